This is an optimization exercise on Yosys and OpenROAD, whose aim is small area, a short achievable clock period and few clock cycles per item, not a production implementation. RTL that was checked went through simulation tests only; none was proved equivalent to the original. The runs stand in the order in which they began. Some may have run side by side, so a run need not build on the results above it, and the first need not be the original design. The series may have gaps, and a smaller design here may also do less where the tests do not look. The RTL of runs 2 to 8 was laid out without a check of its function. Power figures rest on the tool's default switching activity, not on a simulated workload.

===== run.sh =====
#!/bin/bash
# synth_recipe.tcl (not shown) runs the flow's synth.tcl, then flattens the netlist and writes it again
# the make line also repeats each setting of config.mk as NAME=value (left out here)
make -C /OpenROAD-flow-scripts/flow DESIGN_CONFIG=/design/flow/config.mk WORK_HOME=/design/flow/orfs CLKGATE_MAP_FILE= SYNTH_SCRIPT=/design/flow/synth_recipe.tcl finish

===== config.mk =====
export PLATFORM = sky130hd
export DESIGN_NAME = pi_current_loop_pwm
export DESIGN_NICKNAME = pi_current_loop_pwm
export VERILOG_FILES = /design/flow/design.v
export SDC_FILE = /design/flow/constraint.sdc
export NUM_CORES = 4
export LEC_CHECK = 0
export CAP_MARGIN = 20
export CORE_MARGIN = 2
export CORE_UTILIZATION = 40
export SLEW_MARGIN = 20

===== constraint.sdc =====
create_clock -name core_clock -period 19.0 [get_ports {i_clk}]
set_input_delay 3.8000 -clock core_clock [delete_from_list [all_inputs] [get_ports {i_clk}]]
set_output_delay 3.8000 -clock core_clock [all_outputs]
set_load 0.01 [all_outputs]

===== design.v =====
`timescale 1ns / 1ps
package picl_pkg;
    localparam int CFG_ADDR_W = 5;
    localparam int CFG_DATA_W = 32;
    localparam int CUR_W   = 10;
    localparam int PWM_W   = 9;
    localparam int SR_W    = 10;
    localparam int FB_W    = 12;
    localparam int AVG_W   = 16;
    localparam int ERR_W   = 13;
    localparam int ACC_W   = 32;
    localparam int AVG_SEL_W = 2;
    localparam int SR_DEAD_TIME   = 8;
    localparam int VREF_RAW_MIN   = 102;
    localparam int FB_GAIN        = 19;
    localparam int FB_FRAC        = 3;
    localparam int LEVEL_MAX      = 508;
    localparam int LEVEL_SAT      = 510;
    localparam int PWM_SAT        = 511;
    localparam int SR_FULL        = 512;
    localparam int SR_CUR_MIN     = 10;
    localparam int AVG_SHIFT_BASE = 7;
    localparam int AVG_FRAC       = 7;
    localparam int RST_ZERO_OFFSET = 512;
    localparam int RST_CUR_LIMIT   = 1023;
    typedef enum logic [2:0] {
        REG_KP          = 3'd0,
        REG_KI          = 3'd1,
        REG_ZERO_OFFSET = 3'd2,
        REG_PWM_LIMIT   = 3'd3,
        REG_CUR_LIMIT   = 3'd4,
        REG_AVG_SEL     = 3'd5
    } t_reg_idx;
    typedef struct packed {
        logic signed [ACC_W-1:0] kp;
        logic signed [ACC_W-1:0] ki;
        logic [CUR_W-1:0]        zero_offset;
        logic [PWM_W-1:0]        pwm_limit;
        logic [CUR_W-1:0]        cur_limit;
        logic [AVG_SEL_W-1:0]    avg_sel;
    } t_cfg;
    typedef struct packed {
        logic [CUR_W-1:0] raw_current;
        logic [CUR_W-1:0] current_target;
        logic [PWM_W-1:0] throttle_level;
        logic [CUR_W-1:0] current_ceiling;
        logic             other_fault;
    } t_in_item;
    typedef struct packed {
        logic [PWM_W-1:0] duty_width;
        logic [SR_W-1:0]  sr_width;
        logic             vref_flag;
        logic [FB_W-1:0]  norm_current;
        logic [CUR_W-1:0] peak_current;
        logic [AVG_W-1:0] pwm_average;
        logic             fault_off;
    } t_out_item;
endpackage
`timescale 1ns / 1ps
module picl_regs (
    input  logic                                i_clk,
    input  logic                                i_rst_n,
    input  logic                                psel,
    input  logic                                penable,
    input  logic                                pwrite,
    input  logic [picl_pkg::CFG_ADDR_W-1:0]     paddr,
    input  logic [picl_pkg::CFG_DATA_W-1:0]     pwdata,
    output logic [picl_pkg::CFG_DATA_W-1:0]     prdata,
    output logic                                pready,
    output picl_pkg::t_cfg                      o_cfg
);
    picl_pkg::t_cfg     r_cfg;
    picl_pkg::t_reg_idx w_idx;
    logic               w_wr;
    assign pready = 1'b1;
    assign w_idx  = picl_pkg::t_reg_idx'(paddr[picl_pkg::CFG_ADDR_W-1:2]);
    assign w_wr   = psel && penable && pwrite;
    assign o_cfg  = r_cfg;
    always_ff @(posedge i_clk) begin
        if (!i_rst_n) begin
            r_cfg.kp          <= '0;
            r_cfg.ki          <= '0;
            r_cfg.zero_offset <= picl_pkg::CUR_W'(picl_pkg::RST_ZERO_OFFSET);
            r_cfg.pwm_limit   <= '0;
            r_cfg.cur_limit   <= picl_pkg::CUR_W'(picl_pkg::RST_CUR_LIMIT);
            r_cfg.avg_sel     <= '0;
        end else if (w_wr) begin
            unique case (w_idx)
                picl_pkg::REG_KP:          r_cfg.kp          <= pwdata;
                picl_pkg::REG_KI:          r_cfg.ki          <= pwdata;
                picl_pkg::REG_ZERO_OFFSET: r_cfg.zero_offset <= pwdata[picl_pkg::CUR_W-1:0];
                picl_pkg::REG_PWM_LIMIT:   r_cfg.pwm_limit   <= pwdata[picl_pkg::PWM_W-1:0];
                picl_pkg::REG_CUR_LIMIT:   r_cfg.cur_limit   <= pwdata[picl_pkg::CUR_W-1:0];
                picl_pkg::REG_AVG_SEL:     r_cfg.avg_sel     <= pwdata[picl_pkg::AVG_SEL_W-1:0];
                default: ;
            endcase
        end
    end
    always_comb begin
        unique case (w_idx)
            picl_pkg::REG_KP:          prdata = r_cfg.kp;
            picl_pkg::REG_KI:          prdata = r_cfg.ki;
            picl_pkg::REG_ZERO_OFFSET: prdata = picl_pkg::CFG_DATA_W'(r_cfg.zero_offset);
            picl_pkg::REG_PWM_LIMIT:   prdata = picl_pkg::CFG_DATA_W'(r_cfg.pwm_limit);
            picl_pkg::REG_CUR_LIMIT:   prdata = picl_pkg::CFG_DATA_W'(r_cfg.cur_limit);
            picl_pkg::REG_AVG_SEL:     prdata = picl_pkg::CFG_DATA_W'(r_cfg.avg_sel);
            default:                   prdata = '0;
        endcase
    end
endmodule
`timescale 1ns / 1ps
module picl_core (
    input  logic                 i_clk,
    input  logic                 i_rst_n,
    input  picl_pkg::t_cfg       i_cfg,
    input  picl_pkg::t_in_item   i_item,
    input  logic                 i_load,
    output picl_pkg::t_out_item  o_result
);
    localparam int CUR_W = picl_pkg::CUR_W;
    localparam int PWM_W = picl_pkg::PWM_W;
    localparam int ERR_W = picl_pkg::ERR_W;
    localparam int ACC_W = picl_pkg::ACC_W;
    localparam int AVG_W = picl_pkg::AVG_W;
    localparam int FB_W  = picl_pkg::FB_W;
    localparam int SR_W  = picl_pkg::SR_W;
    localparam int HALF  = ACC_W / 2;
    localparam int FBP_W = CUR_W + 5;
    localparam int DIF_W = AVG_W + 2;
    logic [ACC_W-1:0]        r_acc;
    logic signed [ERR_W-1:0] r_prev_err;
    logic [AVG_W-1:0]        r_avg;
    logic [CUR_W-1:0]        r_peak;
    picl_pkg::t_out_item     r_result;
    logic [ACC_W-1:0]        n_acc;
    logic signed [ERR_W-1:0] n_prev_err;
    logic [AVG_W-1:0]        n_avg;
    logic [CUR_W-1:0]        n_peak;
    picl_pkg::t_out_item     n_result;
    logic signed [CUR_W:0]     w_mc;
    logic                      w_mc_neg;
    logic [CUR_W-1:0]          w_mc_mag;
    logic [FBP_W-1:0]          w_fb_prod;
    logic [FB_W-1:0]           w_fb;
    logic signed [ERR_W-1:0]   w_err;
    logic signed [ACC_W+ERR_W-1:0] w_p_kp;
    logic signed [ACC_W+ERR_W-1:0] w_p_ki;
    logic [ACC_W-1:0]          w_acc_sum;
    logic [PWM_W-1:0]          w_width;
    logic [PWM_W-1:0]          w_direct;
    logic                      w_fault_off;
    logic [SR_W-1:0]           w_sr;
    logic [2:0]                w_shift;
    logic signed [DIF_W-1:0]   w_diff;
    logic signed [DIF_W-1:0]   w_step;
    always_comb begin
        w_mc     = $signed({1'b0, i_cfg.zero_offset}) - $signed({1'b0, i_item.raw_current});
        w_mc_neg = w_mc[CUR_W];
        w_mc_mag = w_mc[CUR_W-1:0];
        w_fb_prod = FBP_W'(w_mc_mag) * FBP_W'(picl_pkg::FB_GAIN);
        w_fb      = w_mc_neg ? '0 : FB_W'(w_fb_prod >> picl_pkg::FB_FRAC);
        n_peak = (!w_mc_neg && (w_mc_mag > r_peak)) ? w_mc_mag : r_peak;
        w_err  = $signed(ERR_W'(i_item.current_target)) - $signed({1'b0, w_fb});
        w_p_kp = i_cfg.kp * w_err;
        w_p_ki = i_cfg.ki * r_prev_err;
        w_acc_sum = r_acc + w_p_kp[ACC_W-1:0] + w_p_ki[ACC_W-1:0];
        w_direct = (i_item.throttle_level < i_cfg.pwm_limit)
                 ? i_item.throttle_level : i_cfg.pwm_limit;
        n_acc       = r_acc;
        n_prev_err  = r_prev_err;
        w_fault_off = 1'b0;
        w_width     = '0;
        if (i_cfg.pwm_limit != '0) begin
            if (i_item.other_fault) begin
                w_fault_off = 1'b1;
            end else if (w_fb <= FB_W'(i_item.current_ceiling)) begin
                w_width = w_direct;
            end
        end else if (i_item.current_target == '0) begin
            n_acc      = '0;
            n_prev_err = '0;
        end else begin
            n_prev_err = w_err;
            if (w_acc_sum[ACC_W-1]) begin
                n_acc = '0;
            end else if (w_acc_sum[ACC_W-2:HALF] > (HALF-1)'(picl_pkg::LEVEL_MAX)) begin
                n_acc   = ACC_W'(picl_pkg::LEVEL_SAT) << HALF;
                w_width = PWM_W'(picl_pkg::PWM_SAT);
            end else begin
                n_acc   = w_acc_sum;
                w_width = PWM_W'(w_acc_sum[ACC_W-2:HALF]) + PWM_W'(w_acc_sum[HALF-1]);
            end
        end
        if (!w_mc_neg && (w_mc_mag > i_cfg.cur_limit)) begin
            w_width = '0;
        end
        if (w_width != '0) begin
            w_sr = SR_W'(w_width) + SR_W'(picl_pkg::SR_DEAD_TIME);
        end else if (!w_mc_neg && (w_mc_mag > CUR_W'(picl_pkg::SR_CUR_MIN))) begin
            w_sr = '0;
        end else begin
            w_sr = SR_W'(picl_pkg::SR_FULL);
        end
        w_shift = 3'(picl_pkg::AVG_SHIFT_BASE) - {1'b0, i_cfg.avg_sel};
        w_diff  = $signed({2'b00, w_width, picl_pkg::AVG_FRAC'(0)})
                - $signed({2'b00, r_avg});
        w_step  = w_diff >>> w_shift;
        n_avg   = r_avg + w_step[AVG_W-1:0];
        n_result.duty_width       = w_width;
        n_result.sr_width         = w_sr;
        n_result.vref_flag        = w_mc_neg &&
                                    (i_item.raw_current < CUR_W'(picl_pkg::VREF_RAW_MIN));
        n_result.norm_current     = w_fb;
        n_result.peak_current     = n_peak;
        n_result.pwm_average      = n_avg;
        n_result.fault_off        = w_fault_off;
    end
    always_ff @(posedge i_clk) begin
        if (!i_rst_n) begin
            r_acc      <= '0;
            r_prev_err <= '0;
            r_avg      <= '0;
            r_peak     <= '0;
        end else if (i_load) begin
            r_acc      <= n_acc;
            r_prev_err <= n_prev_err;
            r_avg      <= n_avg;
            r_peak     <= n_peak;
        end
    end
    always_ff @(posedge i_clk) begin
        if (i_load) begin
            r_result <= n_result;
        end
    end
    assign o_result = r_result;
endmodule
`timescale 1ns / 1ps
module pi_current_loop_pwm (
    input  logic                              i_clk,
    input  logic                              i_rst_n,
    input  logic                              i_in_valid,
    output logic                              i_in_ready,
    input  logic [picl_pkg::CUR_W-1:0]        i_in_raw_current,
    input  logic [picl_pkg::CUR_W-1:0]        i_in_current_target,
    input  logic [picl_pkg::PWM_W-1:0]        i_in_throttle_level,
    input  logic [picl_pkg::CUR_W-1:0]        i_in_current_ceiling,
    input  logic                              i_in_other_fault,
    output logic                              o_out_valid,
    input  logic                              o_out_ready,
    output logic [picl_pkg::PWM_W-1:0]        o_out_duty_width,
    output logic [picl_pkg::SR_W-1:0]         o_out_sr_width,
    output logic                              o_out_vref_flag,
    output logic [picl_pkg::FB_W-1:0]         o_out_norm_current,
    output logic [picl_pkg::CUR_W-1:0]        o_out_peak_current,
    output logic [picl_pkg::AVG_W-1:0]        o_out_pwm_average,
    output logic                              o_out_fault_off,
    input  logic                              psel,
    input  logic                              penable,
    input  logic                              pwrite,
    input  logic [picl_pkg::CFG_ADDR_W-1:0]   paddr,
    input  logic [picl_pkg::CFG_DATA_W-1:0]   pwdata,
    output logic [picl_pkg::CFG_DATA_W-1:0]   prdata,
    output logic                              pready
);
    picl_pkg::t_cfg      w_cfg;
    picl_pkg::t_in_item  r_item;
    picl_pkg::t_out_item w_result;
    logic                r_in_valid;
    logic                r_out_valid;
    logic                w_load;
    logic                w_in_ready;
    picl_regs u_regs (
        .i_clk   (i_clk),
        .i_rst_n (i_rst_n),
        .psel    (psel),
        .penable (penable),
        .pwrite  (pwrite),
        .paddr   (paddr),
        .pwdata  (pwdata),
        .prdata  (prdata),
        .pready  (pready),
        .o_cfg   (w_cfg)
    );
    assign w_load     = r_in_valid && (!r_out_valid || o_out_ready);
    assign w_in_ready = !r_in_valid || w_load;
    assign i_in_ready = w_in_ready;
    always_ff @(posedge i_clk) begin
        if (!i_rst_n) begin
            r_in_valid  <= 1'b0;
            r_out_valid <= 1'b0;
        end else begin
            if (w_in_ready) begin
                r_in_valid <= i_in_valid;
            end
            if (w_load) begin
                r_out_valid <= 1'b1;
            end else if (o_out_ready) begin
                r_out_valid <= 1'b0;
            end
        end
    end
    always_ff @(posedge i_clk) begin
        if (w_in_ready && i_in_valid) begin
            r_item.raw_current     <= i_in_raw_current;
            r_item.current_target  <= i_in_current_target;
            r_item.throttle_level  <= i_in_throttle_level;
            r_item.current_ceiling <= i_in_current_ceiling;
            r_item.other_fault     <= i_in_other_fault;
        end
    end
    picl_core u_core (
        .i_clk    (i_clk),
        .i_rst_n  (i_rst_n),
        .i_cfg    (w_cfg),
        .i_item   (r_item),
        .i_load   (w_load),
        .o_result (w_result)
    );
    assign o_out_valid            = r_out_valid;
    assign o_out_duty_width       = w_result.duty_width;
    assign o_out_sr_width         = w_result.sr_width;
    assign o_out_vref_flag        = w_result.vref_flag;
    assign o_out_norm_current     = w_result.norm_current;
    assign o_out_peak_current     = w_result.peak_current;
    assign o_out_pwm_average      = w_result.pwm_average;
    assign o_out_fault_off        = w_result.fault_off;
endmodule

==> impl_metrics.ini, run 1 <==
[status]
status = complete, no violations

[power_and_ir_drop]
comb_power_share_pct = 71.2
seqPwrFrac_pct = 16.9
ir_worst_vdd_v = 0.000164
cellInternalPower_w = 0.00236
p_leak_nw = 18.4
switching_share_pct = 49.4
power.density_mw_per_mm2 = 117
switchingPower_w = 0.00230
clkPwrFrac_pct = 11.9

[finish]
finalNonFillerCells = 5251
num-fill-cells = 8519
drive_above_1_share_pct = 4.85
regArea_mm2 = 0.00632
fin_area_mm2 = 0.0398
area.growth.synth_to_final_pct = 11.9
multi_input_area_mm2 = 0.0259
nNetsFinal = 5003
fin_util_pct = 45.2

[logic_synthesis]
synth_mux_area_share_pct = 1.69
synth_comb_area_leader = adder cells
ys_types = 84
synth_xor_area_share_pct = 3.27
yosys_warnings = 3
yosys.area_share.simple_pct = 15.7
synth_area_leaders = fa_1, dfxtp_1, ha_1
ys.flop_type = dfxtp_1
yosysMostFrequentCell = inv_1
synth_compound_area_share_pct = 8.76
yosys.area.top_type = fa_1
avgSynthCellArea_um2 = 8.99
yosys-top-cells-count = inv_1, nand2_1, fa_1
async_reset_ff_share_pct = 0
synth_top_area_share_pct = 34.1
synth.cell_area_mm2 = 0.0356
synth_edf_count = 99
synthCells = 3960
yosysSeqAreaShare_pct = 17.7
syn_nets = 4900
synthAdderAreaFrac_pct = 42.9
synth-seq-cells = 266

[timing]
hold_viol_final = 0
setup_tns_ns = 0
period_share_pct = 95.2
relSlewSlack_pct = 29.3
setup_violations = 0
tightestPinTransition_ns = 1.06
min_period_ns = 18.08
rsz0062_at_grt = false
skew_ns = 0.0236
slew_viol_final = 0
max_freq_mhz = 55.3

[worst_setup_path]
crit_arrival_ns = 18.57
cp.required_ns = 19.49
start_kind = register
r2r_end = u_core.r_avg[15]$_SDFFE_PN0P_
r2r_start = u_regs.r_cfg[21]$_SDFFE_PN0P_
crit_path_max_incr_delay_ns = 0.64
r2r_cells = 71
setup.worst_path.end_class = register
crit_fanout = 7
slowest_stage = or4b_2
crit_top_cell = fa_1
critical_path_class = register to register
ff2ff_setup_slack_ns = 0.92

[hold_path]
holdPathStages = 2
hp-class = register to register
min-delay-start = u_core.r_acc[17]$_SDFFE_PN0P_
hold_end = u_core.r_acc[17]$_SDFFE_PN0P_

[floorplan]
initial_core_util_pct = 40.3
die_width_um = 302
die-area_mm2 = 0.0914
core_mm2 = 0.0882
dieHeight_um = 302
io_pins = 178
rows = 109

[drt]
wl_um = 104000
drt_iter0_markers = 1750
drc = 0
drt_first_pass_iters = 5
vias = 27000
antenna_left = 0
via_per_inst = 5.14
wl_per_cell_um = 19.7

[flow_run]
max_cap_violations = 0

[clock_tree]
clk_path_buf_depth = 3
clkSlewWorstSetupHoldPaths_ns = 0.07
cts_tree = done
cts_root_buffer = clkbuf_16
cts.sinks = 266
cts_max_level = 1
ctsHoldBuffers = 0
insertion_delay_ns = 0.58
cts_buffers = 27

[global_route]
grt_use_total_pct = 23.2
grt.overflow.total = 0
grt_start_max_net_pins = 84
antenna_found_initial = 6
grt_pass1_wl_um = 163000
grt_pass1_vias = 28200

[placed_design]
place_inst = 5195
gp_congestion = 0.902
dpl_cell_area_mm2 = 0.0388
io_buffers = 174
place_hpwl_um = 84800
-- state kept, by name, summed over array words and instances (netlist names) --
register,cells
u_core.r_result,59
u_core.r_avg,16
u_core.r_prev_err,13
r_item,40
u_core.r_peak,10
u_regs.r_cfg,95
r_out_valid,1
u_core.r_acc,31
r_in_valid,1
-- worst max path at each step --
| stage | startpoint | end |
|---|---|---|
| after CTS | u_regs.r_cfg[21]$_SDFFE_PN0P_ | u_core.r_avg[15]$_SDFFE_PN0P_ |
| after global routing | u_regs.r_cfg[21]$_SDFFE_PN0P_ | u_core.r_avg[15]$_SDFFE_PN0P_ |
| after global placement | u_regs.r_cfg[21]$_SDFFE_PN0P_ | u_core.r_avg[15]$_SDFFE_PN0P_ |
| after floorplan | r_item[30]$_DFFE_PP_ | u_core.r_avg[15]$_SDFFE_PN0P_ |
| after detailed placement | u_regs.r_cfg[21]$_SDFFE_PN0P_ | u_core.r_avg[15]$_SDFFE_PN0P_ |
| final | u_regs.r_cfg[21]$_SDFFE_PN0P_ | u_core.r_avg[15]$_SDFFE_PN0P_ |
-- per-layer routing --
metal	vias to the layer above	global-route usage, %	routed length (µm)
li1	12500	-	-
met1	13500	29.8	43200
met2	788	38.7	48600
met3	187	4.86	7590
met4	8	8.47	4200
met5	-	0	47
-- cell type report --
class | count | share of cell area (%)
antenna | 3 | 0.0188
clock buffer | 35 | 1.95
clock inverter | 14 | 0.295
inverter | 749 | 7.07
multi-input combinational | 2751 | 65.0
sequential | 266 | 15.9
tap | 1165 | 3.66
timing repair buffer | 268 | 6.14
-- power by group through the flow --
stage	clock network (W)	registers (W)	logic [W]
after floorplan	0	0.000806	0.00218
after global placement	0	0.000798	0.00322
after detailed placement	0	0.000798	0.00322
after CTS	0.000567	0.000787	0.00328
after global routing	0.000585	0.000794	0.00364
final	0.000556	0.000787	0.00331
-- worst max-delay path: cells and delay by family, from the launching register on --
family / cells / cell delay [ns]
multiplexers: 1 / 0.19
buffers and inverters: 5 / 0.43
XOR/XNOR: 5 / 1.30
flip-flops: 1 / 0.42
adder cells (fa/ha/maj): 17 / 7.00
AND/OR/NAND/NOR: 14 / 3.25
AO/OA/AOI/OAI: 29 / 5.39
-- per-stage QoR --
stage | hold WS (ns) | worst slack [ns] | power, W
2_1_floorplan | 0.432 | 2.25 | 0.00298
3_3_place_gp | 0.439 | 0.190 | 0.00401
3_5_place_dp | 0.446 | 0.0704 | 0.00402
4_1_cts | 0.455 | 0.0657 | 0.00463
5_1_grt | 0.467 | 0.0216 | 0.00502
6_report | 0.453 | 0.921 | 0.00466
-- logic make-up (layout without fill, tap and decap cells) --
kind of cell	after synthesis	after routing
AO/OA/AOI/OAI	481	481
adder cells (fa/ha/maj)	856	856
other	1	4
XOR/XNOR	120	120
flip-flops	266	266
AND/OR/NAND/NOR	1235	1235
buffers and inverters	943	1066
multiplexers	58	58
-- layout by cell type (no fill, tap or decap), types with 7 or more instances in the layout --
cell | netlist | layout
a211oi_1 | 16 | 16
a21o_1 | 30 | 30
a21oi_1 | 190 | 186
a22o_1 | 22 | 22
a22oi_1 | 29 | 29
and2_1 | 123 | 123
and3_1 | 21 | 21
buf_4 | 1 | 94
clkbuf_16 | 0 | 29
clkdlybuf4s50_1 | 0 | 174
dfxtp_1 | 167 | 167
edfxtp_1 | 99 | 99
fa_1 | 606 | 606
ha_1 | 250 | 250
inv_1 | 747 | 747
mux2i_1 | 51 | 51
nand2_1 | 721 | 720
nand2b_1 | 77 | 77
nand3_1 | 26 | 26
nand4_1 | 7 | 7
nor2_1 | 123 | 120
nor2b_1 | 40 | 40
nor3_1 | 43 | 38
nor4_1 | 13 | 11
o211ai_1 | 30 | 30
o21a_1 | 31 | 31
o21ai_0 | 48 | 46
o21bai_1 | 16 | 16
o22ai_1 | 7 | 7
or2_2 | 9 | 9
or3_1 | 7 | 7
xnor2_1 | 93 | 85
xnor2_2 | 0 | 7
xnor3_1 | 7 | 7
xor2_1 | 19 | 19
-- what timing repair did --
item,4_1_cts,5_1_grt
setup buffers,0,4
gates resized for setup,1,16
endpoints found under the setup margin,1,11
pin swaps,0,4
endpoints found under the hold margin,0,0
Testbench counts, summed over its fixed seeds: cycles 15,552, items 15,360.
--- run 2: outline of the changes from run 1 ---
design.v: 328 -> 2585 lines; modules unchanged: 0
  picl_regs: edited, 51 -> 55 lines
  picl_core: edited, 126 -> 247 lines
  picl_mac: new, 2156 lines, shown in part
  pi_current_loop_pwm: edited, 90 -> 66 lines
==> module picl_regs, changes in run 2 <==
@@ -12,6 +12,7 @@
 );
     picl_pkg::t_cfg     r_cfg;
     picl_pkg::t_reg_idx w_idx;
+    logic [2:0]         r_ridx;
     logic               w_wr;
     assign pready = 1'b1;
     assign w_idx  = picl_pkg::t_reg_idx'(paddr[picl_pkg::CFG_ADDR_W-1:2]);
@@ -37,15 +38,18 @@
             endcase
         end
     end
+    always_ff @(posedge i_clk) begin
+        r_ridx <= paddr[picl_pkg::CFG_ADDR_W-1:2];
+    end
     always_comb begin
-        unique case (w_idx)
-            picl_pkg::REG_KP:          prdata = r_cfg.kp;
-            picl_pkg::REG_KI:          prdata = r_cfg.ki;
-            picl_pkg::REG_ZERO_OFFSET: prdata = picl_pkg::CFG_DATA_W'(r_cfg.zero_offset);
-            picl_pkg::REG_PWM_LIMIT:   prdata = picl_pkg::CFG_DATA_W'(r_cfg.pwm_limit);
-            picl_pkg::REG_CUR_LIMIT:   prdata = picl_pkg::CFG_DATA_W'(r_cfg.cur_limit);
-            picl_pkg::REG_AVG_SEL:     prdata = picl_pkg::CFG_DATA_W'(r_cfg.avg_sel);
-            default:                   prdata = '0;
+        case (r_ridx)
+            3'd0:    prdata = r_cfg.kp;
+            3'd1:    prdata = r_cfg.ki;
+            3'd2:    prdata = picl_pkg::CFG_DATA_W'(r_cfg.zero_offset);
+            3'd3:    prdata = picl_pkg::CFG_DATA_W'(r_cfg.pwm_limit);
+            3'd4:    prdata = picl_pkg::CFG_DATA_W'(r_cfg.cur_limit);
+            3'd5:    prdata = picl_pkg::CFG_DATA_W'(r_cfg.avg_sel);
+            default: prdata = '0;
         endcase
     end
 endmodule
==> module picl_core as of run 2 <==
module picl_core (
    input  logic                 i_clk,
    input  logic                 i_rst_n,
    input  picl_pkg::t_cfg       i_cfg,
    input  logic                 i_in_valid,
    output logic                 o_in_ready,
    input  picl_pkg::t_in_item   i_item,
    output logic                 o_out_valid,
    input  logic                 i_out_ready,
    output picl_pkg::t_out_item  o_result
);
    localparam int CUR_W = picl_pkg::CUR_W;
    localparam int PWM_W = picl_pkg::PWM_W;
    localparam int ERR_W = picl_pkg::ERR_W;
    localparam int ACC_W = picl_pkg::ACC_W;
    localparam int AVG_W = picl_pkg::AVG_W;
    localparam int FB_W  = picl_pkg::FB_W;
    localparam int SR_W  = picl_pkg::SR_W;
    localparam int HALF  = ACC_W / 2;
    localparam int FBP_W = CUR_W + 5;
    localparam int DIF_W = AVG_W + 2;
    localparam int IN_W  = 3 * CUR_W;
    logic w_pi;         
    logic w_adv;        
    logic w_ld0;        
    logic w_take;       
    logic r_vs, r_v0, r_v1, r_v2, r_v3, r_v4;
    assign w_pi       = (i_cfg.pwm_limit == '0);
    assign w_adv      = !r_v4 || i_out_ready;
    assign w_ld0      = w_adv || !r_v0;
    assign w_take     = i_in_valid && !r_vs;
    assign o_in_ready = !r_vs;
    assign o_out_valid = r_v4;
    always_ff @(posedge i_clk) begin
        if (!i_rst_n) begin
            r_vs <= 1'b0;
            r_v0 <= 1'b0;
            r_v1 <= 1'b0;
            r_v2 <= 1'b0;
            r_v3 <= 1'b0;
            r_v4 <= 1'b0;
        end else begin
            if (w_ld0) begin
                r_v0 <= r_vs || w_take;
                r_vs <= 1'b0;
            end else if (w_take) begin
                r_vs <= 1'b1;
            end
            if (w_adv) begin
                r_v1 <= r_v0;
                r_v2 <= r_v1;
                r_v3 <= r_v2;
                r_v4 <= r_v3;
            end
        end
    end
    logic [IN_W-1:0] w_pin;
    logic [IN_W-1:0] r_s0;
    logic [IN_W-1:0] r_skid;
    assign w_pin = {i_item.raw_current,
                    w_pi ? i_item.current_target : i_item.current_ceiling,
                    i_item.other_fault, i_item.throttle_level};
    always_ff @(posedge i_clk) begin
        if (!r_vs) begin
            r_skid <= w_pin;
        end
        if (w_ld0) begin
            r_s0 <= r_vs ? r_skid : w_pin;
        end
    end
    logic [CUR_W-1:0]        w0_raw;
    logic [CUR_W-1:0]        w0_a;
    logic                    w0_flt;
    logic [PWM_W-1:0]        w0_thr;
    logic signed [CUR_W:0]   w0_mc;
    logic                    w0_mc_neg;
    logic [CUR_W-1:0]        w0_mc_mag;
    logic [FBP_W-1:0]        w0_fb_prod;
    logic [FB_W-1:0]         w0_fb;
    logic [ERR_W-1:0]        w0_err;
    logic [PWM_W-1:0]        w0_direct;
    logic [PWM_W-1:0]        w0_wd;
    logic [ERR_W-1:0]        w0_x;
    logic                    w0_clip;
    always_comb begin
        {w0_raw, w0_a, w0_flt, w0_thr} = r_s0;
        w0_mc     = $signed({1'b0, i_cfg.zero_offset}) - $signed({1'b0, w0_raw});
        w0_mc_neg = w0_mc[CUR_W];
        w0_mc_mag = w0_mc[CUR_W-1:0];
        w0_fb_prod = FBP_W'(w0_mc_mag) * FBP_W'(picl_pkg::FB_GAIN);
        w0_fb     = w0_mc_neg ? '0 : FB_W'(w0_fb_prod >> picl_pkg::FB_FRAC);
        w0_err    = ERR_W'(w0_a) - ERR_W'(w0_fb);
        w0_direct = (w0_thr < i_cfg.pwm_limit) ? w0_thr : i_cfg.pwm_limit;
        if (w0_flt || (w0_fb > FB_W'(w0_a))) begin
            w0_wd = '0;
        end else begin
            w0_wd = w0_direct;
        end
        w0_x    = w_pi ? w0_err : ERR_W'({w0_flt, w0_wd});
        w0_clip = !w0_mc_neg && (w0_mc_mag > i_cfg.cur_limit);
    end
    logic [CUR_W-1:0]        r_s1_raw;
    logic [ERR_W-1:0]        r_s1_x;       
    logic                    r_s1_zt;      
    logic                    r_s1_clip;
    logic [ERR_W-1:0]        r_prev_err;
    always_ff @(posedge i_clk) begin
        if (w_adv) begin
            r_s1_raw  <= w0_raw;
            r_s1_x    <= w0_x;
            r_s1_zt   <= (w0_a == '0);
            r_s1_clip <= w0_clip;
        end
    end
    always_ff @(posedge i_clk) begin
        if (!i_rst_n) begin
            r_prev_err <= '0;
        end else if (w_adv && r_v1 && w_pi) begin
            r_prev_err <= r_s1_zt ? '0 : r_s1_x;
        end
    end
    logic [ACC_W-1:0]        w1_p;
    logic [ACC_W-1:0]        w1_q;
    picl_mac u_mac (
        .i_x0 (i_cfg.kp),
        .i_y0 (r_s1_x),
        .i_x1 (i_cfg.ki),
        .i_y1 (r_prev_err),
        .o_p  (w1_p)
    );
    assign w1_q = w_pi ? w1_p : ACC_W'(r_s1_x[PWM_W:0]);
    logic [CUR_W-1:0]        r_s2_raw;
    logic [ACC_W-1:0]        r_s2_p;       
    logic                    r_s2_zt;
    logic                    r_s2_clip;
    always_ff @(posedge i_clk) begin
        if (w_adv) begin
            r_s2_raw  <= r_s1_raw;
            r_s2_p    <= w1_q;
            r_s2_zt   <= r_s1_zt;
            r_s2_clip <= r_s1_clip;
        end
    end
    logic [ACC_W-1:0]        r_acc;
    logic [ACC_W-1:0]        w2_sum;
    logic [ACC_W-1:0]        w2_acc;
    logic [PWM_W-1:0]        w2_width;
    logic                    w2_flt;
    always_comb begin
        w2_sum   = r_acc + r_s2_p;
        w2_acc   = r_acc;
        w2_width = '0;
        w2_flt   = 1'b0;
        if (!w_pi) begin
            w2_width = r_s2_p[PWM_W-1:0];
            w2_flt   = r_s2_p[PWM_W];
        end else if (r_s2_zt) begin
            w2_acc = '0;
        end else if (w2_sum[ACC_W-1]) begin
            w2_acc = '0;
        end else if (w2_sum[ACC_W-2:HALF] > (HALF-1)'(picl_pkg::LEVEL_MAX)) begin
            w2_acc   = ACC_W'(picl_pkg::LEVEL_SAT) << HALF;
            w2_width = PWM_W'(picl_pkg::PWM_SAT);
        end else begin
            w2_acc   = w2_sum;
            w2_width = PWM_W'(w2_sum[ACC_W-2:HALF]) + PWM_W'(w2_sum[HALF-1]);
        end
        if (r_s2_clip) begin
            w2_width = '0;
        end
    end
    always_ff @(posedge i_clk) begin
        if (!i_rst_n) begin
            r_acc <= '0;
        end else if (w_adv && r_v2 && w_pi) begin
            r_acc <= w2_acc;
        end
    end
    logic [CUR_W-1:0]        r_s3_raw;
    logic [PWM_W-1:0]        r_s3_width;
    logic                    r_s3_flt;
    always_ff @(posedge i_clk) begin
        if (w_adv) begin
            r_s3_raw   <= r_s2_raw;
            r_s3_width <= w2_width;
            r_s3_flt   <= w2_flt;
        end
    end
    logic [AVG_W-1:0]          r_avg;
    logic [CUR_W-1:0]          r_peak;
    picl_pkg::t_out_item       r_result;
    picl_pkg::t_out_item       n_result;
    logic signed [CUR_W:0]     w3_mc;
    logic                      w3_mc_neg;
    logic [CUR_W-1:0]          w3_mc_mag;
    logic [FBP_W-1:0]          w3_fb_prod;
    logic [FB_W-1:0]           w3_fb;
    logic [CUR_W-1:0]          w3_peak;
    logic [SR_W-1:0]           w3_sr;
    logic [2:0]                w3_shift;
    logic signed [DIF_W-1:0]   w3_diff;
    logic signed [DIF_W-1:0]   w3_step;
    logic [AVG_W-1:0]          w3_avg;
    always_comb begin
        w3_mc      = $signed({1'b0, i_cfg.zero_offset}) - $signed({1'b0, r_s3_raw});
        w3_mc_neg  = w3_mc[CUR_W];
        w3_mc_mag  = w3_mc[CUR_W-1:0];
        w3_fb_prod = FBP_W'(w3_mc_mag) * FBP_W'(picl_pkg::FB_GAIN);
        w3_fb      = w3_mc_neg ? '0 : FB_W'(w3_fb_prod >> picl_pkg::FB_FRAC);
        w3_peak    = (!w3_mc_neg && (w3_mc_mag > r_peak)) ? w3_mc_mag : r_peak;
        if (r_s3_width != '0) begin
            w3_sr = SR_W'(r_s3_width) + SR_W'(picl_pkg::SR_DEAD_TIME);
        end else if (!w3_mc_neg && (w3_mc_mag > CUR_W'(picl_pkg::SR_CUR_MIN))) begin
            w3_sr = '0;
        end else begin
            w3_sr = SR_W'(picl_pkg::SR_FULL);
        end
        w3_shift = 3'(picl_pkg::AVG_SHIFT_BASE) - {1'b0, i_cfg.avg_sel};
        w3_diff  = $signed({2'b00, r_s3_width, picl_pkg::AVG_FRAC'(0)})
                 - $signed({2'b00, r_avg});
        w3_step  = w3_diff >>> w3_shift;
        w3_avg   = r_avg + w3_step[AVG_W-1:0];
        n_result.duty_width   = r_s3_width;
        n_result.sr_width     = w3_sr;
        n_result.vref_flag    = w3_mc_neg &&
                                (r_s3_raw < CUR_W'(picl_pkg::VREF_RAW_MIN));
        n_result.norm_current = w3_fb;
        n_result.peak_current = w3_peak;
        n_result.pwm_average  = w3_avg;
        n_result.fault_off    = r_s3_flt;
    end
    always_ff @(posedge i_clk) begin
        if (!i_rst_n) begin
            r_avg  <= '0;
            r_peak <= '0;
        end else if (w_adv && r_v3) begin
            r_avg  <= w3_avg;
            r_peak <= w3_peak;
        end
    end
    always_ff @(posedge i_clk) begin
        if (w_adv) begin
            r_result <= n_result;
        end
    end
    assign o_result = r_result;
endmodule
==> module picl_mac as of run 2, first 97 of 2156 lines <==
module picl_mac (
    input  logic [31:0] i_x0,
    input  logic [12:0] i_y0,
    input  logic [31:0] i_x1,
    input  logic [12:0] i_y1,
    output logic [31:0] o_p
);
    logic w_neg0_0;
    logic w_one0_0;
    logic w_two0_0;
    logic w_pp1;
    logic w_pp2;
    logic w_pp3;
    logic w_pp4;
    logic w_pp5;
    logic w_pp6;
    logic w_pp7;
    logic w_pp8;
    logic w_pp9;
    logic w_pp10;
    logic w_pp11;
    logic w_pp12;
    logic w_pp13;
    logic w_pp14;
    logic w_pp15;
    logic w_pp16;
    logic w_pp17;
    logic w_pp18;
    logic w_pp19;
    logic w_pp20;
    logic w_pp21;
    logic w_pp22;
    logic w_pp23;
    logic w_pp24;
    logic w_pp25;
    logic w_pp26;
    logic w_pp27;
    logic w_pp28;
    logic w_pp29;
    logic w_pp30;
    logic w_pp31;
    logic w_pp32;
    logic w_neg0_1;
    logic w_one0_1;
    logic w_two0_1;
    logic w_pp33;
    logic w_pp34;
    logic w_pp35;
    logic w_pp36;
    logic w_pp37;
    logic w_pp38;
    logic w_pp39;
    logic w_pp40;
    logic w_pp41;
    logic w_pp42;
    logic w_pp43;
    logic w_pp44;
    logic w_pp45;
    logic w_pp46;
    logic w_pp47;
    logic w_pp48;
    logic w_pp49;
    logic w_pp50;
    logic w_pp51;
    logic w_pp52;
    logic w_pp53;
    logic w_pp54;
    logic w_pp55;
    logic w_pp56;
    logic w_pp57;
    logic w_pp58;
    logic w_pp59;
    logic w_pp60;
    logic w_pp61;
    logic w_pp62;
    logic w_neg0_2;
    logic w_one0_2;
    logic w_two0_2;
    logic w_pp63;
    logic w_pp64;
    logic w_pp65;
    logic w_pp66;
    logic w_pp67;
    logic w_pp68;
    logic w_pp69;
    logic w_pp70;
    logic w_pp71;
    logic w_pp72;
    logic w_pp73;
    logic w_pp74;
    logic w_pp75;
    logic w_pp76;
    logic w_pp77;
    logic w_pp78;
    logic w_pp79;
    logic w_pp80;
    logic w_pp81;
==> module pi_current_loop_pwm as of run 2 <==
module pi_current_loop_pwm (
    input  logic                              i_clk,
    input  logic                              i_rst_n,
    input  logic                              i_in_valid,
    output logic                              i_in_ready,
    input  logic [picl_pkg::CUR_W-1:0]        i_in_raw_current,
    input  logic [picl_pkg::CUR_W-1:0]        i_in_current_target,
    input  logic [picl_pkg::PWM_W-1:0]        i_in_throttle_level,
    input  logic [picl_pkg::CUR_W-1:0]        i_in_current_ceiling,
    input  logic                              i_in_other_fault,
    output logic                              o_out_valid,
    input  logic                              o_out_ready,
    output logic [picl_pkg::PWM_W-1:0]        o_out_duty_width,
    output logic [picl_pkg::SR_W-1:0]         o_out_sr_width,
    output logic                              o_out_vref_flag,
    output logic [picl_pkg::FB_W-1:0]         o_out_norm_current,
    output logic [picl_pkg::CUR_W-1:0]        o_out_peak_current,
    output logic [picl_pkg::AVG_W-1:0]        o_out_pwm_average,
    output logic                              o_out_fault_off,
    input  logic                              psel,
    input  logic                              penable,
    input  logic                              pwrite,
    input  logic [picl_pkg::CFG_ADDR_W-1:0]   paddr,
    input  logic [picl_pkg::CFG_DATA_W-1:0]   pwdata,
    output logic [picl_pkg::CFG_DATA_W-1:0]   prdata,
    output logic                              pready
);
    picl_pkg::t_cfg      w_cfg;
    picl_pkg::t_in_item  w_item;
    picl_pkg::t_out_item w_result;
    picl_regs u_regs (
        .i_clk   (i_clk),
        .i_rst_n (i_rst_n),
        .psel    (psel),
        .penable (penable),
        .pwrite  (pwrite),
        .paddr   (paddr),
        .pwdata  (pwdata),
        .prdata  (prdata),
        .pready  (pready),
        .o_cfg   (w_cfg)
    );
    assign w_item.raw_current     = i_in_raw_current;
    assign w_item.current_target  = i_in_current_target;
    assign w_item.throttle_level  = i_in_throttle_level;
    assign w_item.current_ceiling = i_in_current_ceiling;
    assign w_item.other_fault     = i_in_other_fault;
    picl_core u_core (
        .i_clk       (i_clk),
        .i_rst_n     (i_rst_n),
        .i_cfg       (w_cfg),
        .i_in_valid  (i_in_valid),
        .o_in_ready  (i_in_ready),
        .i_item      (w_item),
        .o_out_valid (o_out_valid),
        .i_out_ready (o_out_ready),
        .o_result    (w_result)
    );
    assign o_out_duty_width       = w_result.duty_width;
    assign o_out_sr_width         = w_result.sr_width;
    assign o_out_vref_flag        = w_result.vref_flag;
    assign o_out_norm_current     = w_result.norm_current;
    assign o_out_peak_current     = w_result.peak_current;
    assign o_out_pwm_average      = w_result.pwm_average;
    assign o_out_fault_off        = w_result.fault_off;
endmodule
==> run 2 against run 1 <==
Still clean on timing, DRC and antenna. Synthesized cell count grew 44%. Clock skew grew 0.0027 ns. Critical path depth shrank 48. Count of clock-buffer cells in the layout grew 25. Hold slack lost 0.039 ns. Routed wire length grew 33%.
==> impl_metrics.ini, run 2 <==
[global_route]
antenna_found_initial = 5
grt_start_max_net_pins = 92
grt_use_total_pct = 24.2
grt.overflow.total = 0
grt_pass1_wl_um = 214000
grt_pass1_vias = 36900

[worst_setup_path]
cp.required_ns = 19.33
crit_path_max_incr_delay_ns = 0.91
r2r_start = u_core.r_s1_x[1]$_DFFE_PN_
start_kind = register
crit_fanout = 19
r2r_end = u_core.r_s2_p[31]$_SDFFCE_PN0N_
setup.worst_path.end_class = register
cp_top_family = adder cells
r2r_cells = 23
path_depth = 23
critical_path_class = register to register
crit_top_cell = fa_1
critPathBufInv = 3
ff2ff_setup_slack_ns = 10.35
path_cells = xor2_1 > and2_1 > buf_4 > a221oi_1 > fa_1 > fa_1 > fa_1 > fa_1 > inv_1 > fa_1 > inv_1 > fa_1 > ha_1 > nand2_1 > nand2b_1 > a21o_1 > a21o_1 > a21oi_1 > o21bai_1 > a2111oi_0 > o31ai_1 > xnor2_1 > nor2_1
crit_arrival_ns = 8.98
slowest_stage = edfxtp_1

[drt]
wl_per_cell_um = 19.8
drt_iter0_markers = 3692
drt_first_pass_iters = 6
vias = 39900
wl_um = 138000
antenna_left = 0
via_per_inst = 5.73
drc = 0

[finish]
fin_area_mm2 = 0.0475
largest_reg_flops = 95
layout.cells.most_common = nand2_1
layout_common_cells = nand2_1, a21oi_1, nor2_1, inv_1, o21ai_0
num-fill-cells = 10800
area.growth.synth_to_final_pct = 9.12
nNetsFinal = 6114
drive_above_1_share_pct = 4.96
max_flop_register = u_regs.r_cfg
finalNonFillerCells = 6961
reg.largest.list = u_regs.r_cfg: 95 flops, u_core.r_result: 59 flops, u_core.r_s2_p: 32 flops

[timing]
max_freq_mhz = 116
skew_ns = 0.0264
period_share_pct = 45.5
setup_violations = 0
rsz0062_at_grt = false
hold_viol_final = 0
setup_tns_ns = 0
min_period_ns = 8.65
tightestPinTransition_ns = 1.22
slew_viol_final = 0
relSlewSlack_pct = 18.4

[hold_path]
holdPathStages = 0
hold_end = u_core.r_s2_raw[7]$_DFFE_PN_
hp-class = register to register
min-delay-start = u_core.r_s1_raw[7]$_DFFE_PN_

[placed_design]
gp_congestion = 0.919
io_buffers = 174
place_inst = 6873
dpl_cell_area_mm2 = 0.0460
place_hpwl_um = 101000

[floorplan]
rows = 121
io_pins = 178
core_mm2 = 0.108
dieHeight_um = 334
die-area_mm2 = 0.112
initial_core_util_pct = 40.2
die_width_um = 334

[logic_synthesis]
async_reset_ff_share_pct = 0
yosysSeqAreaShare_pct = 21.6
synth-seq-cells = 382
yosys_warnings = 2
synth_mux_area_share_pct = 2.82
synth_comb_area_leader = compound AO/OA/AOI/OAI gates
yosys-top-cells-count = nand2_1, a21oi_1, nor2_1
synth_top_area_share_pct = 13.8
synth_compound_area_share_pct = 23.8
synthAdderAreaFrac_pct = 22.5
synthCells = 5687
syn_nets = 6295
synth_area_leaders = fa_1, edfxtp_1, dfxtp_1
synth_xor_area_share_pct = 4.40
yosys.area_share.simple_pct = 16.0
yosys.area.top_type = fa_1
yosysMostFrequentCell = nand2_1
synth.cell_area_mm2 = 0.0436
ys.flop_type = dfxtp_1
ys_types = 96
avgSynthCellArea_um2 = 7.66
synth_edf_count = 178

[flow_run]
max_cap_violations = 0

[clock_tree]
post_cts_buffers = 0
cts.sinks = 382
cts_tree = done
ctsHoldBuffers = 0
cts_root_buffer = clkbuf_16
clkSlewWorstSetupHoldPaths_ns = 0.07
cts-resized-gates = 0
clk_path_buf_depth = 3
insertion_delay_ns = 0.62
cts_max_level = 2
cts_buffers = 45

[status]
status = complete, no violations
## run 2: cell types whose count changed in the layout (fill, tap and decap cells not counted), moves of 87 or more
cell	delta
o21ai_0	+347
inv_1	-258
fa_1	-305
maj3_1	+100
o22ai_1	+111
and2_1	-98
a21boi_0	+87
a21oi_1	+436
nor2_1	+387
## run 2: area by class of cell
| type | instances | area (µm²) | area share (%) |
|---|---|---|---|
| clock buffer | 60 | 1260 | 2.64 |
| timing repair buffer | 281 | 2540 | 5.35 |
| clock inverter | 24 | 251 | 0.529 |
| inverter | 505 | 1900 | 4.00 |
| antenna | 4 | 10.0 | 0.0211 |
| tap | 1414 | 1770 | 3.72 |
| sequential | 382 | 9470 | 19.9 |
| multi-input combinational | 4291 | 30300 | 63.8 |
## run 2: kinds of logic after synthesis
kind of cell    count (synthesis)
flops                         382
xor+xnor                      218
mux                           117
fa+ha+maj                     624
buf+inv                      1014
simple gates                 1621
other cells                     1
compound gates               1710
## run 2: worst register-to-register path, delay by kind of cell (launching register included)
kind	cells	cell delay (ns)
simple gates	4	0.75
buf+inv	3	0.48
compound gates	7	1.89
fa+ha+maj	7	3.66
flops	1	0.91
xor+xnor	2	0.68
## run 2: metal layers
metal | part of all wire [%] | GRT usage, % | up-vias
met5 | 0 | 0 | -
met4 | 3.1 | 7.62 | 0
met3 | 7.0 | 3.13 | 225
met2 | 46 | 39.6 | 1437
met1 | 44 | 33.0 | 19100
li1 | - | - | 19100
## run 2: how the worst max path moves through the flow
stage	start	end	slack, ns
floorplan	o_out_ready	u_core.r_peak[3]$_SDFFE_PN0P_	9.91
global placement	u_core.r_s1_x[1]$_DFFE_PN_	u_core.r_s2_p[31]$_SDFFCE_PN0N_	10.49
detailed placement	u_core.r_s1_x[1]$_DFFE_PN_	u_core.r_s2_p[31]$_SDFFCE_PN0N_	10.49
CTS	u_core.r_s1_x[1]$_DFFE_PN_	u_core.r_s2_p[31]$_SDFFCE_PN0N_	10.43
global route	u_core.r_s1_x[1]$_DFFE_PN_	u_core.r_s2_p[31]$_SDFFCE_PN0N_	9.94
finish	u_core.r_s1_x[1]$_DFFE_PN_	u_core.r_s2_p[31]$_SDFFCE_PN0N_	10.35
## run 2: stage by stage
step | setup WS, ns | utilization (%) | hold slack [ns]
2_1_floorplan | 9.91 | - | 0.400
3_5_place_dp | 10.49 | 42.5 | 0.405
6_report | 10.35 | 43.9 | 0.413
3_3_place_gp | 10.49 | 42.5 | 0.401
5_1_grt | 9.94 | 43.9 | 0.425
4_1_cts | 10.43 | 43.8 | 0.419
Power of run 2 is not shown: default switching activity piles up to over one toggle a cycle in this logic, so the estimate is an artifact.
==> run 3, diff against run 2 <==
--- a/config.mk
+++ b/config.mk
@@ -5,6 +5,7 @@
 export SDC_FILE = /design/flow/constraint.sdc
 export NUM_CORES = 4
 export LEC_CHECK = 0
+export ABC_CLOCK_PERIOD_IN_PS = 4000
 export CAP_MARGIN = 20
 export CORE_MARGIN = 2
 export CORE_UTILIZATION = 40
==> run 3 against run 2 <==
Still clean on timing, DRC and antenna. Routed wire length did not move. Via count did not move. First-iteration DRC count did not move. Synthesized cell count did not move. Fmax did not move. Design area did not move. Final cell count did not move. Sequential cell count did not move. Count of clock-buffer cells in the layout did not move. Critical path type unchanged.
==> impl_metrics.ini, run 3 <==
[clock_tree]
post_cts_buffers = 0
cts_max_level = 2
clk_path_buf_depth = 3
insertion_delay_ns = 0.62
cts_root_buffer = clkbuf_16
cts_tree = done
cts-resized-gates = 0
ctsHoldBuffers = 0
cts_buffers = 45
cts.sinks = 382
clkSlewWorstSetupHoldPaths_ns = 0.07

[worst_setup_path]
cp.required_ns = 19.33
crit_arrival_ns = 8.98
critical_path_class = register to register
slowest_stage = edfxtp_1
r2r_cells = 23
crit_path_max_incr_delay_ns = 0.91
crit_fanout = 19
path_depth = 23
cp_top_family = adder cells
crit_top_cell = fa_1
start_kind = register
setup.worst_path.end_class = register
critPathBufInv = 3
path_cells = xor2_1 > and2_1 > buf_4 > a221oi_1 > fa_1 > fa_1 > fa_1 > fa_1 > inv_1 > fa_1 > inv_1 > fa_1 > ha_1 > nand2_1 > nand2b_1 > a21o_1 > a21o_1 > a21oi_1 > o21bai_1 > a2111oi_0 > o31ai_1 > xnor2_1 > nor2_1

[finish]
largest_reg_flops = 95
area.growth.synth_to_final_pct = 9.12
reg.largest.list = u_regs.r_cfg: 95 flops, u_core.r_result: 59 flops, u_core.r_s2_p: 32 flops
layout_common_cells = nand2_1, a21oi_1, nor2_1, inv_1, o21ai_0
layout.cells.most_common = nand2_1
nNetsFinal = 6114
max_flop_register = u_regs.r_cfg
drive_above_1_share_pct = 4.96

[logic_synthesis]
synth.cell_area_mm2 = 0.0436
synth-seq-cells = 382
yosys_warnings = 2
synth_area_leaders = fa_1, edfxtp_1, dfxtp_1
yosysSeqAreaShare_pct = 21.6
yosys-top-cells-count = nand2_1, a21oi_1, nor2_1
yosysMostFrequentCell = nand2_1
synth_top_area_share_pct = 13.8
yosys.area.top_type = fa_1
async_reset_ff_share_pct = 0
ys.flop_type = dfxtp_1
avgSynthCellArea_um2 = 7.66
synth_edf_count = 178
synthCells = 5687
syn_nets = 6295
ys_types = 96

[floorplan]
rows = 121
dieHeight_um = 334
io_pins = 178
die_width_um = 334
core_mm2 = 0.108
initial_core_util_pct = 40.2
die-area_mm2 = 0.112

[global_route]
antenna_found_initial = 5
grt_start_max_net_pins = 92
grt_pass1_vias = 36900
grt.overflow.total = 0
grt_pass1_wl_um = 214000
grt_use_total_pct = 24.2

[timing]
slew_viol_final = 0
setup_ws_ns = 10.35
skew_ns = 0.0264
rsz0062_at_grt = false
period_share_pct = 45.5
setup_violations = 0
tightestPinTransition_ns = 1.22
hold_viol_final = 0
min_period_ns = 8.65
max_freq_mhz = 116
setup_tns_ns = 0
relSlewSlack_pct = 18.4

[status]
status = complete, no violations

[placed_design]
place_hpwl_um = 101000
io_buffers = 174
gp_congestion = 0.919
place_ws_ns = 10.49

[drt]
via_per_inst = 5.73
vias = 39900
drt_iter0_markers = 3692
drc = 0
wl_per_cell_um = 19.8
wl_um = 138000
antenna_left = 0
drt_first_pass_iters = 6

[flow_run]
max_cap_violations = 0

[hold_path]
hp-class = register to register
holdPathStages = 0
==> run 3: cell counts after synthesis <==
Identical to the previous run, type by type.
==> run 3: area by class of cell <==
type | instances | area (µm²)
Multi-Input combinational cell | 4291 | 30300
Sequential cell | 382 | 9470
Tap cell | 1414 | 1770
Clock inverter | 24 | 251
Timing Repair Buffer | 281 | 2540
Clock buffer | 60 | 1260
Fill cell | 10800 | 60900
Inverter | 505 | 1900
Antenna cell | 4 | 10.0
==> run 3: kinds of logic after synthesis <==
logic type,count (synthesis),share of synthesized area [%]
and+or+nand+nor,1621,16.0
xor gates and xnor gates,218,4.40
DFF,382,21.6
muxes,117,2.82
adders and majority gates,624,22.5
AOI/OAI and AO/OA,1710,23.8
other,1,0.00861
buffers and inverters,1014,8.81
==> run 3: final timing paths <==
check	endpoint	slack, ns	start
setup / recovery	u_core.r_s2_p[31]$_SDFFCE_PN0N_	10.35	u_core.r_s1_x[1]$_DFFE_PN_
hold / removal	u_core.r_s2_raw[7]$_DFFE_PN_	0.41	u_core.r_s1_raw[7]$_DFFE_PN_
setup reg to reg	u_core.r_s2_p[31]$_SDFFCE_PN0N_	10.35	u_core.r_s1_x[1]$_DFFE_PN_
hold reg to reg	u_core.r_s2_raw[7]$_DFFE_PN_	0.41	u_core.r_s1_raw[7]$_DFFE_PN_
==> run 3: through the flow <==
step	util [%]	cells	cell area (µm²)	hold slack, ns
final	43.9	6961	47500	0.413
after global routing	43.9	6960	47500	0.425
after CTS	43.8	6957	47500	0.419
after detailed placement	42.5	6873	46000	0.405
after global placement	42.5	6873	46000	0.401
after floorplan	-	5687	43600	0.400
==> run 3: routing by layer <==
metal / track usage, % / vias up / share of wire [%]
li1: - / 19100 / -
met1: 33.0 / 19100 / 44
met2: 39.6 / 1437 / 46
met3: 3.13 / 225 / 7.0
met4: 7.62 / 0 / 3.1
met5: 0 / - / 0
Power of run 3 is left out for the same reason.
==> run 4, diff against run 3 <==
==> flow/run.sh (new file) <==
#!/bin/bash
# Standard ORFS layout, with the repair steps asked to leave extra setup
# slack (the clock constraint itself is the design's, unchanged).
set -euo pipefail
export SETUP_SLACK_MARGIN=${PICL_SETUP_MARGIN:-13}
bash standard.sh > standard.log 2>&1
==> standard.sh (new file) <==
#!/bin/bash
# synth_recipe.tcl (not shown) runs the flow's synth.tcl, then flattens the netlist and writes it again
# the make line also repeats each setting of config.mk as NAME=value (left out here)
make -C /OpenROAD-flow-scripts/flow DESIGN_CONFIG=/design/flow/config.mk WORK_HOME=/design/flow/orfs CLKGATE_MAP_FILE= SYNTH_SCRIPT=/design/flow/synth_recipe.tcl "${@:-finish}"
--- a/config.mk
+++ b/config.mk
@@ -5,7 +5,6 @@
 export SDC_FILE = /design/flow/constraint.sdc
 export NUM_CORES = 4
 export LEC_CHECK = 0
-export ABC_CLOCK_PERIOD_IN_PS = 4000
 export CAP_MARGIN = 20
 export CORE_MARGIN = 2
 export CORE_UTILIZATION = 40
removed: run.sh
==> run 4 against run 3 <==
Utilization up 3.0 points. Routed wire length up 2.3%. Highest routed layer is now met5. Clock skew down 0.0040 ns. Global-route usage up 0.47 points. Critical endpoint is now u_core.r_s2_p[28]$_SDFFCE_PN0N_. Design area up 6.8%. First-iteration DRC count down 0.60%. Fmax up 23%. Sequential share of layout area down 1.2 points. Count of clock-buffer cells in the layout down 9.
==> impl_metrics.ini, run 4 <==
[status]
status = complete, no violations

[logic_synthesis]
yosysSeqAreaShare_pct = 21.6
async_reset_ff_share_pct = 0
yosys-top-cells-count = nand2_1, a21oi_1, nor2_1
synth_edf_count = 178
yosys_warnings = 2
synth.cell_area_mm2 = 0.0436
yosys.area.top_type = fa_1
synth_top_area_share_pct = 13.8
synth_area_leaders = fa_1, edfxtp_1, dfxtp_1
synth-seq-cells = 382
yosysMostFrequentCell = nand2_1
synthCells = 5687
ys.flop_type = dfxtp_1
syn_nets = 6295
ys_types = 96
avgSynthCellArea_um2 = 7.66

[drt]
wl_um = 141000
vias = 40600
via_per_inst = 5.73
antenna_left = 0
drt_iter0_markers = 3670
drc = 0
wl_per_cell_um = 19.9
drt_first_pass_iters = 6

[clock_tree]
cts_buffers = 43
clk_path_buf_depth = 3
cts_tree = done
ctsHoldBuffers = 0
cts_max_level = 2
insertion_delay_ns = 0.62
cts_root_buffer = clkbuf_16
cts.sinks = 382
clkSlewWorstSetupHoldPaths_ns = 0.06

[floorplan]
dieHeight_um = 334
rows = 121
die_width_um = 334
core_mm2 = 0.108
io_pins = 178
initial_core_util_pct = 40.2
die-area_mm2 = 0.112

[timing]
period_share_pct = 37.1
max_freq_mhz = 142
min_period_ns = 7.05
setup_violations = 0
tightestPinTransition_ns = 1.03
rsz0062_at_grt = true
relSlewSlack_pct = 31.6
slew_viol_final = 0
setup_ws_ns = 11.95
setup_tns_ns = 0
hold_viol_final = 0
skew_ns = 0.0223

[worst_setup_path]
critical_path_class = register to register
start_kind = register
setup.worst_path.end_class = register
r2r_end = u_core.r_s2_p[28]$_SDFFCE_PN0N_
r2r_cells = 23
cp.required_ns = 19.40
crit_arrival_ns = 7.46
r2r_start = u_core.r_s1_x[2]$_DFFE_PN_
ff2ff_setup_slack_ns = 11.95
crit_fanout = 7

[finish]
layout_common_cells = nand2_1, a21oi_1, nor2_1, inv_1, o21ai_0
reg.largest.list = u_regs.r_cfg: 95 flops, u_core.r_result: 59 flops, u_core.r_s2_p: 32 flops
fin_util_pct = 46.8
largest_reg_flops = 95
finalNonFillerCells = 7088
layout.cells.most_common = nand2_1
num-fill-cells = 10400
multi_input_area_mm2 = 0.0319
area.growth.synth_to_final_pct = 16.5
regArea_mm2 = 0.00950
max_flop_register = u_regs.r_cfg
nNetsFinal = 6241
drive_above_1_share_pct = 10.8

[placed_design]
gp_congestion = 0.928
place_ws_ns = 10.60
io_buffers = 174
place_inst = 6863
place_hpwl_um = 98000

[global_route]
grt.overflow.total = 0
grt_start_max_net_pins = 118
grt_pass1_wl_um = 218000
antenna_found_initial = 5
grt_pass1_vias = 37300
grt_use_total_pct = 24.6

[hold_path]
hold_end = u_core.r_s3_raw[4]$_DFFE_PN_
min-delay-start = u_core.r_s2_raw[4]$_DFFE_PN_
hp-class = register to register
holdPathStages = 0

[flow_run]
max_cap_violations = 0
-- run 4: changes by cell type in the layout (fill, tap and decap cells not counted), moves of 21 or more --
cell,delta
buf_6,+38
a221oi_1,-22
ha_1,-22
buf_4,+42
a21oi_1,-21
buf_12,+24
clkdlybuf4s50_1,-32
o21ai_0,-22
-- run 4: routing by layer --
| layer | vias to the layer above | track usage [%] | share of wire [%] |
|---|---|---|---|
| li1 | 19400 | - | - |
| met1 | 19400 | 32.7 | 42 |
| met2 | 1494 | 40.3 | 47 |
| met3 | 274 | 3.75 | 7.2 |
| met4 | 2 | 9.58 | 4.0 |
| met5 | - | 0 | 0.0092 |
-- run 4: what timing repair did --
item / in CTS / in global routing
setup buffers: 90 / 29
gates cloned: 20 / 0
setup endpoints to repair: 98 / 66
pin swaps: 54 / 32
resized for setup: 328 / 91
-- run 4: how the worst max path moves through the flow --
stage                               startpoint                               to  slack (ns)  depth (start not counted)
detailed placement  u_core.r_s1_x[3]$_DFFE_PN_  u_core.r_s2_p[31]$_SDFFCE_PN0N_       10.60                         21
CTS                 u_core.r_s1_x[8]$_DFFE_PN_  u_core.r_s2_p[31]$_SDFFCE_PN0N_       12.04                         25
finish              u_core.r_s1_x[2]$_DFFE_PN_  u_core.r_s2_p[28]$_SDFFCE_PN0N_       11.95                         23
floorplan           u_core.r_s1_x[2]$_DFFE_PN_  u_core.r_s2_p[29]$_SDFFCE_PN0N_       12.81                         25
global placement    u_core.r_s1_x[3]$_DFFE_PN_  u_core.r_s2_p[26]$_SDFFCE_PN0N_       10.60                         23
global route        u_core.r_s1_x[2]$_DFFE_PN_  u_core.r_s2_p[30]$_SDFFCE_PN0N_       11.74                         22
-- run 4: cell type report --
cell class | count | share of cell area, %
antenna | 6 | 0.0296
clock buffer | 51 | 2.22
clock inverter | 29 | 0.525
inverter | 505 | 3.84
multi-input combinational | 4294 | 62.8
sequential | 382 | 18.7
tap | 1414 | 3.49
timing repair buffer | 406 | 8.38
timing repair inverter | 1 | 0.0320
-- run 4: kinds of logic after synthesis --
kind of cell	count (synthesis)	synth area share (%)
multiplexers	117	2.82
AO/OA/AOI/OAI	1710	23.8
AND/OR/NAND/NOR	1621	16.0
XOR/XNOR	218	4.40
flip-flops	382	21.6
other	1	0.00861
buffers and inverters	1014	8.81
adder cells (fa/ha/maj)	624	22.5
-- run 4: metrics by stage --
| step | hold slack, ns | cell area [µm²] |
|---|---|---|
| after global placement | 0.402 | 46300 |
| after detailed placement | 0.405 | 46300 |
| final | 0.413 | 50800 |
| after CTS | 0.415 | 50100 |
| after global routing | 0.423 | 50800 |
| after floorplan | 0.400 | 44100 |
-- run 4: worst max-delay path, cell delays in order, from the launching register on --
cell and delay (ns):
edfxtp_1 0.44, buf_12 0.17, xor2_4 0.18, and2_4 0.20
buf_12 0.16, a221oi_4 0.30, fa_2 0.55, fa_1 0.58
fa_1 0.46, fa_1 0.57, inv_2 0.04, fa_1 0.52
inv_1 0.05, fa_2 0.54, ha_4 0.22, buf_6 0.12
a41oi_2 0.20, buf_4 0.14, o21ai_2 0.05, a21o_1 0.23
o211a_1 0.28, o31a_1 0.32, o21a_1 0.22, nor3_4 0.26
Power of run 4 is left out for the same reason.
--- run 5: outline of the changes from run 4 ---
design.v: 2585 -> 2518 lines; modules unchanged: 1
  picl_regs: edited, 55 -> 54 lines
  picl_core: edited, 247 -> 266 lines
  picl_mac: edited, 2156 -> 2071 lines, shown in part
==> module picl_regs, changes in run 5 <==
@@ -12,7 +12,7 @@
 );
     picl_pkg::t_cfg     r_cfg;
     picl_pkg::t_reg_idx w_idx;
-    logic [2:0]         r_ridx;
+    logic [5:0]         r_rsel;      
     logic               w_wr;
     assign pready = 1'b1;
     assign w_idx  = picl_pkg::t_reg_idx'(paddr[picl_pkg::CFG_ADDR_W-1:2]);
@@ -39,17 +39,16 @@
         end
     end
     always_ff @(posedge i_clk) begin
-        r_ridx <= paddr[picl_pkg::CFG_ADDR_W-1:2];
+        for (int i = 0; i < 6; i++) begin
+            r_rsel[i] <= (paddr[picl_pkg::CFG_ADDR_W-1:2] == 3'(i));
+        end
     end
     always_comb begin
-        case (r_ridx)
-            3'd0:    prdata = r_cfg.kp;
-            3'd1:    prdata = r_cfg.ki;
-            3'd2:    prdata = picl_pkg::CFG_DATA_W'(r_cfg.zero_offset);
-            3'd3:    prdata = picl_pkg::CFG_DATA_W'(r_cfg.pwm_limit);
-            3'd4:    prdata = picl_pkg::CFG_DATA_W'(r_cfg.cur_limit);
-            3'd5:    prdata = picl_pkg::CFG_DATA_W'(r_cfg.avg_sel);
-            default: prdata = '0;
-        endcase
+        prdata = ({32{r_rsel[0]}} & r_cfg.kp)
+               | ({32{r_rsel[1]}} & r_cfg.ki)
+               | ({32{r_rsel[2]}} & picl_pkg::CFG_DATA_W'(r_cfg.zero_offset))
+               | ({32{r_rsel[3]}} & picl_pkg::CFG_DATA_W'(r_cfg.pwm_limit))
+               | ({32{r_rsel[4]}} & picl_pkg::CFG_DATA_W'(r_cfg.cur_limit))
+               | ({32{r_rsel[5]}} & picl_pkg::CFG_DATA_W'(r_cfg.avg_sel));
     end
 endmodule
==> module picl_core as of run 5 <==
module picl_core (
    input  logic                 i_clk,
    input  logic                 i_rst_n,
    input  picl_pkg::t_cfg       i_cfg,
    input  logic                 i_in_valid,
    output logic                 o_in_ready,
    input  picl_pkg::t_in_item   i_item,
    output logic                 o_out_valid,
    input  logic                 i_out_ready,
    output picl_pkg::t_out_item  o_result
);
    localparam int CUR_W = picl_pkg::CUR_W;
    localparam int PWM_W = picl_pkg::PWM_W;
    localparam int ERR_W = picl_pkg::ERR_W;
    localparam int ACC_W = picl_pkg::ACC_W;
    localparam int AVG_W = picl_pkg::AVG_W;
    localparam int FB_W  = picl_pkg::FB_W;
    localparam int SR_W  = picl_pkg::SR_W;
    localparam int HALF  = ACC_W / 2;
    localparam int FBP_W = CUR_W + 5;
    localparam int DIF_W = AVG_W + 2;
    localparam int IN_W  = 3 * CUR_W;
    localparam int NDIG  = (ERR_W + 1) / 2;    
    localparam int DIG_W = 3 * NDIG;           
    localparam int K_W   = ERR_W + picl_pkg::FB_FRAC;
    logic w_pi;         
    logic w_adv;        
    logic w_ld0;        
    logic w_take;       
    logic r_vs, r_v0, r_v1, r_v2, r_v3, r_v4;
    assign w_pi        = (i_cfg.pwm_limit == '0);
    assign w_adv       = !r_v4 || i_out_ready;
    assign w_ld0       = w_adv || !r_v0;
    assign w_take      = i_in_valid && !r_vs;
    assign o_in_ready  = !r_vs;
    assign o_out_valid = r_v4;
    always_ff @(posedge i_clk) begin
        if (!i_rst_n) begin
            r_vs <= 1'b0;
            r_v0 <= 1'b0;
            r_v1 <= 1'b0;
            r_v2 <= 1'b0;
            r_v3 <= 1'b0;
            r_v4 <= 1'b0;
        end else begin
            if (w_ld0) begin
                r_v0 <= r_vs || w_take;
                r_vs <= 1'b0;
            end else if (w_take) begin
                r_vs <= 1'b1;
            end
            if (w_adv) begin
                r_v1 <= r_v0;
                r_v2 <= r_v1;
                r_v3 <= r_v2;
                r_v4 <= r_v3;
            end
        end
    end
    logic [K_W-1:0] r_kofs;
    always_ff @(posedge i_clk) begin
        r_kofs <= K_W'(7) - K_W'(i_cfg.zero_offset) * K_W'(picl_pkg::FB_GAIN);
    end
    logic [IN_W-1:0] w_pin;
    logic [IN_W-1:0] r_s0;
    logic [IN_W-1:0] r_skid;
    assign w_pin = {i_item.raw_current,
                    w_pi ? i_item.current_target : i_item.current_ceiling,
                    i_item.other_fault, i_item.throttle_level};
    always_ff @(posedge i_clk) begin
        if (!r_vs) begin
            r_skid <= w_pin;
        end
        if (w_ld0) begin
            r_s0 <= r_vs ? r_skid : w_pin;
        end
    end
    logic [CUR_W-1:0]        w0_raw;
    logic [CUR_W-1:0]        w0_a;
    logic                    w0_flt;
    logic [PWM_W-1:0]        w0_thr;
    logic                    w0_mc_neg;
    logic [K_W-1:0]          w0_sum;
    logic [ERR_W-1:0]        w0_err;
    logic [PWM_W-1:0]        w0_direct;
    logic [PWM_W-1:0]        w0_wd;
    logic [DIG_W-1:0]        w0_dig;
    logic [DIG_W-1:0]        w0_x;
    logic                    w0_clip;
    logic [ERR_W+1:0]        w0_ext;
    always_comb begin
        {w0_raw, w0_a, w0_flt, w0_thr} = r_s0;
        w0_mc_neg = (w0_raw > i_cfg.zero_offset);
        w0_sum    = {w0_a, 3'b000} + {w0_raw, 4'b0000} + K_W'({w0_raw, 1'b0})
                  + K_W'(w0_raw) + r_kofs;
        w0_err    = w0_mc_neg ? ERR_W'(w0_a) : w0_sum[K_W-1:picl_pkg::FB_FRAC];
        w0_direct = (w0_thr < i_cfg.pwm_limit) ? w0_thr : i_cfg.pwm_limit;
        if (w0_flt || (!w0_mc_neg && w0_sum[K_W-1])) begin
            w0_wd = '0;
        end else begin
            w0_wd = w0_direct;
        end
        w0_ext = {w0_err[ERR_W-1], w0_err, 1'b0};
        for (int j = 0; j < NDIG; j++) begin
            w0_dig[3*j]   = w0_ext[2*j+1] ^ w0_ext[2*j];
            w0_dig[3*j+1] = (w0_ext[2*j+2] & !w0_ext[2*j+1] & !w0_ext[2*j])
                          | (!w0_ext[2*j+2] & w0_ext[2*j+1] & w0_ext[2*j]);
            w0_dig[3*j+2] = w0_ext[2*j+2] & !(w0_ext[2*j+1] & w0_ext[2*j]);
        end
        w0_x    = w_pi ? w0_dig : DIG_W'({w0_flt, w0_wd});
        w0_clip = !w0_mc_neg &&
                  (CUR_W'(i_cfg.zero_offset - w0_raw) > i_cfg.cur_limit);
    end
    logic [CUR_W-1:0]        r_s1_raw;
    logic [DIG_W-1:0]        r_s1_x;       
    logic                    r_s1_zt;      
    logic                    r_s1_clip;
    logic [DIG_W-1:0]        r_prev_err;   
    always_ff @(posedge i_clk) begin
        if (w_adv) begin
            r_s1_raw  <= w0_raw;
            r_s1_x    <= w0_x;
            r_s1_zt   <= (w0_a == '0);
            r_s1_clip <= w0_clip;
        end
    end
    always_ff @(posedge i_clk) begin
        if (!i_rst_n) begin
            r_prev_err <= '0;
        end else if (w_adv && r_v1 && w_pi) begin
            r_prev_err <= r_s1_zt ? '0 : r_s1_x;
        end
    end
    logic [ACC_W-1:0]        w1_s;
    logic [ACC_W-1:0]        w1_c;
    picl_mac u_mac (
        .i_x0 (i_cfg.kp),
        .i_d0 (r_s1_x),
        .i_x1 (i_cfg.ki),
        .i_d1 (r_prev_err),
        .o_s  (w1_s),
        .o_c  (w1_c)
    );
    logic [CUR_W-1:0]        r_s2_raw;
    logic [ACC_W-1:0]        r_s2_s;       
    logic [ACC_W-1:0]        r_s2_c;       
    logic                    r_s2_zt;
    logic                    r_s2_clip;
    always_ff @(posedge i_clk) begin
        if (w_adv) begin
            r_s2_raw  <= r_s1_raw;
            r_s2_s    <= w_pi ? w1_s : ACC_W'(r_s1_x[PWM_W:0]);
            r_s2_c    <= w1_c;
            r_s2_zt   <= r_s1_zt;
            r_s2_clip <= r_s1_clip;
        end
    end
    logic [ACC_W-1:0]        r_acc;
    logic [ACC_W-1:0]        w2_sum;
    logic [ACC_W-1:0]        w2_acc;
    logic [PWM_W-1:0]        w2_width;
    logic                    w2_flt;
    always_comb begin
        w2_sum   = r_acc + r_s2_s + r_s2_c;
        w2_acc   = r_acc;
        w2_width = '0;
        w2_flt   = 1'b0;
        if (!w_pi) begin
            w2_width = r_s2_s[PWM_W-1:0];
            w2_flt   = r_s2_s[PWM_W];
        end else if (r_s2_zt) begin
            w2_acc = '0;
        end else if (w2_sum[ACC_W-1]) begin
            w2_acc = '0;
        end else if (w2_sum[ACC_W-2:HALF] > (HALF-1)'(picl_pkg::LEVEL_MAX)) begin
            w2_acc   = ACC_W'(picl_pkg::LEVEL_SAT) << HALF;
            w2_width = PWM_W'(picl_pkg::PWM_SAT);
        end else begin
            w2_acc   = w2_sum;
            w2_width = PWM_W'(w2_sum[ACC_W-2:HALF]) + PWM_W'(w2_sum[HALF-1]);
        end
        if (r_s2_clip) begin
            w2_width = '0;
        end
    end
    always_ff @(posedge i_clk) begin
        if (!i_rst_n) begin
            r_acc <= '0;
        end else if (w_adv && r_v2 && w_pi) begin
            r_acc <= w2_acc;
        end
    end
    logic [CUR_W-1:0]        r_s3_raw;
    logic [PWM_W-1:0]        r_s3_width;
    logic                    r_s3_flt;
    always_ff @(posedge i_clk) begin
        if (w_adv) begin
            r_s3_raw   <= r_s2_raw;
            r_s3_width <= w2_width;
            r_s3_flt   <= w2_flt;
        end
    end
    logic [AVG_W-1:0]          r_avg;
    logic [CUR_W-1:0]          r_peak;
    logic [PWM_W-1:0]          r_duty;
    logic [SR_W-1:0]           r_sr;
    logic                      r_vref;
    logic [FB_W-1:0]           r_norm;
    logic                      r_flt;
    logic signed [CUR_W:0]     w3_mc;
    logic                      w3_mc_neg;
    logic [CUR_W-1:0]          w3_mc_mag;
    logic [FBP_W-1:0]          w3_fb_prod;
    logic [FB_W-1:0]           w3_fb;
    logic [CUR_W-1:0]          w3_peak;
    logic [SR_W-1:0]           w3_sr;
    logic [2:0]                w3_shift;
    logic signed [DIF_W-1:0]   w3_diff;
    logic signed [DIF_W-1:0]   w3_step;
    logic [AVG_W-1:0]          w3_avg;
    always_comb begin
        w3_mc      = $signed({1'b0, i_cfg.zero_offset}) - $signed({1'b0, r_s3_raw});
        w3_mc_neg  = w3_mc[CUR_W];
        w3_mc_mag  = w3_mc[CUR_W-1:0];
        w3_fb_prod = FBP_W'(w3_mc_mag) * FBP_W'(picl_pkg::FB_GAIN);
        w3_fb      = w3_mc_neg ? '0 : FB_W'(w3_fb_prod >> picl_pkg::FB_FRAC);
        w3_peak    = (!w3_mc_neg && (w3_mc_mag > r_peak)) ? w3_mc_mag : r_peak;
        if (r_s3_width != '0) begin
            w3_sr = SR_W'(r_s3_width) + SR_W'(picl_pkg::SR_DEAD_TIME);
        end else if (!w3_mc_neg && (w3_mc_mag > CUR_W'(picl_pkg::SR_CUR_MIN))) begin
            w3_sr = '0;
        end else begin
            w3_sr = SR_W'(picl_pkg::SR_FULL);
        end
        w3_shift = 3'(picl_pkg::AVG_SHIFT_BASE) - {1'b0, i_cfg.avg_sel};
        w3_diff  = $signed({2'b00, r_s3_width, picl_pkg::AVG_FRAC'(0)})
                 - $signed({2'b00, r_avg});
        w3_step  = w3_diff >>> w3_shift;
        w3_avg   = r_avg + w3_step[AVG_W-1:0];
    end
    always_ff @(posedge i_clk) begin
        if (!i_rst_n) begin
            r_avg  <= '0;
            r_peak <= '0;
        end else if (w_adv && r_v3) begin
            r_avg  <= w3_avg;
            r_peak <= w3_peak;
        end
    end
    always_ff @(posedge i_clk) begin
        if (w_adv) begin
            r_duty <= r_s3_width;
            r_sr   <= w3_sr;
            r_vref <= w3_mc_neg && (r_s3_raw < CUR_W'(picl_pkg::VREF_RAW_MIN));
            r_norm <= w3_fb;
            r_flt  <= r_s3_flt;
        end
    end
    assign o_result.duty_width   = r_duty;
    assign o_result.sr_width     = r_sr;
    assign o_result.vref_flag    = r_vref;
    assign o_result.norm_current = r_norm;
    assign o_result.peak_current = r_peak;
    assign o_result.pwm_average  = r_avg;
    assign o_result.fault_off    = r_flt;
endmodule
==> module picl_mac, changes in run 5, first 86 of 1065 lines <==
@@ -1,13 +1,11 @@
 module picl_mac (
     input  logic [31:0] i_x0,
-    input  logic [12:0] i_y0,
+    input  logic [20:0] i_d0,
     input  logic [31:0] i_x1,
-    input  logic [12:0] i_y1,
-    output logic [31:0] o_p
+    input  logic [20:0] i_d1,
+    output logic [31:0] o_s,
+    output logic [31:0] o_c
 );
-    logic w_neg0_0;
-    logic w_one0_0;
-    logic w_two0_0;
     logic w_pp1;
     logic w_pp2;
     logic w_pp3;
@@ -40,9 +38,6 @@
     logic w_pp30;
     logic w_pp31;
     logic w_pp32;
-    logic w_neg0_1;
-    logic w_one0_1;
-    logic w_two0_1;
     logic w_pp33;
     logic w_pp34;
     logic w_pp35;
@@ -73,9 +68,6 @@
     logic w_pp60;
     logic w_pp61;
     logic w_pp62;
-    logic w_neg0_2;
-    logic w_one0_2;
-    logic w_two0_2;
     logic w_pp63;
     logic w_pp64;
     logic w_pp65;
@@ -104,9 +96,6 @@
     logic w_pp88;
     logic w_pp89;
     logic w_pp90;
-    logic w_neg0_3;
-    logic w_one0_3;
-    logic w_two0_3;
     logic w_pp91;
     logic w_pp92;
     logic w_pp93;
@@ -133,9 +122,6 @@
     logic w_pp114;
     logic w_pp115;
     logic w_pp116;
-    logic w_neg0_4;
-    logic w_one0_4;
-    logic w_two0_4;
     logic w_pp117;
     logic w_pp118;
     logic w_pp119;
@@ -160,9 +146,6 @@
     logic w_pp138;
     logic w_pp139;
     logic w_pp140;
-    logic w_neg0_5;
-    logic w_one0_5;
-    logic w_two0_5;
     logic w_pp141;
     logic w_pp142;
     logic w_pp143;
@@ -185,9 +168,6 @@
     logic w_pp160;
     logic w_pp161;
     logic w_pp162;
-    logic w_neg0_6;
-    logic w_one0_6;
-    logic w_two0_6;
     logic w_pp163;
     logic w_pp164;
     logic w_pp165;
@@ -208,9 +188,6 @@
     logic w_pp180;
     logic w_pp181;
     logic w_pp182;
-    logic w_neg1_0;
-    logic w_one1_0;
-    logic w_two1_0;
     logic w_pp183;
removed: flow/run.sh
removed: standard.sh
==> run.sh (new file) <==
#!/bin/bash
# synth_recipe.tcl (not shown) runs the flow's synth.tcl, then flattens the netlist and writes it again
# the make line also repeats each setting of config.mk as NAME=value (left out here)
make -C /OpenROAD-flow-scripts/flow DESIGN_CONFIG=/design/flow/config.mk WORK_HOME=/design/flow/orfs CLKGATE_MAP_FILE= SYNTH_SCRIPT=/design/flow/synth_recipe.tcl finish
==> run 5 against run 4 <==
Still clean. Sequential cell count is 39 higher. Non-clock buffer count shrank 167. Area after synthesis down 14%. Design area is 18% lower. Fmax is 11% higher. Synthesized cell count down 32%. Global-route usage is 1.7 points lower. Via count fell by 30%. Critical path depth down 20.
==> impl_metrics.ini, run 5 <==
[worst_setup_path]
path_cells = a222oi_1 > nand2_1 > clkdlybuf4s50_1
slowest_stage = dfxtp_1
crit_path_max_incr_delay_ns = 0.88
cp_top_family = flip-flops
crit_arrival_ns = 2.57
start_kind = register
cp.required_ns = 15.20
critPathBufInv = 1
ff2ff_setup_slack_ns = 13.62
critical_path_class = register to output pin
crit_fanout = 15
setup.worst_path.end_class = output pin

[logic_synthesis]
yosysMostFrequentCell = inv_1
avgSynthCellArea_um2 = 9.63
yosys_warnings = 2
synth.cell_area_mm2 = 0.0373
synth_area_leaders = fa_1, edfxtp_1, dfxtp_1
synth-seq-cells = 421
ys_types = 88
yosysSeqAreaShare_pct = 27.7
syn_nets = 4526
async_reset_ff_share_pct = 0
yosys-top-cells-count = inv_1, fa_1, nand2_1
synthCells = 3872
synth_top_area_share_pct = 18.7
synth_edf_count = 191
ys.flop_type = dfxtp_1
yosys.area.top_type = fa_1

[finish]
drive_above_1_share_pct = 5.81
num_antenna_cells = 0
largest_reg_flops = 95
layout_common_cells = inv_1, fa_1, nand2_1, a22oi_1, xor2_1
area.growth.synth_to_final_pct = 12.3
num-fill-cells = 8751
reg.largest.list = u_regs.r_cfg: 95 flops, u_core.r_s2_c: 32 flops, u_core.r_s2_s: 32 flops
max_flop_register = u_regs.r_cfg
nNetsFinal = 4555
regArea_mm2 = 0.0103
finalNonFillerCells = 5184
multi_input_area_mm2 = 0.0244
layout.cells.most_common = inv_1

[drt]
drc = 0
vias = 28300
drt_first_pass_iters = 6
antenna_left = 0
wl_um = 109000
drt_iter0_markers = 2398
wl_per_cell_um = 21.0
via_per_inst = 5.46

[flow_run]
max_cap_violations = 0

[timing]
hold_viol_final = 0
setup_violations = 0
max_freq_mhz = 157
slew_viol_final = 0
period_share_pct = 33.5
min_period_ns = 6.37
skew_ns = 0.0416
rsz0062_at_grt = false
tightestPinTransition_ns = 1.20
relSlewSlack_pct = 20.2
holdWs_ns = 0.412
setup_tns_ns = 0

[clock_tree]
insertion_delay_ns = 0.64
cts_buffers = 49
cts-resized-gates = 0
clkSlewWorstSetupHoldPaths_ns = 0.06
cts_tree = done
cts_root_buffer = clkbuf_16
cts.sinks = 421
ctsHoldBuffers = 0
post_cts_buffers = 0
cts_max_level = 2
clk_path_buf_depth = 3

[global_route]
grt_start_max_net_pins = 89
grt_pass1_wl_um = 170000
grt_use_total_pct = 22.9
grt.overflow.total = 0
grt_pass1_vias = 28700
antenna_found_initial = 3

[status]
status = complete, no violations

[placed_design]
gp_congestion = 0.889
place_hpwl_um = 78600
place_inst = 5092
io_buffers = 174

[floorplan]
dieHeight_um = 309
rows = 111
die-area_mm2 = 0.0957
core_mm2 = 0.0921
io_pins = 178
die_width_um = 309
initial_core_util_pct = 40.5

[hold_path]
hp-class = register to register
run 5: cell types whose count changed after synthesis, moves of 54 or more:
cell	previous run	this run
inv_1	489	407
o22ai_1	118	4
a221oi_1	56	2
a22oi_1	27	328
xor2_1	84	293
a21boi_0	89	3
a21oi_1	622	201
nand2_1	777	337
maj3_1	100	0
clkbuf_1	411	216
nor2_1	513	185
xnor2_1	133	197
o21ai_0	393	69
o211ai_1	104	17
run 5: metrics by stage:
step / instance area, µm² / util, % / setup slack [ns]
floorplan: 37300 / - / 10.57
global placement: 40100 / 43.5 / 12.14
detailed placement: 40100 / 43.5 / 12.13
CTS: 41800 / 45.4 / 12.64
global route: 41900 / 45.5 / 12.57
finish: 41900 / 45.5 / 12.63
run 5: worst paths after layout:
kind,end,cells after the start,startpoint
worst max register to register,u_core.r_s2_s[31]$_SDFFCE_PN0N_,18,u_core.r_s1_x[0]$_DFFE_PN_
worst min register to register,u_core.r_s3_raw[2]$_DFFE_PN_,0,u_core.r_s2_raw[2]$_DFFE_PN_
worst max-delay path,prdata[7],3,u_regs.r_cfg[70]$_SDFFE_PN0P_
worst min-delay path,u_core.r_s3_raw[2]$_DFFE_PN_,0,u_core.r_s2_raw[2]$_DFFE_PN_
run 5: cell type report:
type,instances,share of cell area [%]
timing repair buffer,239,5.35
inverter,407,3.67
clock buffer,70,3.39
clock inverter,21,0.762
multi-input combinational,2783,58.4
sequential,421,24.7
tap,1243,3.72
run 5: metal layers:
layer	wire length, µm	track usage (%)
met5	0	0
met4	3300	7.10
met3	8070	3.99
met2	50900	37.9
met1	46700	30.6
run 5: kinds of logic (layout without fill, tap and decap cells):
logic type,after synthesis,count (layout),synth area share [%]
xor gates and xnor gates,490,490,11.5
other,1,1,0.0101
and+or+nand+nor,774,774,9.44
buffers and inverters,668,737,6.78
adders and majority gates,570,570,26.2
DFF,421,421,27.7
AOI/OAI and AO/OA,849,849,15.6
muxes,99,99,2.79
run 5: worst reg2reg max path, stage by stage (launching register included):
cell      delay, ns
edfxtp_1       0.33
buf_4          0.43
a22oi_1        0.17
xor2_1         0.21
fa_1           0.52
fa_1           0.50
inv_1          0.06
fa_1           0.53
inv_1          0.05
fa_1           0.52
inv_1          0.06
fa_1           0.46
xnor2_1        0.16
xnor2_1        0.16
xnor2_1        0.21
xnor2_1        0.17
xnor2_1        0.16
xnor2_1        0.11
nor2_1         0.32
Power of run 5 is not shown: the default activity estimate is doubtful for this run.
==> run 6, diff against run 5 <==
==> flow/run.sh (new file) <==
#!/bin/bash
# Standard ORFS layout, with the repair steps asked to leave extra setup
# slack (the clock constraint itself is the design's, unchanged).
set -euo pipefail
export SETUP_SLACK_MARGIN=${PICL_SETUP_MARGIN:-13}
bash standard.sh > standard.log 2>&1
==> standard.sh (new file) <==
#!/bin/bash
# synth_recipe.tcl (not shown) runs the flow's synth.tcl, then flattens the netlist and writes it again
# the make line also repeats each setting of config.mk as NAME=value (left out here)
make -C /OpenROAD-flow-scripts/flow DESIGN_CONFIG=/design/flow/config.mk WORK_HOME=/design/flow/orfs CLKGATE_MAP_FILE= SYNTH_SCRIPT=/design/flow/synth_recipe.tcl "${@:-finish}"
removed: run.sh
==> run 6 against run 5 <==
Still clean. Largest cell class unchanged. Fmax rose by 6.7%. Critical path depth fell by 1. Synthesized cell count did not move. Clock skew fell by 0.0084 ns. Critical path type unchanged. Die area did not move. Sequential share of layout area barely moved.
==> impl_metrics.ini, run 6 <==
[status]
status = complete, no violations

[global_route]
grt_use_met3_pct = 3.74
grt_pass1_wl_um = 171000
grt_use_met1_pct = 30.8
antenna_found_initial = 3
grt.overflow.total = 0
grt_pass1_vias = 28700
gr-usage-met2_pct = 38.0
busiest_layer = met2
grt_use_total_pct = 23.0
grt_start_max_net_pins = 81

[floorplan]
rows = 111
die_width_um = 309
dieHeight_um = 309
io_pins = 178
initial_core_util_pct = 40.5
core_mm2 = 0.0921
die-area_mm2 = 0.0957

[clock_tree]
cts_buffers = 49
cts_max_level = 2
clk_path_buf_depth = 3
cts_tree = done
cts.sinks = 421
insertion_delay_ns = 0.64
clkSlewWorstSetupHoldPaths_ns = 0.06
cts_root_buffer = clkbuf_16

[logic_synthesis]
avgSynthCellArea_um2 = 9.63
synth_edf_count = 191
async_reset_ff_share_pct = 0
yosys.area.top_type = fa_1
synth_area_leaders = fa_1, edfxtp_1, dfxtp_1
ys_types = 88
synth.cell_area_mm2 = 0.0373
syn_nets = 4526
yosysMostFrequentCell = inv_1
yosys_warnings = 2
synth_top_area_share_pct = 18.7
ys.flop_type = dfxtp_1
yosysSeqAreaShare_pct = 27.7
synth-seq-cells = 421
yosys-top-cells-count = inv_1, fa_1, nand2_1
synthCells = 3872

[placed_design]
io_buffers = 174
place_inst = 5094
place_hpwl_um = 79000
dpl_cell_area_mm2 = 0.0401
gp_congestion = 0.900

[timing]
relSlewSlack_pct = 18.7
tightestPinTransition_ns = 1.22
max_freq_mhz = 168
rsz0062_at_grt = false
setup_violations = 0
period_share_pct = 31.4
setup_tns_ns = 0
skew_ns = 0.0332
holdWs_ns = 0.412
slew_viol_final = 0
min_period_ns = 5.97
hold_viol_final = 0

[worst_setup_path]
crit_path_max_incr_delay_ns = 0.76
slowest_stage = dfxtp_1
critical_path_class = register to output pin
r2r_end = u_core.r_s2_s[31]$_SDFFCE_PN0N_
cp_top_family = flip-flops
crit_fanout = 12
start_kind = register
path_depth = 2
setup.worst_path.end_class = output pin
path_cells = a22o_1 > clkdlybuf4s50_1
r2r_start = u_core.r_s1_x[1]$_DFFE_PN_
cp.required_ns = 15.20
ff2ff_setup_slack_ns = 13.76
critPathBufInv = 1
r2r_cells = 18
crit_arrival_ns = 2.17

[hold_path]
holdPathStages = 0
hp-class = register to register
hold_end = u_core.r_s2_raw[0]$_DFFE_PN_
min-delay-start = u_core.r_s1_raw[0]$_DFFE_PN_

[finish]
finalNonFillerCells = 5193
max_flop_register = u_regs.r_cfg
layout_common_cells = inv_1, fa_1, nand2_1, a22oi_1, xor2_1
largest_reg_flops = 95
reg.largest.list = u_regs.r_cfg: 95 flops, u_core.r_s2_c: 32 flops, u_core.r_s2_s: 32 flops
nNetsFinal = 4561
area.growth.synth_to_final_pct = 12.6
fin_area_mm2 = 0.0420
drive_above_1_share_pct = 7.07
layout.cells.most_common = inv_1

[drt]
via_per_inst = 5.49
drt_iter0_markers = 2328
antenna_left = 0
vias = 28500
drt_first_pass_iters = 5
wl_per_cell_um = 21.1
wl_um = 109000
drc = 0

[flow_run]
max_cap_violations = 0
## run 6: how the worst max path moves through the flow
stage,startpoint,endpoint
floorplan,o_out_ready,u_core.r_acc[12]$_SDFFE_PN0P_
finish,u_regs.r_cfg[53]$_SDFFE_PN0P_,prdata[22]
global placement,o_out_ready,u_core.r_s2_s[24]$_SDFFCE_PN0N_
detailed placement,o_out_ready,u_core.r_s2_c[23]$_DFFE_PN_
CTS,u_regs.r_rsel[0]$_DFF_P_,prdata[7]
global route,u_regs.r_cfg[53]$_SDFFE_PN0P_,prdata[22]
## run 6: cells by family after synthesis
group | count (synthesis) | synth area share [%]
buffers and inverters | 668 | 6.78
AND/OR/NAND/NOR | 774 | 9.44
adder cells (fa/ha/maj) | 570 | 26.2
flip-flops | 421 | 27.7
AO/OA/AOI/OAI | 849 | 15.6
other | 1 | 0.0101
multiplexers | 99 | 2.79
XOR/XNOR | 490 | 11.5
## run 6: layer usage
metal | wire (µm) | vias up | share of wire (%)
met5 | 13 | - | 0.012
met4 | 3100 | 2 | 2.8
met3 | 7970 | 206 | 7.3
met2 | 51300 | 1104 | 47
met1 | 47100 | 14000 | 43
li1 | - | 13200 | -
## run 6: area by class of cell
class | instances | area (µm²)
diodes | 2 | 5.00
repair buffers | 244 | 2300
well taps | 1243 | 1560
fillers | 8797 | 50100
multi-input cells | 2783 | 24500
clock inverters | 29 | 388
inverters | 407 | 1530
flip-flops and latches | 421 | 10400
repair inverters | 1 | 5.00
clock buffers | 63 | 1350
## run 6: stage by stage
| step | utilization (%) | setup slack (ns) |
|---|---|---|
| after floorplan | - | 11.78 |
| after global placement | 43.6 | 12.10 |
| after detailed placement | 43.6 | 12.06 |
| after CTS | 45.6 | 12.89 |
| after global routing | 45.6 | 13.01 |
| final | 45.6 | 13.03 |
## run 6: repair_timing
item,in CTS,in global routing
hold buffers,0,0
setup endpoints to repair,111,66
setup buffers,0,3
resized for setup,47,5
gates cloned,1,0
pin swaps,6,2
Power of run 6 is not shown: the default activity estimate is doubtful for this run.
==> run 7, diff against run 6 <==
--- a/config.mk
+++ b/config.mk
@@ -5,6 +5,7 @@
 export SDC_FILE = /design/flow/constraint.sdc
 export NUM_CORES = 4
 export LEC_CHECK = 0
+export ABC_AREA = 1
 export CAP_MARGIN = 20
 export CORE_MARGIN = 2
 export CORE_UTILIZATION = 40
==> run 7 against run 6 <==
Die area increased by 2.5%. Area after synthesis increased by 2.5%. Sequential share of layout area decreased by 0.78 points. Sequential cell count unchanged. Fmax decreased by 1.0%. First-iteration DRC count increased by 7.9%. Setup slack got worse by 0.062 ns. Routed wire length increased by 10%. Final cell count increased by 14%. Via count increased by 11%. Critical endpoint is now prdata[5]. Largest cell class unchanged.
==> impl_metrics.ini, run 7 <==
[worst_setup_path]
ff2ff_setup_slack_ns = 13.34
r2r_start = u_core.r_s0[20]$_DFFE_PP_
slowest_stage = clkdlybuf4s50_1
setup.worst_path.end_class = output pin
crit_path_end = prdata[5]
r2r_end = u_core.r_s1_x[6]$_DFFE_PN_
r2r_cells = 21
critPathBufInv = 3
path_depth = 6
start_kind = register
crit_fanout = 32
crit_arrival_ns = 2.23
critical_path_class = register to output pin
cp_top_family = buffers and inverters
cp-startpoint = u_regs.r_rsel[1]$_DFF_P_
cp.required_ns = 15.20
path_cells = inv_1 > buf_12 > o22ai_1 > a21oi_1 > o221ai_2 > clkdlybuf4s50_1
crit_path_max_incr_delay_ns = 0.51

[logic_synthesis]
synthCells = 4536
ys_types = 57
yosys_warnings = 2
yosys.area.top_type = fa_1
yosys-top-cells-count = inv_1, nand2_1, xor2_1
synth_edf_count = 191
synth-seq-cells = 421
yosysMostFrequentCell = inv_1
synth_area_leaders = fa_1, edfxtp_1, dfxtp_1
avgSynthCellArea_um2 = 8.43
async_reset_ff_share_pct = 0
ys.flop_type = dfxtp_1
synth_top_area_share_pct = 18.3
synth.cell_area_mm2 = 0.0382
syn_nets = 5190
yosysSeqAreaShare_pct = 27.1

[clock_tree]
cts.sinks = 421
cts_tree = done
cts_root_buffer = clkbuf_16
clk_path_buf_depth = 3
cts_max_level = 2
cts_buffers = 51
ctsHoldBuffers = 0
insertion_delay_ns = 0.64
clkSlewWorstSetupHoldPaths_ns = 0.06

[drt]
wl_met2_um = 53900
drt_first_pass_iters = 5
via_per_inst = 5.33
wl_met1_um = 51700
wl_met3_um = 10200
vias = 31500
drc = 0
wl_um = 121000
top_layer_used = met4
wl_per_cell_um = 20.5
drt_iter0_markers = 2513
antenna_left = 0

[floorplan]
initial_core_util_pct = 40.3
die_width_um = 313
core_mm2 = 0.0949
dieHeight_um = 313
io_pins = 178
rows = 113
die-area_mm2 = 0.0980

[finish]
multi_input_area_mm2 = 0.0240
layout_common_cells = inv_1, nand2_1, xor2_1, fa_1, o22ai_1
drive_above_1_share_pct = 5.92
reg.largest.list = u_regs.r_cfg: 95 flops, u_core.r_s2_c: 32 flops, u_core.r_s2_s: 32 flops
num_antenna_cells = 0
area.growth.synth_to_final_pct = 13.0
regArea_mm2 = 0.0104
layout.cells.most_common = inv_1
num-fill-cells = 9263
nNetsFinal = 5254
max_flop_register = u_regs.r_cfg
largest_reg_flops = 95

[global_route]
grt_start_max_net_pins = 163
grt.overflow.total = 0
grt_pass1_vias = 31000
grt_pass1_wl_um = 184000
antenna_found_initial = 1
grt_use_total_pct = 24.2

[timing]
slew_viol_final = 0
min_period_ns = 6.03
setup_tns_ns = 0
tightestPinTransition_ns = 1.11
skew_ns = 0.0671
period_share_pct = 31.7
hold_viol_final = 0
setup_violations = 0
rsz0062_at_grt = true
max_freq_mhz = 166
relSlewSlack_pct = 26.2

[placed_design]
gp_congestion = 0.943
place_hpwl_um = 88400
io_buffers = 174

[flow_run]
max_cap_violations = 0

[hold_path]
min-delay-start = u_core.r_s1_raw[8]$_DFFE_PN_
hp-class = register to register

[status]
status = complete, no violations
run 7: cell types whose count changed in the layout (fill, tap and decap cells not counted), moves of 159 or more:
cell and delta:
a22oi_1 -328, nand2_1 +333, o22ai_1 +336, xnor2_1 -159, inv_1 +348
run 7: per-stage QoR:
stage / hold slack, ns / std cells / setup slack, ns / instance area, µm² / utilization [%]
2_1_floorplan: 0.400 / 4536 / 11.88 / 38200 / -
3_3_place_gp: 0.401 / 5795 / 12.51 / 41100 / 43.3
3_5_place_dp: 0.405 / 5795 / 12.52 / 41100 / 43.3
4_1_cts: 0.420 / 5899 / 12.85 / 43100 / 45.4
5_1_grt: 0.422 / 5908 / 12.92 / 43200 / 45.5
6_report: 0.421 / 5908 / 12.97 / 43200 / 45.5
run 7: layer usage:
layer / up-vias / GRT usage, %
li1: 14900 / -
met1: 15000 / 32.6
met2: 1290 / 38.2
met3: 270 / 4.86
met4: 0 / 9.74
met5: - / 0
run 7: worst min path at each step:
stage,cells after the start,endpoint
after global routing,0,u_core.r_s2_raw[7]$_DFFE_PN_
final,0,u_core.r_s2_raw[8]$_DFFE_PN_
after detailed placement,0,u_core.r_s2_raw[7]$_DFFE_PN_
after global placement,0,u_core.r_s3_raw[6]$_DFFE_PN_
after CTS,0,u_core.r_s2_raw[7]$_DFFE_PN_
after floorplan,0,u_core.r_flt$_DFFE_PN_
run 7: final cells by class:
cell class                 count  area share [%]
clock buffer                  67            3.43
timing repair buffer         244            5.36
multi-input combinational   3079            55.7
sequential                   421            24.0
tap                         1265            3.66
inverter                     803            7.11
clock inverter                29           0.805
run 7: cell families (layout without fill, tap and decap cells):
group	Yosys count	after routing	synth area share [%]
flops	421	421	27.1
fa+ha+maj	570	570	25.5
mux	5	5	0.144
xor+xnor	469	469	10.8
compound gates	945	945	14.1
simple gates	1089	1089	12.2
other cells	1	1	0.00981
buf+inv	1036	1143	10.3
run 7: repair_timing:
| item | CTS | global route |
|---|---|---|
| pin swaps | 0 | 1 |
| resized for setup | 39 | 14 |
| setup buffers | 8 | 8 |
| gates cloned | 0 | 1 |
| endpoints found under the setup margin | 18 | 14 |
Power of run 7 is not shown: the default activity estimate is doubtful for this run.
==> run 8, diff against run 7 <==
==> flow/run.sh (replaced) <==
#!/bin/bash
# Standard ORFS layout, with the repair steps asked to leave extra setup
# slack (the clock constraint itself is the design's, unchanged).
set -euo pipefail
export SETUP_SLACK_MARGIN=${PICL_SETUP_MARGIN:-14}
bash standard.sh > standard.log 2>&1
--- a/config.mk
+++ b/config.mk
@@ -5,7 +5,6 @@
 export SDC_FILE = /design/flow/constraint.sdc
 export NUM_CORES = 4
 export LEC_CHECK = 0
-export ABC_AREA = 1
 export CAP_MARGIN = 20
 export CORE_MARGIN = 2
 export CORE_UTILIZATION = 40
==> run 8 against run 7 <==
Utilization is 1.7 points higher. Area after synthesis shrank 2.5%. Fmax up 3.9%. Final cell count decreased by 11%. Non-clock buffer count grew 82. Setup slack improved by 0.23 ns. Critical path type unchanged.
==> impl_metrics.ini, run 8 <==
[drt]
via_per_inst = 5.55
vias = 29300
wl_per_cell_um = 22.2
antenna_left = 0
wl_um = 117000
drt_first_pass_iters = 8
drt_iter0_markers = 2652
drc = 0

[finish]
drive_above_1_share_pct = 14.8
area.growth.synth_to_final_pct = 16.5
reg.largest.list = u_regs.r_cfg: 95 flops, u_core.r_s2_c: 32 flops, u_core.r_s2_s: 32 flops
max_flop_register = u_regs.r_cfg
largest_reg_flops = 95
layout.cells.most_common = inv_1
layout_common_cells = inv_1, fa_1, nand2_1, a22oi_1, xor2_1
nNetsFinal = 4648

[floorplan]
core_mm2 = 0.0921
die-area_mm2 = 0.0957
initial_core_util_pct = 40.5
io_pins = 178
die_width_um = 309
rows = 111
dieHeight_um = 309

[worst_setup_path]
ff2ff_setup_slack_ns = 14.00
path_cells = buf_12 > buf_16 > a222oi_1 > nand2_1 > buf_2
cp_top_family = buffers and inverters
setup.worst_path.end_class = output pin
crit_arrival_ns = 2.00
crit_path_end = prdata[4]
path_depth = 5
critPathBufInv = 3
r2r_start = u_core.r_s1_x[3]$_DFFE_PN_
r2r_end = u_core.r_s2_s[31]$_SDFFCE_PN0N_
crit_fanout = 6
critical_path_class = register to output pin
cp-startpoint = u_regs.r_rsel[0]$_DFF_P_
cp.required_ns = 15.20
r2r_cells = 18
crit_path_max_incr_delay_ns = 0.36
start_kind = register
slowest_stage = dfxtp_4

[timing]
tightestPinTransition_ns = 0.994
setup_tns_ns = 0
slew_viol_final = 0
skew_ns = 0.0369
relSlewSlack_pct = 33.8
period_share_pct = 30.5
rsz0062_at_grt = true
max_freq_mhz = 172
min_period_ns = 5.80
setup_violations = 0
hold_viol_final = 0

[logic_synthesis]
synth.cell_area_mm2 = 0.0373
synth_edf_count = 191
yosys_warnings = 2
synth_area_leaders = fa_1, edfxtp_1, dfxtp_1
ys.flop_type = dfxtp_1
synth_top_area_share_pct = 18.7
avgSynthCellArea_um2 = 9.63
synthCells = 3872
async_reset_ff_share_pct = 0
yosysSeqAreaShare_pct = 27.7
synth-seq-cells = 421
ys_types = 88
yosys.area.top_type = fa_1
syn_nets = 4526
yosysMostFrequentCell = inv_1
yosys-top-cells-count = inv_1, fa_1, nand2_1

[clock_tree]
cts_buffers = 49
cts_root_buffer = clkbuf_16
clkSlewWorstSetupHoldPaths_ns = 0.06
cts_max_level = 2
insertion_delay_ns = 0.64
ctsHoldBuffers = 0
cts_tree = done
cts.sinks = 421
clk_path_buf_depth = 3

[hold_path]
holdPathStages = 0
hp-class = register to register

[global_route]
antenna_found_initial = 7
grt_pass1_vias = 29500
grt_pass1_wl_um = 178000
grt_start_max_net_pins = 84
grt.overflow.total = 0
grt_use_total_pct = 24.3

[flow_run]
max_cap_violations = 0

[placed_design]
place_hpwl_um = 78100
io_buffers = 174
gp_congestion = 0.929

[status]
status = complete, no violations
## run 8: worst min path at each step
stage	start	endpoint	slack (ns)
2_1_floorplan	u_core.r_s3_flt$_SDFFCE_PP0N_	u_core.r_flt$_DFFE_PN_	0.40
3_3_place_gp	u_core.r_s1_raw[0]$_DFFE_PN_	u_core.r_s2_raw[0]$_DFFE_PN_	0.40
3_5_place_dp	u_core.r_s1_raw[5]$_DFFE_PN_	u_core.r_s2_raw[5]$_DFFE_PN_	0.41
4_1_cts	u_core.r_s1_raw[1]$_DFFE_PN_	u_core.r_s2_raw[1]$_DFFE_PN_	0.42
5_1_grt	u_core.r_s1_raw[1]$_DFFE_PN_	u_core.r_s2_raw[1]$_DFFE_PN_	0.42
6_report	u_core.r_s1_raw[1]$_DFFE_PN_	u_core.r_s2_raw[1]$_DFFE_PN_	0.41
## run 8: kinds of logic after synthesis
group	after synthesis	share of synthesized area (%)
AOI/OAI and AO/OA	849	15.6
xor gates and xnor gates	490	11.5
other	1	0.0101
DFF	421	27.7
buffers and inverters	668	6.78
and+or+nand+nor	774	9.44
muxes	99	2.79
adders and majority gates	570	26.2
## run 8: final cells by class
cell class                 instances  area [µm²]
inverter                         407        1540
antenna                            2        5.00
timing repair buffer             326        3140
fill                            8697       48600
clock buffer                      64        1380
tap                             1243        1560
multi-input combinational       2789       25000
sequential                       421       10500
clock inverter                    27         338
## run 8: metrics by stage
stage	setup WS [ns]	hold WS, ns	std cells	cell area [µm²]	util (%)
after floorplan	11.78	0.400	3872	37400	-
after global placement	12.39	0.401	5089	40100	43.6
after detailed placement	12.39	0.405	5089	40100	43.6
after CTS	13.18	0.418	5245	42600	46.2
after global routing	13.10	0.419	5279	43400	47.2
final	13.20	0.414	5279	43400	47.2
## run 8: worst reg2reg max path, stage by stage (launching register included)
cell and delay, ns:
edfxtp_1 0.59, buf_4 0.23, a22oi_2 0.21, xor2_2 0.10, fa_2 0.40, fa_1 0.50, inv_1 0.06, fa_1 0.53
inv_1 0.06, fa_1 0.53, inv_1 0.06, fa_2 0.36, xnor2_2 0.15, xnor2_1 0.20, xnor2_1 0.15, xnor2_1 0.15
xnor2_1 0.15, xnor2_1 0.11, nor2_2 0.26
## run 8: metal layers
layer  share of wire (%)  vias up  track usage, %
li1                    -    13400               -
met1                  41    14400            31.7
met2                  46     1272            40.0
met3                 8.4      290            4.52
met4                 4.2        0            9.61
met5                   0        -               0
## run 8: repair_timing
item,4_1_cts,5_1_grt
gates resized for setup,547,133
setup endpoints to repair,285,186
gates cloned,15,5
pin swaps,41,107
setup buffers,50,25
Power of run 8 is not shown: the default activity estimate is doubtful for this run.
==> run 9, diff against run 8 <==
--- a/design.v
+++ b/design.v
@@ -71,7 +71,7 @@
 );
     picl_pkg::t_cfg     r_cfg;
     picl_pkg::t_reg_idx w_idx;
-    logic [5:0]         r_rsel;      
+    logic [picl_pkg::CFG_DATA_W-1:0] r_prdata;
     logic               w_wr;
     assign pready = 1'b1;
     assign w_idx  = picl_pkg::t_reg_idx'(paddr[picl_pkg::CFG_ADDR_W-1:2]);
@@ -98,18 +98,17 @@
         end
     end
     always_ff @(posedge i_clk) begin
-        for (int i = 0; i < 6; i++) begin
-            r_rsel[i] <= (paddr[picl_pkg::CFG_ADDR_W-1:2] == 3'(i));
-        end
-    end
-    always_comb begin
-        prdata = ({32{r_rsel[0]}} & r_cfg.kp)
-               | ({32{r_rsel[1]}} & r_cfg.ki)
-               | ({32{r_rsel[2]}} & picl_pkg::CFG_DATA_W'(r_cfg.zero_offset))
-               | ({32{r_rsel[3]}} & picl_pkg::CFG_DATA_W'(r_cfg.pwm_limit))
-               | ({32{r_rsel[4]}} & picl_pkg::CFG_DATA_W'(r_cfg.cur_limit))
-               | ({32{r_rsel[5]}} & picl_pkg::CFG_DATA_W'(r_cfg.avg_sel));
+        case (w_idx)
+            picl_pkg::REG_KP:          r_prdata <= r_cfg.kp;
+            picl_pkg::REG_KI:          r_prdata <= r_cfg.ki;
+            picl_pkg::REG_ZERO_OFFSET: r_prdata <= picl_pkg::CFG_DATA_W'(r_cfg.zero_offset);
+            picl_pkg::REG_PWM_LIMIT:   r_prdata <= picl_pkg::CFG_DATA_W'(r_cfg.pwm_limit);
+            picl_pkg::REG_CUR_LIMIT:   r_prdata <= picl_pkg::CFG_DATA_W'(r_cfg.cur_limit);
+            picl_pkg::REG_AVG_SEL:     r_prdata <= picl_pkg::CFG_DATA_W'(r_cfg.avg_sel);
+            default:                   r_prdata <= '0;
+        endcase
     end
+    assign prdata = r_prdata;
 endmodule
 `timescale 1ns / 1ps
 module picl_core (
==> run 9 against run 8 <==
Utilization shrank 0.55 points. First-iteration DRC count shrank 5.1%. Clock skew grew 0.0058 ns. Die area rose by 3.1%. Setup slack improved by 0.65 ns. Critical path depth unchanged. Global-route usage shrank 0.85 points. Critical path type is now primary input to register.
==> impl_metrics.ini, run 9 <==
[floorplan]
initial_core_util_pct = 40.4
rows = 113
die-area_mm2 = 0.0986
dieHeight_um = 314
core_mm2 = 0.0952
io_pins = 178
die_width_um = 314

[worst_setup_path]
crit_arrival_ns = 5.59
start_kind = primary input
path_depth = 5
critical_path_class = primary input to register
critPathBufInv = 3
slowest_stage = o21ai_0
crit_path_max_incr_delay_ns = 0.81
cp.required_ns = 19.44
setup.worst_path.end_class = register
path_cells = clkdlybuf4s50_1 > buf_6 > mux4_2 > inv_1 > o21ai_0
r2r_cells = 14
ff2ff_setup_slack_ns = 14.06
crit_fanout = 18
cp_top_family = compound AO/OA/AOI/OAI gates

[global_route]
grt_use_total_pct = 23.5
grt.overflow.total = 0
grt_pass1_vias = 29800
grt_start_max_net_pins = 99
antenna_found_initial = 3
grt_pass1_wl_um = 179000

[hold_path]
hp-class = register to register
holdPathStages = 0

[finish]
largest_reg_flops = 95
layout.cells.most_common = inv_1
area.growth.synth_to_final_pct = 15.4
num-fill-cells = 8959
layout_common_cells = inv_1, nand2_1, fa_1, xor2_1, a22oi_1
max_flop_register = u_regs.r_cfg
regArea_mm2 = 0.0110
nNetsFinal = 4684
fin_area_mm2 = 0.0444
drive_above_1_share_pct = 12.5
multi_input_area_mm2 = 0.0255
fin_util_pct = 46.6

[logic_synthesis]
yosysMostFrequentCell = inv_1
synth.cell_area_mm2 = 0.0384
avgSynthCellArea_um2 = 9.75
yosysSeqAreaShare_pct = 28.2
synth_area_leaders = fa_1, edfxtp_1, dfxtp_1
synthCells = 3943
yosys.area.top_type = fa_1
synth_edf_count = 191
ys.flop_type = dfxtp_1
async_reset_ff_share_pct = 0
synth_top_area_share_pct = 18.2
ys_types = 85
yosys-top-cells-count = inv_1, nand2_1, fa_1
syn_nets = 4597
synth-seq-cells = 447
yosys_warnings = 2

[timing]
hold_viol_final = 0
skew_ns = 0.0426
rsz0062_at_grt = true
setup_violations = 0
slew_viol_final = 0
relSlewSlack_pct = 28.1
period_share_pct = 27.1
setup_ws_ns = 13.85
setup_tns_ns = 0
min_period_ns = 5.15
max_freq_mhz = 194
tightestPinTransition_ns = 1.07

[clock_tree]
clk_path_buf_depth = 3
cts_buffers = 53
insertion_delay_ns = 0.66
cts_tree = done
clkSlewWorstSetupHoldPaths_ns = 0.06
cts.sinks = 447
cts_max_level = 2
cts_root_buffer = clkbuf_16

[drt]
antenna_left = 0
drc = 0
via_per_inst = 5.54
vias = 29600
wl_per_cell_um = 22.2
wl_um = 119000
drt_iter0_markers = 2517
drt_first_pass_iters = 10

[placed_design]
place_hpwl_um = 79200
place_ws_ns = 11.99
dpl_cell_area_mm2 = 0.0413
gp_congestion = 0.870
io_buffers = 174

[status]
status = complete, no violations

[flow_run]
max_cap_violations = 0
-- run 9: worst paths after layout --
check / from / end
max reg2reg: u_core.r_s1_x[3]$_DFFE_PN_ / u_core.r_s2_s[19]$_SDFFCE_PN0N_
max: paddr[3] / u_regs.r_prdata[3]$_DFF_P_
min reg2reg: u_core.r_s2_raw[0]$_DFFE_PN_ / u_core.r_s3_raw[0]$_DFFE_PN_
min: u_core.r_s2_raw[0]$_DFFE_PN_ / u_core.r_s3_raw[0]$_DFFE_PN_
-- run 9: repair_timing --
item / CTS / global route
setup buffers: 32 / 14
resized for setup: 491 / 128
setup endpoints to repair: 487 / 150
pin swaps: 6 / 73
hold buffers: 0 / 0
gates cloned: 12 / 7
-- run 9: area by class of cell --
cell class | instances | share of cell area [%]
multi-input combinational | 2808 | 57.6
sequential | 447 | 24.7
timing repair buffer | 296 | 6.12
inverter | 420 | 3.62
tap | 1265 | 3.57
clock buffer | 73 | 3.45
clock inverter | 27 | 0.832
timing repair inverter | 4 | 0.147
antenna | 2 | 0.0113
-- run 9: cell families (layout without fill, tap and decap cells) --
| family | count (synthesis) | count (layout) | synth area share [%] |
|---|---|---|---|
| compound gates | 857 | 858 | 15.8 |
| simple gates | 778 | 779 | 9.42 |
| buf+inv | 691 | 820 | 6.87 |
| fa+ha+maj | 570 | 570 | 25.4 |
| xor+xnor | 491 | 491 | 11.2 |
| flops | 447 | 447 | 28.2 |
| mux | 108 | 109 | 3.09 |
| other cells | 1 | 3 | 0.00975 |
-- run 9: through the flow --
step                      hold WS (ns)  std cells
after floorplan                  0.400       3943
after global placement           0.401       5174
after detailed placement         0.405       5175
after CTS                        0.417       5319
after global routing             0.424       5341
final                            0.414       5342
-- run 9: metal layers --
metal	vias to the layer above	routed length (µm)	track usage [%]
met5	-	0	0
met4	0	4690	8.93
met2	1154	54100	37.9
li1	13600	-	-
met1	14600	50500	31.4
met3	266	9230	4.20
Testbench counts for the RTL of run 9, summed over its fixed seeds: cycles 15,840, items 15,360.
Power of run 9 is not shown: the default activity estimate is doubtful for this run.
==> run 10, diff against run 9 <==
--- a/config.mk
+++ b/config.mk
@@ -7,5 +7,5 @@
 export LEC_CHECK = 0
 export CAP_MARGIN = 20
 export CORE_MARGIN = 2
-export CORE_UTILIZATION = 40
+export CORE_UTILIZATION = 55
 export SLEW_MARGIN = 20
==> run 10 against run 9 <==
Area after synthesis unchanged. Critical path type is now register to output pin. Critical endpoint is now o_out_norm_current[0]. Register-to-register slack got worse by 0.02 ns. Non-clock buffer count decreased by 11. First-iteration DRC count increased by 16%. Hold slack improved by 0.0052 ns. Fmax increased by 3.1%. Count of clock-buffer cells in the layout increased by 4. Sequential cell count unchanged. Design area decreased by 1.8%. Final cell count decreased by 6.6%.
==> impl_metrics.ini, run 10 <==
[logic_synthesis]
synth_compound_area_share_pct = 15.8
ys.flop_type = dfxtp_1
synth_top_area_share_pct = 18.2
yosysSeqAreaShare_pct = 28.2
synth.cell_area_mm2 = 0.0384
async_reset_ff_share_pct = 0
synth-seq-cells = 447
synth_xor_area_share_pct = 11.2
avgSynthCellArea_um2 = 9.75
synth_area_leaders = fa_1, edfxtp_1, dfxtp_1
yosys.area_share.simple_pct = 9.42
synth_edf_count = 191
synthCells = 3943
synth_mux_area_share_pct = 3.09
synth_comb_area_leader = adder cells
synthAdderAreaFrac_pct = 25.4
ys_types = 85
syn_nets = 4597
yosysMostFrequentCell = inv_1
yosys-top-cells-count = inv_1, nand2_1, fa_1
yosys.area.top_type = fa_1
yosys_warnings = 2

[clock_tree]
cts_tree = done
insertion_delay_ns = 0.66
cts_root_buffer = clkbuf_16
clkSlewWorstSetupHoldPaths_ns = 0.06
ctsHoldBuffers = 0
cts.sinks = 447
cts_max_level = 2
cts_buffers = 50
clk_path_buf_depth = 3

[global_route]
grt_use_total_pct = 33.2
antenna_found_initial = 4
grt_start_max_net_pins = 100
grt_pass1_wl_um = 182000
grt_pass1_vias = 31700
grt.overflow.total = 0

[timing]
slew_viol_final = 0
period_share_pct = 26.3
min_period_ns = 5.00
relSlewSlack_pct = 15.8
max_freq_mhz = 200
tightestPinTransition_ns = 1.26
setup_violations = 0
setup_tns_ns = 0
skew_ns = 0.0669
hold_viol_final = 0
rsz0062_at_grt = true

[worst_setup_path]
critical_path_class = register to output pin
crit_fanout = 1
cp.required_ns = 15.20
slowest_stage = edfxtp_1
setup.worst_path.end_class = output pin
crit_arrival_ns = 1.20
cp_top_family = flip-flops
path_cells = buf_2
crit_path_max_incr_delay_ns = 0.40
cp-startpoint = u_core.r_norm[0]$_SDFFCE_PP0N_
critPathBufInv = 1
start_kind = register
r2r_start = u_regs.r_cfg[85]$_SDFFE_PN0P_

[finish]
nNetsFinal = 4668
max_flop_register = u_regs.r_cfg
layout_common_cells = inv_1, nand2_1, fa_1, a22oi_1, xor2_1
drive_above_1_share_pct = 12.2
layout.cells.most_common = inv_1
area.growth.synth_to_final_pct = 13.4
largest_reg_flops = 95

[floorplan]
dieHeight_um = 268
initial_core_util_pct = 55.8
die_width_um = 268
rows = 96
core_mm2 = 0.0689
die-area_mm2 = 0.0720
io_pins = 178

[drt]
vias = 30600
drt_iter0_markers = 2929
wl_um = 120000
drc = 0
via_per_inst = 6.13
antenna_left = 0
drt_first_pass_iters = 7
wl_per_cell_um = 24.1

[placed_design]
place_hpwl_um = 81500
gp_congestion = 0.936
io_buffers = 174

[status]
status = complete, no violations

[hold_path]
min-delay-start = u_core.r_s2_raw[3]$_DFFE_PN_
hp-class = register to register

[flow_run]
max_cap_violations = 0
## run 10: cell counts after synthesis
No cell type changed its count.
## run 10: worst paths after layout
check / endpoint / slack [ns] / cells past startpoint
worst max-delay path: o_out_norm_current[0] / 14.00 / 1
worst min-delay path: u_core.r_s3_raw[3]$_DFFE_PN_ / 0.42 / 0
worst max register to register: u_core.r_s2_s[22]$_SDFFCE_PN0N_ / 14.04 / 12
worst min register to register: u_core.r_s3_raw[3]$_DFFE_PN_ / 0.42 / 0
## run 10: area by class of cell
cell class,instances,area [µm²]
antenna,1,2.50
clock buffer,77,1520
clock inverter,17,273
fill,5736,25400
inverter,420,1610
multi-input combinational,2807,25500
sequential,447,11000
tap,931,1160
timing repair buffer,285,2490
timing repair inverter,3,48.8
## run 10: layer usage
layer | GRT usage (%) | vias up | wire [µm]
met2 | 53.0 | 1565 | 54700
li1 | - | 13500 | -
met5 | 0 | - | 13
met4 | 14.9 | 2 | 5860
met1 | 44.2 | 15100 | 48500
met3 | 6.02 | 385 | 11000
## run 10: logic make-up after synthesis
kind of cell,Yosys count
AOI/OAI and AO/OA,857
and+or+nand+nor,778
buffers and inverters,691
adders and majority gates,570
xor gates and xnor gates,491
DFF,447
muxes,108
other,1
## run 10: timing repair
action / CTS / global route
resized for setup: 483 / 119
setup buffers: 31 / 16
setup endpoints to repair: 356 / 158
cloned: 7 / 4
pin swaps: 10 / 56
## run 10: metrics by stage
step	setup WS, ns	hold WS [ns]	std cells	utilization, %	instance area [µm²]
floorplan	13.50	0.400	3943	-	38600
global placement	12.24	0.402	4834	59.2	40800
detailed placement	12.16	0.405	4834	59.2	40800
CTS	13.91	0.419	4966	62.4	43000
global route	13.91	0.425	4987	63.2	43600
finish	14.00	0.419	4988	63.2	43600
Power of run 10 is not shown: the default activity estimate is doubtful for this run.
==> run 11, diff against run 10 <==
--- a/design.v
+++ b/design.v
@@ -77,27 +77,29 @@
     assign w_idx  = picl_pkg::t_reg_idx'(paddr[picl_pkg::CFG_ADDR_W-1:2]);
     assign w_wr   = psel && penable && pwrite;
     assign o_cfg  = r_cfg;
-    always_ff @(posedge i_clk) begin
-        if (!i_rst_n) begin
-            r_cfg.kp          <= '0;
-            r_cfg.ki          <= '0;
-            r_cfg.zero_offset <= picl_pkg::CUR_W'(picl_pkg::RST_ZERO_OFFSET);
-            r_cfg.pwm_limit   <= '0;
-            r_cfg.cur_limit   <= picl_pkg::CUR_W'(picl_pkg::RST_CUR_LIMIT);
-            r_cfg.avg_sel     <= '0;
-        end else if (w_wr) begin
-            unique case (w_idx)
-                picl_pkg::REG_KP:          r_cfg.kp          <= pwdata;
-                picl_pkg::REG_KI:          r_cfg.ki          <= pwdata;
-                picl_pkg::REG_ZERO_OFFSET: r_cfg.zero_offset <= pwdata[picl_pkg::CUR_W-1:0];
-                picl_pkg::REG_PWM_LIMIT:   r_cfg.pwm_limit   <= pwdata[picl_pkg::PWM_W-1:0];
-                picl_pkg::REG_CUR_LIMIT:   r_cfg.cur_limit   <= pwdata[picl_pkg::CUR_W-1:0];
-                picl_pkg::REG_AVG_SEL:     r_cfg.avg_sel     <= pwdata[picl_pkg::AVG_SEL_W-1:0];
-                default: ;
-            endcase
+    logic [picl_pkg::CFG_DATA_W-1:0] w_wdat;     
+    logic [picl_pkg::CUR_W-1:0]      w_wzo;      
+    logic [picl_pkg::CUR_W-1:0]      w_wcl;      
+    logic [5:0]                      w_ld;
+    assign w_wdat = pwdata & {picl_pkg::CFG_DATA_W{i_rst_n}};
+    assign w_wzo  = w_wdat[picl_pkg::CUR_W-1:0]
+                  | (picl_pkg::CUR_W'(picl_pkg::RST_ZERO_OFFSET) & {picl_pkg::CUR_W{!i_rst_n}});
+    assign w_wcl  = w_wdat[picl_pkg::CUR_W-1:0]
+                  | (picl_pkg::CUR_W'(picl_pkg::RST_CUR_LIMIT) & {picl_pkg::CUR_W{!i_rst_n}});
+    always_comb begin
+        for (int i = 0; i < 6; i++) begin
+            w_ld[i] = !i_rst_n || (w_wr && (w_idx == picl_pkg::t_reg_idx'(i)));
         end
     end
     always_ff @(posedge i_clk) begin
+        if (w_ld[picl_pkg::REG_KP])          r_cfg.kp          <= w_wdat;
+        if (w_ld[picl_pkg::REG_KI])          r_cfg.ki          <= w_wdat;
+        if (w_ld[picl_pkg::REG_ZERO_OFFSET]) r_cfg.zero_offset <= w_wzo;
+        if (w_ld[picl_pkg::REG_PWM_LIMIT])   r_cfg.pwm_limit   <= w_wdat[picl_pkg::PWM_W-1:0];
+        if (w_ld[picl_pkg::REG_CUR_LIMIT])   r_cfg.cur_limit   <= w_wcl;
+        if (w_ld[picl_pkg::REG_AVG_SEL])     r_cfg.avg_sel     <= w_wdat[picl_pkg::AVG_SEL_W-1:0];
+    end
+    always_ff @(posedge i_clk) begin
         case (w_idx)
             picl_pkg::REG_KP:          r_prdata <= r_cfg.kp;
             picl_pkg::REG_KI:          r_prdata <= r_cfg.ki;
@@ -1782,669 +1784,669 @@
     assign w_s365 = w_pp11 ^ w_pp41;
     assign w_c366 = w_pp11 & w_pp41;
     assign w_s367 = w_pp13 ^ w_pp43 ^ w_pp71;
-    assign w_c368 = (w_pp13 & w_pp43) | (w_pp13 & w_pp71) | (w_pp43 & w_pp71);
+    assign w_c368 = (w_pp13 & w_pp43) | (w_pp71 & (w_pp13 ^ w_pp43));
     assign w_s369 = w_pp97 ^ w_pp121;
     assign w_c370 = w_pp97 & w_pp121;
     assign w_s371 = w_pp14 ^ w_pp44 ^ w_pp72;
-    assign w_c372 = (w_pp14 & w_pp44) | (w_pp14 & w_pp72) | (w_pp44 & w_pp72);
+    assign w_c372 = (w_pp14 & w_pp44) | (w_pp72 & (w_pp14 ^ w_pp44));
     assign w_s373 = w_pp98 ^ w_pp122;
     assign w_c374 = w_pp98 & w_pp122;
     assign w_s375 = w_pp15 ^ w_pp45 ^ w_pp73;
-    assign w_c376 = (w_pp15 & w_pp45) | (w_pp15 & w_pp73) | (w_pp45 & w_pp73);
+    assign w_c376 = (w_pp15 & w_pp45) | (w_pp73 & (w_pp15 ^ w_pp45));
     assign w_s377 = w_pp99 ^ w_pp123;
     assign w_c378 = w_pp99 & w_pp123;
     assign w_s379 = w_pp16 ^ w_pp46 ^ w_pp74;
-    assign w_c380 = (w_pp16 & w_pp46) | (w_pp16 & w_pp74) | (w_pp46 & w_pp74);
+    assign w_c380 = (w_pp16 & w_pp46) | (w_pp74 & (w_pp16 ^ w_pp46));
     assign w_s381 = w_pp100 ^ w_pp124;
     assign w_c382 = w_pp100 & w_pp124;
     assign w_s383 = w_pp17 ^ w_pp47 ^ w_pp75;
-    assign w_c384 = (w_pp17 & w_pp47) | (w_pp17 & w_pp75) | (w_pp47 & w_pp75);
+    assign w_c384 = (w_pp17 & w_pp47) | (w_pp75 & (w_pp17 ^ w_pp47));
     assign w_s385 = w_pp101 ^ w_pp125;
     assign w_c386 = w_pp101 & w_pp125;
     assign w_s387 = w_pp18 ^ w_pp48 ^ w_pp76;
-    assign w_c388 = (w_pp18 & w_pp48) | (w_pp18 & w_pp76) | (w_pp48 & w_pp76);
+    assign w_c388 = (w_pp18 & w_pp48) | (w_pp76 & (w_pp18 ^ w_pp48));
     assign w_s389 = w_pp102 ^ w_pp126;
     assign w_c390 = w_pp102 & w_pp126;
     assign w_s391 = w_pp19 ^ w_pp49 ^ w_pp77;
-    assign w_c392 = (w_pp19 & w_pp49) | (w_pp19 & w_pp77) | (w_pp49 & w_pp77);
+    assign w_c392 = (w_pp19 & w_pp49) | (w_pp77 & (w_pp19 ^ w_pp49));
     assign w_s393 = w_pp103 ^ w_pp127;
     assign w_c394 = w_pp103 & w_pp127;
     assign w_s395 = w_pp20 ^ w_pp50 ^ w_pp78;
-    assign w_c396 = (w_pp20 & w_pp50) | (w_pp20 & w_pp78) | (w_pp50 & w_pp78);
+    assign w_c396 = (w_pp20 & w_pp50) | (w_pp78 & (w_pp20 ^ w_pp50));
     assign w_s397 = w_pp104 ^ w_pp128;
     assign w_c398 = w_pp104 & w_pp128;
     assign w_s399 = w_pp21 ^ w_pp51 ^ w_pp79;
-    assign w_c400 = (w_pp21 & w_pp51) | (w_pp21 & w_pp79) | (w_pp51 & w_pp79);
+    assign w_c400 = (w_pp21 & w_pp51) | (w_pp79 & (w_pp21 ^ w_pp51));
     assign w_s401 = w_pp105 ^ w_pp129;
     assign w_c402 = w_pp105 & w_pp129;
     assign w_s403 = w_pp22 ^ w_pp52 ^ w_pp80;
-    assign w_c404 = (w_pp22 & w_pp52) | (w_pp22 & w_pp80) | (w_pp52 & w_pp80);
+    assign w_c404 = (w_pp22 & w_pp52) | (w_pp80 & (w_pp22 ^ w_pp52));
     assign w_s405 = w_pp106 ^ w_pp130;
     assign w_c406 = w_pp106 & w_pp130;
     assign w_s407 = w_pp23 ^ w_pp53 ^ w_pp81;
-    assign w_c408 = (w_pp23 & w_pp53) | (w_pp23 & w_pp81) | (w_pp53 & w_pp81);
+    assign w_c408 = (w_pp23 & w_pp53) | (w_pp81 & (w_pp23 ^ w_pp53));
     assign w_s409 = w_pp107 ^ w_pp131;
     assign w_c410 = w_pp107 & w_pp131;
     assign w_s411 = w_pp24 ^ w_pp54 ^ w_pp82;
-    assign w_c412 = (w_pp24 & w_pp54) | (w_pp24 & w_pp82) | (w_pp54 & w_pp82);
+    assign w_c412 = (w_pp24 & w_pp54) | (w_pp82 & (w_pp24 ^ w_pp54));
     assign w_s413 = w_pp108 ^ w_pp132;
     assign w_c414 = w_pp108 & w_pp132;
     assign w_s415 = w_pp25 ^ w_pp55 ^ w_pp83;
-    assign w_c416 = (w_pp25 & w_pp55) | (w_pp25 & w_pp83) | (w_pp55 & w_pp83);
+    assign w_c416 = (w_pp25 & w_pp55) | (w_pp83 & (w_pp25 ^ w_pp55));
     assign w_s417 = w_pp109 ^ w_pp133;
     assign w_c418 = w_pp109 & w_pp133;
     assign w_s419 = w_pp26 ^ w_pp56 ^ w_pp84;
-    assign w_c420 = (w_pp26 & w_pp56) | (w_pp26 & w_pp84) | (w_pp56 & w_pp84);
+    assign w_c420 = (w_pp26 & w_pp56) | (w_pp84 & (w_pp26 ^ w_pp56));
     assign w_s421 = w_pp110 ^ w_pp134;
     assign w_c422 = w_pp110 & w_pp134;
     assign w_s423 = w_pp27 ^ w_pp57 ^ w_pp85;
-    assign w_c424 = (w_pp27 & w_pp57) | (w_pp27 & w_pp85) | (w_pp57 & w_pp85);
+    assign w_c424 = (w_pp27 & w_pp57) | (w_pp85 & (w_pp27 ^ w_pp57));
     assign w_s425 = w_pp111 ^ w_pp135;
     assign w_c426 = w_pp111 & w_pp135;
     assign w_s427 = w_pp28 ^ w_pp58 ^ w_pp86;
-    assign w_c428 = (w_pp28 & w_pp58) | (w_pp28 & w_pp86) | (w_pp58 & w_pp86);
+    assign w_c428 = (w_pp28 & w_pp58) | (w_pp86 & (w_pp28 ^ w_pp58));
     assign w_s429 = w_pp112 ^ w_pp136;
     assign w_c430 = w_pp112 & w_pp136;
     assign w_s431 = w_pp29 ^ w_pp59 ^ w_pp87;
-    assign w_c432 = (w_pp29 & w_pp59) | (w_pp29 & w_pp87) | (w_pp59 & w_pp87);
+    assign w_c432 = (w_pp29 & w_pp59) | (w_pp87 & (w_pp29 ^ w_pp59));
     assign w_s433 = w_pp113 ^ w_pp137;
     assign w_c434 = w_pp113 & w_pp137;
     assign w_s435 = w_pp30 ^ w_pp60 ^ w_pp88;
-    assign w_c436 = (w_pp30 & w_pp60) | (w_pp30 & w_pp88) | (w_pp60 & w_pp88);
+    assign w_c436 = (w_pp30 & w_pp60) | (w_pp88 & (w_pp30 ^ w_pp60));
     assign w_s437 = w_pp114 ^ w_pp138;
     assign w_c438 = w_pp114 & w_pp138;
     assign w_s439 = w_pp31 ^ w_pp61 ^ w_pp89;
-    assign w_c440 = (w_pp31 & w_pp61) | (w_pp31 & w_pp89) | (w_pp61 & w_pp89);
+    assign w_c440 = (w_pp31 & w_pp61) | (w_pp89 & (w_pp31 ^ w_pp61));
     assign w_s441 = w_pp115 ^ w_pp139;
     assign w_c442 = w_pp115 & w_pp139;
     assign w_s443 = w_pp32 ^ w_pp62 ^ w_pp90;
-    assign w_c444 = (w_pp32 & w_pp62) | (w_pp32 & w_pp90) | (w_pp62 & w_pp90);
+    assign w_c444 = (w_pp32 & w_pp62) | (w_pp90 & (w_pp32 ^ w_pp62));
     assign w_s445 = w_pp116 ^ w_pp140;
     assign w_c446 = w_pp116 & w_pp140;
     assign w_s447 = w_pp7 ^ w_pp37;
     assign w_c448 = w_pp7 & w_pp37;
     assign w_s449 = w_pp9 ^ w_pp39 ^ w_pp67;
-    assign w_c450 = (w_pp9 & w_pp39) | (w_pp9 & w_pp67) | (w_pp39 & w_pp67);
+    assign w_c450 = (w_pp9 & w_pp39) | (w_pp67 & (w_pp9 ^ w_pp39));
     assign w_s451 = w_pp93 ^ w_pp117;
     assign w_c452 = w_pp93 & w_pp117;
     assign w_s453 = w_pp10 ^ w_pp40 ^ w_pp68;
-    assign w_c454 = (w_pp10 & w_pp40) | (w_pp10 & w_pp68) | (w_pp40 & w_pp68);
+    assign w_c454 = (w_pp10 & w_pp40) | (w_pp68 & (w_pp10 ^ w_pp40));
     assign w_s455 = w_pp94 ^ w_pp118;
     assign w_c456 = w_pp94 & w_pp118;
     assign w_s457 = w_s365 ^ w_pp69 ^ w_pp95;
-    assign w_c458 = (w_s365 & w_pp69) | (w_s365 & w_pp95) | (w_pp69 & w_pp95);
+    assign w_c458 = (w_s365 & w_pp69) | (w_pp95 & (w_s365 ^ w_pp69));
     assign w_s459 = w_pp119 ^ w_pp141 ^ i_d0[17];
-    assign w_c460 = (w_pp119 & w_pp141) | (w_pp119 & i_d0[17]) | (w_pp141 & i_d0[17]);
+    assign w_c460 = (w_pp119 & w_pp141) | (i_d0[17] & (w_pp119 ^ w_pp141));
     assign w_s461 = w_pp193 ^ w_pp223 ^ w_pp251;
-    assign w_c462 = (w_pp193 & w_pp223) | (w_pp193 & w_pp251) | (w_pp223 & w_pp251);
+    assign w_c462 = (w_pp193 & w_pp223) | (w_pp251 & (w_pp193 ^ w_pp223));
     assign w_s463 = w_pp12 ^ w_pp42 ^ w_pp70;
-    assign w_c464 = (w_pp12 & w_pp42) | (w_pp12 & w_pp70) | (w_pp42 & w_pp70);
+    assign w_c464 = (w_pp12 & w_pp42) | (w_pp70 & (w_pp12 ^ w_pp42));
     assign w_s465 = w_pp96 ^ w_pp120 ^ w_pp142;
-    assign w_c466 = (w_pp96 & w_pp120) | (w_pp96 & w_pp142) | (w_pp120 & w_pp142);
+    assign w_c466 = (w_pp96 & w_pp120) | (w_pp142 & (w_pp96 ^ w_pp120));
     assign w_s467 = w_pp194 ^ w_pp224 ^ w_pp252;
-    assign w_c468 = (w_pp194 & w_pp224) | (w_pp194 & w_pp252) | (w_pp224 & w_pp252);
+    assign w_c468 = (w_pp194 & w_pp224) | (w_pp252 & (w_pp194 ^ w_pp224));
     assign w_s469 = w_pp278 ^ w_pp302;
     assign w_c470 = w_pp278 & w_pp302;
     assign w_s471 = w_s367 ^ w_s369 ^ w_pp143;
-    assign w_c472 = (w_s367 & w_s369) | (w_s367 & w_pp143) | (w_s369 & w_pp143);
+    assign w_c472 = (w_s367 & w_s369) | (w_pp143 & (w_s367 ^ w_s369));
     assign w_s473 = w_pp163 ^ i_d0[20] ^ w_pp195;
-    assign w_c474 = (w_pp163 & i_d0[20]) | (w_pp163 & w_pp195) | (i_d0[20] & w_pp195);
+    assign w_c474 = (w_pp163 & i_d0[20]) | (w_pp195 & (w_pp163 ^ i_d0[20]));
     assign w_s475 = w_pp225 ^ w_pp253 ^ w_pp279;
-    assign w_c476 = (w_pp225 & w_pp253) | (w_pp225 & w_pp279) | (w_pp253 & w_pp279);
+    assign w_c476 = (w_pp225 & w_pp253) | (w_pp279 & (w_pp225 ^ w_pp253));
     assign w_s477 = w_pp303 ^ w_pp325 ^ w_pp345;
-    assign w_c478 = (w_pp303 & w_pp325) | (w_pp303 & w_pp345) | (w_pp325 & w_pp345);
+    assign w_c478 = (w_pp303 & w_pp325) | (w_pp345 & (w_pp303 ^ w_pp325));
     assign w_s479 = w_s371 ^ w_s373 ^ w_pp144;
-    assign w_c480 = (w_s371 & w_s373) | (w_s371 & w_pp144) | (w_s373 & w_pp144);
+    assign w_c480 = (w_s371 & w_s373) | (w_pp144 & (w_s371 ^ w_s373));
     assign w_s481 = w_pp164 ^ w_pp196 ^ w_pp226;
-    assign w_c482 = (w_pp164 & w_pp196) | (w_pp164 & w_pp226) | (w_pp196 & w_pp226);
+    assign w_c482 = (w_pp164 & w_pp196) | (w_pp226 & (w_pp164 ^ w_pp196));
     assign w_s483 = w_pp254 ^ w_pp280 ^ w_pp304;
-    assign w_c484 = (w_pp254 & w_pp280) | (w_pp254 & w_pp304) | (w_pp280 & w_pp304);
+    assign w_c484 = (w_pp254 & w_pp280) | (w_pp304 & (w_pp254 ^ w_pp280));
     assign w_s485 = w_pp326 ^ w_pp346 ^ w_c368;
-    assign w_c486 = (w_pp326 & w_pp346) | (w_pp326 & w_c368) | (w_pp346 & w_c368);
+    assign w_c486 = (w_pp326 & w_pp346) | (w_c368 & (w_pp326 ^ w_pp346));
     assign w_s487 = w_s375 ^ w_s377 ^ w_pp145;
-    assign w_c488 = (w_s375 & w_s377) | (w_s375 & w_pp145) | (w_s377 & w_pp145);
+    assign w_c488 = (w_s375 & w_s377) | (w_pp145 & (w_s375 ^ w_s377));
     assign w_s489 = w_pp165 ^ w_pp197 ^ w_pp227;
-    assign w_c490 = (w_pp165 & w_pp197) | (w_pp165 & w_pp227) | (w_pp197 & w_pp227);
+    assign w_c490 = (w_pp165 & w_pp197) | (w_pp227 & (w_pp165 ^ w_pp197));
     assign w_s491 = w_pp255 ^ w_pp281 ^ w_pp305;
-    assign w_c492 = (w_pp255 & w_pp281) | (w_pp255 & w_pp305) | (w_pp281 & w_pp305);
+    assign w_c492 = (w_pp255 & w_pp281) | (w_pp305 & (w_pp255 ^ w_pp281));
     assign w_s493 = w_pp327 ^ w_pp347 ^ w_c372;
-    assign w_c494 = (w_pp327 & w_pp347) | (w_pp327 & w_c372) | (w_pp347 & w_c372);
+    assign w_c494 = (w_pp327 & w_pp347) | (w_c372 & (w_pp327 ^ w_pp347));
     assign w_s495 = w_s379 ^ w_s381 ^ w_pp146;
-    assign w_c496 = (w_s379 & w_s381) | (w_s379 & w_pp146) | (w_s381 & w_pp146);
+    assign w_c496 = (w_s379 & w_s381) | (w_pp146 & (w_s379 ^ w_s381));
     assign w_s497 = w_pp166 ^ w_pp198 ^ w_pp228;
-    assign w_c498 = (w_pp166 & w_pp198) | (w_pp166 & w_pp228) | (w_pp198 & w_pp228);
+    assign w_c498 = (w_pp166 & w_pp198) | (w_pp228 & (w_pp166 ^ w_pp198));
     assign w_s499 = w_pp256 ^ w_pp282 ^ w_pp306;
-    assign w_c500 = (w_pp256 & w_pp282) | (w_pp256 & w_pp306) | (w_pp282 & w_pp306);
+    assign w_c500 = (w_pp256 & w_pp282) | (w_pp306 & (w_pp256 ^ w_pp282));
     assign w_s501 = w_pp328 ^ w_pp348 ^ w_c376;
-    assign w_c502 = (w_pp328 & w_pp348) | (w_pp328 & w_c376) | (w_pp348 & w_c376);
+    assign w_c502 = (w_pp328 & w_pp348) | (w_c376 & (w_pp328 ^ w_pp348));
     assign w_s503 = w_s383 ^ w_s385 ^ w_pp147;
-    assign w_c504 = (w_s383 & w_s385) | (w_s383 & w_pp147) | (w_s385 & w_pp147);
+    assign w_c504 = (w_s383 & w_s385) | (w_pp147 & (w_s383 ^ w_s385));
     assign w_s505 = w_pp167 ^ w_pp199 ^ w_pp229;
-    assign w_c506 = (w_pp167 & w_pp199) | (w_pp167 & w_pp229) | (w_pp199 & w_pp229);
+    assign w_c506 = (w_pp167 & w_pp199) | (w_pp229 & (w_pp167 ^ w_pp199));
     assign w_s507 = w_pp257 ^ w_pp283 ^ w_pp307;
-    assign w_c508 = (w_pp257 & w_pp283) | (w_pp257 & w_pp307) | (w_pp283 & w_pp307);
+    assign w_c508 = (w_pp257 & w_pp283) | (w_pp307 & (w_pp257 ^ w_pp283));
     assign w_s509 = w_pp329 ^ w_pp349 ^ w_c380;
-    assign w_c510 = (w_pp329 & w_pp349) | (w_pp329 & w_c380) | (w_pp349 & w_c380);
+    assign w_c510 = (w_pp329 & w_pp349) | (w_c380 & (w_pp329 ^ w_pp349));
     assign w_s511 = w_s387 ^ w_s389 ^ w_pp148;
-    assign w_c512 = (w_s387 & w_s389) | (w_s387 & w_pp148) | (w_s389 & w_pp148);
+    assign w_c512 = (w_s387 & w_s389) | (w_pp148 & (w_s387 ^ w_s389));
     assign w_s513 = w_pp168 ^ w_pp200 ^ w_pp230;
-    assign w_c514 = (w_pp168 & w_pp200) | (w_pp168 & w_pp230) | (w_pp200 & w_pp230);
+    assign w_c514 = (w_pp168 & w_pp200) | (w_pp230 & (w_pp168 ^ w_pp200));
     assign w_s515 = w_pp258 ^ w_pp284 ^ w_pp308;
-    assign w_c516 = (w_pp258 & w_pp284) | (w_pp258 & w_pp308) | (w_pp284 & w_pp308);
+    assign w_c516 = (w_pp258 & w_pp284) | (w_pp308 & (w_pp258 ^ w_pp284));
     assign w_s517 = w_pp330 ^ w_pp350 ^ w_c384;
-    assign w_c518 = (w_pp330 & w_pp350) | (w_pp330 & w_c384) | (w_pp350 & w_c384);
+    assign w_c518 = (w_pp330 & w_pp350) | (w_c384 & (w_pp330 ^ w_pp350));
     assign w_s519 = w_s391 ^ w_s393 ^ w_pp149;
-    assign w_c520 = (w_s391 & w_s393) | (w_s391 & w_pp149) | (w_s393 & w_pp149);
+    assign w_c520 = (w_s391 & w_s393) | (w_pp149 & (w_s391 ^ w_s393));
     assign w_s521 = w_pp169 ^ w_pp201 ^ w_pp231;
-    assign w_c522 = (w_pp169 & w_pp201) | (w_pp169 & w_pp231) | (w_pp201 & w_pp231);
+    assign w_c522 = (w_pp169 & w_pp201) | (w_pp231 & (w_pp169 ^ w_pp201));
     assign w_s523 = w_pp259 ^ w_pp285 ^ w_pp309;
-    assign w_c524 = (w_pp259 & w_pp285) | (w_pp259 & w_pp309) | (w_pp285 & w_pp309);
+    assign w_c524 = (w_pp259 & w_pp285) | (w_pp309 & (w_pp259 ^ w_pp285));
     assign w_s525 = w_pp331 ^ w_pp351 ^ w_c388;
-    assign w_c526 = (w_pp331 & w_pp351) | (w_pp331 & w_c388) | (w_pp351 & w_c388);
+    assign w_c526 = (w_pp331 & w_pp351) | (w_c388 & (w_pp331 ^ w_pp351));
     assign w_s527 = w_s395 ^ w_s397 ^ w_pp150;
-    assign w_c528 = (w_s395 & w_s397) | (w_s395 & w_pp150) | (w_s397 & w_pp150);
+    assign w_c528 = (w_s395 & w_s397) | (w_pp150 & (w_s395 ^ w_s397));
     assign w_s529 = w_pp170 ^ w_pp202 ^ w_pp232;
-    assign w_c530 = (w_pp170 & w_pp202) | (w_pp170 & w_pp232) | (w_pp202 & w_pp232);
+    assign w_c530 = (w_pp170 & w_pp202) | (w_pp232 & (w_pp170 ^ w_pp202));
     assign w_s531 = w_pp260 ^ w_pp286 ^ w_pp310;
-    assign w_c532 = (w_pp260 & w_pp286) | (w_pp260 & w_pp310) | (w_pp286 & w_pp310);
+    assign w_c532 = (w_pp260 & w_pp286) | (w_pp310 & (w_pp260 ^ w_pp286));
     assign w_s533 = w_pp332 ^ w_pp352 ^ w_c392;
-    assign w_c534 = (w_pp332 & w_pp352) | (w_pp332 & w_c392) | (w_pp352 & w_c392);
+    assign w_c534 = (w_pp332 & w_pp352) | (w_c392 & (w_pp332 ^ w_pp352));
     assign w_s535 = w_s399 ^ w_s401 ^ w_pp151;
-    assign w_c536 = (w_s399 & w_s401) | (w_s399 & w_pp151) | (w_s401 & w_pp151);
+    assign w_c536 = (w_s399 & w_s401) | (w_pp151 & (w_s399 ^ w_s401));
     assign w_s537 = w_pp171 ^ w_pp203 ^ w_pp233;
-    assign w_c538 = (w_pp171 & w_pp203) | (w_pp171 & w_pp233) | (w_pp203 & w_pp233);
+    assign w_c538 = (w_pp171 & w_pp203) | (w_pp233 & (w_pp171 ^ w_pp203));
     assign w_s539 = w_pp261 ^ w_pp287 ^ w_pp311;
-    assign w_c540 = (w_pp261 & w_pp287) | (w_pp261 & w_pp311) | (w_pp287 & w_pp311);
+    assign w_c540 = (w_pp261 & w_pp287) | (w_pp311 & (w_pp261 ^ w_pp287));
     assign w_s541 = w_pp333 ^ w_pp353 ^ w_c396;
-    assign w_c542 = (w_pp333 & w_pp353) | (w_pp333 & w_c396) | (w_pp353 & w_c396);
+    assign w_c542 = (w_pp333 & w_pp353) | (w_c396 & (w_pp333 ^ w_pp353));
     assign w_s543 = w_s403 ^ w_s405 ^ w_pp152;
-    assign w_c544 = (w_s403 & w_s405) | (w_s403 & w_pp152) | (w_s405 & w_pp152);
+    assign w_c544 = (w_s403 & w_s405) | (w_pp152 & (w_s403 ^ w_s405));
     assign w_s545 = w_pp172 ^ w_pp204 ^ w_pp234;
-    assign w_c546 = (w_pp172 & w_pp204) | (w_pp172 & w_pp234) | (w_pp204 & w_pp234);
+    assign w_c546 = (w_pp172 & w_pp204) | (w_pp234 & (w_pp172 ^ w_pp204));
     assign w_s547 = w_pp262 ^ w_pp288 ^ w_pp312;
-    assign w_c548 = (w_pp262 & w_pp288) | (w_pp262 & w_pp312) | (w_pp288 & w_pp312);
+    assign w_c548 = (w_pp262 & w_pp288) | (w_pp312 & (w_pp262 ^ w_pp288));
     assign w_s549 = w_pp334 ^ w_pp354 ^ w_c400;
-    assign w_c550 = (w_pp334 & w_pp354) | (w_pp334 & w_c400) | (w_pp354 & w_c400);
+    assign w_c550 = (w_pp334 & w_pp354) | (w_c400 & (w_pp334 ^ w_pp354));
     assign w_s551 = w_s407 ^ w_s409 ^ w_pp153;
-    assign w_c552 = (w_s407 & w_s409) | (w_s407 & w_pp153) | (w_s409 & w_pp153);
+    assign w_c552 = (w_s407 & w_s409) | (w_pp153 & (w_s407 ^ w_s409));
     assign w_s553 = w_pp173 ^ w_pp205 ^ w_pp235;
-    assign w_c554 = (w_pp173 & w_pp205) | (w_pp173 & w_pp235) | (w_pp205 & w_pp235);
+    assign w_c554 = (w_pp173 & w_pp205) | (w_pp235 & (w_pp173 ^ w_pp205));
     assign w_s555 = w_pp263 ^ w_pp289 ^ w_pp313;
-    assign w_c556 = (w_pp263 & w_pp289) | (w_pp263 & w_pp313) | (w_pp289 & w_pp313);
+    assign w_c556 = (w_pp263 & w_pp289) | (w_pp313 & (w_pp263 ^ w_pp289));
     assign w_s557 = w_pp335 ^ w_pp355 ^ w_c404;
-    assign w_c558 = (w_pp335 & w_pp355) | (w_pp335 & w_c404) | (w_pp355 & w_c404);
+    assign w_c558 = (w_pp335 & w_pp355) | (w_c404 & (w_pp335 ^ w_pp355));
     assign w_s559 = w_s411 ^ w_s413 ^ w_pp154;
-    assign w_c560 = (w_s411 & w_s413) | (w_s411 & w_pp154) | (w_s413 & w_pp154);
+    assign w_c560 = (w_s411 & w_s413) | (w_pp154 & (w_s411 ^ w_s413));
     assign w_s561 = w_pp174 ^ w_pp206 ^ w_pp236;
-    assign w_c562 = (w_pp174 & w_pp206) | (w_pp174 & w_pp236) | (w_pp206 & w_pp236);
+    assign w_c562 = (w_pp174 & w_pp206) | (w_pp236 & (w_pp174 ^ w_pp206));
     assign w_s563 = w_pp264 ^ w_pp290 ^ w_pp314;
-    assign w_c564 = (w_pp264 & w_pp290) | (w_pp264 & w_pp314) | (w_pp290 & w_pp314);
+    assign w_c564 = (w_pp264 & w_pp290) | (w_pp314 & (w_pp264 ^ w_pp290));
     assign w_s565 = w_pp336 ^ w_pp356 ^ w_c408;
-    assign w_c566 = (w_pp336 & w_pp356) | (w_pp336 & w_c408) | (w_pp356 & w_c408);
+    assign w_c566 = (w_pp336 & w_pp356) | (w_c408 & (w_pp336 ^ w_pp356));
     assign w_s567 = w_s415 ^ w_s417 ^ w_pp155;
-    assign w_c568 = (w_s415 & w_s417) | (w_s415 & w_pp155) | (w_s417 & w_pp155);
+    assign w_c568 = (w_s415 & w_s417) | (w_pp155 & (w_s415 ^ w_s417));
     assign w_s569 = w_pp175 ^ w_pp207 ^ w_pp237;
-    assign w_c570 = (w_pp175 & w_pp207) | (w_pp175 & w_pp237) | (w_pp207 & w_pp237);
+    assign w_c570 = (w_pp175 & w_pp207) | (w_pp237 & (w_pp175 ^ w_pp207));
     assign w_s571 = w_pp265 ^ w_pp291 ^ w_pp315;
-    assign w_c572 = (w_pp265 & w_pp291) | (w_pp265 & w_pp315) | (w_pp291 & w_pp315);
+    assign w_c572 = (w_pp265 & w_pp291) | (w_pp315 & (w_pp265 ^ w_pp291));
     assign w_s573 = w_pp337 ^ w_pp357 ^ w_c412;
-    assign w_c574 = (w_pp337 & w_pp357) | (w_pp337 & w_c412) | (w_pp357 & w_c412);
+    assign w_c574 = (w_pp337 & w_pp357) | (w_c412 & (w_pp337 ^ w_pp357));
     assign w_s575 = w_s419 ^ w_s421 ^ w_pp156;
-    assign w_c576 = (w_s419 & w_s421) | (w_s419 & w_pp156) | (w_s421 & w_pp156);
+    assign w_c576 = (w_s419 & w_s421) | (w_pp156 & (w_s419 ^ w_s421));
     assign w_s577 = w_pp176 ^ w_pp208 ^ w_pp238;
-    assign w_c578 = (w_pp176 & w_pp208) | (w_pp176 & w_pp238) | (w_pp208 & w_pp238);
+    assign w_c578 = (w_pp176 & w_pp208) | (w_pp238 & (w_pp176 ^ w_pp208));
     assign w_s579 = w_pp266 ^ w_pp292 ^ w_pp316;
-    assign w_c580 = (w_pp266 & w_pp292) | (w_pp266 & w_pp316) | (w_pp292 & w_pp316);
+    assign w_c580 = (w_pp266 & w_pp292) | (w_pp316 & (w_pp266 ^ w_pp292));
     assign w_s581 = w_pp338 ^ w_pp358 ^ w_c416;
-    assign w_c582 = (w_pp338 & w_pp358) | (w_pp338 & w_c416) | (w_pp358 & w_c416);
+    assign w_c582 = (w_pp338 & w_pp358) | (w_c416 & (w_pp338 ^ w_pp358));
     assign w_s583 = w_s423 ^ w_s425 ^ w_pp157;
-    assign w_c584 = (w_s423 & w_s425) | (w_s423 & w_pp157) | (w_s425 & w_pp157);
+    assign w_c584 = (w_s423 & w_s425) | (w_pp157 & (w_s423 ^ w_s425));
     assign w_s585 = w_pp177 ^ w_pp209 ^ w_pp239;
-    assign w_c586 = (w_pp177 & w_pp209) | (w_pp177 & w_pp239) | (w_pp209 & w_pp239);
+    assign w_c586 = (w_pp177 & w_pp209) | (w_pp239 & (w_pp177 ^ w_pp209));
     assign w_s587 = w_pp267 ^ w_pp293 ^ w_pp317;
-    assign w_c588 = (w_pp267 & w_pp293) | (w_pp267 & w_pp317) | (w_pp293 & w_pp317);
+    assign w_c588 = (w_pp267 & w_pp293) | (w_pp317 & (w_pp267 ^ w_pp293));
     assign w_s589 = w_pp339 ^ w_pp359 ^ w_c420;
-    assign w_c590 = (w_pp339 & w_pp359) | (w_pp339 & w_c420) | (w_pp359 & w_c420);
+    assign w_c590 = (w_pp339 & w_pp359) | (w_c420 & (w_pp339 ^ w_pp359));
     assign w_s591 = w_s427 ^ w_s429 ^ w_pp158;
-    assign w_c592 = (w_s427 & w_s429) | (w_s427 & w_pp158) | (w_s429 & w_pp158);
+    assign w_c592 = (w_s427 & w_s429) | (w_pp158 & (w_s427 ^ w_s429));
     assign w_s593 = w_pp178 ^ w_pp210 ^ w_pp240;
-    assign w_c594 = (w_pp178 & w_pp210) | (w_pp178 & w_pp240) | (w_pp210 & w_pp240);
+    assign w_c594 = (w_pp178 & w_pp210) | (w_pp240 & (w_pp178 ^ w_pp210));
     assign w_s595 = w_pp268 ^ w_pp294 ^ w_pp318;
-    assign w_c596 = (w_pp268 & w_pp294) | (w_pp268 & w_pp318) | (w_pp294 & w_pp318);
+    assign w_c596 = (w_pp268 & w_pp294) | (w_pp318 & (w_pp268 ^ w_pp294));
     assign w_s597 = w_pp340 ^ w_pp360 ^ w_c424;
-    assign w_c598 = (w_pp340 & w_pp360) | (w_pp340 & w_c424) | (w_pp360 & w_c424);
+    assign w_c598 = (w_pp340 & w_pp360) | (w_c424 & (w_pp340 ^ w_pp360));
     assign w_s599 = w_s431 ^ w_s433 ^ w_pp159;
-    assign w_c600 = (w_s431 & w_s433) | (w_s431 & w_pp159) | (w_s433 & w_pp159);
+    assign w_c600 = (w_s431 & w_s433) | (w_pp159 & (w_s431 ^ w_s433));
     assign w_s601 = w_pp179 ^ w_pp211 ^ w_pp241;
-    assign w_c602 = (w_pp179 & w_pp211) | (w_pp179 & w_pp241) | (w_pp211 & w_pp241);
+    assign w_c602 = (w_pp179 & w_pp211) | (w_pp241 & (w_pp179 ^ w_pp211));
     assign w_s603 = w_pp269 ^ w_pp295 ^ w_pp319;
-    assign w_c604 = (w_pp269 & w_pp295) | (w_pp269 & w_pp319) | (w_pp295 & w_pp319);
+    assign w_c604 = (w_pp269 & w_pp295) | (w_pp319 & (w_pp269 ^ w_pp295));
     assign w_s605 = w_pp341 ^ w_pp361 ^ w_c428;
-    assign w_c606 = (w_pp341 & w_pp361) | (w_pp341 & w_c428) | (w_pp361 & w_c428);
+    assign w_c606 = (w_pp341 & w_pp361) | (w_c428 & (w_pp341 ^ w_pp361));
     assign w_s607 = w_s435 ^ w_s437 ^ w_pp160;
-    assign w_c608 = (w_s435 & w_s437) | (w_s435 & w_pp160) | (w_s437 & w_pp160);
+    assign w_c608 = (w_s435 & w_s437) | (w_pp160 & (w_s435 ^ w_s437));
     assign w_s609 = w_pp180 ^ w_pp212 ^ w_pp242;
-    assign w_c610 = (w_pp180 & w_pp212) | (w_pp180 & w_pp242) | (w_pp212 & w_pp242);
+    assign w_c610 = (w_pp180 & w_pp212) | (w_pp242 & (w_pp180 ^ w_pp212));
     assign w_s611 = w_pp270 ^ w_pp296 ^ w_pp320;
-    assign w_c612 = (w_pp270 & w_pp296) | (w_pp270 & w_pp320) | (w_pp296 & w_pp320);
+    assign w_c612 = (w_pp270 & w_pp296) | (w_pp320 & (w_pp270 ^ w_pp296));
     assign w_s613 = w_pp342 ^ w_pp362 ^ w_c432;
-    assign w_c614 = (w_pp342 & w_pp362) | (w_pp342 & w_c432) | (w_pp362 & w_c432);
+    assign w_c614 = (w_pp342 & w_pp362) | (w_c432 & (w_pp342 ^ w_pp362));
     assign w_s615 = w_s439 ^ w_s441 ^ w_pp161;
-    assign w_c616 = (w_s439 & w_s441) | (w_s439 & w_pp161) | (w_s441 & w_pp161);
+    assign w_c616 = (w_s439 & w_s441) | (w_pp161 & (w_s439 ^ w_s441));
     assign w_s617 = w_pp181 ^ w_pp213 ^ w_pp243;
-    assign w_c618 = (w_pp181 & w_pp213) | (w_pp181 & w_pp243) | (w_pp213 & w_pp243);
+    assign w_c618 = (w_pp181 & w_pp213) | (w_pp243 & (w_pp181 ^ w_pp213));
     assign w_s619 = w_pp271 ^ w_pp297 ^ w_pp321;
-    assign w_c620 = (w_pp271 & w_pp297) | (w_pp271 & w_pp321) | (w_pp297 & w_pp321);
+    assign w_c620 = (w_pp271 & w_pp297) | (w_pp321 & (w_pp271 ^ w_pp297));
     assign w_s621 = w_pp343 ^ w_pp363 ^ w_c436;
-    assign w_c622 = (w_pp343 & w_pp363) | (w_pp343 & w_c436) | (w_pp363 & w_c436);
+    assign w_c622 = (w_pp343 & w_pp363) | (w_c436 & (w_pp343 ^ w_pp363));
     assign w_s623 = w_s443 ^ w_s445 ^ w_pp162;
-    assign w_c624 = (w_s443 & w_s445) | (w_s443 & w_pp162) | (w_s445 & w_pp162);
+    assign w_c624 = (w_s443 & w_s445) | (w_pp162 & (w_s443 ^ w_s445));
     assign w_s625 = w_pp182 ^ w_pp214 ^ w_pp244;
-    assign w_c626 = (w_pp182 & w_pp214) | (w_pp182 & w_pp244) | (w_pp214 & w_pp244);
+    assign w_c626 = (w_pp182 & w_pp214) | (w_pp244 & (w_pp182 ^ w_pp214));
     assign w_s627 = w_pp272 ^ w_pp298 ^ w_pp322;
-    assign w_c628 = (w_pp272 & w_pp298) | (w_pp272 & w_pp322) | (w_pp298 & w_pp322);
+    assign w_c628 = (w_pp272 & w_pp298) | (w_pp322 & (w_pp272 ^ w_pp298));
     assign w_s629 = w_pp344 ^ w_pp364 ^ w_c440;
-    assign w_c630 = (w_pp344 & w_pp364) | (w_pp344 & w_c440) | (w_pp364 & w_c440);
+    assign w_c630 = (w_pp344 & w_pp364) | (w_c440 & (w_pp344 ^ w_pp364));
     assign w_s631 = w_pp5 ^ w_pp35 ^ w_pp63;
-    assign w_c632 = (w_pp5 & w_pp35) | (w_pp5 & w_pp63) | (w_pp35 & w_pp63);
+    assign w_c632 = (w_pp5 & w_pp35) | (w_pp63 & (w_pp5 ^ w_pp35));
     assign w_s633 = w_pp6 ^ w_pp36;
     assign w_c634 = w_pp6 & w_pp36;
     assign w_s635 = w_s447 ^ w_pp65 ^ w_pp91;
-    assign w_c636 = (w_s447 & w_pp65) | (w_s447 & w_pp91) | (w_pp65 & w_pp91);
+    assign w_c636 = (w_s447 & w_pp65) | (w_pp91 & (w_s447 ^ w_pp65));
     assign w_s637 = i_d0[11] ^ w_pp189 ^ w_pp219;
-    assign w_c638 = (i_d0[11] & w_pp189) | (i_d0[11] & w_pp219) | (w_pp189 & w_pp219);
+    assign w_c638 = (i_d0[11] & w_pp189) | (w_pp219 & (i_d0[11] ^ w_pp189));
     assign w_s639 = w_pp8 ^ w_pp38 ^ w_pp66;
-    assign w_c640 = (w_pp8 & w_pp38) | (w_pp8 & w_pp66) | (w_pp38 & w_pp66);
+    assign w_c640 = (w_pp8 & w_pp38) | (w_pp66 & (w_pp8 ^ w_pp38));
     assign w_s641 = w_pp92 ^ w_pp190 ^ w_pp220;
-    assign w_c642 = (w_pp92 & w_pp190) | (w_pp92 & w_pp220) | (w_pp190 & w_pp220);
+    assign w_c642 = (w_pp92 & w_pp190) | (w_pp220 & (w_pp92 ^ w_pp190));
     assign w_s643 = w_pp248 ^ w_pp274;
     assign w_c644 = w_pp248 & w_pp274;
     assign w_s645 = w_s449 ^ w_s451 ^ i_d0[14];
-    assign w_c646 = (w_s449 & w_s451) | (w_s449 & i_d0[14]) | (w_s451 & i_d0[14]);
+    assign w_c646 = (w_s449 & w_s451) | (i_d0[14] & (w_s449 ^ w_s451));
     assign w_s647 = w_pp191 ^ w_pp221 ^ w_pp249;
-    assign w_c648 = (w_pp191 & w_pp221) | (w_pp191 & w_pp249) | (w_pp221 & w_pp249);
+    assign w_c648 = (w_pp191 & w_pp221) | (w_pp249 & (w_pp191 ^ w_pp221));
     assign w_s649 = w_pp275 ^ w_pp299 ^ i_d1[14];
-    assign w_c650 = (w_pp275 & w_pp299) | (w_pp275 & i_d1[14]) | (w_pp299 & i_d1[14]);
+    assign w_c650 = (w_pp275 & w_pp299) | (i_d1[14] & (w_pp275 ^ w_pp299));
     assign w_s651 = w_s453 ^ w_s455 ^ w_pp192;
-    assign w_c652 = (w_s453 & w_s455) | (w_s453 & w_pp192) | (w_s455 & w_pp192);
+    assign w_c652 = (w_s453 & w_s455) | (w_pp192 & (w_s453 ^ w_s455));
     assign w_s653 = w_pp222 ^ w_pp250 ^ w_pp276;
-    assign w_c654 = (w_pp222 & w_pp250) | (w_pp222 & w_pp276) | (w_pp250 & w_pp276);
+    assign w_c654 = (w_pp222 & w_pp250) | (w_pp276 & (w_pp222 ^ w_pp250));
     assign w_s655 = w_pp300 ^ w_c450 ^ w_c452;
-    assign w_c656 = (w_pp300 & w_c450) | (w_pp300 & w_c452) | (w_c450 & w_c452);
+    assign w_c656 = (w_pp300 & w_c450) | (w_c452 & (w_pp300 ^ w_c450));
     assign w_s657 = w_s457 ^ w_s459 ^ w_s461;
-    assign w_c658 = (w_s457 & w_s459) | (w_s457 & w_s461) | (w_s459 & w_s461);
+    assign w_c658 = (w_s457 & w_s459) | (w_s461 & (w_s457 ^ w_s459));
     assign w_s659 = w_pp277 ^ w_pp301 ^ w_pp323;
-    assign w_c660 = (w_pp277 & w_pp301) | (w_pp277 & w_pp323) | (w_pp301 & w_pp323);
+    assign w_c660 = (w_pp277 & w_pp301) | (w_pp323 & (w_pp277 ^ w_pp301));
     assign w_s661 = i_d1[17] ^ w_c454 ^ w_c456;
-    assign w_c662 = (i_d1[17] & w_c454) | (i_d1[17] & w_c456) | (w_c454 & w_c456);
+    assign w_c662 = (i_d1[17] & w_c454) | (w_c456 & (i_d1[17] ^ w_c454));
     assign w_s663 = w_s463 ^ w_s465 ^ w_s467;
-    assign w_c664 = (w_s463 & w_s465) | (w_s463 & w_s467) | (w_s465 & w_s467);
+    assign w_c664 = (w_s463 & w_s465) | (w_s467 & (w_s463 ^ w_s465));
     assign w_s665 = w_s469 ^ w_pp324 ^ w_c366;
-    assign w_c666 = (w_s469 & w_pp324) | (w_s469 & w_c366) | (w_pp324 & w_c366);
+    assign w_c666 = (w_s469 & w_pp324) | (w_c366 & (w_s469 ^ w_pp324));
     assign w_s667 = w_c458 ^ w_c460 ^ w_c462;
-    assign w_c668 = (w_c458 & w_c460) | (w_c458 & w_c462) | (w_c460 & w_c462);
+    assign w_c668 = (w_c458 & w_c460) | (w_c462 & (w_c458 ^ w_c460));
     assign w_s669 = w_s471 ^ w_s473 ^ w_s475;
-    assign w_c670 = (w_s471 & w_s473) | (w_s471 & w_s475) | (w_s473 & w_s475);
+    assign w_c670 = (w_s471 & w_s473) | (w_s475 & (w_s471 ^ w_s473));
     assign w_s671 = w_s477 ^ i_d1[20] ^ w_c464;
-    assign w_c672 = (w_s477 & i_d1[20]) | (w_s477 & w_c464) | (i_d1[20] & w_c464);
+    assign w_c672 = (w_s477 & i_d1[20]) | (w_c464 & (w_s477 ^ i_d1[20]));
     assign w_s673 = w_c466 ^ w_c468 ^ w_c470;
-    assign w_c674 = (w_c466 & w_c468) | (w_c466 & w_c470) | (w_c468 & w_c470);
+    assign w_c674 = (w_c466 & w_c468) | (w_c470 & (w_c466 ^ w_c468));
     assign w_s675 = w_s479 ^ w_s481 ^ w_s483;
-    assign w_c676 = (w_s479 & w_s481) | (w_s479 & w_s483) | (w_s481 & w_s483);
+    assign w_c676 = (w_s479 & w_s481) | (w_s483 & (w_s479 ^ w_s481));
     assign w_s677 = w_s485 ^ w_c370 ^ w_c472;
-    assign w_c678 = (w_s485 & w_c370) | (w_s485 & w_c472) | (w_c370 & w_c472);
+    assign w_c678 = (w_s485 & w_c370) | (w_c472 & (w_s485 ^ w_c370));
     assign w_s679 = w_c474 ^ w_c476 ^ w_c478;
-    assign w_c680 = (w_c474 & w_c476) | (w_c474 & w_c478) | (w_c476 & w_c478);
+    assign w_c680 = (w_c474 & w_c476) | (w_c478 & (w_c474 ^ w_c476));
     assign w_s681 = w_s487 ^ w_s489 ^ w_s491;
-    assign w_c682 = (w_s487 & w_s489) | (w_s487 & w_s491) | (w_s489 & w_s491);
+    assign w_c682 = (w_s487 & w_s489) | (w_s491 & (w_s487 ^ w_s489));
     assign w_s683 = w_s493 ^ w_c374 ^ w_c480;
-    assign w_c684 = (w_s493 & w_c374) | (w_s493 & w_c480) | (w_c374 & w_c480);
+    assign w_c684 = (w_s493 & w_c374) | (w_c480 & (w_s493 ^ w_c374));
     assign w_s685 = w_c482 ^ w_c484 ^ w_c486;
-    assign w_c686 = (w_c482 & w_c484) | (w_c482 & w_c486) | (w_c484 & w_c486);
+    assign w_c686 = (w_c482 & w_c484) | (w_c486 & (w_c482 ^ w_c484));
     assign w_s687 = w_s495 ^ w_s497 ^ w_s499;
-    assign w_c688 = (w_s495 & w_s497) | (w_s495 & w_s499) | (w_s497 & w_s499);
+    assign w_c688 = (w_s495 & w_s497) | (w_s499 & (w_s495 ^ w_s497));
     assign w_s689 = w_s501 ^ w_c378 ^ w_c488;
-    assign w_c690 = (w_s501 & w_c378) | (w_s501 & w_c488) | (w_c378 & w_c488);
+    assign w_c690 = (w_s501 & w_c378) | (w_c488 & (w_s501 ^ w_c378));
     assign w_s691 = w_c490 ^ w_c492 ^ w_c494;
-    assign w_c692 = (w_c490 & w_c492) | (w_c490 & w_c494) | (w_c492 & w_c494);
+    assign w_c692 = (w_c490 & w_c492) | (w_c494 & (w_c490 ^ w_c492));
     assign w_s693 = w_s503 ^ w_s505 ^ w_s507;
-    assign w_c694 = (w_s503 & w_s505) | (w_s503 & w_s507) | (w_s505 & w_s507);
+    assign w_c694 = (w_s503 & w_s505) | (w_s507 & (w_s503 ^ w_s505));
     assign w_s695 = w_s509 ^ w_c382 ^ w_c496;
-    assign w_c696 = (w_s509 & w_c382) | (w_s509 & w_c496) | (w_c382 & w_c496);
+    assign w_c696 = (w_s509 & w_c382) | (w_c496 & (w_s509 ^ w_c382));
     assign w_s697 = w_c498 ^ w_c500 ^ w_c502;
-    assign w_c698 = (w_c498 & w_c500) | (w_c498 & w_c502) | (w_c500 & w_c502);
+    assign w_c698 = (w_c498 & w_c500) | (w_c502 & (w_c498 ^ w_c500));
     assign w_s699 = w_s511 ^ w_s513 ^ w_s515;
-    assign w_c700 = (w_s511 & w_s513) | (w_s511 & w_s515) | (w_s513 & w_s515);
+    assign w_c700 = (w_s511 & w_s513) | (w_s515 & (w_s511 ^ w_s513));
     assign w_s701 = w_s517 ^ w_c386 ^ w_c504;
-    assign w_c702 = (w_s517 & w_c386) | (w_s517 & w_c504) | (w_c386 & w_c504);
+    assign w_c702 = (w_s517 & w_c386) | (w_c504 & (w_s517 ^ w_c386));
     assign w_s703 = w_c506 ^ w_c508 ^ w_c510;
-    assign w_c704 = (w_c506 & w_c508) | (w_c506 & w_c510) | (w_c508 & w_c510);
+    assign w_c704 = (w_c506 & w_c508) | (w_c510 & (w_c506 ^ w_c508));
     assign w_s705 = w_s519 ^ w_s521 ^ w_s523;
-    assign w_c706 = (w_s519 & w_s521) | (w_s519 & w_s523) | (w_s521 & w_s523);
+    assign w_c706 = (w_s519 & w_s521) | (w_s523 & (w_s519 ^ w_s521));
     assign w_s707 = w_s525 ^ w_c390 ^ w_c512;
-    assign w_c708 = (w_s525 & w_c390) | (w_s525 & w_c512) | (w_c390 & w_c512);
+    assign w_c708 = (w_s525 & w_c390) | (w_c512 & (w_s525 ^ w_c390));
     assign w_s709 = w_c514 ^ w_c516 ^ w_c518;
-    assign w_c710 = (w_c514 & w_c516) | (w_c514 & w_c518) | (w_c516 & w_c518);
+    assign w_c710 = (w_c514 & w_c516) | (w_c518 & (w_c514 ^ w_c516));
     assign w_s711 = w_s527 ^ w_s529 ^ w_s531;
-    assign w_c712 = (w_s527 & w_s529) | (w_s527 & w_s531) | (w_s529 & w_s531);
+    assign w_c712 = (w_s527 & w_s529) | (w_s531 & (w_s527 ^ w_s529));
     assign w_s713 = w_s533 ^ w_c394 ^ w_c520;
-    assign w_c714 = (w_s533 & w_c394) | (w_s533 & w_c520) | (w_c394 & w_c520);
+    assign w_c714 = (w_s533 & w_c394) | (w_c520 & (w_s533 ^ w_c394));
     assign w_s715 = w_c522 ^ w_c524 ^ w_c526;
-    assign w_c716 = (w_c522 & w_c524) | (w_c522 & w_c526) | (w_c524 & w_c526);
+    assign w_c716 = (w_c522 & w_c524) | (w_c526 & (w_c522 ^ w_c524));
     assign w_s717 = w_s535 ^ w_s537 ^ w_s539;
-    assign w_c718 = (w_s535 & w_s537) | (w_s535 & w_s539) | (w_s537 & w_s539);
+    assign w_c718 = (w_s535 & w_s537) | (w_s539 & (w_s535 ^ w_s537));
     assign w_s719 = w_s541 ^ w_c398 ^ w_c528;
-    assign w_c720 = (w_s541 & w_c398) | (w_s541 & w_c528) | (w_c398 & w_c528);
+    assign w_c720 = (w_s541 & w_c398) | (w_c528 & (w_s541 ^ w_c398));
     assign w_s721 = w_c530 ^ w_c532 ^ w_c534;
-    assign w_c722 = (w_c530 & w_c532) | (w_c530 & w_c534) | (w_c532 & w_c534);
+    assign w_c722 = (w_c530 & w_c532) | (w_c534 & (w_c530 ^ w_c532));
     assign w_s723 = w_s543 ^ w_s545 ^ w_s547;
-    assign w_c724 = (w_s543 & w_s545) | (w_s543 & w_s547) | (w_s545 & w_s547);
+    assign w_c724 = (w_s543 & w_s545) | (w_s547 & (w_s543 ^ w_s545));
     assign w_s725 = w_s549 ^ w_c402 ^ w_c536;
-    assign w_c726 = (w_s549 & w_c402) | (w_s549 & w_c536) | (w_c402 & w_c536);
+    assign w_c726 = (w_s549 & w_c402) | (w_c536 & (w_s549 ^ w_c402));
     assign w_s727 = w_c538 ^ w_c540 ^ w_c542;
-    assign w_c728 = (w_c538 & w_c540) | (w_c538 & w_c542) | (w_c540 & w_c542);
+    assign w_c728 = (w_c538 & w_c540) | (w_c542 & (w_c538 ^ w_c540));
     assign w_s729 = w_s551 ^ w_s553 ^ w_s555;
-    assign w_c730 = (w_s551 & w_s553) | (w_s551 & w_s555) | (w_s553 & w_s555);
+    assign w_c730 = (w_s551 & w_s553) | (w_s555 & (w_s551 ^ w_s553));
     assign w_s731 = w_s557 ^ w_c406 ^ w_c544;
-    assign w_c732 = (w_s557 & w_c406) | (w_s557 & w_c544) | (w_c406 & w_c544);
+    assign w_c732 = (w_s557 & w_c406) | (w_c544 & (w_s557 ^ w_c406));
     assign w_s733 = w_c546 ^ w_c548 ^ w_c550;
-    assign w_c734 = (w_c546 & w_c548) | (w_c546 & w_c550) | (w_c548 & w_c550);
+    assign w_c734 = (w_c546 & w_c548) | (w_c550 & (w_c546 ^ w_c548));
     assign w_s735 = w_s559 ^ w_s561 ^ w_s563;
-    assign w_c736 = (w_s559 & w_s561) | (w_s559 & w_s563) | (w_s561 & w_s563);
+    assign w_c736 = (w_s559 & w_s561) | (w_s563 & (w_s559 ^ w_s561));
     assign w_s737 = w_s565 ^ w_c410 ^ w_c552;
-    assign w_c738 = (w_s565 & w_c410) | (w_s565 & w_c552) | (w_c410 & w_c552);
+    assign w_c738 = (w_s565 & w_c410) | (w_c552 & (w_s565 ^ w_c410));
     assign w_s739 = w_c554 ^ w_c556 ^ w_c558;
-    assign w_c740 = (w_c554 & w_c556) | (w_c554 & w_c558) | (w_c556 & w_c558);
+    assign w_c740 = (w_c554 & w_c556) | (w_c558 & (w_c554 ^ w_c556));
     assign w_s741 = w_s567 ^ w_s569 ^ w_s571;
-    assign w_c742 = (w_s567 & w_s569) | (w_s567 & w_s571) | (w_s569 & w_s571);
+    assign w_c742 = (w_s567 & w_s569) | (w_s571 & (w_s567 ^ w_s569));
     assign w_s743 = w_s573 ^ w_c414 ^ w_c560;
-    assign w_c744 = (w_s573 & w_c414) | (w_s573 & w_c560) | (w_c414 & w_c560);
+    assign w_c744 = (w_s573 & w_c414) | (w_c560 & (w_s573 ^ w_c414));
     assign w_s745 = w_c562 ^ w_c564 ^ w_c566;
-    assign w_c746 = (w_c562 & w_c564) | (w_c562 & w_c566) | (w_c564 & w_c566);
+    assign w_c746 = (w_c562 & w_c564) | (w_c566 & (w_c562 ^ w_c564));
     assign w_s747 = w_s575 ^ w_s577 ^ w_s579;
-    assign w_c748 = (w_s575 & w_s577) | (w_s575 & w_s579) | (w_s577 & w_s579);
+    assign w_c748 = (w_s575 & w_s577) | (w_s579 & (w_s575 ^ w_s577));
     assign w_s749 = w_s581 ^ w_c418 ^ w_c568;
-    assign w_c750 = (w_s581 & w_c418) | (w_s581 & w_c568) | (w_c418 & w_c568);
+    assign w_c750 = (w_s581 & w_c418) | (w_c568 & (w_s581 ^ w_c418));
     assign w_s751 = w_c570 ^ w_c572 ^ w_c574;
-    assign w_c752 = (w_c570 & w_c572) | (w_c570 & w_c574) | (w_c572 & w_c574);
+    assign w_c752 = (w_c570 & w_c572) | (w_c574 & (w_c570 ^ w_c572));
     assign w_s753 = w_s583 ^ w_s585 ^ w_s587;
-    assign w_c754 = (w_s583 & w_s585) | (w_s583 & w_s587) | (w_s585 & w_s587);
+    assign w_c754 = (w_s583 & w_s585) | (w_s587 & (w_s583 ^ w_s585));
     assign w_s755 = w_s589 ^ w_c422 ^ w_c576;
-    assign w_c756 = (w_s589 & w_c422) | (w_s589 & w_c576) | (w_c422 & w_c576);
+    assign w_c756 = (w_s589 & w_c422) | (w_c576 & (w_s589 ^ w_c422));
     assign w_s757 = w_c578 ^ w_c580 ^ w_c582;
-    assign w_c758 = (w_c578 & w_c580) | (w_c578 & w_c582) | (w_c580 & w_c582);
+    assign w_c758 = (w_c578 & w_c580) | (w_c582 & (w_c578 ^ w_c580));
     assign w_s759 = w_s591 ^ w_s593 ^ w_s595;
-    assign w_c760 = (w_s591 & w_s593) | (w_s591 & w_s595) | (w_s593 & w_s595);
+    assign w_c760 = (w_s591 & w_s593) | (w_s595 & (w_s591 ^ w_s593));
     assign w_s761 = w_s597 ^ w_c426 ^ w_c584;
-    assign w_c762 = (w_s597 & w_c426) | (w_s597 & w_c584) | (w_c426 & w_c584);
+    assign w_c762 = (w_s597 & w_c426) | (w_c584 & (w_s597 ^ w_c426));
     assign w_s763 = w_c586 ^ w_c588 ^ w_c590;
-    assign w_c764 = (w_c586 & w_c588) | (w_c586 & w_c590) | (w_c588 & w_c590);
+    assign w_c764 = (w_c586 & w_c588) | (w_c590 & (w_c586 ^ w_c588));
     assign w_s765 = w_s599 ^ w_s601 ^ w_s603;
-    assign w_c766 = (w_s599 & w_s601) | (w_s599 & w_s603) | (w_s601 & w_s603);
+    assign w_c766 = (w_s599 & w_s601) | (w_s603 & (w_s599 ^ w_s601));
     assign w_s767 = w_s605 ^ w_c430 ^ w_c592;
-    assign w_c768 = (w_s605 & w_c430) | (w_s605 & w_c592) | (w_c430 & w_c592);
+    assign w_c768 = (w_s605 & w_c430) | (w_c592 & (w_s605 ^ w_c430));
     assign w_s769 = w_c594 ^ w_c596 ^ w_c598;
-    assign w_c770 = (w_c594 & w_c596) | (w_c594 & w_c598) | (w_c596 & w_c598);
+    assign w_c770 = (w_c594 & w_c596) | (w_c598 & (w_c594 ^ w_c596));
     assign w_s771 = w_s607 ^ w_s609 ^ w_s611;
-    assign w_c772 = (w_s607 & w_s609) | (w_s607 & w_s611) | (w_s609 & w_s611);
+    assign w_c772 = (w_s607 & w_s609) | (w_s611 & (w_s607 ^ w_s609));
     assign w_s773 = w_s613 ^ w_c434 ^ w_c600;
-    assign w_c774 = (w_s613 & w_c434) | (w_s613 & w_c600) | (w_c434 & w_c600);
+    assign w_c774 = (w_s613 & w_c434) | (w_c600 & (w_s613 ^ w_c434));
     assign w_s775 = w_c602 ^ w_c604 ^ w_c606;
-    assign w_c776 = (w_c602 & w_c604) | (w_c602 & w_c606) | (w_c604 & w_c606);
+    assign w_c776 = (w_c602 & w_c604) | (w_c606 & (w_c602 ^ w_c604));
     assign w_s777 = w_s615 ^ w_s617 ^ w_s619;
-    assign w_c778 = (w_s615 & w_s617) | (w_s615 & w_s619) | (w_s617 & w_s619);
+    assign w_c778 = (w_s615 & w_s617) | (w_s619 & (w_s615 ^ w_s617));
     assign w_s779 = w_s621 ^ w_c438 ^ w_c608;
-    assign w_c780 = (w_s621 & w_c438) | (w_s621 & w_c608) | (w_c438 & w_c608);
+    assign w_c780 = (w_s621 & w_c438) | (w_c608 & (w_s621 ^ w_c438));
     assign w_s781 = w_c610 ^ w_c612 ^ w_c614;
-    assign w_c782 = (w_c610 & w_c612) | (w_c610 & w_c614) | (w_c612 & w_c614);
+    assign w_c782 = (w_c610 & w_c612) | (w_c614 & (w_c610 ^ w_c612));
     assign w_s783 = w_s623 ^ w_s625 ^ w_s627;
-    assign w_c784 = (w_s623 & w_s625) | (w_s623 & w_s627) | (w_s625 & w_s627);
+    assign w_c784 = (w_s623 & w_s625) | (w_s627 & (w_s623 ^ w_s625));
     assign w_s785 = w_s629 ^ w_c442 ^ w_c616;
-    assign w_c786 = (w_s629 & w_c442) | (w_s629 & w_c616) | (w_c442 & w_c616);
+    assign w_c786 = (w_s629 & w_c442) | (w_c616 & (w_s629 ^ w_c442));
     assign w_s787 = w_c618 ^ w_c620 ^ w_c622;
-    assign w_c788 = (w_c618 & w_c620) | (w_c618 & w_c622) | (w_c620 & w_c622);
+    assign w_c788 = (w_c618 & w_c620) | (w_c622 & (w_c618 ^ w_c620));
     assign w_s789 = w_pp3 ^ w_pp33 ^ i_d0[5];
-    assign w_c790 = (w_pp3 & w_pp33) | (w_pp3 & i_d0[5]) | (w_pp33 & i_d0[5]);
+    assign w_c790 = (w_pp3 & w_pp33) | (i_d0[5] & (w_pp3 ^ w_pp33));
     assign w_s791 = w_pp4 ^ w_pp34;
     assign w_c792 = w_pp4 & w_pp34;
     assign w_s793 = w_s631 ^ i_d0[8] ^ w_pp187;
-    assign w_c794 = (w_s631 & i_d0[8]) | (w_s631 & w_pp187) | (i_d0[8] & w_pp187);
+    assign w_c794 = (w_s631 & i_d0[8]) | (w_pp187 & (w_s631 ^ i_d0[8]));
     assign w_s795 = w_pp217 ^ w_pp245;
     assign w_c796 = w_pp217 & w_pp245;
     assign w_s797 = w_s633 ^ w_pp64 ^ w_pp188;
-    assign w_c798 = (w_s633 & w_pp64) | (w_s633 & w_pp188) | (w_pp64 & w_pp188);
+    assign w_c798 = (w_s633 & w_pp64) | (w_pp188 & (w_s633 ^ w_pp64));
     assign w_s799 = w_pp218 ^ w_pp246 ^ w_c632;
-    assign w_c800 = (w_pp218 & w_pp246) | (w_pp218 & w_c632) | (w_pp246 & w_c632);
+    assign w_c800 = (w_pp218 & w_pp246) | (w_c632 & (w_pp218 ^ w_pp246));
     assign w_s801 = w_s635 ^ w_s637 ^ w_pp247;
-    assign w_c802 = (w_s635 & w_s637) | (w_s635 & w_pp247) | (w_s637 & w_pp247);
+    assign w_c802 = (w_s635 & w_s637) | (w_pp247 & (w_s635 ^ w_s637));
     assign w_s803 = w_pp273 ^ i_d1[11] ^ w_c634;
-    assign w_c804 = (w_pp273 & i_d1[11]) | (w_pp273 & w_c634) | (i_d1[11] & w_c634);
+    assign w_c804 = (w_pp273 & i_d1[11]) | (w_c634 & (w_pp273 ^ i_d1[11]));
     assign w_s805 = w_s639 ^ w_s641 ^ w_s643;
-    assign w_c806 = (w_s639 & w_s641) | (w_s639 & w_s643) | (w_s641 & w_s643);
+    assign w_c806 = (w_s639 & w_s641) | (w_s643 & (w_s639 ^ w_s641));
     assign w_s807 = w_c448 ^ w_c636 ^ w_c638;
-    assign w_c808 = (w_c448 & w_c636) | (w_c448 & w_c638) | (w_c636 & w_c638);
+    assign w_c808 = (w_c448 & w_c636) | (w_c638 & (w_c448 ^ w_c636));
     assign w_s809 = w_s645 ^ w_s647 ^ w_s649;
-    assign w_c810 = (w_s645 & w_s647) | (w_s645 & w_s649) | (w_s647 & w_s649);
+    assign w_c810 = (w_s645 & w_s647) | (w_s649 & (w_s645 ^ w_s647));
     assign w_s811 = w_c640 ^ w_c642 ^ w_c644;
-    assign w_c812 = (w_c640 & w_c642) | (w_c640 & w_c644) | (w_c642 & w_c644);
+    assign w_c812 = (w_c640 & w_c642) | (w_c644 & (w_c640 ^ w_c642));
     assign w_s813 = w_s651 ^ w_s653 ^ w_s655;
-    assign w_c814 = (w_s651 & w_s653) | (w_s651 & w_s655) | (w_s653 & w_s655);
+    assign w_c814 = (w_s651 & w_s653) | (w_s655 & (w_s651 ^ w_s653));
     assign w_s815 = w_c646 ^ w_c648 ^ w_c650;
-    assign w_c816 = (w_c646 & w_c648) | (w_c646 & w_c650) | (w_c648 & w_c650);
+    assign w_c816 = (w_c646 & w_c648) | (w_c650 & (w_c646 ^ w_c648));
     assign w_s817 = w_s657 ^ w_s659 ^ w_s661;
-    assign w_c818 = (w_s657 & w_s659) | (w_s657 & w_s661) | (w_s659 & w_s661);
+    assign w_c818 = (w_s657 & w_s659) | (w_s661 & (w_s657 ^ w_s659));
     assign w_s819 = w_c652 ^ w_c654 ^ w_c656;
-    assign w_c820 = (w_c652 & w_c654) | (w_c652 & w_c656) | (w_c654 & w_c656);
+    assign w_c820 = (w_c652 & w_c654) | (w_c656 & (w_c652 ^ w_c654));
     assign w_s821 = w_s663 ^ w_s665 ^ w_s667;
-    assign w_c822 = (w_s663 & w_s665) | (w_s663 & w_s667) | (w_s665 & w_s667);
+    assign w_c822 = (w_s663 & w_s665) | (w_s667 & (w_s663 ^ w_s665));
     assign w_s823 = w_c658 ^ w_c660 ^ w_c662;
-    assign w_c824 = (w_c658 & w_c660) | (w_c658 & w_c662) | (w_c660 & w_c662);
+    assign w_c824 = (w_c658 & w_c660) | (w_c662 & (w_c658 ^ w_c660));
     assign w_s825 = w_s669 ^ w_s671 ^ w_s673;
-    assign w_c826 = (w_s669 & w_s671) | (w_s669 & w_s673) | (w_s671 & w_s673);
+    assign w_c826 = (w_s669 & w_s671) | (w_s673 & (w_s669 ^ w_s671));
     assign w_s827 = w_c664 ^ w_c666 ^ w_c668;
-    assign w_c828 = (w_c664 & w_c666) | (w_c664 & w_c668) | (w_c666 & w_c668);
+    assign w_c828 = (w_c664 & w_c666) | (w_c668 & (w_c664 ^ w_c666));
     assign w_s829 = w_s675 ^ w_s677 ^ w_s679;
-    assign w_c830 = (w_s675 & w_s677) | (w_s675 & w_s679) | (w_s677 & w_s679);
+    assign w_c830 = (w_s675 & w_s677) | (w_s679 & (w_s675 ^ w_s677));
     assign w_s831 = w_c670 ^ w_c672 ^ w_c674;
-    assign w_c832 = (w_c670 & w_c672) | (w_c670 & w_c674) | (w_c672 & w_c674);
+    assign w_c832 = (w_c670 & w_c672) | (w_c674 & (w_c670 ^ w_c672));
     assign w_s833 = w_s681 ^ w_s683 ^ w_s685;
-    assign w_c834 = (w_s681 & w_s683) | (w_s681 & w_s685) | (w_s683 & w_s685);
+    assign w_c834 = (w_s681 & w_s683) | (w_s685 & (w_s681 ^ w_s683));
     assign w_s835 = w_c676 ^ w_c678 ^ w_c680;
-    assign w_c836 = (w_c676 & w_c678) | (w_c676 & w_c680) | (w_c678 & w_c680);
+    assign w_c836 = (w_c676 & w_c678) | (w_c680 & (w_c676 ^ w_c678));
     assign w_s837 = w_s687 ^ w_s689 ^ w_s691;
-    assign w_c838 = (w_s687 & w_s689) | (w_s687 & w_s691) | (w_s689 & w_s691);
+    assign w_c838 = (w_s687 & w_s689) | (w_s691 & (w_s687 ^ w_s689));
     assign w_s839 = w_c682 ^ w_c684 ^ w_c686;
-    assign w_c840 = (w_c682 & w_c684) | (w_c682 & w_c686) | (w_c684 & w_c686);
+    assign w_c840 = (w_c682 & w_c684) | (w_c686 & (w_c682 ^ w_c684));
     assign w_s841 = w_s693 ^ w_s695 ^ w_s697;
-    assign w_c842 = (w_s693 & w_s695) | (w_s693 & w_s697) | (w_s695 & w_s697);
+    assign w_c842 = (w_s693 & w_s695) | (w_s697 & (w_s693 ^ w_s695));
     assign w_s843 = w_c688 ^ w_c690 ^ w_c692;
-    assign w_c844 = (w_c688 & w_c690) | (w_c688 & w_c692) | (w_c690 & w_c692);
+    assign w_c844 = (w_c688 & w_c690) | (w_c692 & (w_c688 ^ w_c690));
     assign w_s845 = w_s699 ^ w_s701 ^ w_s703;
-    assign w_c846 = (w_s699 & w_s701) | (w_s699 & w_s703) | (w_s701 & w_s703);
+    assign w_c846 = (w_s699 & w_s701) | (w_s703 & (w_s699 ^ w_s701));
     assign w_s847 = w_c694 ^ w_c696 ^ w_c698;
-    assign w_c848 = (w_c694 & w_c696) | (w_c694 & w_c698) | (w_c696 & w_c698);
+    assign w_c848 = (w_c694 & w_c696) | (w_c698 & (w_c694 ^ w_c696));
     assign w_s849 = w_s705 ^ w_s707 ^ w_s709;
-    assign w_c850 = (w_s705 & w_s707) | (w_s705 & w_s709) | (w_s707 & w_s709);
+    assign w_c850 = (w_s705 & w_s707) | (w_s709 & (w_s705 ^ w_s707));
     assign w_s851 = w_c700 ^ w_c702 ^ w_c704;
-    assign w_c852 = (w_c700 & w_c702) | (w_c700 & w_c704) | (w_c702 & w_c704);
+    assign w_c852 = (w_c700 & w_c702) | (w_c704 & (w_c700 ^ w_c702));
     assign w_s853 = w_s711 ^ w_s713 ^ w_s715;
-    assign w_c854 = (w_s711 & w_s713) | (w_s711 & w_s715) | (w_s713 & w_s715);
+    assign w_c854 = (w_s711 & w_s713) | (w_s715 & (w_s711 ^ w_s713));
     assign w_s855 = w_c706 ^ w_c708 ^ w_c710;
-    assign w_c856 = (w_c706 & w_c708) | (w_c706 & w_c710) | (w_c708 & w_c710);
+    assign w_c856 = (w_c706 & w_c708) | (w_c710 & (w_c706 ^ w_c708));
     assign w_s857 = w_s717 ^ w_s719 ^ w_s721;
-    assign w_c858 = (w_s717 & w_s719) | (w_s717 & w_s721) | (w_s719 & w_s721);
+    assign w_c858 = (w_s717 & w_s719) | (w_s721 & (w_s717 ^ w_s719));
     assign w_s859 = w_c712 ^ w_c714 ^ w_c716;
-    assign w_c860 = (w_c712 & w_c714) | (w_c712 & w_c716) | (w_c714 & w_c716);
+    assign w_c860 = (w_c712 & w_c714) | (w_c716 & (w_c712 ^ w_c714));
     assign w_s861 = w_s723 ^ w_s725 ^ w_s727;
-    assign w_c862 = (w_s723 & w_s725) | (w_s723 & w_s727) | (w_s725 & w_s727);
+    assign w_c862 = (w_s723 & w_s725) | (w_s727 & (w_s723 ^ w_s725));
     assign w_s863 = w_c718 ^ w_c720 ^ w_c722;
-    assign w_c864 = (w_c718 & w_c720) | (w_c718 & w_c722) | (w_c720 & w_c722);
+    assign w_c864 = (w_c718 & w_c720) | (w_c722 & (w_c718 ^ w_c720));
     assign w_s865 = w_s729 ^ w_s731 ^ w_s733;
-    assign w_c866 = (w_s729 & w_s731) | (w_s729 & w_s733) | (w_s731 & w_s733);
+    assign w_c866 = (w_s729 & w_s731) | (w_s733 & (w_s729 ^ w_s731));
     assign w_s867 = w_c724 ^ w_c726 ^ w_c728;
-    assign w_c868 = (w_c724 & w_c726) | (w_c724 & w_c728) | (w_c726 & w_c728);
+    assign w_c868 = (w_c724 & w_c726) | (w_c728 & (w_c724 ^ w_c726));
     assign w_s869 = w_s735 ^ w_s737 ^ w_s739;
-    assign w_c870 = (w_s735 & w_s737) | (w_s735 & w_s739) | (w_s737 & w_s739);
+    assign w_c870 = (w_s735 & w_s737) | (w_s739 & (w_s735 ^ w_s737));
     assign w_s871 = w_c730 ^ w_c732 ^ w_c734;
-    assign w_c872 = (w_c730 & w_c732) | (w_c730 & w_c734) | (w_c732 & w_c734);
+    assign w_c872 = (w_c730 & w_c732) | (w_c734 & (w_c730 ^ w_c732));
     assign w_s873 = w_s741 ^ w_s743 ^ w_s745;
-    assign w_c874 = (w_s741 & w_s743) | (w_s741 & w_s745) | (w_s743 & w_s745);
+    assign w_c874 = (w_s741 & w_s743) | (w_s745 & (w_s741 ^ w_s743));
     assign w_s875 = w_c736 ^ w_c738 ^ w_c740;
-    assign w_c876 = (w_c736 & w_c738) | (w_c736 & w_c740) | (w_c738 & w_c740);
+    assign w_c876 = (w_c736 & w_c738) | (w_c740 & (w_c736 ^ w_c738));
     assign w_s877 = w_s747 ^ w_s749 ^ w_s751;
-    assign w_c878 = (w_s747 & w_s749) | (w_s747 & w_s751) | (w_s749 & w_s751);
+    assign w_c878 = (w_s747 & w_s749) | (w_s751 & (w_s747 ^ w_s749));
     assign w_s879 = w_c742 ^ w_c744 ^ w_c746;
-    assign w_c880 = (w_c742 & w_c744) | (w_c742 & w_c746) | (w_c744 & w_c746);
+    assign w_c880 = (w_c742 & w_c744) | (w_c746 & (w_c742 ^ w_c744));
     assign w_s881 = w_s753 ^ w_s755 ^ w_s757;
-    assign w_c882 = (w_s753 & w_s755) | (w_s753 & w_s757) | (w_s755 & w_s757);
+    assign w_c882 = (w_s753 & w_s755) | (w_s757 & (w_s753 ^ w_s755));
     assign w_s883 = w_c748 ^ w_c750 ^ w_c752;
-    assign w_c884 = (w_c748 & w_c750) | (w_c748 & w_c752) | (w_c750 & w_c752);
+    assign w_c884 = (w_c748 & w_c750) | (w_c752 & (w_c748 ^ w_c750));
     assign w_s885 = w_s759 ^ w_s761 ^ w_s763;
-    assign w_c886 = (w_s759 & w_s761) | (w_s759 & w_s763) | (w_s761 & w_s763);
+    assign w_c886 = (w_s759 & w_s761) | (w_s763 & (w_s759 ^ w_s761));
     assign w_s887 = w_c754 ^ w_c756 ^ w_c758;
-    assign w_c888 = (w_c754 & w_c756) | (w_c754 & w_c758) | (w_c756 & w_c758);
+    assign w_c888 = (w_c754 & w_c756) | (w_c758 & (w_c754 ^ w_c756));
     assign w_s889 = w_s765 ^ w_s767 ^ w_s769;
-    assign w_c890 = (w_s765 & w_s767) | (w_s765 & w_s769) | (w_s767 & w_s769);
+    assign w_c890 = (w_s765 & w_s767) | (w_s769 & (w_s765 ^ w_s767));
     assign w_s891 = w_c760 ^ w_c762 ^ w_c764;
-    assign w_c892 = (w_c760 & w_c762) | (w_c760 & w_c764) | (w_c762 & w_c764);
+    assign w_c892 = (w_c760 & w_c762) | (w_c764 & (w_c760 ^ w_c762));
     assign w_s893 = w_s771 ^ w_s773 ^ w_s775;
-    assign w_c894 = (w_s771 & w_s773) | (w_s771 & w_s775) | (w_s773 & w_s775);
+    assign w_c894 = (w_s771 & w_s773) | (w_s775 & (w_s771 ^ w_s773));
     assign w_s895 = w_c766 ^ w_c768 ^ w_c770;
-    assign w_c896 = (w_c766 & w_c768) | (w_c766 & w_c770) | (w_c768 & w_c770);
+    assign w_c896 = (w_c766 & w_c768) | (w_c770 & (w_c766 ^ w_c768));
     assign w_s897 = w_s777 ^ w_s779 ^ w_s781;
-    assign w_c898 = (w_s777 & w_s779) | (w_s777 & w_s781) | (w_s779 & w_s781);
+    assign w_c898 = (w_s777 & w_s779) | (w_s781 & (w_s777 ^ w_s779));
     assign w_s899 = w_c772 ^ w_c774 ^ w_c776;
-    assign w_c900 = (w_c772 & w_c774) | (w_c772 & w_c776) | (w_c774 & w_c776);
+    assign w_c900 = (w_c772 & w_c774) | (w_c776 & (w_c772 ^ w_c774));
     assign w_s901 = w_s783 ^ w_s785 ^ w_s787;
-    assign w_c902 = (w_s783 & w_s785) | (w_s783 & w_s787) | (w_s785 & w_s787);
+    assign w_c902 = (w_s783 & w_s785) | (w_s787 & (w_s783 ^ w_s785));
     assign w_s903 = w_c778 ^ w_c780 ^ w_c782;
-    assign w_c904 = (w_c778 & w_c780) | (w_c778 & w_c782) | (w_c780 & w_c782);
+    assign w_c904 = (w_c778 & w_c780) | (w_c782 & (w_c778 ^ w_c780));
     assign w_s905 = w_pp1 ^ i_d0[2];
     assign w_c906 = w_pp1 & i_d0[2];
     assign w_s907 = w_s789 ^ w_pp185;
     assign w_c908 = w_s789 & w_pp185;
     assign w_s909 = w_s791 ^ w_pp186 ^ w_pp216;
-    assign w_c910 = (w_s791 & w_pp186) | (w_s791 & w_pp216) | (w_pp186 & w_pp216);
+    assign w_c910 = (w_s791 & w_pp186) | (w_pp216 & (w_s791 ^ w_pp186));
     assign w_s911 = w_s793 ^ w_s795 ^ i_d1[8];
-    assign w_c912 = (w_s793 & w_s795) | (w_s793 & i_d1[8]) | (w_s795 & i_d1[8]);
+    assign w_c912 = (w_s793 & w_s795) | (i_d1[8] & (w_s793 ^ w_s795));
     assign w_s913 = w_s797 ^ w_s799 ^ w_c794;
-    assign w_c914 = (w_s797 & w_s799) | (w_s797 & w_c794) | (w_s799 & w_c794);
+    assign w_c914 = (w_s797 & w_s799) | (w_c794 & (w_s797 ^ w_s799));
     assign w_s915 = w_s801 ^ w_s803 ^ w_c798;
-    assign w_c916 = (w_s801 & w_s803) | (w_s801 & w_c798) | (w_s803 & w_c798);
+    assign w_c916 = (w_s801 & w_s803) | (w_c798 & (w_s801 ^ w_s803));
     assign w_s917 = w_s805 ^ w_s807 ^ w_c802;
-    assign w_c918 = (w_s805 & w_s807) | (w_s805 & w_c802) | (w_s807 & w_c802);
+    assign w_c918 = (w_s805 & w_s807) | (w_c802 & (w_s805 ^ w_s807));
     assign w_s919 = w_s809 ^ w_s811 ^ w_c806;
-    assign w_c920 = (w_s809 & w_s811) | (w_s809 & w_c806) | (w_s811 & w_c806);
+    assign w_c920 = (w_s809 & w_s811) | (w_c806 & (w_s809 ^ w_s811));
     assign w_s921 = w_s813 ^ w_s815 ^ w_c810;
-    assign w_c922 = (w_s813 & w_s815) | (w_s813 & w_c810) | (w_s815 & w_c810);
+    assign w_c922 = (w_s813 & w_s815) | (w_c810 & (w_s813 ^ w_s815));
     assign w_s923 = w_s817 ^ w_s819 ^ w_c814;
-    assign w_c924 = (w_s817 & w_s819) | (w_s817 & w_c814) | (w_s819 & w_c814);
+    assign w_c924 = (w_s817 & w_s819) | (w_c814 & (w_s817 ^ w_s819));
     assign w_s925 = w_s821 ^ w_s823 ^ w_c818;
-    assign w_c926 = (w_s821 & w_s823) | (w_s821 & w_c818) | (w_s823 & w_c818);
+    assign w_c926 = (w_s821 & w_s823) | (w_c818 & (w_s821 ^ w_s823));
     assign w_s927 = w_s825 ^ w_s827 ^ w_c822;
-    assign w_c928 = (w_s825 & w_s827) | (w_s825 & w_c822) | (w_s827 & w_c822);
+    assign w_c928 = (w_s825 & w_s827) | (w_c822 & (w_s825 ^ w_s827));
     assign w_s929 = w_s829 ^ w_s831 ^ w_c826;
-    assign w_c930 = (w_s829 & w_s831) | (w_s829 & w_c826) | (w_s831 & w_c826);
+    assign w_c930 = (w_s829 & w_s831) | (w_c826 & (w_s829 ^ w_s831));
     assign w_s931 = w_s833 ^ w_s835 ^ w_c830;
-    assign w_c932 = (w_s833 & w_s835) | (w_s833 & w_c830) | (w_s835 & w_c830);
+    assign w_c932 = (w_s833 & w_s835) | (w_c830 & (w_s833 ^ w_s835));
     assign w_s933 = w_s837 ^ w_s839 ^ w_c834;
-    assign w_c934 = (w_s837 & w_s839) | (w_s837 & w_c834) | (w_s839 & w_c834);
+    assign w_c934 = (w_s837 & w_s839) | (w_c834 & (w_s837 ^ w_s839));
     assign w_s935 = w_s841 ^ w_s843 ^ w_c838;
-    assign w_c936 = (w_s841 & w_s843) | (w_s841 & w_c838) | (w_s843 & w_c838);
+    assign w_c936 = (w_s841 & w_s843) | (w_c838 & (w_s841 ^ w_s843));
     assign w_s937 = w_s845 ^ w_s847 ^ w_c842;
-    assign w_c938 = (w_s845 & w_s847) | (w_s845 & w_c842) | (w_s847 & w_c842);
+    assign w_c938 = (w_s845 & w_s847) | (w_c842 & (w_s845 ^ w_s847));
     assign w_s939 = w_s849 ^ w_s851 ^ w_c846;
-    assign w_c940 = (w_s849 & w_s851) | (w_s849 & w_c846) | (w_s851 & w_c846);
+    assign w_c940 = (w_s849 & w_s851) | (w_c846 & (w_s849 ^ w_s851));
     assign w_s941 = w_s853 ^ w_s855 ^ w_c850;
-    assign w_c942 = (w_s853 & w_s855) | (w_s853 & w_c850) | (w_s855 & w_c850);
+    assign w_c942 = (w_s853 & w_s855) | (w_c850 & (w_s853 ^ w_s855));
     assign w_s943 = w_s857 ^ w_s859 ^ w_c854;
-    assign w_c944 = (w_s857 & w_s859) | (w_s857 & w_c854) | (w_s859 & w_c854);
+    assign w_c944 = (w_s857 & w_s859) | (w_c854 & (w_s857 ^ w_s859));
     assign w_s945 = w_s861 ^ w_s863 ^ w_c858;
-    assign w_c946 = (w_s861 & w_s863) | (w_s861 & w_c858) | (w_s863 & w_c858);
+    assign w_c946 = (w_s861 & w_s863) | (w_c858 & (w_s861 ^ w_s863));
     assign w_s947 = w_s865 ^ w_s867 ^ w_c862;
-    assign w_c948 = (w_s865 & w_s867) | (w_s865 & w_c862) | (w_s867 & w_c862);
+    assign w_c948 = (w_s865 & w_s867) | (w_c862 & (w_s865 ^ w_s867));
     assign w_s949 = w_s869 ^ w_s871 ^ w_c866;
-    assign w_c950 = (w_s869 & w_s871) | (w_s869 & w_c866) | (w_s871 & w_c866);
+    assign w_c950 = (w_s869 & w_s871) | (w_c866 & (w_s869 ^ w_s871));
     assign w_s951 = w_s873 ^ w_s875 ^ w_c870;
-    assign w_c952 = (w_s873 & w_s875) | (w_s873 & w_c870) | (w_s875 & w_c870);
+    assign w_c952 = (w_s873 & w_s875) | (w_c870 & (w_s873 ^ w_s875));
     assign w_s953 = w_s877 ^ w_s879 ^ w_c874;
-    assign w_c954 = (w_s877 & w_s879) | (w_s877 & w_c874) | (w_s879 & w_c874);
+    assign w_c954 = (w_s877 & w_s879) | (w_c874 & (w_s877 ^ w_s879));
     assign w_s955 = w_s881 ^ w_s883 ^ w_c878;
-    assign w_c956 = (w_s881 & w_s883) | (w_s881 & w_c878) | (w_s883 & w_c878);
+    assign w_c956 = (w_s881 & w_s883) | (w_c878 & (w_s881 ^ w_s883));
     assign w_s957 = w_s885 ^ w_s887 ^ w_c882;
-    assign w_c958 = (w_s885 & w_s887) | (w_s885 & w_c882) | (w_s887 & w_c882);
+    assign w_c958 = (w_s885 & w_s887) | (w_c882 & (w_s885 ^ w_s887));
     assign w_s959 = w_s889 ^ w_s891 ^ w_c886;
-    assign w_c960 = (w_s889 & w_s891) | (w_s889 & w_c886) | (w_s891 & w_c886);
+    assign w_c960 = (w_s889 & w_s891) | (w_c886 & (w_s889 ^ w_s891));
     assign w_s961 = w_s893 ^ w_s895 ^ w_c890;
-    assign w_c962 = (w_s893 & w_s895) | (w_s893 & w_c890) | (w_s895 & w_c890);
+    assign w_c962 = (w_s893 & w_s895) | (w_c890 & (w_s893 ^ w_s895));
     assign w_s963 = w_s897 ^ w_s899 ^ w_c894;
-    assign w_c964 = (w_s897 & w_s899) | (w_s897 & w_c894) | (w_s899 & w_c894);
+    assign w_c964 = (w_s897 & w_s899) | (w_c894 & (w_s897 ^ w_s899));
     assign w_s965 = w_s901 ^ w_s903 ^ w_c898;
-    assign w_c966 = (w_s901 & w_s903) | (w_s901 & w_c898) | (w_s903 & w_c898);
+    assign w_c966 = (w_s901 & w_s903) | (w_c898 & (w_s901 ^ w_s903));
     assign w_s967 = w_s905 ^ w_pp183;
     assign w_c968 = w_s905 & w_pp183;
     assign w_s969 = w_pp2 ^ w_pp184 ^ w_c906;
-    assign w_c970 = (w_pp2 & w_pp184) | (w_pp2 & w_c906) | (w_pp184 & w_c906);
+    assign w_c970 = (w_pp2 & w_pp184) | (w_c906 & (w_pp2 ^ w_pp184));
     assign w_s971 = w_s907 ^ w_pp215 ^ i_d1[5];
-    assign w_c972 = (w_s907 & w_pp215) | (w_s907 & i_d1[5]) | (w_pp215 & i_d1[5]);
+    assign w_c972 = (w_s907 & w_pp215) | (i_d1[5] & (w_s907 ^ w_pp215));
     assign w_s973 = w_s909 ^ w_c790 ^ w_c908;
-    assign w_c974 = (w_s909 & w_c790) | (w_s909 & w_c908) | (w_c790 & w_c908);
+    assign w_c974 = (w_s909 & w_c790) | (w_c908 & (w_s909 ^ w_c790));
     assign w_s975 = w_s911 ^ w_c792 ^ w_c910;
-    assign w_c976 = (w_s911 & w_c792) | (w_s911 & w_c910) | (w_c792 & w_c910);
+    assign w_c976 = (w_s911 & w_c792) | (w_c910 & (w_s911 ^ w_c792));
     assign w_s977 = w_s913 ^ w_c796 ^ w_c912;
-    assign w_c978 = (w_s913 & w_c796) | (w_s913 & w_c912) | (w_c796 & w_c912);
+    assign w_c978 = (w_s913 & w_c796) | (w_c912 & (w_s913 ^ w_c796));
     assign w_s979 = w_s915 ^ w_c800 ^ w_c914;
-    assign w_c980 = (w_s915 & w_c800) | (w_s915 & w_c914) | (w_c800 & w_c914);
+    assign w_c980 = (w_s915 & w_c800) | (w_c914 & (w_s915 ^ w_c800));
     assign w_s981 = w_s917 ^ w_c804 ^ w_c916;
-    assign w_c982 = (w_s917 & w_c804) | (w_s917 & w_c916) | (w_c804 & w_c916);
+    assign w_c982 = (w_s917 & w_c804) | (w_c916 & (w_s917 ^ w_c804));
     assign w_s983 = w_s919 ^ w_c808 ^ w_c918;
-    assign w_c984 = (w_s919 & w_c808) | (w_s919 & w_c918) | (w_c808 & w_c918);
+    assign w_c984 = (w_s919 & w_c808) | (w_c918 & (w_s919 ^ w_c808));
     assign w_s985 = w_s921 ^ w_c812 ^ w_c920;
-    assign w_c986 = (w_s921 & w_c812) | (w_s921 & w_c920) | (w_c812 & w_c920);
+    assign w_c986 = (w_s921 & w_c812) | (w_c920 & (w_s921 ^ w_c812));
     assign w_s987 = w_s923 ^ w_c816 ^ w_c922;
-    assign w_c988 = (w_s923 & w_c816) | (w_s923 & w_c922) | (w_c816 & w_c922);
+    assign w_c988 = (w_s923 & w_c816) | (w_c922 & (w_s923 ^ w_c816));
     assign w_s989 = w_s925 ^ w_c820 ^ w_c924;
-    assign w_c990 = (w_s925 & w_c820) | (w_s925 & w_c924) | (w_c820 & w_c924);
+    assign w_c990 = (w_s925 & w_c820) | (w_c924 & (w_s925 ^ w_c820));
     assign w_s991 = w_s927 ^ w_c824 ^ w_c926;
-    assign w_c992 = (w_s927 & w_c824) | (w_s927 & w_c926) | (w_c824 & w_c926);
+    assign w_c992 = (w_s927 & w_c824) | (w_c926 & (w_s927 ^ w_c824));
     assign w_s993 = w_s929 ^ w_c828 ^ w_c928;
-    assign w_c994 = (w_s929 & w_c828) | (w_s929 & w_c928) | (w_c828 & w_c928);
+    assign w_c994 = (w_s929 & w_c828) | (w_c928 & (w_s929 ^ w_c828));
     assign w_s995 = w_s931 ^ w_c832 ^ w_c930;
-    assign w_c996 = (w_s931 & w_c832) | (w_s931 & w_c930) | (w_c832 & w_c930);
+    assign w_c996 = (w_s931 & w_c832) | (w_c930 & (w_s931 ^ w_c832));
     assign w_s997 = w_s933 ^ w_c836 ^ w_c932;
-    assign w_c998 = (w_s933 & w_c836) | (w_s933 & w_c932) | (w_c836 & w_c932);
+    assign w_c998 = (w_s933 & w_c836) | (w_c932 & (w_s933 ^ w_c836));
     assign w_s999 = w_s935 ^ w_c840 ^ w_c934;
-    assign w_c1000 = (w_s935 & w_c840) | (w_s935 & w_c934) | (w_c840 & w_c934);
+    assign w_c1000 = (w_s935 & w_c840) | (w_c934 & (w_s935 ^ w_c840));
     assign w_s1001 = w_s937 ^ w_c844 ^ w_c936;
-    assign w_c1002 = (w_s937 & w_c844) | (w_s937 & w_c936) | (w_c844 & w_c936);
+    assign w_c1002 = (w_s937 & w_c844) | (w_c936 & (w_s937 ^ w_c844));
     assign w_s1003 = w_s939 ^ w_c848 ^ w_c938;
-    assign w_c1004 = (w_s939 & w_c848) | (w_s939 & w_c938) | (w_c848 & w_c938);
+    assign w_c1004 = (w_s939 & w_c848) | (w_c938 & (w_s939 ^ w_c848));
     assign w_s1005 = w_s941 ^ w_c852 ^ w_c940;
-    assign w_c1006 = (w_s941 & w_c852) | (w_s941 & w_c940) | (w_c852 & w_c940);
+    assign w_c1006 = (w_s941 & w_c852) | (w_c940 & (w_s941 ^ w_c852));
     assign w_s1007 = w_s943 ^ w_c856 ^ w_c942;
-    assign w_c1008 = (w_s943 & w_c856) | (w_s943 & w_c942) | (w_c856 & w_c942);
+    assign w_c1008 = (w_s943 & w_c856) | (w_c942 & (w_s943 ^ w_c856));
     assign w_s1009 = w_s945 ^ w_c860 ^ w_c944;
-    assign w_c1010 = (w_s945 & w_c860) | (w_s945 & w_c944) | (w_c860 & w_c944);
+    assign w_c1010 = (w_s945 & w_c860) | (w_c944 & (w_s945 ^ w_c860));
     assign w_s1011 = w_s947 ^ w_c864 ^ w_c946;
-    assign w_c1012 = (w_s947 & w_c864) | (w_s947 & w_c946) | (w_c864 & w_c946);
+    assign w_c1012 = (w_s947 & w_c864) | (w_c946 & (w_s947 ^ w_c864));
     assign w_s1013 = w_s949 ^ w_c868 ^ w_c948;
-    assign w_c1014 = (w_s949 & w_c868) | (w_s949 & w_c948) | (w_c868 & w_c948);
+    assign w_c1014 = (w_s949 & w_c868) | (w_c948 & (w_s949 ^ w_c868));
     assign w_s1015 = w_s951 ^ w_c872 ^ w_c950;
-    assign w_c1016 = (w_s951 & w_c872) | (w_s951 & w_c950) | (w_c872 & w_c950);
+    assign w_c1016 = (w_s951 & w_c872) | (w_c950 & (w_s951 ^ w_c872));
     assign w_s1017 = w_s953 ^ w_c876 ^ w_c952;
-    assign w_c1018 = (w_s953 & w_c876) | (w_s953 & w_c952) | (w_c876 & w_c952);
+    assign w_c1018 = (w_s953 & w_c876) | (w_c952 & (w_s953 ^ w_c876));
     assign w_s1019 = w_s955 ^ w_c880 ^ w_c954;
-    assign w_c1020 = (w_s955 & w_c880) | (w_s955 & w_c954) | (w_c880 & w_c954);
+    assign w_c1020 = (w_s955 & w_c880) | (w_c954 & (w_s955 ^ w_c880));
     assign w_s1021 = w_s957 ^ w_c884 ^ w_c956;
-    assign w_c1022 = (w_s957 & w_c884) | (w_s957 & w_c956) | (w_c884 & w_c956);
+    assign w_c1022 = (w_s957 & w_c884) | (w_c956 & (w_s957 ^ w_c884));
     assign w_s1023 = w_s959 ^ w_c888 ^ w_c958;
-    assign w_c1024 = (w_s959 & w_c888) | (w_s959 & w_c958) | (w_c888 & w_c958);
+    assign w_c1024 = (w_s959 & w_c888) | (w_c958 & (w_s959 ^ w_c888));
     assign w_s1025 = w_s961 ^ w_c892 ^ w_c960;
-    assign w_c1026 = (w_s961 & w_c892) | (w_s961 & w_c960) | (w_c892 & w_c960);
+    assign w_c1026 = (w_s961 & w_c892) | (w_c960 & (w_s961 ^ w_c892));
     assign w_s1027 = w_s963 ^ w_c896 ^ w_c962;
-    assign w_c1028 = (w_s963 & w_c896) | (w_s963 & w_c962) | (w_c896 & w_c962);
+    assign w_c1028 = (w_s963 & w_c896) | (w_c962 & (w_s963 ^ w_c896));
     assign w_s1029 = w_s965 ^ w_c900 ^ w_c964;
-    assign w_c1030 = (w_s965 & w_c900) | (w_s965 & w_c964) | (w_c900 & w_c964);
+    assign w_c1030 = (w_s965 & w_c900) | (w_c964 & (w_s965 ^ w_c900));
     assign o_s = {w_s1029, w_s1027, w_s1025, w_s1023, w_s1021, w_s1019, w_s1017, w_s1015, w_s1013, w_s1011, w_s1009, w_s1007, w_s1005, w_s1003, w_s1001, w_s999, w_s997, w_s995, w_s993, w_s991, w_s989, w_s987, w_s985, w_s983, w_s981, w_s979, w_s977, w_s975, w_s973, w_s971, w_s969, w_s967};
     assign o_c = {w_c1028, w_c1026, w_c1024, w_c1022, w_c1020, w_c1018, w_c1016, w_c1014, w_c1012, w_c1010, w_c1008, w_c1006, w_c1004, w_c1002, w_c1000, w_c998, w_c996, w_c994, w_c992, w_c990, w_c988, w_c986, w_c984, w_c982, w_c980, w_c978, w_c976, w_c974, w_c972, w_c970, w_c968, i_d1[2]};
 endmodule
==> flow/run.sh (replaced) <==
#!/bin/bash
# Standard ORFS layout, with the repair steps asked to leave extra setup
# slack (the clock constraint itself is the design's, unchanged).
set -euo pipefail
export SETUP_SLACK_MARGIN=${PICL_SETUP_MARGIN:-14.3}
bash standard.sh > standard.log 2>&1
--- a/config.mk
+++ b/config.mk
@@ -7,5 +7,5 @@
 export LEC_CHECK = 0
 export CAP_MARGIN = 20
 export CORE_MARGIN = 2
-export CORE_UTILIZATION = 55
+export CORE_UTILIZATION = 60
 export SLEW_MARGIN = 20
==> run 11 against run 10 <==
Still clean. Sequential cell count unchanged. Final cell count down 5.3%. Fmax decreased by 0.86%. Critical path depth grew 2. Area after synthesis is 2.5% lower. Routed wire length is 2.8% lower. First-iteration DRC count is 2.0% higher.
==> impl_metrics.ini, run 11 <==
[status]
status = complete, no violations

[logic_synthesis]
synth.cell_area_mm2 = 0.0375
ys.flop_type = edfxtp_1
synth_edf_count = 286
yosys-top-cells-count = inv_1, fa_1, a22oi_1
yosysSeqAreaShare_pct = 31.5
synth-seq-cells = 447
yosys_warnings = 2
syn_nets = 4242
synth_top_area_share_pct = 22.9
synthCells = 3588
ys_types = 83
async_reset_ff_share_pct = 0
yosys.area.top_type = edfxtp_1
synth_area_leaders = edfxtp_1, fa_1, dfxtp_1
yosysMostFrequentCell = inv_1
avgSynthCellArea_um2 = 10.4

[power_and_ir_drop]
power.density_mw_per_mm2 = 125
ir_worst_vdd_v = 0.000136
power_w = 0.00567
p_leak_nw = 18.3

[worst_setup_path]
slowest_stage = dfxtp_4
start_kind = register
cp_top_family = flip-flops
r2r_start = u_core.r_s1_x[3]$_DFFE_PN_
cp.required_ns = 15.20
crit_arrival_ns = 1.24
critical_path_class = register to output pin
path_cells = buf_12 > inv_4 > buf_6
critPathBufInv = 3
setup.worst_path.end_class = output pin
cp-startpoint = u_core.r_vs$_SDFFE_PP0P_
crit_fanout = 2
crit_path_max_incr_delay_ns = 0.36

[drt]
via_per_inst = 6.23
antenna_left = 0
drc = 0
drt_iter0_markers = 2987
wl_um = 117000
wl_per_cell_um = 24.7
vias = 29400
drt_first_pass_iters = 6

[floorplan]
core_mm2 = 0.0617
die-area_mm2 = 0.0645
dieHeight_um = 254
initial_core_util_pct = 60.7
die_width_um = 254
io_pins = 178
rows = 91

[placed_design]
gp_congestion = 0.962
place_hpwl_um = 75700
io_buffers = 174

[finish]
multi_input_area_mm2 = 0.0250
max_flop_register = u_regs.r_cfg
num-fill-cells = 4355
nNetsFinal = 4495
drive_above_1_share_pct = 21.5
fin_util_pct = 73.5
layout.cells.most_common = inv_1
largest_reg_flops = 95
regArea_mm2 = 0.0119
layout_common_cells = inv_1, fa_1, edfxtp_1, a22oi_1, xor2_1
area.growth.synth_to_final_pct = 20.9

[timing]
tightestPinTransition_ns = 1.15
relSlewSlack_pct = 23.2
slew_viol_final = 0
period_share_pct = 26.5
hold_viol_final = 0
min_period_ns = 5.04
max_freq_mhz = 198
setup_tns_ns = 0
skew_ns = 0.0444
holdWs_ns = 0.415
rsz0062_at_grt = true
setup_violations = 0

[global_route]
grt_pass1_vias = 30300
grt.overflow.total = 0
grt_pass1_wl_um = 176000
grt_use_total_pct = 36.2
antenna_found_initial = 1
grt_start_max_net_pins = 85

[clock_tree]
cts_buffers = 51
clkSlewWorstSetupHoldPaths_ns = 0.06
cts_root_buffer = clkbuf_16
ctsHoldBuffers = 0
cts.sinks = 447
cts_max_level = 2
insertion_delay_ns = 0.64
clk_path_buf_depth = 3
cts_tree = done

[flow_run]
max_cap_violations = 0

[hold_path]
min-delay-start = u_core.r_s1_raw[1]$_DFFE_PN_
hp-class = register to register
[run 11: cell count changes in the layout (fill, tap and decap cells not counted), moves of 33 or more]
| cell | change |
|---|---|
| buf_6 | +61 |
| a22oi_2 | +34 |
| edfxtp_1 | +95 |
| buf_4 | +110 |
| nand2_1 | -158 |
| xor2_1 | -33 |
| buf_2 | -43 |
| inv_1 | -61 |
| dfxtp_1 | -96 |
| a21boi_0 | -92 |
[run 11: per-stage QoR]
step	worst slack [ns]	instance area, µm²	std cells
after floorplan	13.39	37900	3588
after global placement	12.18	40000	4413
after detailed placement	12.13	40000	4413
after CTS	13.94	44100	4680
after global routing	13.92	45300	4722
final	13.96	45300	4722
[run 11: cells by family (layout without fill, tap and decap cells)]
| logic type | count (synthesis) | after routing | share of synthesized area [%] |
|---|---|---|---|
| compound gates | 758 | 761 | 13.9 |
| other cells | 1 | 2 | 0.0100 |
| buf+inv | 612 | 903 | 6.20 |
| flops | 447 | 447 | 31.5 |
| xor+xnor | 498 | 498 | 11.7 |
| mux | 93 | 93 | 2.71 |
| simple gates | 609 | 611 | 7.98 |
| fa+ha+maj | 570 | 570 | 26.0 |
[run 11: power by group]
| part | internal [W] | switching (W) | leakage (nW) | total, W |
|---|---|---|---|---|
| registers | 0.00116 | 0.000112 | 4.47 | 0.00127 |
| logic | 0.00154 | 0.00185 | 13.0 | 0.00339 |
| clock network | 0.000579 | 0.000421 | 0.832 | 0.00100 |
[run 11: timing repair]
action,CTS,global route
pin swaps,155,183
cloned,19,1
setup buffers,152,39
resized for setup,698,206
setup endpoints to repair,558,291
[run 11: path summary, 6_finish.rpt]
path	depth (start not counted)	slack (ns)	to
min	0	0.41	u_core.r_s2_raw[1]$_DFFE_PN_
max reg2reg	13	14.21	u_core.r_s2_s[24]$_SDFFCE_PN0N_
min reg2reg	0	0.41	u_core.r_s2_raw[1]$_DFFE_PN_
max	3	13.96	i_in_ready
[run 11: final cells by class]
class,count,share of cell area [%]
Clock buffer,74,3.30
Timing Repair Buffer,427,9.15
Multi-Input combinational cell,2534,55.1
Tap cell,837,2.31
Sequential cell,447,26.3
Inverter,376,3.19
Antenna cell,1,0.00552
Timing Repair inverter,4,0.152
Clock inverter,22,0.530
[run 11: metal layers]
| layer | global-route usage (%) | vias to the layer above | part of all wire (%) |
|---|---|---|---|
| met3 | 10.2 | 459 | 11 |
| met1 | 47.0 | 14400 | 39 |
| li1 | - | 12800 | - |
| met2 | 56.6 | 1755 | 45 |
| met4 | 16.3 | 0 | 4.9 |
| met5 | 0 | - | 0 |
Testbench counts for the RTL of run 11, summed over its fixed seeds: cycles 15,840, items 15,360.
==> run 12, diff against run 11 <==
==> flow/run.sh (replaced) <==
#!/bin/bash
# Standard ORFS layout, with the repair steps asked to leave extra setup
# slack (the clock constraint itself is the design's, unchanged).
set -euo pipefail
export SETUP_SLACK_MARGIN=${PICL_SETUP_MARGIN:-14}
bash standard.sh > standard.log 2>&1
--- a/config.mk
+++ b/config.mk
@@ -7,5 +7,5 @@
 export LEC_CHECK = 0
 export CAP_MARGIN = 20
 export CORE_MARGIN = 2
-export CORE_UTILIZATION = 60
+export CORE_UTILIZATION = 55
 export SLEW_MARGIN = 20
==> run 12 against run 11 <==
First-iteration DRC count shrank 4.0%. Global-route usage shrank 4.2 points. Sequential share of layout area grew 1.3 points. Utilization shrank 9.4 points. Fmax shrank 0.31%. Critical endpoint unchanged. Final cell count shrank 1.5%. Power shrank 4.0%. Largest power group unchanged. Routed wire length shrank 2.0%. Via count shrank 3.3%. Hold slack is essentially flat.
==> impl_metrics.ini, run 12 <==
[placed_design]
place_ws_ns = 12.22
place_hpwl_um = 76000
gp_congestion = 0.944
io_buffers = 174
dpl_cell_area_mm2 = 0.0400

[timing]
hold_viol_final = 0
relSlewSlack_pct = 17.8
max_freq_mhz = 198
slew_viol_final = 0
setup_tns_ns = 0
tightestPinTransition_ns = 1.23
min_period_ns = 5.06
period_share_pct = 26.6
setup_ws_ns = 13.94
setup_violations = 0
rsz0062_at_grt = true
skew_ns = 0.0375

[logic_synthesis]
yosysMostFrequentCell = inv_1
yosys-top-cells-count = inv_1, fa_1, a22oi_1
async_reset_ff_share_pct = 0
synth_edf_count = 286
yosysSeqAreaShare_pct = 31.5
yosys_warnings = 2
syn_nets = 4242
synth_top_area_share_pct = 22.9
synth.cell_area_mm2 = 0.0375
ys.flop_type = edfxtp_1
synth_area_leaders = edfxtp_1, fa_1, dfxtp_1
ys_types = 83
synthCells = 3588
avgSynthCellArea_um2 = 10.4
synth-seq-cells = 447
yosys.area.top_type = edfxtp_1

[finish]
nNetsFinal = 4391
layout_common_cells = inv_1, fa_1, a22oi_1, edfxtp_1, xor2_1
largest_reg_flops = 95
drive_above_1_share_pct = 13.1
num_antenna_cells = 0
num-fill-cells = 5411
layout.cells.most_common = inv_1
fin_area_mm2 = 0.0431
regArea_mm2 = 0.0119
max_flop_register = u_regs.r_cfg
multi_input_area_mm2 = 0.0239
area.growth.synth_to_final_pct = 15.0
fin_util_pct = 64.1

[clock_tree]
insertion_delay_ns = 0.65
cts_buffers = 51
ctsHoldBuffers = 0
cts_max_level = 2
clk_path_buf_depth = 3
clkSlewWorstSetupHoldPaths_ns = 0.06
cts_tree = done
cts.sinks = 447
cts_root_buffer = clkbuf_16

[worst_setup_path]
critical_path_class = register to output pin
r2r_start = u_regs.r_cfg[78]$_DFFE_PP_
r2r_cells = 12
start_kind = register
r2r_end = u_core.r_s2_s[21]$_SDFFCE_PN0N_
cp.required_ns = 15.20
ff2ff_setup_slack_ns = 14.08
crit_arrival_ns = 1.26
crit_fanout = 2
setup.worst_path.end_class = output pin

[flow_run]
max_cap_violations = 0

[global_route]
antenna_found_initial = 4
grt_start_max_net_pins = 85
grt_pass1_vias = 29200
grt.overflow.total = 0
grt_use_total_pct = 32.0
grt_pass1_wl_um = 172000

[status]
status = complete, no violations

[drt]
wl_um = 114000
drc = 0
wl_per_cell_um = 24.6
drt_first_pass_iters = 6
via_per_inst = 6.11
vias = 28400
drt_iter0_markers = 2867
antenna_left = 0

[power_and_ir_drop]
power_w = 0.00544
p_leak_nw = 17.6
power.density_mw_per_mm2 = 126
ir_worst_vdd_v = 0.0000904

[floorplan]
initial_core_util_pct = 55.7
io_pins = 178
die_width_um = 265
core_mm2 = 0.0673
dieHeight_um = 265
rows = 95
die-area_mm2 = 0.0703

[hold_path]
holdPathStages = 0
hold_end = u_core.r_s3_raw[8]$_DFFE_PN_
hp-class = register to register
min-delay-start = u_core.r_s2_raw[8]$_DFFE_PN_
run 12: cell counts after synthesis:
Identical to the previous run, type by type.
run 12: final cells by class:
cell class	count	area share [%]
clock buffer	64	3.17
clock inverter	32	0.830
inverter	376	3.34
multi-input combinational	2533	55.5
sequential	447	27.6
tap	873	2.53
timing repair buffer	324	6.86
timing repair inverter	4	0.183
run 12: stage by stage:
step,std cells,hold WS [ns]
2_1_floorplan,3588,0.400
3_3_place_gp,4451,0.401
3_5_place_dp,4451,0.405
4_1_cts,4581,0.416
5_1_grt,4653,0.421
6_report,4653,0.414
run 12: timing repair:
item,CTS,global route
resized for setup,425,105
gates cloned,8,9
setup endpoints to repair,512,149
setup buffers,26,62
pin swaps,5,32
run 12: report_power, final:
group	switching, W	internal (W)	total [W]
logic	0.00180	0.00136	0.00315
registers	0.000112	0.00116	0.00127
clock network	0.000435	0.000583	0.00102
run 12: cells by family (layout without fill, tap and decap cells):
family / after synthesis / in the layout / synth area share, %
buf+inv: 612 / 800 / 6.20
simple gates: 609 / 611 / 7.98
flops: 447 / 447 / 31.5
xor+xnor: 498 / 498 / 11.7
compound gates: 758 / 760 / 13.9
other cells: 1 / 1 / 0.0100
mux: 93 / 93 / 2.71
fa+ha+maj: 570 / 570 / 26.0
run 12: worst max-delay path, cell delays in order (launching register included):
cell and delay, ns:
dfxtp_4 0.36, buf_12 0.13, inv_4 0.04, buf_6 0.08
run 12: how the worst max path moves through the flow:
stage                                   startpoint                             to  slack, ns
after floorplan                           paddr[2]     u_regs.r_cfg[63]$_DFFE_PP_      13.39
after global placement                 o_out_ready  u_core.r_peak[4]$_SDFFE_PN0P_      12.30
after detailed placement               o_out_ready  u_core.r_peak[3]$_SDFFE_PN0P_      12.22
after CTS                 u_core.r_vs$_SDFFE_PP0P_                     i_in_ready      13.92
after global routing      u_core.r_vs$_SDFFE_PP0P_                     i_in_ready      13.91
final                     u_core.r_vs$_SDFFE_PP0P_                     i_in_ready      13.94
run 12: metal layers:
layer / wire, µm / vias to the layer above / GRT usage (%)
met3: 11000 / 298 / 6.78
li1: - / 12600 / -
met2: 52300 / 1433 / 51.2
met1: 46900 / 14100 / 43.4
met4: 4170 / 8 / 11.2
met5: 88 / - / 0
==> run 13, diff against run 12 <==
--- a/config.mk
+++ b/config.mk
@@ -7,5 +7,5 @@
 export LEC_CHECK = 0
 export CAP_MARGIN = 20
 export CORE_MARGIN = 2
-export CORE_UTILIZATION = 55
+export CORE_UTILIZATION = 65
 export SLEW_MARGIN = 20
==> run 13 against run 12 <==
Sequential cell count did not move. Critical path type unchanged. Combinational power decreased by 1%. Fmax increased by 0.12%. Area after synthesis did not move. Setup slack better by 0.0062 ns. Still clean on timing, DRC and antenna. Clock power is 4% lower. Sequential power about the same. Die area is 15% lower. Clock skew rose by 0.028 ns. Final cell count shrank 2.8%.
==> impl_metrics.ini, run 13 <==
[status]
status = complete, no violations

[timing]
tightestPinTransition_ns = 1.18
min_period_ns = 5.05
setup_ws_ns = 13.95
skew_ns = 0.0650
slew_viol_final = 0
hold_viol_final = 0
setup_violations = 0
setup_tns_ns = 0
relSlewSlack_pct = 21.5
rsz0062_at_grt = true
max_freq_mhz = 198
period_share_pct = 26.6

[drt]
drc = 0
wl_per_cell_um = 24.3
drt_iter0_markers = 2929
wl_um = 110000
drt_first_pass_iters = 6
via_per_inst = 6.37
antenna_left = 0
vias = 28800

[floorplan]
rows = 88
die-area_mm2 = 0.0596
io_pins = 178
core_mm2 = 0.0574
dieHeight_um = 244
initial_core_util_pct = 65.3
die_width_um = 244

[worst_setup_path]
r2r_start = u_core.r_s1_x[6]$_DFFE_PN_
r2r_end = u_core.r_s2_s[25]$_SDFFCE_PN0N_
crit_path_end = i_in_ready
setup.worst_path.end_class = output pin
cp.required_ns = 15.20
crit_arrival_ns = 1.25
start_kind = register
critical_path_class = register to output pin
crit_fanout = 2
cp-startpoint = u_core.r_vs$_SDFFE_PP0P_
r2r_cells = 12
ff2ff_setup_slack_ns = 14.04

[logic_synthesis]
ys_types = 83
synthCells = 3588
synth_edf_count = 286
yosysMostFrequentCell = inv_1
avgSynthCellArea_um2 = 10.4
async_reset_ff_share_pct = 0
yosys_warnings = 2
ys.flop_type = edfxtp_1
synth-seq-cells = 447
synth.cell_area_mm2 = 0.0375
synth_area_leaders = edfxtp_1, fa_1, dfxtp_1
yosys-top-cells-count = inv_1, fa_1, a22oi_1
yosysSeqAreaShare_pct = 31.5
yosys.area.top_type = edfxtp_1
syn_nets = 4242
synth_top_area_share_pct = 22.9

[finish]
fin_area_mm2 = 0.0427
layout_common_cells = inv_1, fa_1, a22oi_1, edfxtp_1, xor2_1
area.growth.synth_to_final_pct = 13.8
finalNonFillerCells = 4523
num_antenna_cells = 0
max_flop_register = u_regs.r_cfg
largest_reg_flops = 95
nNetsFinal = 4370
layout.cells.most_common = inv_1
drive_above_1_share_pct = 13.0

[hold_path]
hp-class = register to register

[placed_design]
io_buffers = 174
dpl_cell_area_mm2 = 0.0398
place_inst = 4340
place_hpwl_um = 74300
gp_congestion = 0.923
place_ws_ns = 12.19

[global_route]
grt_start_max_net_pins = 85
grt.overflow.total = 0
antenna_found_initial = 0
grt_pass1_wl_um = 168000
grt_pass1_vias = 30100
grt_use_total_pct = 36.6

[power_and_ir_drop]
p_leak_nw = 17.4
comb_power_share_pct = 57.9
clkPwrFrac_pct = 18.3
switching_share_pct = 42.9
power_w = 0.00537
ir_worst_vdd_v = 0.0000973
power.density_mw_per_mm2 = 126
seqPwrFrac_pct = 23.8
switchingPower_w = 0.00231
cellInternalPower_w = 0.00307

[clock_tree]
insertion_delay_ns = 0.65
cts_tree = done
cts_buffers = 50
cts_root_buffer = clkbuf_16
clk_path_buf_depth = 3
cts.sinks = 447
clkSlewWorstSetupHoldPaths_ns = 0.06
cts_max_level = 2

[flow_run]
max_cap_violations = 0
-- run 13: cell counts after synthesis --
Identical to the previous run, type by type.
-- run 13: critical path, cell delays in order, from the launching register on --
cell     delay [ns]
dfxtp_4        0.35
buf_12         0.13
inv_4          0.04
buf_6          0.08
-- run 13: how the worst min path moves through the flow --
stage	cells after the start	startpoint	end	slack (ns)
final	0	u_core.r_s1_raw[9]$_DFFE_PN_	u_core.r_s2_raw[9]$_DFFE_PN_	0.42
after global routing	0	u_core.r_s1_raw[7]$_DFFE_PN_	u_core.r_s2_raw[7]$_DFFE_PN_	0.42
after CTS	0	u_core.r_s1_raw[9]$_DFFE_PN_	u_core.r_s2_raw[9]$_DFFE_PN_	0.42
after detailed placement	0	u_core.r_s1_raw[9]$_DFFE_PN_	u_core.r_s2_raw[9]$_DFFE_PN_	0.40
after global placement	0	u_core.r_s1_raw[2]$_DFFE_PN_	u_core.r_s2_raw[2]$_DFFE_PN_	0.40
after floorplan	0	u_core.r_s3_flt$_SDFFCE_PP0N_	u_core.r_flt$_DFFE_PN_	0.40
-- run 13: logic make-up (layout without fill, tap and decap cells) --
family	count (synthesis)	after routing	share of synthesized area, %
other	1	1	0.0100
AND/OR/NAND/NOR	609	611	7.98
XOR/XNOR	498	498	11.7
AO/OA/AOI/OAI	758	760	13.9
adder cells (fa/ha/maj)	570	570	26.0
buffers and inverters	612	778	6.20
flip-flops	447	447	31.5
multiplexers	93	93	2.71
-- run 13: power by group through the flow --
stage / clock network, W / registers (W) / logic [W]
floorplan: 0 / 0.00124 / 0.00208
global placement: 0 / 0.00129 / 0.00281
global route: 0.00103 / 0.00128 / 0.00345
finish: 0.000983 / 0.00128 / 0.00311
detailed placement: 0 / 0.00130 / 0.00292
CTS: 0.000996 / 0.00128 / 0.00294
-- run 13: stage by stage --
step,hold WS (ns),util [%]
4_1_cts,0.420,73.1
3_3_place_gp,0.401,69.4
3_5_place_dp,0.405,69.4
5_1_grt,0.424,74.4
6_report,0.419,74.4
2_1_floorplan,0.400,-
-- run 13: final cells by class --
type,count,area [µm²]
tap,765,957
timing repair buffer,305,2730
inverter,376,1440
clock buffer,64,1330
timing repair inverter,3,43.8
multi-input combinational,2533,23900
fill,4013,14700
sequential,447,11900
clock inverter,30,344
-- run 13: timing repair --
action,in CTS,in global routing
hold buffers,0,0
setup buffers,37,37
pin swaps,11,44
resized for setup,446,84
gates cloned,6,8
endpoints found under the setup margin,520,224
-- run 13: layer usage --
metal	part of all wire [%]	global-route usage (%)	vias up
met1	39	47.8	14000
met2	45	57.7	1819
met5	0	0	-
li1	-	-	12500
met3	11	8.30	458
met4	5.3	18.3	0
==> run 14, diff against run 13 <==
==> flow/run.sh (replaced) <==
#!/bin/bash
# Standard ORFS layout, with the repair steps asked to leave extra setup
# slack (the clock constraint itself is the design's, unchanged).
set -euo pipefail
export SETUP_SLACK_MARGIN=${PICL_SETUP_MARGIN:-13.7}
bash standard.sh > standard.log 2>&1
--- a/config.mk
+++ b/config.mk
@@ -7,5 +7,5 @@
 export LEC_CHECK = 0
 export CAP_MARGIN = 20
 export CORE_MARGIN = 2
-export CORE_UTILIZATION = 65
+export CORE_UTILIZATION = 55
 export SLEW_MARGIN = 20
==> run 14 against run 13 <==
Still clean. Register-to-register slack got worse by 0.13 ns. Final cell count increased by 1.1%. Sequential power hardly changed. Synthesized cell count is the same. Utilization down 12 points. Fmax decreased by 3.9%. Via count down 3.5%. Design area shrank 1.4%. Global-route usage shrank 5.1 points. Clock skew shrank 0.011 ns. Combinational power is 6% lower. Critical endpoint is now o_out_sr_width[5].
==> impl_metrics.ini, run 14 <==
[status]
status = complete, no violations

[logic_synthesis]
synth_xor_area_share_pct = 11.7
avgSynthCellArea_um2 = 10.4
yosysMostFrequentCell = inv_1
async_reset_ff_share_pct = 0
synth_edf_count = 286
synth.cell_area_mm2 = 0.0375
synth-seq-cells = 447
synthCells = 3588
synth_area_leaders = edfxtp_1, fa_1, dfxtp_1
ys_types = 83
yosys-top-cells-count = inv_1, fa_1, a22oi_1
yosysSeqAreaShare_pct = 31.5
synth_top_area_share_pct = 22.9
synth_comb_area_leader = adder cells
synth_mux_area_share_pct = 2.71
yosys.area_share.simple_pct = 7.98
yosys_warnings = 2
synth_compound_area_share_pct = 13.9
ys.flop_type = edfxtp_1
yosys.area.top_type = edfxtp_1
syn_nets = 4242
synthAdderAreaFrac_pct = 26.0

[global_route]
grt_pass1_vias = 29200
antenna_found_initial = 4
grt_use_total_pct = 31.5
grt.overflow.total = 0
grt_start_max_net_pins = 85
grt_pass1_wl_um = 170000

[drt]
vias = 27800
via_per_inst = 6.08
antenna_left = 0
wl_um = 110000
drt_first_pass_iters = 6
drt_iter0_markers = 2527
wl_per_cell_um = 24.0
drc = 0

[timing]
setup_tns_ns = 0
hold_viol_final = 0
setup_violations = 0
tightestPinTransition_ns = 1.24
holdWs_ns = 0.417
relSlewSlack_pct = 17.4
min_period_ns = 5.26
setup_ws_ns = 13.74
slew_viol_final = 0
rsz0062_at_grt = true
max_freq_mhz = 190
period_share_pct = 27.7
skew_ns = 0.0539

[floorplan]
dieHeight_um = 265
io_pins = 178
die_width_um = 265
initial_core_util_pct = 55.7
die-area_mm2 = 0.0703
rows = 95
core_mm2 = 0.0673

[clock_tree]
cts_tree = done
cts.sinks = 447
clk_path_buf_depth = 3
cts_buffers = 51
cts_max_level = 2
cts_root_buffer = clkbuf_16
ctsHoldBuffers = 0
clkSlewWorstSetupHoldPaths_ns = 0.06
insertion_delay_ns = 0.64

[power_and_ir_drop]
ir_worst_vdd_v = 0.0000712
power_w = 0.00523
p_leak_nw = 17.3
power.density_mw_per_mm2 = 124

[finish]
multi_input_area_mm2 = 0.0236
fin_util_pct = 62.5
layout.cells.most_common = inv_1
area.growth.synth_to_final_pct = 12.2
nNetsFinal = 4311
max_flop_register = u_regs.r_cfg
layout_common_cells = inv_1, fa_1, a22oi_1, edfxtp_1, xor2_1
num-fill-cells = 5460
regArea_mm2 = 0.0118
largest_reg_flops = 95
drive_above_1_share_pct = 7.14

[hold_path]
hp-class = register to register

[worst_setup_path]
crit_fanout = 1
path_depth = 1
path_cells = clkdlybuf4s50_1
cp_top_family = buffers and inverters
ff2ff_setup_slack_ns = 13.91
r2r_cells = 18
critPathBufInv = 1
crit_path_end = o_out_sr_width[5]
critical_path_class = register to output pin
setup.worst_path.end_class = output pin
cp.required_ns = 15.20
crit_arrival_ns = 1.46
r2r_end = u_core.r_s2_s[31]$_SDFFCE_PN0N_
start_kind = register
cp-startpoint = u_core.r_sr[5]$_SDFFCE_PP0N_
crit_path_max_incr_delay_ns = 0.53
r2r_start = u_core.r_s1_x[6]$_DFFE_PN_
slowest_stage = clkdlybuf4s50_1

[flow_run]
max_cap_violations = 0

[placed_design]
place_hpwl_um = 77200
io_buffers = 174
place_ws_ns = 12.26
gp_congestion = 0.929
==> run 14: repair_timing <==
action	4_1_cts	5_1_grt
cloned	3	3
setup buffers	9	8
pin swaps	2	4
setup endpoints to repair	185	75
resized for setup	91	37
==> run 14: report_power, final <==
group	switching, W	total [W]	internal [W]
Clock	0.000429	0.00103	0.000603
Combinational	0.00167	0.00292	0.00125
Sequential	0.000117	0.00128	0.00116
Total	0.00222	0.00523	0.00301
==> run 14: kinds of logic after synthesis <==
| logic type | after synthesis |
|---|---|
| and+or+nand+nor | 609 |
| other | 1 |
| AOI/OAI and AO/OA | 758 |
| buffers and inverters | 612 |
| DFF | 447 |
| muxes | 93 |
| adders and majority gates | 570 |
| xor gates and xnor gates | 498 |
==> run 14: layout make-up <==
cell class              instances  area share, %
repair inverters                2         0.0654
repair buffers                248           5.49
inverters                     376           3.42
diodes                          1        0.00595
clock buffers                  70           3.39
multi-input cells            2531           56.1
clock inverters                26          0.833
flip-flops and latches        447           28.1
well taps                     873           2.60
==> run 14: routing by layer <==
metal,GRT usage (%),up-vias,part of all wire [%]
li1,-,12400,-
met1,43.0,13800,42
met2,50.8,1312,46
met3,5.63,261,8.4
met4,11.1,4,3.4
met5,0,-,0.025
==> run 14: worst min path at each step <==
stage / start / to / slack (ns) / cells after the start
6_report: u_core.r_s1_raw[6]$_DFFE_PN_ / u_core.r_s2_raw[6]$_DFFE_PN_ / 0.42 / 0
5_1_grt: u_core.r_s1_raw[3]$_DFFE_PN_ / u_core.r_s2_raw[3]$_DFFE_PN_ / 0.43 / 0
4_1_cts: u_core.r_s1_raw[2]$_DFFE_PN_ / u_core.r_s2_raw[2]$_DFFE_PN_ / 0.42 / 0
3_5_place_dp: u_core.r_s1_raw[1]$_DFFE_PN_ / u_core.r_s2_raw[1]$_DFFE_PN_ / 0.40 / 0
3_3_place_gp: u_core.r_s1_raw[6]$_DFFE_PN_ / u_core.r_s2_raw[6]$_DFFE_PN_ / 0.40 / 0
2_1_floorplan: u_core.r_s3_flt$_SDFFCE_PP0N_ / u_core.r_flt$_DFFE_PN_ / 0.40 / 0
==> run 14: stage by stage <==
step,instance area (µm²),std cells
after floorplan,37700,3588
after global placement,39900,4454
after detailed placement,39900,4454
after CTS,41800,4562
after global routing,42100,4573
final,42100,4574
==> run 14: worst reg2reg max path, stage by stage, from the launching register on <==
cell and delay, ns:
edfxtp_1 0.33, buf_4 0.45, a22oi_1 0.22, xor2_1 0.20, fa_1 0.43, fa_1 0.49
inv_1 0.05, fa_1 0.55, inv_1 0.06, fa_1 0.50, inv_1 0.06, fa_1 0.43
xnor2_1 0.15, xnor2_1 0.24, xnor2_1 0.16, xnor2_1 0.15, xnor2_1 0.15, xnor2_1 0.14
nor2_1 0.05
==> run 15, diff against run 14 <==
==> flow/run.sh (replaced) <==
#!/bin/bash
# Standard ORFS layout, with the repair steps asked to leave extra setup
# slack (the clock constraint itself is the design's, unchanged).
set -euo pipefail
export SETUP_SLACK_MARGIN=${PICL_SETUP_MARGIN:-14}
bash standard.sh > standard.log 2>&1
--- a/config.mk
+++ b/config.mk
@@ -7,5 +7,5 @@
 export LEC_CHECK = 0
 export CAP_MARGIN = 20
 export CORE_MARGIN = 2
-export CORE_UTILIZATION = 55
+export CORE_UTILIZATION = 72
 export SLEW_MARGIN = 20
==> run 15 against run 14 <==
Still clean. Clock power about the same. Utilization increased by 20 points. Die area decreased by 23%. Power increased by 4.2%. Critical path depth increased by 2. Count of clock-buffer cells in the layout decreased by 7. Fmax increased by 4.1%. Final cell count decreased by 3.3%. Design area increased by 1.1%. First-iteration DRC count increased by 45%. Critical path type unchanged. Largest cell class unchanged. Highest routed layer unchanged.
==> impl_metrics.ini, run 15 <==
[placed_design]
io_buffers = 174
place_hpwl_um = 73000
place_ws_ns = 12.28
gp_congestion = 0.960

[timing]
relSlewSlack_pct = 13.0
setup_ws_ns = 13.95
skew_ns = 0.0305
hold_viol_final = 0
rsz0062_at_grt = true
max_freq_mhz = 198
period_share_pct = 26.6
setup_violations = 0
slew_viol_final = 0
setup_tns_ns = 0
tightestPinTransition_ns = 1.31
min_period_ns = 5.05

[logic_synthesis]
synth_area_leaders = edfxtp_1, fa_1, dfxtp_1
yosys.area.top_type = edfxtp_1
yosys.area_share.simple_pct = 7.98
yosys-top-cells-count = inv_1, fa_1, a22oi_1
ys.flop_type = edfxtp_1
yosysSeqAreaShare_pct = 31.5
yosysMostFrequentCell = inv_1
yosys_warnings = 2
synthAdderAreaFrac_pct = 26.0
synth.cell_area_mm2 = 0.0375
syn_nets = 4242
synth_compound_area_share_pct = 13.9
ys_types = 83
avgSynthCellArea_um2 = 10.4
synth_xor_area_share_pct = 11.7
synth_top_area_share_pct = 22.9
synth_mux_area_share_pct = 2.71
async_reset_ff_share_pct = 0
synthCells = 3588
synth_edf_count = 286
synth_comb_area_leader = adder cells
synth-seq-cells = 447

[clock_tree]
cts_tree = done
clkSlewWorstSetupHoldPaths_ns = 0.06
insertion_delay_ns = 0.65
clk_path_buf_depth = 3
ctsHoldBuffers = 0
cts_buffers = 49
cts.sinks = 447
cts_max_level = 2
cts_root_buffer = clkbuf_16

[finish]
nNetsFinal = 4357
area.growth.synth_to_final_pct = 13.5
max_flop_register = u_regs.r_cfg
drive_above_1_share_pct = 13.0
layout_common_cells = inv_1, fa_1, a22oi_1, edfxtp_1, xor2_1
fin_util_pct = 82.8
layout.cells.most_common = inv_1
num_antenna_cells = 0
largest_reg_flops = 95

[worst_setup_path]
crit_arrival_ns = 1.25
slowest_stage = dfxtp_4
critical_path_class = register to output pin
start_kind = register
ff2ff_setup_slack_ns = 14.03
cp.required_ns = 15.20
crit_path_max_incr_delay_ns = 0.35
crit_fanout = 2
cp_top_family = flip-flops
r2r_cells = 12
path_cells = buf_12 > inv_4 > buf_6
path_depth = 3
critPathBufInv = 3
setup.worst_path.end_class = output pin

[floorplan]
die-area_mm2 = 0.0539
dieHeight_um = 232
initial_core_util_pct = 72.9
core_mm2 = 0.0514
io_pins = 178
rows = 83
die_width_um = 232

[drt]
vias = 29500
wl_per_cell_um = 25.1
wl_um = 111000
drt_first_pass_iters = 7
drt_iter0_markers = 3654
drc = 0
via_per_inst = 6.67
antenna_left = 0

[hold_path]
hp-class = register to register
holdPathStages = 0

[global_route]
grt_start_max_net_pins = 85
grt_use_met1_pct = 52.7
grt_pass1_vias = 30600
gr-usage-met2_pct = 64.3
grt.overflow.total = 0
grt_use_total_pct = 41.1
grt_use_met3_pct = 11.2
busiest_layer = met2
grt_pass1_wl_um = 169000
antenna_found_initial = 3

[flow_run]
max_cap_violations = 0

[power_and_ir_drop]
ir_worst_vdd_v = 0.000119
power.density_mw_per_mm2 = 128
p_leak_nw = 17.4

[status]
status = complete, no violations
==> run 15: cell counts after synthesis <==
Identical to the previous run, type by type.
==> run 15: through the flow <==
stage	std cells	hold slack (ns)	instance area, µm²	power (W)
after floorplan	3588	0.400	37900	0.00332
after global placement	4256	0.401	39700	0.00403
after detailed placement	4256	0.405	39700	0.00416
after CTS	4392	0.419	41900	0.00524
after global routing	4424	0.423	42600	0.00582
final	4424	0.420	42600	0.00546
==> run 15: kinds of logic after synthesis <==
logic type      count (synthesis)
compound gates                758
fa+ha+maj                     570
other cells                     1
simple gates                  609
mux                            93
buf+inv                       612
xor+xnor                      498
flops                         447
==> run 15: report_power, final <==
group          switching, W  internal [W]
clock              0.000431      0.000634
sequential         0.000119       0.00116
combinational       0.00177       0.00134
total               0.00233       0.00313
==> run 15: layout make-up <==
| type | instances | area (µm²) |
|---|---|---|
| Sequential cell | 447 | 11900 |
| Fill cell | 3004 | 8850 |
| Tap cell | 680 | 851 |
| Multi-Input combinational cell | 2533 | 24000 |
| Timing Repair inverter | 3 | 48.8 |
| Inverter | 376 | 1440 |
| Clock buffer | 63 | 1390 |
| Timing Repair Buffer | 293 | 2490 |
| Clock inverter | 29 | 433 |
==> run 15: path summary, 6_finish.rpt <==
check / start / endpoint
worst min register to register: u_core.r_s1_raw[4]$_DFFE_PN_ / u_core.r_s2_raw[4]$_DFFE_PN_
worst max register to register: u_core.r_s1_x[0]$_DFFE_PN_ / u_core.r_s2_s[14]$_SDFFCE_PN0N_
worst max-delay path: u_core.r_vs$_SDFFE_PP0P_ / i_in_ready
worst min-delay path: u_core.r_s1_raw[4]$_DFFE_PN_ / u_core.r_s2_raw[4]$_DFFE_PN_
==> run 15: worst register-to-register path, cell delays in order, from the launching register on <==
cell       delay (ns)
edfxtp_1         0.53
buf_4            0.22
clkbuf_16        0.19
a22oi_1          0.20
xor2_1           0.29
fa_1             0.50
fa_1             0.55
fa_1             0.52
fa_1             0.54
inv_1            0.05
fa_1             0.50
fa_1             0.47
and2_1           0.14
==> run 15: per-layer routing <==
layer | vias up | wire, µm | share of wire [%]
met2 | 2227 | 49900 | 45
met3 | 582 | 14200 | 13
met1 | 14200 | 40300 | 36
met4 | 4 | 6700 | 6.0
met5 | - | 23 | 0.021
li1 | 12500 | - | -
==> run 15: timing repair <==
item	CTS	global route
endpoints found under the setup margin	519	122
cloned	7	4
resized for setup	425	107
pin swaps	6	49
endpoints found under the hold margin	0	0
setup buffers	37	27
==> run 16, diff against run 15 <==
--- a/config.mk
+++ b/config.mk
@@ -7,5 +7,7 @@
 export LEC_CHECK = 0
 export CAP_MARGIN = 20
 export CORE_MARGIN = 2
-export CORE_UTILIZATION = 72
+export CORE_UTILIZATION = 65
+export CTS_CLUSTER_DIAMETER = 70
+export CTS_CLUSTER_SIZE = 30
 export SLEW_MARGIN = 20
==> run 16 against run 15 <==
Still clean. Sequential cell count is the same. Hold slack worse by 0.012 ns. Final cell count rose by 1.3%. Via count down 3.1%. Non-clock buffer count grew 7. Count of clock-buffer cells in the layout decreased by 29. Sequential power about the same. Critical path type unchanged. Largest cell class unchanged.
==> impl_metrics.ini, run 16 <==
[clock_tree]
cts_buffers = 31
cts.sinks = 447
clkSlewWorstSetupHoldPaths_ns = 0.11
cts_max_level = 1
insertion_delay_ns = 0.66
cts_tree = done
cts_root_buffer = clkbuf_16
clk_path_buf_depth = 3

[logic_synthesis]
synth_comb_area_leader = adder cells
yosys.area_share.simple_pct = 7.98
synth_top_area_share_pct = 22.9
yosysMostFrequentCell = inv_1
yosys-top-cells-count = inv_1, fa_1, a22oi_1
yosysSeqAreaShare_pct = 31.5
async_reset_ff_share_pct = 0
ys.flop_type = edfxtp_1
synth-seq-cells = 447
yosys.area.top_type = edfxtp_1
avgSynthCellArea_um2 = 10.4
synthCells = 3588
synth_area_leaders = edfxtp_1, fa_1, dfxtp_1
yosys_warnings = 2
syn_nets = 4242
synth_edf_count = 286
synth.cell_area_mm2 = 0.0375
synth_mux_area_share_pct = 2.71
ys_types = 83
synthAdderAreaFrac_pct = 26.0
synth_xor_area_share_pct = 11.7
synth_compound_area_share_pct = 13.9

[finish]
area.growth.synth_to_final_pct = 12.3
num_antenna_cells = 0
layout_common_cells = inv_1, fa_1, a22oi_1, edfxtp_1, xor2_1
layout.cells.most_common = inv_1
nNetsFinal = 4346
largest_reg_flops = 95
finalNonFillerCells = 4482
max_flop_register = u_regs.r_cfg
drive_above_1_share_pct = 12.4

[placed_design]
place_hpwl_um = 74300
place_inst = 4340
gp_congestion = 0.923
io_buffers = 174

[floorplan]
dieHeight_um = 244
core_mm2 = 0.0574
die-area_mm2 = 0.0596
io_pins = 178
rows = 88
die_width_um = 244
initial_core_util_pct = 65.3

[timing]
hold_viol_final = 0
rsz0062_at_grt = true
max_freq_mhz = 197
min_period_ns = 5.09
setup_tns_ns = 0
tightestPinTransition_ns = 1.15
period_share_pct = 26.8
slew_viol_final = 0
relSlewSlack_pct = 23.2
setup_violations = 0
skew_ns = 0.0335

[worst_setup_path]
setup.worst_path.end_class = output pin
crit_fanout = 2
r2r_cells = 20
r2r_start = u_regs.r_cfg[21]$_DFFE_PP_
start_kind = register
r2r_end = u_core.r_norm[10]$_SDFFCE_PP0N_
crit_path_max_incr_delay_ns = 0.37
cp.required_ns = 15.20
slowest_stage = dfxtp_4
cp_top_family = flip-flops
crit_arrival_ns = 1.29
critPathBufInv = 3
critical_path_class = register to output pin
ff2ff_setup_slack_ns = 14.10
path_cells = buf_12 > inv_4 > buf_6

[hold_path]
min-delay-start = u_core.r_s2_raw[7]$_DFFE_PN_
holdPathStages = 0
hp-class = register to register
hold_end = u_core.r_s3_raw[7]$_DFFE_PN_

[drt]
vias = 28600
drt_first_pass_iters = 6
antenna_left = 0
via_per_inst = 6.38
drt_iter0_markers = 2767
wl_per_cell_um = 24.3
wl_um = 109000
drc = 0

[power_and_ir_drop]
power.density_mw_per_mm2 = 122
ir_worst_vdd_v = 0.0000910
p_leak_nw = 17.1
power_w = 0.00513

[global_route]
grt_pass1_vias = 29800
antenna_found_initial = 0
grt_start_max_net_pins = 85
grt_use_total_pct = 36.1
grt.overflow.total = 0
grt_pass1_wl_um = 167000

[flow_run]
max_cap_violations = 0

[status]
status = complete, no violations
run 16: cell counts after synthesis:
Identical to the previous run, type by type.
run 16: how the worst max path moves through the flow:
stage	startpoint	endpoint	slack, ns	cells after the start
after floorplan	paddr[2]	u_regs.r_cfg[63]$_DFFE_PP_	13.39	3
after global placement	o_out_ready	u_core.r_acc[3]$_SDFFE_PN0P_	12.22	6
after detailed placement	o_out_ready	u_core.r_acc[3]$_SDFFE_PN0P_	12.19	6
after CTS	u_core.r_vs$_SDFFE_PP0P_	i_in_ready	13.89	3
after global routing	u_regs.r_cfg[21]$_DFFE_PP_	u_core.r_norm[10]$_SDFFCE_PP0N_	13.81	20
final	u_core.r_vs$_SDFFE_PP0P_	i_in_ready	13.91	3
run 16: routing by layer:
layer | share of wire, % | global-route usage, % | wire (µm) | vias to the layer above
met5 | 0 | 0 | 0 | -
met4 | 4.9 | 15.5 | 5330 | 0
met3 | 10 | 6.65 | 10900 | 399
met2 | 46 | 58.3 | 49700 | 1750
met1 | 39 | 48.2 | 43000 | 14000
li1 | - | - | - | 12500
run 16: final cells by class:
cell class / count / area (µm²)
multi-input combinational: 2533 / 23900
fill: 4050 / 15300
sequential: 447 / 11900
timing repair buffer: 300 / 2650
inverter: 376 / 1440
tap: 765 / 957
clock buffer: 34 / 808
clock inverter: 24 / 360
timing repair inverter: 3 / 43.8
run 16: cells by family after synthesis:
kind of cell / count (synthesis)
fa+ha+maj: 570
simple gates: 609
compound gates: 758
mux: 93
flops: 447
other cells: 1
buf+inv: 612
xor+xnor: 498
run 16: power by group:
part	total (W)	switching (W)	internal, W
sequential	0.00128	0.000117	0.00116
combinational	0.00310	0.00176	0.00133
clock	0.000758	0.000414	0.000344
total	0.00513	0.00230	0.00283
run 16: per-stage QoR:
stage | setup WS, ns | utilization [%] | cell area (µm²) | hold slack, ns
2_1_floorplan | 13.39 | - | 37900 | 0.400
3_3_place_gp | 12.22 | 69.4 | 39800 | 0.401
3_5_place_dp | 12.19 | 69.4 | 39800 | 0.405
4_1_cts | 13.89 | 72.0 | 41300 | 0.410
5_1_grt | 13.81 | 73.4 | 42100 | 0.410
6_report | 13.91 | 73.4 | 42100 | 0.408
run 16: what timing repair did:
action | 4_1_cts | 5_1_grt
hold buffers | 0 | 0
setup buffers | 38 | 32
cloned | 6 | 6
resized for setup | 453 | 83
endpoints found under the setup margin | 518 | 219
pin swaps | 11 | 32
==> run 17, diff against run 16 <==
--- a/config.mk
+++ b/config.mk
@@ -8,6 +8,6 @@
 export CAP_MARGIN = 20
 export CORE_MARGIN = 2
 export CORE_UTILIZATION = 65
-export CTS_CLUSTER_DIAMETER = 70
-export CTS_CLUSTER_SIZE = 30
+export CTS_CLUSTER_DIAMETER = 90
+export CTS_CLUSTER_SIZE = 26
 export SLEW_MARGIN = 20
==> run 17 against run 16 <==
Critical path depth stayed put. Register-to-register slack hardly changed. Clock skew fell by 0.0049 ns. Global-route usage is essentially flat. Hold slack improved by 0.013 ns. Die area stayed put. Still clean on timing, DRC and antenna.
==> impl_metrics.ini, run 17 <==
[status]
status = complete, no violations

[finish]
fin_util_pct = 72.8
num-fill-cells = 4131
layout.cells.most_common = inv_1
fin_area_mm2 = 0.0417
largest_reg_flops = 95
layout_common_cells = inv_1, fa_1, a22oi_1, edfxtp_1, xor2_1
regArea_mm2 = 0.0119
multi_input_area_mm2 = 0.0239
drive_above_1_share_pct = 11.7
nNetsFinal = 4341
area.growth.synth_to_final_pct = 11.4
finalNonFillerCells = 4472
max_flop_register = u_regs.r_cfg

[global_route]
grt_pass1_wl_um = 167000
antenna_found_initial = 1
grt_start_max_net_pins = 85
grt_use_total_pct = 36.1
grt_pass1_vias = 29700
grt.overflow.total = 0

[logic_synthesis]
yosys_warnings = 2
yosys.area.top_type = edfxtp_1
syn_nets = 4242
yosysSeqAreaShare_pct = 31.5
synthCells = 3588
synth-seq-cells = 447
async_reset_ff_share_pct = 0
ys.flop_type = edfxtp_1
synth_area_leaders = edfxtp_1, fa_1, dfxtp_1
yosys-top-cells-count = inv_1, fa_1, a22oi_1
yosysMostFrequentCell = inv_1
avgSynthCellArea_um2 = 10.4
ys_types = 83
synth_top_area_share_pct = 22.9
synth_edf_count = 286
synth.cell_area_mm2 = 0.0375

[clock_tree]
clkSlewWorstSetupHoldPaths_ns = 0.10
cts_max_level = 1
cts_buffers = 25
ctsHoldBuffers = 0
cts_tree = done
cts_root_buffer = clkbuf_16
clk_path_buf_depth = 3
insertion_delay_ns = 0.62
cts.sinks = 447

[hold_path]
min-delay-start = u_core.r_s1_raw[9]$_DFFE_PN_
hp-class = register to register

[timing]
skew_ns = 0.0286
setup_tns_ns = 0
period_share_pct = 26.5
relSlewSlack_pct = 19.4
min_period_ns = 5.03
hold_viol_final = 0
slew_viol_final = 0
setup_ws_ns = 13.97
tightestPinTransition_ns = 1.21
rsz0062_at_grt = true
max_freq_mhz = 199
setup_violations = 0

[floorplan]
dieHeight_um = 244
initial_core_util_pct = 65.3
rows = 88
die-area_mm2 = 0.0596
die_width_um = 244
io_pins = 178
core_mm2 = 0.0574

[placed_design]
place_ws_ns = 12.19
place_hpwl_um = 74300
gp_congestion = 0.923
dpl_cell_area_mm2 = 0.0398
io_buffers = 174
place_inst = 4340

[power_and_ir_drop]
power.density_mw_per_mm2 = 119
cellInternalPower_w = 0.00275
switching_share_pct = 44.8
comb_power_share_pct = 61.7
p_leak_nw = 16.9
ir_worst_vdd_v = 0.0000985
switchingPower_w = 0.00223
seqPwrFrac_pct = 25.7
clkPwrFrac_pct = 12.6

[drt]
drt_first_pass_iters = 6
wl_um = 108000
vias = 28500
drt_iter0_markers = 2987
antenna_left = 0
drc = 0
via_per_inst = 6.37
wl_per_cell_um = 24.3

[worst_setup_path]
crit_path_max_incr_delay_ns = 0.36
start_kind = register
cp.required_ns = 15.20
path_cells = buf_12 > inv_4 > buf_6
setup.worst_path.end_class = output pin
r2r_start = u_regs.r_cfg[82]$_DFFE_PP_
critPathBufInv = 3
crit_arrival_ns = 1.23
cp_top_family = flip-flops
cp-startpoint = u_core.r_vs$_SDFFE_PP0P_
slowest_stage = dfxtp_4
crit_fanout = 2
critical_path_class = register to output pin

[flow_run]
max_cap_violations = 0
-- run 17: cell counts after synthesis --
No cell type changed its count.
-- run 17: worst paths after layout --
kind | to | slack, ns | cells past startpoint
worst max-delay path | i_in_ready | 13.97 | 3
worst min-delay path | u_core.r_s2_raw[9]$_DFFE_PN_ | 0.42 | 0
worst max register to register | u_core.r_s2_s[23]$_SDFFCE_PN0N_ | 14.11 | 10
worst min register to register | u_core.r_s2_raw[9]$_DFFE_PN_ | 0.42 | 0
-- run 17: kinds of logic after synthesis --
logic type / share of synthesized area [%]
AND/OR/NAND/NOR: 7.98
XOR/XNOR: 11.7
other: 0.0100
multiplexers: 2.71
flip-flops: 31.5
adder cells (fa/ha/maj): 26.0
AO/OA/AOI/OAI: 13.9
buffers and inverters: 6.20
-- run 17: final cells by class --
class	count	area share, %
clock inverters	13	0.390
repair buffers	300	6.36
clock buffers	33	1.62
repair inverters	4	0.156
inverters	376	3.46
flip-flops and latches	447	28.5
diodes	1	0.00599
well taps	765	2.29
multi-input cells	2533	57.2
-- run 17: metal layers --
metal | vias to the layer above | track usage, % | share of wire (%)
met5 | - | 0 | 0
met4 | 0 | 15.5 | 4.9
met3 | 392 | 7.02 | 10
met2 | 1721 | 57.8 | 46
met1 | 13900 | 48.2 | 39
li1 | 12500 | - | -
-- run 17: per-stage QoR --
stage               hold WS [ns]  total power [W]
global route               0.432          0.00536
finish                     0.421          0.00498
detailed placement         0.405          0.00422
CTS                        0.425          0.00484
floorplan                  0.400          0.00332
global placement           0.401          0.00410
-- run 17: power groups by stage --
| stage | Sequential [W] | Combinational (W) | Clock, W |
|---|---|---|---|
| 5_1_grt | 0.00128 | 0.00341 | 0.000665 |
| 3_5_place_dp | 0.00130 | 0.00292 | 0 |
| 3_3_place_gp | 0.00129 | 0.00281 | 0 |
| 6_report | 0.00128 | 0.00307 | 0.000627 |
| 2_1_floorplan | 0.00124 | 0.00208 | 0 |
| 4_1_cts | 0.00127 | 0.00293 | 0.000635 |
-- run 17: what timing repair did --
item / CTS / global route
setup endpoints to repair: 518 / 133
cloned: 8 / 5
resized for setup: 420 / 87
setup buffers: 41 / 29
pin swaps: 10 / 35
hold endpoints to repair: 0 / 0
==> run 18, diff against run 17 <==
--- a/config.mk
+++ b/config.mk
@@ -8,6 +8,6 @@
 export CAP_MARGIN = 20
 export CORE_MARGIN = 2
 export CORE_UTILIZATION = 65
-export CTS_CLUSTER_DIAMETER = 90
-export CTS_CLUSTER_SIZE = 26
+export CTS_CLUSTER_DIAMETER = 120
+export CTS_CLUSTER_SIZE = 24
 export SLEW_MARGIN = 20
==> run 18 against run 17 <==
Routed wire length about the same. Final cell count decreased by 0.16%. Hold slack got worse by 0.0034 ns. Power down 1.7%. Combinational power about the same. Fmax grew 0.25%. Critical endpoint unchanged. Register-to-register slack barely moved. First-iteration DRC count is 15% lower.
==> impl_metrics.ini, run 18 <==
[status]
status = complete, no violations

[logic_synthesis]
async_reset_ff_share_pct = 0
synth_area_leaders = edfxtp_1, fa_1, dfxtp_1
synth_top_area_share_pct = 22.9
yosys_warnings = 2
synthCells = 3588
yosys-top-cells-count = inv_1, fa_1, a22oi_1
yosysSeqAreaShare_pct = 31.5
yosysMostFrequentCell = inv_1
ys_types = 83
syn_nets = 4242
yosys.area.top_type = edfxtp_1
synth.cell_area_mm2 = 0.0375
synth-seq-cells = 447
avgSynthCellArea_um2 = 10.4
synth_edf_count = 286
ys.flop_type = edfxtp_1

[placed_design]
place_hpwl_um = 74300
gp_congestion = 0.923
io_buffers = 174
place_inst = 4340

[global_route]
grt_pass1_wl_um = 167000
grt_start_max_net_pins = 85
grt_pass1_vias = 29700
grt_use_total_pct = 36.1
antenna_found_initial = 1
grt.overflow.total = 0

[clock_tree]
cts_max_level = 1
insertion_delay_ns = 0.61
clk_path_buf_depth = 3
cts_root_buffer = clkbuf_16
ctsHoldBuffers = 0
cts_tree = done
cts_buffers = 22
clkSlewWorstSetupHoldPaths_ns = 0.10
cts.sinks = 447

[timing]
period_share_pct = 26.4
relSlewSlack_pct = 22.5
max_freq_mhz = 199
setup_violations = 0
min_period_ns = 5.02
rsz0062_at_grt = true
slew_viol_final = 0
skew_ns = 0.0216
setup_tns_ns = 0
hold_viol_final = 0
tightestPinTransition_ns = 1.16

[worst_setup_path]
start_kind = register
critical_path_class = register to output pin
crit_fanout = 2
ff2ff_setup_slack_ns = 14.11
cp.required_ns = 15.20
r2r_start = u_core.r_s1_x[6]$_DFFE_PN_
setup.worst_path.end_class = output pin
r2r_end = u_core.r_s2_s[23]$_SDFFCE_PN0N_
r2r_cells = 11
crit_arrival_ns = 1.22

[power_and_ir_drop]
cellInternalPower_w = 0.00271
comb_power_share_pct = 62.6
clkPwrFrac_pct = 11.3
switchingPower_w = 0.00218
ir_worst_vdd_v = 0.000116
switching_share_pct = 44.6
seqPwrFrac_pct = 26.1
p_leak_nw = 16.8
power.density_mw_per_mm2 = 118

[floorplan]
io_pins = 178
rows = 88
die-area_mm2 = 0.0596
initial_core_util_pct = 65.3
core_mm2 = 0.0574
dieHeight_um = 244
die_width_um = 244

[drt]
wl_um = 109000
drt_first_pass_iters = 6
wl_per_cell_um = 24.3
vias = 28500
via_per_inst = 6.38
drt_iter0_markers = 2544
drc = 0
antenna_left = 0

[finish]
layout_common_cells = inv_1, fa_1, a22oi_1, edfxtp_1, xor2_1
layout.cells.most_common = inv_1
area.growth.synth_to_final_pct = 10.8
drive_above_1_share_pct = 11.2
max_flop_register = u_regs.r_cfg
finalNonFillerCells = 4465
largest_reg_flops = 95
nNetsFinal = 4338

[flow_run]
max_cap_violations = 0

[hold_path]
hold_end = u_core.r_s2_raw[5]$_DFFE_PN_
min-delay-start = u_core.r_s1_raw[5]$_DFFE_PN_
hp-class = register to register
holdPathStages = 0
## run 18: cell types whose count changed in the layout (fill, tap and decap cells not counted), sizes merged
| cell | change |
|---|---|
| buf | +6 |
| clkinvlp | +1 |
| inv | -9 |
| dlygate4sd2 | +6 |
| clkinv | -3 |
| clkdlybuf4s15 | -8 |
## run 18: worst max-delay path by stage
stage,start,end,cells after the start
floorplan,paddr[2],u_regs.r_cfg[63]$_DFFE_PP_,3
global placement,o_out_ready,u_core.r_acc[3]$_SDFFE_PN0P_,6
detailed placement,o_out_ready,u_core.r_acc[3]$_SDFFE_PN0P_,6
CTS,u_core.r_vs$_SDFFE_PP0P_,i_in_ready,3
global route,u_core.r_s3_raw[1]$_DFFE_PN_,u_core.r_norm[10]$_SDFFCE_PP0N_,21
finish,u_core.r_vs$_SDFFE_PP0P_,i_in_ready,3
## run 18: metal layers
layer  up-vias  global-route usage, %  wire, µm
li1      12400                      -         -
met1     14000                   48.1     42800
met2      1638                   57.9     49500
met4         0                   16.0      5540
met5         -                      0         0
met3       405                   7.01     10700
## run 18: repair_timing
item	in CTS	in global routing
pin swaps	10	33
gates cloned	7	5
setup buffers	42	29
endpoints found under the setup margin	520	151
resized for setup	401	103
## run 18: cell type report
| class | instances | area (µm²) |
|---|---|---|
| Multi-Input combinational cell | 2533 | 23900 |
| Fill cell | 4178 | 15800 |
| Sequential cell | 447 | 11900 |
| Timing Repair Buffer | 300 | 2590 |
| Inverter | 376 | 1440 |
| Tap cell | 765 | 957 |
| Clock buffer | 37 | 628 |
| Timing Repair inverter | 4 | 60.1 |
| Clock inverter | 2 | 37.5 |
| Antenna cell | 1 | 2.50 |
## run 18: cells by family (layout without fill, tap and decap cells)
logic type | Yosys count | after routing | synth area share [%]
mux | 93 | 93 | 2.71
fa+ha+maj | 570 | 570 | 26.0
buf+inv | 612 | 719 | 6.20
xor+xnor | 498 | 498 | 11.7
simple gates | 609 | 611 | 7.98
other cells | 1 | 2 | 0.0100
compound gates | 758 | 760 | 13.9
flops | 447 | 447 | 31.5
## run 18: critical path, stage by stage (launching register included)
cell     delay (ns)
dfxtp_4        0.36
buf_12         0.13
inv_4          0.04
buf_6          0.08
## run 18: through the flow
step	hold WS, ns	setup slack (ns)	cell area (µm²)	util [%]	power (W)
5_1_grt	0.433	13.92	41500	72.4	0.00529
3_3_place_gp	0.401	12.22	39800	69.4	0.00410
6_report	0.417	13.98	41500	72.4	0.00489
4_1_cts	0.422	13.96	40900	71.2	0.00476
3_5_place_dp	0.405	12.19	39800	69.4	0.00422
2_1_floorplan	0.400	13.39	37900	-	0.00332
## run 18: power by group through the flow
stage | clock (W) | sequential, W | combinational (W)
after CTS | 0.000562 | 0.00127 | 0.00292
final | 0.000554 | 0.00128 | 0.00306
after floorplan | 0 | 0.00124 | 0.00208
after global routing | 0.000593 | 0.00128 | 0.00341
after detailed placement | 0 | 0.00130 | 0.00292
after global placement | 0 | 0.00129 | 0.00281
==> run 19, diff against run 18 <==
--- a/config.mk
+++ b/config.mk
@@ -8,6 +8,6 @@
 export CAP_MARGIN = 20
 export CORE_MARGIN = 2
 export CORE_UTILIZATION = 65
-export CTS_CLUSTER_DIAMETER = 120
-export CTS_CLUSTER_SIZE = 24
+export CTS_CLUSTER_DIAMETER = 160
+export CTS_CLUSTER_SIZE = 20
 export SLEW_MARGIN = 20
==> run 19 against run 18 <==
Still clean on timing, DRC and antenna. Critical path depth is the same. Count of clock-buffer cells in the layout grew 7. Clock skew grew 0.0038 ns. Synthesized cell count is the same. Area after synthesis is the same. Largest power group unchanged.
==> impl_metrics.ini, run 19 <==
[status]
status = complete, no violations

[timing]
setup_ws_ns = 13.97
hold_viol_final = 0
rsz0062_at_grt = true
setup_violations = 0
relSlewSlack_pct = 20.9
max_freq_mhz = 199
slew_viol_final = 0
skew_ns = 0.0254
tightestPinTransition_ns = 1.19
setup_tns_ns = 0
min_period_ns = 5.03
period_share_pct = 26.5

[drt]
wl_um = 109000
vias = 28500
drc = 0
via_per_inst = 6.38
wl_per_cell_um = 24.4
antenna_left = 0
drt_first_pass_iters = 6
drt_iter0_markers = 2872

[power_and_ir_drop]
switching_share_pct = 44.6
ir_worst_vdd_v = 0.0000939
clkPwrFrac_pct = 12.1
cellInternalPower_w = 0.00274
p_leak_nw = 16.9
seqPwrFrac_pct = 25.8
power.density_mw_per_mm2 = 119
switchingPower_w = 0.00221
comb_power_share_pct = 62.1

[clock_tree]
clk_path_buf_depth = 3
cts_tree = done
cts.sinks = 447
cts_root_buffer = clkbuf_16
clkSlewWorstSetupHoldPaths_ns = 0.09
cts_max_level = 1
cts_buffers = 26
insertion_delay_ns = 0.63
ctsHoldBuffers = 0

[logic_synthesis]
yosys-top-cells-count = inv_1, fa_1, a22oi_1
synthAdderAreaFrac_pct = 26.0
avgSynthCellArea_um2 = 10.4
synth.cell_area_mm2 = 0.0375
yosysSeqAreaShare_pct = 31.5
ys.flop_type = edfxtp_1
syn_nets = 4242
synth_edf_count = 286
yosys.area_share.simple_pct = 7.98
synth_compound_area_share_pct = 13.9
ys_types = 83
synth_top_area_share_pct = 22.9
yosysMostFrequentCell = inv_1
yosys.area.top_type = edfxtp_1
synth-seq-cells = 447
yosys_warnings = 2
synth_area_leaders = edfxtp_1, fa_1, dfxtp_1
synth_xor_area_share_pct = 11.7
synthCells = 3588
synth_comb_area_leader = adder cells
async_reset_ff_share_pct = 0
synth_mux_area_share_pct = 2.71

[finish]
drive_above_1_share_pct = 11.7
finalNonFillerCells = 4472
area.growth.synth_to_final_pct = 11.1
nNetsFinal = 4343
layout_common_cells = inv_1, fa_1, a22oi_1, edfxtp_1, xor2_1
regArea_mm2 = 0.0119
largest_reg_flops = 95
fin_area_mm2 = 0.0416
layout.cells.most_common = inv_1
num-fill-cells = 4151
multi_input_area_mm2 = 0.0239
num_antenna_cells = 0
fin_util_pct = 72.6
max_flop_register = u_regs.r_cfg

[floorplan]
die-area_mm2 = 0.0596
core_mm2 = 0.0574
die_width_um = 244
dieHeight_um = 244
rows = 88
initial_core_util_pct = 65.3
io_pins = 178

[global_route]
grt_pass1_vias = 29800
antenna_found_initial = 0
grt.overflow.total = 0
grt_start_max_net_pins = 85
grt_pass1_wl_um = 167000
grt_use_total_pct = 36.4

[worst_setup_path]
critical_path_class = register to output pin
r2r_cells = 11
ff2ff_setup_slack_ns = 14.08
crit_arrival_ns = 1.23
r2r_end = u_core.r_s2_s[23]$_SDFFCE_PN0N_
start_kind = register
cp.required_ns = 15.20
setup.worst_path.end_class = output pin
crit_fanout = 2
r2r_start = u_core.r_s1_x[7]$_DFFE_PN_

[hold_path]
hp-class = register to register
holdPathStages = 0
min-delay-start = u_core.r_s1_raw[8]$_DFFE_PN_
hold_end = u_core.r_s2_raw[8]$_DFFE_PN_

[flow_run]
max_cap_violations = 0

[placed_design]
gp_congestion = 0.923
place_ws_ns = 12.19
place_hpwl_um = 74300
io_buffers = 174
place_inst = 4340
dpl_cell_area_mm2 = 0.0398
==> run 19: how the worst max path moves through the flow <==
stage | startpoint | endpoint | slack (ns)
final | u_core.r_vs$_SDFFE_PP0P_ | i_in_ready | 13.97
after detailed placement | o_out_ready | u_core.r_acc[3]$_SDFFE_PN0P_ | 12.19
after global routing | u_core.r_vs$_SDFFE_PP0P_ | i_in_ready | 13.92
after CTS | u_core.r_vs$_SDFFE_PP0P_ | i_in_ready | 13.94
after global placement | o_out_ready | u_core.r_acc[3]$_SDFFE_PN0P_ | 12.22
after floorplan | paddr[2] | u_regs.r_cfg[63]$_DFFE_PP_ | 13.39
==> run 19: power by group through the flow <==
stage	Combinational (W)	Clock [W]	Sequential [W]
3_5_place_dp	0.00292	0	0.00130
5_1_grt	0.00341	0.000640	0.00128
3_3_place_gp	0.00281	0	0.00129
2_1_floorplan	0.00208	0	0.00124
4_1_cts	0.00293	0.000610	0.00127
6_report	0.00307	0.000599	0.00127
==> run 19: repair_timing <==
item,4_1_cts,5_1_grt
gates cloned,7,4
endpoints found under the setup margin,519,135
pin swaps,10,33
setup buffers,40,33
resized for setup,450,89
==> run 19: through the flow <==
step                total power, W  hold WS, ns
floorplan                  0.00332        0.400
detailed placement         0.00422        0.405
global placement           0.00410        0.401
CTS                        0.00481        0.423
finish                     0.00494        0.422
global route               0.00533        0.430
==> run 19: area by class of cell <==
cell class | instances | area share [%]
multi-input combinational | 2533 | 57.4
timing repair buffer | 302 | 6.27
tap | 765 | 2.30
clock buffer | 44 | 1.72
sequential | 447 | 28.6
timing repair inverter | 3 | 0.150
inverter | 376 | 3.47
clock inverter | 2 | 0.111
==> run 19: critical path, cell delays in order, from the launching register on <==
cell	delay, ns
dfxtp_4	0.36
buf_12	0.13
inv_4	0.04
buf_6	0.08
==> run 19: layer usage <==
| metal | GRT usage (%) | part of all wire (%) | wire (µm) | up-vias |
|---|---|---|---|---|
| li1 | - | - | - | 12500 |
| met4 | 17.3 | 5.2 | 5690 | 0 |
| met2 | 57.7 | 45 | 49300 | 1721 |
| met3 | 7.05 | 10 | 11400 | 412 |
| met5 | 0 | 0 | 0 | - |
| met1 | 48.4 | 39 | 42700 | 14000 |
==> run 19: logic make-up (layout without fill, tap and decap cells) <==
group	after synthesis	in the layout
other cells	1	1
compound gates	758	760
fa+ha+maj	570	570
mux	93	93
buf+inv	612	727
xor+xnor	498	498
flops	447	447
simple gates	609	611

==> static timing again, ports no longer ideal <==
No port has a modelled driver above. Below, the same layouts with a new extraction and two added sets of constraints. Step 1, drivers: a clkbuf_16 drives i_clk and a buf_2 each remaining input, both assumed. Step 2, shift: input delay + t, output delay - t, t = (earliest + latest rising clock arrival at the registers) / 2. This alone moves slack from input paths to output paths. a / b / c = ideal ports / drivers / drivers and shift; a / b = the first two.
run	t, ns	setup WS [ns]	worst setup path at the end
run 1	0.628	0.921 / 0.921 / 0.921	register to register
run 2	0.665	10.354 / 10.354 / 10.354	register to register
run 3	0.665	10.354 / 10.354 / 10.354	register to register
run 4	0.675	11.949 / 11.949 / 11.949	register to register
run 5	0.680	12.632 / 12.569 / 12.165	input to register
run 6	0.684	13.033 / 12.968 / 12.554	input to register
run 7	0.670	12.971 / 12.911 / 12.618	input to register
run 8	0.690	13.196 / 13.133 / 13.387	input to register
run 9	0.698	13.847 / 13.884 / 13.191	input to register
run 10	0.693	14.003 / 13.933 / 13.414	input to register
run 11	0.686	13.959 / 13.893 / 13.646	input to register
run 12	0.704	13.944 / 13.873 / 13.350	input to register
run 13	0.688	13.950 / 13.882 / 13.315	input to register
run 14	0.682	13.745 / 13.679 / 13.124	input to register
run 15	0.694	13.951 / 13.888 / 13.356	input to register
run 16	0.708	13.913 / 13.846 / 13.363	input to register
run 17	0.674	13.968 / 13.902 / 13.369	input to register
run 18	0.667	13.981 / 13.914 / 13.402	input to register
run 19	0.683	13.967 / 13.902 / 13.345	input to register
After both steps every run listed still meets setup and hold. For run 9, which loses most, drivers alone change the setup slack by +0.037 ns; drivers and shift together by -0.656 ns.
